Source: an optimization exercise on an open RTL-to-GDS flow (aim: a short achievable clock period and few clock cycles). Production flows keep margins and buffers that such runs may drop.
RTL that was checked went through simulation tests only; none was proved equivalent to the original.
The runs stand in the order in which they began. Some may have run side by side, so a run need not build on the results above it, and the first need not be the original design.
Not every run is shown, and edits may drop behaviour that the tests do not exercise.
For run 4, only the layout was checked, not whether the RTL still works.
No activity file was given, so power comes from the tool's default toggle rates.

### design/flow/run.sh
#!/bin/bash
# synth_recipe.tcl (not shown) runs the flow's synth.tcl, then flattens the netlist and writes it again
# the make line also repeats each setting of config.mk as NAME=value (left out here)
make -C /OpenROAD-flow-scripts/flow DESIGN_CONFIG=/design/flow/config.mk WORK_HOME=/design/flow/orfs CLKGATE_MAP_FILE= SYNTH_SCRIPT=/design/flow/synth_recipe.tcl finish
### design/flow/config.mk
export PLATFORM = sky130hd
export DESIGN_NAME = mipsPipeline
export DESIGN_NICKNAME = mipsPipeline
export VERILOG_FILES = /design/flow/design.v
export SDC_FILE = /design/flow/constraint.sdc
export NUM_CORES = 4
export LEC_CHECK = 0
export CAP_MARGIN = 20
export CORE_MARGIN = 10
export CORE_UTILIZATION = 30
export PLACE_DENSITY = 0.4
export SLEW_MARGIN = 20
### design/flow/constraint.sdc
create_clock -name core_clock -period 8.0 [get_ports {clk}]
set_input_delay 1.6000 -clock core_clock [delete_from_list [all_inputs] [get_ports {clk}]]
set_output_delay 1.6000 -clock core_clock [all_outputs]
set_load 0.01 [all_outputs]
### design/flow/design.v
package mipsPkg;
    typedef logic [31:0] wordT;
    typedef logic [29:0] wordAddrT;
    typedef logic [4:0]  regIdxT;
    typedef logic [15:0] immT;
    localparam wordT ResetPc = 32'h0000_0000;
    localparam int   NumRegs = 32;
    typedef enum logic [5:0] {
        opRtype = 6'h00,
        opJ     = 6'h02,
        opBeq   = 6'h04,
        opAddi  = 6'h08,
        opLw    = 6'h23,
        opSw    = 6'h2b
    } opcodeT;
    typedef enum logic [5:0] {
        fnAdd = 6'h20,
        fnSub = 6'h22,
        fnAnd = 6'h24,
        fnOr  = 6'h25,
        fnSlt = 6'h2a
    } functT;
    typedef enum logic [2:0] {
        aluAdd = 3'd0,
        aluSub = 3'd1,
        aluAnd = 3'd2,
        aluOr  = 3'd3,
        aluSlt = 3'd4
    } aluCtrlT;
    typedef enum logic [1:0] {
        fwdNone = 2'd0,
        fwdMem  = 2'd1,
        fwdWb   = 2'd2
    } fwdSelT;
    typedef struct packed {
        logic    regWrite;
        logic    memRead;
        logic    memWrite;
        logic    branch;
        logic    aluSrcImm;
        aluCtrlT aluCtrl;
    } ctrlT;
    typedef struct packed {
        wordT instr;
        wordT pcPlus4;
    } ifIdRegT;
    typedef struct packed {
        ctrlT   ctrl;
        regIdxT rs;
        regIdxT rt;
        regIdxT wsel;
        wordT   opA;
        wordT   opB;
        wordT   imm;
        wordT   branchTarget;
    } idExRegT;
    typedef struct packed {
        logic   regWrite;
        logic   memRead;
        logic   memWrite;
        logic   branch;
        logic   zero;
        wordT   aluOut;
        wordT   storeData;
        regIdxT wsel;
        wordT   branchTarget;
    } exMemRegT;
    typedef struct packed {
        logic   regWrite;
        logic   memRead;
        wordT   aluOut;
        wordT   loadData;
        regIdxT wsel;
    } memWbRegT;
endpackage
`timescale 1ns/1ns
module registerFile (
    input  logic        clk,
    input  logic        rst_n,
    input  logic        writeEn,
    input  logic [4:0]  writeIdx,
    input  logic [31:0] writeData,
    input  logic [4:0]  readIdxA,
    input  logic [4:0]  readIdxB,
    output logic [31:0] readA,
    output logic [31:0] readB
);
    logic [31:0] regs [1:31];
    always_ff @(posedge clk or negedge rst_n) begin
        if (!rst_n) begin
            for (int i = 1; i < 32; i++) begin
                regs[i] <= '0;
            end
        end else if (writeEn && writeIdx != '0) begin
            regs[writeIdx] <= writeData;
        end
    end
    assign readA = (readIdxA == '0) ? '0 : regs[readIdxA];
    assign readB = (readIdxB == '0) ? '0 : regs[readIdxB];
endmodule
`timescale 1ns/1ns
module mipsPipeline (
    input  logic        clk,
    input  logic        rst_n,
    output logic [29:0] icacheAddr,
    input  logic [31:0] icacheRdata,
    input  logic        icacheStall,
    output logic        dcacheRen,
    output logic        dcacheWen,
    output logic [29:0] dcacheAddr,
    output logic [31:0] dcacheWdata,
    input  logic [31:0] dcacheRdata,
    input  logic        dcacheStall
);
    localparam logic [5:0] OpR = 6'h00, OpJ = 6'h02, OpBeq = 6'h04, OpAddi = 6'h08,
                           OpLw = 6'h23, OpSw = 6'h2b;
    localparam logic [5:0] FnAdd = 6'h20, FnSub = 6'h22, FnAnd = 6'h24, FnOr = 6'h25,
                           FnSlt = 6'h2a;
    logic freeze;
    assign freeze = icacheStall || dcacheStall;
    logic [29:0] pc;             
    logic        dValid;
    logic [31:0] dIns;
    logic [29:0] dPc1;
    logic        eRegWrite, eRead, eWrite, eBeq;
    logic        eAdd, eSub, eAnd, eOr, eSlt;
    logic [4:0]  eWsel;
    logic [31:0] eA, eB, eS;
    logic        eAM, eAW, eBM, eBW, eSM, eSW;    
    logic [29:0] eBt;
    logic        mRegWrite, mRead, mWrite;
    logic [4:0]  mWsel;
    logic [31:0] mAlu, mSd;
    logic [31:0] wData;           
    logic [31:0] wbData;          
    logic        stallD;
    logic        takenE;
    logic [29:0] pc1;
    logic        fJ, fBs;
    logic [29:0] fJt, fBt;
    assign icacheAddr = pc;
    assign pc1 = pc + 30'd1;
    assign fJ  = (icacheRdata[31:26] == OpJ);
    assign fBs = (icacheRdata[31:26] == OpBeq) && (icacheRdata[25:21] == icacheRdata[20:16]);
    assign fJt = {pc1[29:26], icacheRdata[25:0]};
    assign fBt = pc1 + {{14{icacheRdata[15]}}, icacheRdata[15:0]};
    always_ff @(posedge clk or negedge rst_n) begin
        if (!rst_n) begin
            pc <= '0;
        end else if (!freeze) begin
            if (takenE)      pc <= eBt;
            else if (fJ)     pc <= fJt;
            else if (fBs)    pc <= fBt;
            else if (!stallD) pc <= pc1;
        end
    end
    always_ff @(posedge clk or negedge rst_n) begin
        if (!rst_n) begin
            dValid <= 1'b0;
        end else if (!freeze) begin
            if (takenE)           dValid <= 1'b0;
            else if (!stallD)     dValid <= !(fJ || fBs);
        end
    end
    always_ff @(posedge clk) begin
        if (!freeze && !stallD) begin
            dIns <= icacheRdata;
            dPc1 <= pc1;
        end
    end
    logic [5:0]  op, fn;
    logic [4:0]  rs, rt, rd, wsel;
    logic [31:0] immExt;
    logic        isR, isAddi, isLw, isSw, isBeq;
    logic        regWrite, usesRs, usesRt;
    logic [31:0] regA, regB;
    assign op = dIns[31:26];
    assign fn = dIns[5:0];
    assign rs = dIns[25:21];
    assign rt = dIns[20:16];
    assign rd = dIns[15:11];
    assign immExt = {{16{dIns[15]}}, dIns[15:0]};
    assign isR    = dValid && (op == OpR) &&
                    (fn == FnAdd || fn == FnSub || fn == FnAnd || fn == FnOr || fn == FnSlt);
    assign isAddi = dValid && (op == OpAddi);
    assign isLw   = dValid && (op == OpLw);
    assign isSw   = dValid && (op == OpSw);
    assign isBeq  = dValid && (op == OpBeq);
    assign wsel     = (op == OpR) ? rd : rt;
    assign regWrite = (isR || isAddi || isLw) && (wsel != 5'd0);
    assign usesRs   = isR || isAddi || isLw || isSw || isBeq;
    assign usesRt   = isR || isSw || isBeq;
    assign stallD = eRead && eRegWrite &&
                    ((usesRs && eWsel == rs) || (usesRt && eWsel == rt));
    registerFile registerFile_i (
        .clk       (clk),
        .rst_n     (rst_n),
        .writeEn   (mRegWrite && !freeze),
        .writeIdx  (mWsel),
        .writeData (wbData),
        .readIdxA  (rs),
        .readIdxB  (rt),
        .readA     (regA),
        .readB     (regB)
    );
    logic matchEA, matchEB, matchMA, matchMB;
    assign matchEA = eRegWrite && (eWsel == rs);
    assign matchEB = eRegWrite && (eWsel == rt);
    assign matchMA = mRegWrite && (mWsel == rs);
    assign matchMB = mRegWrite && (mWsel == rt);
    always_ff @(posedge clk or negedge rst_n) begin
        if (!rst_n) begin
            eRegWrite <= 1'b0;
            eRead     <= 1'b0;
            eWrite    <= 1'b0;
            eBeq      <= 1'b0;
        end else if (!freeze) begin
            if (takenE || stallD) begin
                eRegWrite <= 1'b0;
                eRead     <= 1'b0;
                eWrite    <= 1'b0;
                eBeq      <= 1'b0;
            end else begin
                eRegWrite <= regWrite;
                eRead     <= isLw;
                eWrite    <= isSw;
                eBeq      <= isBeq;
            end
        end
    end
    always_ff @(posedge clk) begin
        if (!freeze) begin
            eAdd  <= !isR || fn == FnAdd;
            eSub  <= isR && fn == FnSub;
            eAnd  <= isR && fn == FnAnd;
            eOr   <= isR && fn == FnOr;
            eSlt  <= isR && fn == FnSlt;
            eWsel <= wsel;
            eA    <= regA;
            eB    <= (isAddi || isLw || isSw) ? immExt : regB;
            eS    <= regB;
            eAM   <= matchEA;
            eAW   <= !matchEA && matchMA;
            eBM   <= !(isAddi || isLw || isSw) && matchEB;
            eBW   <= !(isAddi || isLw || isSw) && !matchEB && matchMB;
            eSM   <= matchEB;
            eSW   <= !matchEB && matchMB;
            eBt   <= dPc1 + immExt[29:0];
        end
    end
    logic [31:0] opA, opB, opS, sum, diff, aluOut;
    logic        lt;
    assign opA = eAM ? mAlu : (eAW ? wData : eA);
    assign opB = eBM ? mAlu : (eBW ? wData : eB);
    assign opS = eSM ? mAlu : (eSW ? wData : eS);
    assign sum  = opA + opB;
    assign diff = opA - opB;
    assign lt   = (opA[31] != opB[31]) ? opA[31] : diff[31];
    always_comb begin
        aluOut = '0;
        if (eAdd) aluOut = aluOut | sum;
        if (eSub) aluOut = aluOut | diff;
        if (eAnd) aluOut = aluOut | (opA & opB);
        if (eOr)  aluOut = aluOut | (opA | opB);
        if (eSlt) aluOut = aluOut | {31'd0, lt};
    end
    assign takenE = eBeq && (opA == opB);
    always_ff @(posedge clk or negedge rst_n) begin
        if (!rst_n) begin
            mRegWrite <= 1'b0;
            mRead     <= 1'b0;
            mWrite    <= 1'b0;
        end else if (!freeze) begin
            mRegWrite <= eRegWrite;
            mRead     <= eRead;
            mWrite    <= eWrite;
        end
    end
    always_ff @(posedge clk) begin
        if (!freeze) begin
            mWsel <= eWsel;
            mAlu  <= aluOut;
            mSd   <= opS;
        end
    end
    assign dcacheRen   = mRead;
    assign dcacheWen   = mWrite;
    assign dcacheAddr  = mAlu[31:2];
    assign dcacheWdata = mSd;
    assign wbData      = mRead ? dcacheRdata : mAlu;
    always_ff @(posedge clk) begin
        if (!freeze) begin
            wData <= wbData;
        end
    end
endmodule
==> impl_results.md, run 1 <==
- Post-Syn Area per Cell: 9.482 µm²
- Initial Util: 0.3010
- Crit-path max FO: 26
- FF-to-FF End: mAlu[31]$_DFFE_PP_
- Maximum vdd drop: 0.2493 mV
- Yosys warning count: 3
- CP dominant cell by count: a211oi_1
- H-tree levels: 4
- Slowest cell on crit path: a211oi_1
- Critical path class: reg -> reg
- DRC Markers: 0
- Cell taking the most area after synthesis: dfrtp_1
- Hpwl dp: 227200 µm
- Grt ovf: 0
- Chip height: 500.1 µm
- FF-to-FF path depth: 16
- Share of layout cells above drive strength 1: 0.09458
- Routed length per instance: 35.66 µm
- Clk sinks: 1335
- Total track usage: 0.2845
- CTS buffer count: 162
- Initial antenna violation count: 15
- Least-Margin Pin Slew: 1247 ps
- CTS Hold Bufs: 0
- RSZ-0062 raised after global routing: false
- Worst hold endpoint: mWrite$_DFFE_PN0P_
- #FFs+latches synth: 1335
- Clk buf depth: 3
- Crit path DAT: 6360 ps
- Power Dens Cells: 212.8 nW/µm²
- Status: no timing/DRC/antenna violations
- Yosys top cell area share: 0.3728
- Clock latency on the worst-skew pair: 860 ps
- Via count: 63.23k
- Startpoint class of the critical path: flip-flop
- Tmin final: 5669 ps
- Area delta synth->final: 16.59%
- Cell count after synthesis: 7292
- Post-CTS Setup Inserts: 0
- Synth top area cells: dfrtp_1 (37%), edfxtp_1 (13%), o21ai_0 (5.4%)
- Core Area: 229700 µm²
- Post-synth EDFFs: 305
- Post-route ant nets: 0
- Crit path cell chain: buf_4 > mux2i_1 > o21a_1 > ha_1 > inv_1 > a21oi_1 > o31ai_1 > a211oi_1 > nor3_1 > o41a_1 > o21ai_0 > a211oi_1 > a211oi_1 > fa_1 > o221a_2 > o21ai_1
- Total power: 17.15 mW
- Period utilization: 0.7086
- Worst slew margin: 0.1685
- Final setup TNS: 0 ps
- Cts repair resizes: 0
- Max incr delay on CP: 730 ps
- Die width: 500.1 µm
- Root Buffer: clkbuf_16
- Achievable Freq: 176.4 MHz
- Leak pwr: 33.62 nW
- Hold Path Stages: 2
- Final Hold Vio Count: 0
- Count of different cell masters after synthesis: 92
- Max Cap Viol: 0
- Clock Skew: 32.57 ps
- CTS tree: built
- Initial DRC Count: 9246
- Vias in the first global route: 61.36k
- Crit. End Element: flip-flop
- Top FF cell, synth: dfrtp_1
- Row count: 176
- Synth Cell Area: 69140 µm²
- Via density: 6.097
- Post-synthesis sequential area ratio: 0.5052
- Die area: 250100 µm²
- Nets: 7429
- Drt pass-1 iters: 12
- FF-to-FF Start: eBW$_DFFE_PP_
- Async set or reset register ratio after synthesis: 0.7715
- CP Data Required Time: 8690 ps
- I/O Buffers: 161
- Min-Delay Path Class: reg -> reg
- Global-route wire length before repair: 508800 µm
- Final Wtd Congestion: 0.9050
- I/O Pins: 162
- Final setup viols: 0
- Routed WL: 369800 µm
- Largest net degree at the start of global routing: 152
- Max-slew violations: 0
- Worst hold start: eWrite$_DFFE_PN0P_
- Clk slew on worst S/H paths: 60 ps
- R2R setup slack: 2330 ps
final cells by class:
| cell class | instances | area [µm²] |
|---|---|---|
| flip-flops and latches | 1335 | 34940 |
| well taps | 3026 | 3786 |
| clock buffers | 234 | 4720 |
| diodes | 6 | 15.01 |
| inverters | 165 | 626.9 |
| clock inverters | 67 | 793.3 |
| fillers | 23200 | 149100 |
| multi-input cells | 5147 | 32130 |
| repair buffers | 390 | 3608 |
worst max-delay path: cells and delay by family, from the launching register on:
family,cells,cell delay (ps)
simple gates,1,170
mux,1,160
fa+ha+maj,2,890
buf+inv,2,710
flops,1,570
compound gates,10,2970
flip-flops by register name, summed over array words and instances, names as in the netlist, 5 cells and up:
register and flops:
eA 32, dPc1 30, eB 32, dIns 32, mSd 32, registerFile_i.regs 992, eBt 30, eWsel 5
wData 32, mWsel 5, eS 32, pc 30, mAlu 32
where the power goes:
group | switching [mW] | internal (mW) | total, mW | leakage [nW]
Combinational | 1.32 | 0.673 | 2.00 | 13.8
Sequential | 0.177 | 7.16 | 7.34 | 17.1
Clock | 3.26 | 4.56 | 7.82 | 2.71
Total | 4.76 | 12.4 | 17.2 | 33.6
worst max path at each step:
stage / start / to / depth (start not counted)
2_1_floorplan: dcacheStall / dValid$_DFFE_PN0P_ / 7
3_3_place_gp: dcacheStall / registerFile_i.regs[28][24]$_DFFE_PN0P_ / 9
3_5_place_dp: dcacheStall / registerFile_i.regs[28][19]$_DFFE_PN0P_ / 9
4_1_cts: eAW$_DFFE_PP_ / mAlu[31]$_DFFE_PP_ / 16
5_1_grt: eAW$_DFFE_PP_ / mAlu[31]$_DFFE_PP_ / 16
6_report: eBW$_DFFE_PP_ / mAlu[31]$_DFFE_PP_ / 16
kinds of logic after synthesis:
logic type / Yosys count / synth area share
xor+xnor: 105 / 0.01357
mux: 155 / 0.02278
compound gates: 2694 / 0.2558
buf+inv: 810 / 0.04609
simple gates: 2033 / 0.1270
fa+ha+maj: 160 / 0.02950
flops: 1335 / 0.5052
through the flow:
| step | hold WS [ps] | setup WS [ps] | cell area [µm²] | cells | utilization |
|---|---|---|---|---|---|
| after detailed placement | 468.3 | 2208 | 74990 | 10060 | 0.3265 |
| after global placement | 471.2 | 2210 | 74820 | 10052 | 0.3257 |
| final | 490.7 | 2331 | 80610 | 10370 | 0.3510 |
| after global routing | 511.7 | 1897 | 80600 | 10365 | 0.3509 |
| after CTS | 484.4 | 2377 | 80510 | 10361 | 0.3505 |
| after floorplan | 439.9 | 1866 | 69140 | 7292 | - |
synth_stat cells (all sizes together) (6+ instances only):
cell and n:
o22ai 17, o31ai 20, buf 71, a2bb2oi 10, o21ai 749, a21oi 650
mux2 19, or2 10, a21boi 6, o21a 74, a22oi 362, and3 18
mux2i 136, a221oi 262, nand3 127, nand4 142, nand2b 23, inv 164
nor2 607, o211ai 18, nor3 96, a22o 242, xnor2 58, or3 15
nor2b 17, dfrtp 1030, o21bai 20, a222oi 58, o221a 9, clkbuf 574
and2 12, nor4 27, o221ai 18, a211oi 20, and4 7, ha 155
xor2 47, a21o 76, edfxtp 305, o41ai 7, nand3b 10, a31oi 11
nand2 907, a221o 11
per-layer routing:
| layer | GRT usage | routed length [µm] |
|---|---|---|
| met3 | 0.07004 | 33220 |
| met4 | 0.1500 | 22700 |
| met1 | 0.3806 | 156000 |
| met2 | 0.4237 | 157800 |
| met5 | 0 | 68 |
cells in the final DEF, fill, tap and decap left out, types with 58 or more instances in the layout:
| cell | instances |
|---|---|
| a21o_1 | 75 |
| a21oi_1 | 650 |
| a221oi_1 | 262 |
| a222oi_1 | 58 |
| a22o_1 | 242 |
| a22oi_1 | 362 |
| buf_4 | 209 |
| clkbuf_16 | 166 |
| clkdlybuf4s50_1 | 160 |
| dfrtp_1 | 1029 |
| edfxtp_1 | 305 |
| ha_1 | 155 |
| inv_1 | 162 |
| mux2i_1 | 104 |
| nand2_1 | 888 |
| nand3_1 | 125 |
| nand4_1 | 141 |
| nor2_1 | 541 |
| nor2_4 | 65 |
| nor3_1 | 80 |
| o21a_1 | 74 |
| o21ai_0 | 747 |
Testbench counts, summed over its fixed seeds: cycles 159,099.
==> inputs of run 2 (changes only) <==
--- a/design/flow/config.mk
+++ b/design/flow/config.mk
@@ -10,3 +10,4 @@
 export CORE_UTILIZATION = 30
 export PLACE_DENSITY = 0.4
+export SETUP_SLACK_MARGIN = 4
 export SLEW_MARGIN = 20
==> run 2 against run 1 <==
Setup slack better by 1300 ps. Via count increased by 1.5%. Critical path depth increased by 3. Sequential share of layout area fell by 1.5 points. Combinational power is 11% higher. Total power rose by 0.31%. Global-route usage up 0.42 points. Clock skew grew 1.4 ps. Cell area increased by 3.5%.
==> impl_results.md, run 2 <==
- Final setup TNS: 0 ps
- Most frequent cells in the layout: dfrtp_1 (1028), nand2_1 (873), o21ai_0 (715)
- Total track usage: 0.2887
- Grt ovf: 0
- Area after DPL: 74910 µm²
- Routed length per instance: 35.89 µm
- Power Dens Cells: 206.2 nW/µm²
- Top FF cell, synth: dfrtp_1
- Async set or reset register ratio after synthesis: 0.7715
- Row count: 176
- Clk sinks: 1335
- Maximum vdd drop: 0.1745 mV
- Top cells by count, synth: dfrtp_1 (1030), nand2_1 (906), o21ai_0 (747)
- Initial DRC Count: 9280
- Post-Syn Area per Cell: 9.482 µm²
- Final setup viols: 0
- Most common cell after layout, fill and taps aside: dfrtp_1
- Layout filler cell count: 22.90k
- Total power: 17.21 mW
- I/O Pins: 162
- Least-Margin Pin Slew: 1132 ps
- Vias in the first global route: 61.50k
- Leak pwr: 34.54 nW
- I/O Buffers: 161
- Min-Delay Path Class: reg -> reg
- Synth Cell Area: 69140 µm²
- Largest net degree at the start of global routing: 162
- #FFs+latches synth: 1335
- Area of the multi-input gates: 33690 µm²
- Period utilization: 0.5459
- Post-Layout Cell Count: 10.50k
- CTS buffer count: 163
- Critical path class: reg -> reg
- Global-route wire length before repair: 515100 µm
- Post-synthesis sequential area ratio: 0.5052
- Yosys warning count: 3
- CTS Hold Bufs: 0
- Cell count after synthesis: 7292
- CTS tree: built
- Clock latency on the worst-skew pair: 840 ps
- Synth top area cells: dfrtp_1 (37%), edfxtp_1 (13%), o21ai_0 (5.4%)
- Share of layout cells above drive strength 1: 0.1360
- Initial Util: 0.3010
- Initial antenna violation count: 18
- Via count: 64.15k
- Yosys top cell area share: 0.3728
- Root Buffer: clkbuf_16
- H-tree levels: 4
- Drt pass-1 iters: 8
- DRC Markers: 0
- CP Data Required Time: 8560 ps
- Chip height: 500.1 µm
- Hpwl dp: 226800 µm
- Tmin final: 4367 ps
- Max-slew violations: 0
- Clock Skew: 33.94 ps
- Final Hold Vio Count: 0
- Worst slew margin: 0.2293
- Cell taking the most area after synthesis: dfrtp_1
- RSZ-0062 raised after global routing: true
- Achievable Freq: 229.0 MHz
- Clk buf depth: 3
- Post-route ant nets: 0
- Die width: 500.1 µm
- Most flops, register: registerFile_i.regs
- Max Cap Viol: 0
- Final Wtd Congestion: 0.8863
- Count leader, synth: dfrtp_1
- Crit path DAT: 4930 ps
- Post-synth EDFFs: 305
- Clk slew on worst S/H paths: 60 ps
- Placed cells: 10.05k
- Routed WL: 376700 µm
- Area delta synth->final: 20.72%
- Status: no timing/DRC/antenna violations
- Crit. End Element: flip-flop
- Nets: 7559
- Via density: 6.112
- Die area: 250100 µm²
- Post-route cell area: 83470 µm²
- Max reg flops: 992
- Sequential cell area: 34940 µm²
- Count of different cell masters after synthesis: 92
- Startpoint class of the critical path: flip-flop
- Core Area: 229700 µm²
- Crit-path max FO: 7
## run 2: cell counts after synthesis
Identical to the previous run, type by type.
## run 2: routing by layer
metal | share of wire | vias up | track usage
met5 | 0.00014 | - | 0
met4 | 0.062 | 8 | 0.1466
met3 | 0.095 | 1020 | 0.07403
met2 | 0.43 | 3984 | 0.4333
met1 | 0.42 | 32127 | 0.3838
li1 | - | 27015 | -
## run 2: cell families after synthesis
group                    count (synthesis)  share of synthesized area
AO/OA/AOI/OAI                         2694                     0.2558
flip-flops                            1335                     0.5052
buffers and inverters                  810                    0.04609
XOR/XNOR                               105                    0.01357
AND/OR/NAND/NOR                       2033                     0.1270
multiplexers                           155                    0.02278
adder cells (fa/ha/maj)                160                    0.02950
## run 2: worst paths after layout
path | from | to | slack [ps] | cells past startpoint
min in group asynchronous | rst_n | registerFile_i.regs[3][25]$_DFFE_PN0P_ | 810 | 1
max | eBW$_DFFE_PP_ | mAlu[31]$_DFFE_PP_ | 3630 | 19
max reg2reg | eBW$_DFFE_PP_ | mAlu[31]$_DFFE_PP_ | 3630 | 19
max in group asynchronous | rst_n | mRead$_DFFE_PN0P_ | 5550 | 2
min | eWrite$_DFFE_PN0P_ | mWrite$_DFFE_PN0P_ | 470 | 2
min reg2reg | eWrite$_DFFE_PN0P_ | mWrite$_DFFE_PN0P_ | 470 | 2
## run 2: timing repair
| action | 4_1_cts | 5_1_grt |
|---|---|---|
| setup endpoints to repair | 896 | 571 |
| setup buffers | 85 | 47 |
| pin swaps | 66 | 82 |
| cloned | 7 | 4 |
| gates resized for setup | 250 | 163 |
## run 2: cell type report
type                    instances  area share
inverters                     165    0.007720
repair buffers                513     0.05986
repair inverters                1   0.0001049
clock inverters                43    0.005861
diodes                          9   0.0002698
well taps                    3026     0.04536
clock buffers                 253     0.05864
multi-input cells            5152      0.4036
flip-flops and latches       1335      0.4186
## run 2: per-stage QoR
stage	worst slack, ps	hold slack (ps)	utilization
CTS	3518	474.4	0.3582
global route	3498	516.6	0.3633
global placement	2206	463.8	0.3258
floorplan	4014	439.9	-
detailed placement	2201	458.7	0.3261
finish	3633	473.6	0.3634
## run 2: power breakdown
| group | internal, mW | leakage [nW] | switching, mW |
|---|---|---|---|
| Combinational | 0.797 | 14.8 | 1.42 |
| Clock | 4.43 | 2.63 | 3.20 |
| Sequential | 7.16 | 17.1 | 0.193 |
| Total | 12.4 | 34.5 | 4.81 |
## run 2: critical path: stages (launching register included)
cell and delay [ps]:
edfxtp_1 410, buf_12 170, buf_16 150, buf_12 150
mux2i_2 150, o21a_2 230, ha_4 270, o21ba_2 210
or4_4 440, nand3_4 120, a211oi_4 60, buf_6 150
nor3_4 160, o41a_1 220, o21ai_2 70, a211oi_2 210
a211oi_2 80, fa_2 570, o221a_2 170, o21ai_1 50
==> inputs of run 3 (changes only) <==
--- a/design/flow/config.mk
+++ b/design/flow/config.mk
@@ -10,4 +10,4 @@
 export CORE_UTILIZATION = 30
 export PLACE_DENSITY = 0.4
-export SETUP_SLACK_MARGIN = 4
+export SETUP_SLACK_MARGIN = 5
 export SLEW_MARGIN = 20
==> run 3 against run 2 <==
Global-route usage grew 3.1 points. Fmax rose by 0.46%. Area after synthesis unchanged.
==> impl_results.md, run 3 <==
- Global routing's busiest layer: met2
- Post-route ant nets: 0
- CTS tree: built
- Post-synthesis compound-gate area fraction: 0.2558
- Period utilization: 0.5434
- M3 GR Usage: 0.09429
- Clock Skew: 58.57 ps
- Die area: 250100 µm²
- Most common cell after layout, fill and taps aside: dfrtp_1
- I/O Pins: 162
- Internal power: 12.71 mW
- Achievable Freq: 230.0 MHz
- Met1 GRT Util: 0.4197
- M2 GR Usage: 0.4611
- Drt pass-1 iters: 9
- Row count: 176
- Yosys top cell area share: 0.3728
- Area delta synth->final: 33.81%
- Most frequent cells in the layout: dfrtp_1 (1008), nand2_1 (870), o21ai_0 (710)
- Sw Ratio: 0.2834
- DRC Markers: 0
- Post-route cell area: 92520 µm²
- Core Area: 229700 µm²
- Worst slew margin: 0.2173
- Clk slew on worst S/H paths: 60 ps
- Initial Util: 0.3010
- Final setup TNS: 0 ps
- Crit-path max FO: 9
- Final setup viols: 0
- Critical path class: reg -> reg
- Largest net degree at the start of global routing: 184
- Total track usage: 0.3195
- Max Cap Viol: 0
- Routed WL: 424000 µm
- CP Data Required Time: 8690 ps
- Vias in the first global route: 66.10k
- Power Dens Cells: 191.7 nW/µm²
- Tmin final: 4347 ps
- Simple-gate share of the synthesized area: 0.1270
- Max incr delay on CP: 480 ps
- Count of different cell masters after synthesis: 92
- Status: no timing/DRC/antenna violations
- Combinational power share: 0.151
- Via count: 69.57k
- Clk buf depth: 3
- CP dominant cell by count: a211oi_2
- Clock latency on the worst-skew pair: 890 ps
- Die width: 500.1 µm
- Async set or reset register ratio after synthesis: 0.7715
- Cell taking the most area after synthesis: dfrtp_1
- Post-synthesis mux area share: 0.02278
- H-tree levels: 4
- Initial DRC Count: 11.50k
- Yosys warning count: 3
- Post-Syn Area per Cell: 9.482 µm²
- CTS Hold Bufs: 0
- Seq pwr share: 0.412
- Final Wtd Congestion: 0.9170
- Crit. End Element: flip-flop
- Min-Delay Path Class: reg -> reg
- Slowest cell on crit path: fa_2
- Least-Margin Pin Slew: 1173 ps
- Post-synthesis sequential area ratio: 0.5052
- Adder-Cell Fraction of Synth Area: 0.02950
- Hpwl dp: 229300 µm
- Count leader, synth: dfrtp_1
- Psw: 5.027 mW
- I/O Buffers: 161
- #FFs+latches synth: 1335
- Synth top area cells: dfrtp_1 (37%), edfxtp_1 (13%), o21ai_0 (5.4%)
- Post-synth EDFFs: 305
- Share of layout cells above drive strength 1: 0.2360
- Clock Power Share: 0.437
- Maximum vdd drop: 0.2622 mV
- Final Hold Vio Count: 0
- Max reg flops: 992
- Grt ovf: 0
- Routed length per instance: 38.47 µm
- Crit path DAT: 5040 ps
- Top cells by count, synth: dfrtp_1 (1030), nand2_1 (906), o21ai_0 (747)
- Leak pwr: 38.69 nW
- Cell count after synthesis: 7292
- Via density: 6.312
- Clk sinks: 1335
- Xor/xnor share of the synthesized area: 0.01357
- Root Buffer: clkbuf_16
- Synth Cell Area: 69140 µm²
- Area after DPL: 75310 µm²
- Chip height: 500.1 µm
- CTS buffer count: 162
- Top FF cell, synth: dfrtp_1
- Global-route wire length before repair: 563600 µm
- Most flops, register: registerFile_i.regs
- RSZ-0062 raised after global routing: true
- Main combinational cell family by area after synthesis: compound AO/OA/AOI/OAI gates
- Max-slew violations: 0
- Crit path cell chain: buf_12 > buf_16 > mux2i_1 > o21a_1 > ha_4 > inv_1 > a21oi_2 > o31ai_2 > a211oi_4 > nor3_4 > o41a_1 > o21ai_2 > a211oi_2 > a211oi_2 > fa_2 > o221a_2 > o21ai_1
- Startpoint class of the critical path: flip-flop
- Nets: 8076
- Initial antenna violation count: 36
## run 3: worst max-delay path: cells and delay by family, from the launching register on
kind / cells / cell delay, ps
and+or+nand+nor: 1 / 100
adders and majority gates: 2 / 870
DFF: 1 / 410
muxes: 1 / 130
AOI/OAI and AO/OA: 10 / 2200
buffers and inverters: 3 / 470
## run 3: cell type report
type                            count  area (µm²)
Antenna cell                       15       37.54
Clock buffer                      246        4825
Clock inverter                     50       634.4
Fill cell                       22264      137200
Inverter                          165       649.4
Multi-Input combinational cell   5176       35900
Sequential cell                  1335       34960
Tap cell                         3026        3786
Timing Repair Buffer             1004       11670
Timing Repair inverter              4       53.80
## run 3: through the flow
step / utilization / hold WS (ps) / setup slack (ps) / power, mW / cells
after floorplan: - / 439.9 / 4193 / 8.571 / 7292
after global placement: 0.3270 / 484.1 / 2601 / 9.486 / 10047
after detailed placement: 0.3279 / 492.4 / 2528 / 9.493 / 10055
after CTS: 0.3904 / 505.9 / 3707 / 17.59 / 10861
after global routing: 0.4027 / 529.8 / 3519 / 18.25 / 11010
final: 0.4028 / 507.3 / 3653 / 17.74 / 11021
## run 3: logic make-up (layout without fill, tap and decap cells)
family                     count (synthesis)  after routing
DFF                                     1335           1335
xor gates and xnor gates                 105            105
adders and majority gates                160            160
AOI/OAI and AO/OA                       2694           2696
other                                      0             15
buffers and inverters                    810           1469
muxes                                    155            161
and+or+nand+nor                         2033           2054
## run 3: per-layer routing
metal	up-vias	share of wire	wire, µm
met5	-	0.00078	331
met4	28	0.078	33270
met3	1525	0.12	49730
met2	5119	0.41	173800
met1	34755	0.39	166900
li1	28140	-	-
## run 3: power by group through the flow
stage / registers, mW / logic (mW) / clock network, mW
CTS: 7.30 / 2.49 / 7.80
finish: 7.31 / 2.67 / 7.76
global route: 7.32 / 2.83 / 8.10
detailed placement: 7.47 / 2.02 / 0
global placement: 7.48 / 2.01 / 0
floorplan: 7.40 / 1.17 / 0
## run 3: path summary, 6_finish.rpt
| kind | slack (ps) | cells past startpoint | to | from |
|---|---|---|---|---|
| max | 3650 | 17 | mAlu[31]$_DFFE_PP_ | eBW$_DFFE_PP_ |
| min | 510 | 2 | registerFile_i.regs[16][11]$_DFFE_PN0P_ | registerFile_i.regs[16][11]$_DFFE_PN0P_ |
| max reg2reg | 3650 | 17 | mAlu[31]$_DFFE_PP_ | eBW$_DFFE_PP_ |
| min reg2reg | 510 | 2 | registerFile_i.regs[16][11]$_DFFE_PN0P_ | registerFile_i.regs[16][11]$_DFFE_PN0P_ |
| max in group asynchronous | 5470 | 3 | registerFile_i.regs[30][10]$_DFFE_PN0P_ | rst_n |
| min in group asynchronous | 770 | 1 | registerFile_i.regs[11][23]$_DFFE_PN0P_ | rst_n |
## run 3: what timing repair did
| action | CTS | global route |
|---|---|---|
| setup endpoints to repair | 1441 | 634 |
| setup buffers | 442 | 127 |
| pin swaps | 251 | 226 |
| gates cloned | 68 | 17 |
| resized for setup | 1294 | 293 |
==> inputs of run 4 (changes only) <==
--- a/design/flow/design.v
+++ b/design/flow/design.v
@@ -78,9 +78,8 @@
     input  logic        clk,
     input  logic        rst_n,
-    input  logic        writeEn,
-    input  logic [4:0]  writeIdx,
+    input  logic [31:1] writeSel,
     input  logic [31:0] writeData,
-    input  logic [4:0]  readIdxA,
-    input  logic [4:0]  readIdxB,
+    input  logic [31:1] readSelA,
+    input  logic [31:1] readSelB,
     output logic [31:0] readA,
     output logic [31:0] readB
@@ -92,10 +91,18 @@
                 regs[i] <= '0;
             end
-        end else if (writeEn && writeIdx != '0) begin
-            regs[writeIdx] <= writeData;
+        end else begin
+            for (int i = 1; i < 32; i++) begin
+                if (writeSel[i]) regs[i] <= writeData;
+            end
+        end
+    end
+    always_comb begin
+        readA = '0;
+        readB = '0;
+        for (int i = 1; i < 32; i++) begin
+            readA = readA | ({32{readSelA[i]}} & regs[i]);
+            readB = readB | ({32{readSelB[i]}} & regs[i]);
         end
     end
-    assign readA = (readIdxA == '0) ? '0 : regs[readIdxA];
-    assign readB = (readIdxB == '0) ? '0 : regs[readIdxB];
 endmodule
 `timescale 1ns/1ns
@@ -122,16 +129,18 @@
     logic        dValid;
     logic [31:0] dIns;
-    logic [29:0] dPc1;
+    logic [29:0] dBt;            
+    logic [31:1] dRsSel, dRtSel;
     logic        eRegWrite, eRead, eWrite, eBeq;
     logic        eAdd, eSub, eAnd, eOr, eSlt;
     logic [4:0]  eWsel;
     logic [31:0] eA, eB, eS;
-    logic        eAM, eAW, eBM, eBW, eSM, eSW;    
     logic [29:0] eBt;
     logic        mRegWrite, mRead, mWrite;
     logic [4:0]  mWsel;
+    logic [31:1] mWsel1h;
     logic [31:0] mAlu, mSd;
-    logic [31:0] wData;           
-    logic [31:0] wbData;          
+    logic [31:0] wbData;
+    logic [31:0] aluOut, logicOut, sum, diff;
+    logic        lt;
     logic        stallD;
     logic        takenE;
@@ -139,4 +148,7 @@
     logic        fJ, fBs;
     logic [29:0] fJt, fBt;
+    logic [16:0] fBtLo;
+    logic [13:0] fHi, fHiUp, fHiDn;
+    logic [31:0] fRsSel, fRtSel;
     assign icacheAddr = pc;
     assign pc1 = pc + 30'd1;
@@ -144,12 +156,38 @@
     assign fBs = (icacheRdata[31:26] == OpBeq) && (icacheRdata[25:21] == icacheRdata[20:16]);
     assign fJt = {pc1[29:26], icacheRdata[25:0]};
-    assign fBt = pc1 + {{14{icacheRdata[15]}}, icacheRdata[15:0]};
+    logic [4:0] fNib0 [4];
+    logic [4:0] fNib1 [4];
+    logic [4:0] fCy;
+    always_comb begin
+        for (int k = 0; k < 4; k++) begin
+            fNib0[k] = {1'b0, pc1[4*k +: 4]} + {1'b0, icacheRdata[4*k +: 4]};
+            fNib1[k] = {1'b0, pc1[4*k +: 4]} + {1'b0, icacheRdata[4*k +: 4]} + 5'd1;
+        end
+        fCy[0] = 1'b0;
+        for (int k = 0; k < 4; k++) begin
+            fBtLo[4*k +: 4] = fCy[k] ? fNib1[k][3:0] : fNib0[k][3:0];
+            fCy[k+1]        = fCy[k] ? fNib1[k][4] : fNib0[k][4];
+        end
+        fBtLo[16] = fCy[4];
+    end
+    assign fHi   = pc1[29:16];
+    assign fHiUp = fHi + 14'd1;
+    assign fHiDn = fHi - 14'd1;
+    assign fBt[15:0]  = fBtLo[15:0];
+    assign fBt[29:16] = icacheRdata[15] ? (fBtLo[16] ? fHi : fHiDn)
+                                        : (fBtLo[16] ? fHiUp : fHi);
+    always_comb begin
+        fRsSel = '0;
+        fRtSel = '0;
+        fRsSel[icacheRdata[25:21]] = 1'b1;
+        fRtSel[icacheRdata[20:16]] = 1'b1;
+    end
     always_ff @(posedge clk or negedge rst_n) begin
         if (!rst_n) begin
             pc <= '0;
         end else if (!freeze) begin
-            if (takenE)      pc <= eBt;
-            else if (fJ)     pc <= fJt;
-            else if (fBs)    pc <= fBt;
+            if (takenE)       pc <= eBt;
+            else if (fJ)      pc <= fJt;
+            else if (fBs)     pc <= fBt;
             else if (!stallD) pc <= pc1;
         end
@@ -159,12 +197,14 @@
             dValid <= 1'b0;
         end else if (!freeze) begin
-            if (takenE)           dValid <= 1'b0;
-            else if (!stallD)     dValid <= !(fJ || fBs);
+            if (takenE)       dValid <= 1'b0;
+            else if (!stallD) dValid <= !(fJ || fBs);
         end
     end
     always_ff @(posedge clk) begin
         if (!freeze && !stallD) begin
-            dIns <= icacheRdata;
-            dPc1 <= pc1;
+            dIns   <= icacheRdata;
+            dBt    <= fBt;
+            dRsSel <= fRsSel[31:1];
+            dRtSel <= fRtSel[31:1];
         end
     end
@@ -172,7 +212,7 @@
     logic [4:0]  rs, rt, rd, wsel;
     logic [31:0] immExt;
-    logic        isR, isAddi, isLw, isSw, isBeq;
+    logic        isR, isAddi, isLw, isSw, isBeq, useImm;
     logic        regWrite, usesRs, usesRt;
-    logic [31:0] regA, regB;
+    logic [31:0] regA, regB, valA, valB, nextA, nextB, nextS;
     assign op = dIns[31:26];
     assign fn = dIns[5:0];
@@ -187,4 +227,5 @@
     assign isSw   = dValid && (op == OpSw);
     assign isBeq  = dValid && (op == OpBeq);
+    assign useImm = (op == OpAddi) || (op == OpLw) || (op == OpSw);
     assign wsel     = (op == OpR) ? rd : rt;
     assign regWrite = (isR || isAddi || isLw) && (wsel != 5'd0);
@@ -196,9 +237,8 @@
         .clk       (clk),
         .rst_n     (rst_n),
-        .writeEn   (mRegWrite && !freeze),
-        .writeIdx  (mWsel),
+        .writeSel  (mWsel1h),
         .writeData (wbData),
-        .readIdxA  (rs),
-        .readIdxB  (rt),
+        .readSelA  (dRsSel),
+        .readSelB  (dRtSel),
         .readA     (regA),
         .readB     (regB)
@@ -209,4 +249,14 @@
     assign matchMA = mRegWrite && (mWsel == rs);
     assign matchMB = mRegWrite && (mWsel == rt);
+    assign valA = matchMA ? wbData : regA;
+    assign valB = matchMB ? wbData : regB;
+    logic fwdB;
+    assign fwdB  = !useImm && matchEB;
+    assign nextA = ({32{matchEA && eAdd}} & sum) | ({32{matchEA && eSub}} & diff) |
+                   {31'd0, matchEA && eSlt && lt} | (matchEA ? logicOut : valA);
+    assign nextS = ({32{matchEB && eAdd}} & sum) | ({32{matchEB && eSub}} & diff) |
+                   {31'd0, matchEB && eSlt && lt} | (matchEB ? logicOut : valB);
+    assign nextB = ({32{fwdB && eAdd}} & sum) | ({32{fwdB && eSub}} & diff) |
+                   {31'd0, fwdB && eSlt && lt} | (fwdB ? logicOut : (useImm ? immExt : valB));
     always_ff @(posedge clk or negedge rst_n) begin
         if (!rst_n) begin
@@ -237,33 +287,24 @@
             eSlt  <= isR && fn == FnSlt;
             eWsel <= wsel;
-            eA    <= regA;
-            eB    <= (isAddi || isLw || isSw) ? immExt : regB;
-            eS    <= regB;
-            eAM   <= matchEA;
-            eAW   <= !matchEA && matchMA;
-            eBM   <= !(isAddi || isLw || isSw) && matchEB;
-            eBW   <= !(isAddi || isLw || isSw) && !matchEB && matchMB;
-            eSM   <= matchEB;
-            eSW   <= !matchEB && matchMB;
-            eBt   <= dPc1 + immExt[29:0];
+            eA    <= nextA;
+            eB    <= nextB;
+            eS    <= nextS;
+            eBt   <= dBt;
         end
     end
-    logic [31:0] opA, opB, opS, sum, diff, aluOut;
-    logic        lt;
-    assign opA = eAM ? mAlu : (eAW ? wData : eA);
-    assign opB = eBM ? mAlu : (eBW ? wData : eB);
-    assign opS = eSM ? mAlu : (eSW ? wData : eS);
+    logic [31:0] opA, opB;
+    logic [31:0] wsel1h;
+    assign opA = eA;
+    assign opB = eB;
     assign sum  = opA + opB;
     assign diff = opA - opB;
     assign lt   = (opA[31] != opB[31]) ? opA[31] : diff[31];
+    assign logicOut = ({32{eAnd}} & (opA & opB)) | ({32{eOr}} & (opA | opB));
+    assign aluOut   = ({32{eAdd}} & sum) | ({32{eSub}} & diff) | {31'd0, eSlt && lt} | logicOut;
+    assign takenE = eBeq && (eA == eB);
     always_comb begin
-        aluOut = '0;
-        if (eAdd) aluOut = aluOut | sum;
-        if (eSub) aluOut = aluOut | diff;
-        if (eAnd) aluOut = aluOut | (opA & opB);
-        if (eOr)  aluOut = aluOut | (opA | opB);
-        if (eSlt) aluOut = aluOut | {31'd0, lt};
+        wsel1h = '0;
+        wsel1h[eWsel] = eRegWrite;
     end
-    assign takenE = eBeq && (opA == opB);
     always_ff @(posedge clk or negedge rst_n) begin
         if (!rst_n) begin
@@ -271,8 +312,10 @@
             mRead     <= 1'b0;
             mWrite    <= 1'b0;
+            mWsel1h   <= '0;
         end else if (!freeze) begin
             mRegWrite <= eRegWrite;
             mRead     <= eRead;
             mWrite    <= eWrite;
+            mWsel1h   <= wsel1h[31:1];
         end
     end
@@ -281,5 +324,5 @@
             mWsel <= eWsel;
             mAlu  <= aluOut;
-            mSd   <= opS;
+            mSd   <= eS;
         end
     end
@@ -289,8 +332,3 @@
     assign dcacheWdata = mSd;
     assign wbData      = mRead ? dcacheRdata : mAlu;
-    always_ff @(posedge clk) begin
-        if (!freeze) begin
-            wData <= wbData;
-        end
-    end
 endmodule
==> design/flow/flow/run.sh (new file) <==
#!/bin/bash
cp standard.sh standard_sh.txt
cp config.mk config_orig.txt
echo 'export ADDER_MAP_FILE =' >> config.mk
bash standard.sh > standard.log 2>&1
==> design/flow/standard.sh (new file) <==
#!/bin/bash
# synth_recipe.tcl (not shown) runs the flow's synth.tcl, then flattens the netlist and writes it again
# the make line also repeats each setting of config.mk as NAME=value (left out here)
make -C /OpenROAD-flow-scripts/flow DESIGN_CONFIG=/design/flow/config.mk WORK_HOME=/design/flow/orfs CLKGATE_MAP_FILE= SYNTH_SCRIPT=/design/flow/synth_recipe.tcl "${@:-finish}"
--- a/design/flow/config.mk
+++ b/design/flow/config.mk
@@ -12,2 +12,3 @@
 export SETUP_SLACK_MARGIN = 5
 export SLEW_MARGIN = 20
+export ADDER_MAP_FILE =
removed: design/flow/run.sh
==> run 4 against run 3 <==
Still clean. Sequential share of layout area is 5.1 points higher. Die area shrank 1.4%. Clock-buffer cell count fell by 11. Final cell count shrank 5.5%. Flip-flop and latch count grew 55. Highest routed layer unchanged.
==> impl_results.md, run 4 <==
- Max reg flops: 992
- Clk sinks: 1390
- Max-slew violations: 0
- Count of different cell masters after synthesis: 100
- Cell taking the most area after synthesis: dfrtp_1
- Post-synthesis compound-gate area fraction: 0.2484
- Post-Syn Area per Cell: 9.720 µm²
- Share of layout cells above drive strength 1: 0.2084
- Most common cell after layout, fill and taps aside: nor2_1
- Final Wtd Congestion: 0.8663
- Most flops, register: registerFile_i.regs
- Routed length per instance: 36.72 µm
- Crit. End Element: flip-flop
- Clock latency on the worst-skew pair: 860 ps
- Post-synthesis sequential area ratio: 0.5347
- Xor/xnor share of the synthesized area: 0.02426
- Combinational power share: 0.130
- Final Hold Vio Count: 0
- I/O Pins: 162
- Post-synth EDFFs: 329
- Yosys warning count: 5
- Root Buffer: clkbuf_16
- Internal power: 13.20 mW
- Largest net degree at the start of global routing: 156
- Hpwl dp: 216900 µm
- Seq pwr share: 0.426
- Worst slew margin: 0.2093
- Via count: 65.06k
- Post-route cell area: 85310 µm²
- Clock Power Share: 0.444
- Achievable Freq: 265.6 MHz
- Global-route wire length before repair: 517800 µm
- Most frequent cells in the layout: nor2_1 (1197), a21oi_1 (1076), dfrtp_1 (1000)
- Clk slew on worst S/H paths: 60 ps
- Simple-gate share of the synthesized area: 0.1268
- Maximum vdd drop: 0.1431 mV
- Status: no timing/DRC/antenna violations
- Synth Cell Area: 68140 µm²
- Crit path DAT: 4470 ps
- CTS tree: built
- Crit-path max FO: 5
- Critical path class: in -> reg
- Worst slack, placed: 1969 ps
- Final setup TNS: 0 ps
- Top FF cell, synth: dfrtp_1
- Nets: 7356
- CTS buffer count: 168
- Leak pwr: 30.52 nW
- Total track usage: 0.2977
- Die area: 246600 µm²
- FF-to-FF Start: eB[1]$_DFFE_PP_
- Initial antenna violation count: 19
- Yosys top cell area share: 0.3897
- Core Area: 225300 µm²
- Clock Skew: 35.28 ps
- Post-synthesis mux area share: 0.01335
- Grt ovf: 0
- Initial Util: 0.3024
- Top cells by count, synth: nor2_1 (1223), a21oi_1 (1096), dfrtp_1 (1061)
- Cell count after synthesis: 7010
- Drt pass-1 iters: 8
- Die width: 496.6 µm
- RSZ-0062 raised after global routing: true
- Area after DPL: 73620 µm²
- Initial DRC Count: 10.20k
- Via density: 6.243
- Adder-Cell Fraction of Synth Area: 0.008098
- Clk buf depth: 3
- Main combinational cell family by area after synthesis: compound AO/OA/AOI/OAI gates
- Least-Margin Pin Slew: 1186 ps
- I/O Buffers: 161
- Post-route ant nets: 0
- Startpoint class of the critical path: primary input
- Row count: 174
- Synth top area cells: dfrtp_1 (39%), edfxtp_1 (14%), a21oi_1 (8.1%)
- Post-Layout Cell Count: 10.42k
- Max Cap Viol: 0
- CTS Hold Bufs: 0
- DRC Markers: 0
- Final setup viols: 0
- CP Data Required Time: 8710 ps
- Total power: 18.11 mW
- Sw Ratio: 0.2709
- Final setup margin: 4236 ps
- Async set or reset register ratio after synthesis: 0.7633
- Psw: 4.905 mW
- Worst setup path start: icacheRdata[5]
- Count leader, synth: nor2_1
- Placed cells: 9696
- Min-Delay Path Class: reg -> reg
- R2R setup slack: 4310 ps
- #FFs+latches synth: 1390
- Routed WL: 382600 µm
- Tmin final: 3764 ps
- Vias in the first global route: 61.63k
- H-tree levels: 4
- Power Dens Cells: 212.2 nW/µm²
- Period utilization: 0.4706
- Area delta synth->final: 25.20%
- Worst hold start: dBt[26]$_DFFE_PP_
- Chip height: 496.6 µm
run 4: changes by cell type in the layout (fill, tap and decap cells not counted), moves of 57 or more:
cell,change
buf_6,-64
nor2_4,-80
a221oi_1,+108
a221oi_2,-58
buf_12,-100
a21oi_1,+476
ha_1,-115
nor2_1,+713
mux2i_1,-64
inv_1,-99
a22o_1,+57
o21ai_0,-624
nand2_1,-647
run 4: per-layer routing:
layer / global-route usage / routed length (µm) / up-vias
li1: - / - / 26639
met1: 0.3990 / 156300 / 33196
met2: 0.4446 / 164300 / 4184
met3: 0.07455 / 38870 / 1026
met4: 0.1517 / 23090 / 12
met5: 0 / 90 / -
run 4: critical path, cell delays in order:
cell and delay (ps):
buf_12 110, xnor2_4 110, or4b_4 500, o311ai_4 110, nand3b_4 150, a31oi_4 220, o211ai_4 150, buf_6 170
o2111a_2 320, buf_12 150, nor2_4 220, buf_6 140, nor2_4 30, or3_4 330, a21oi_2 120, nor3_1 50
run 4: power groups by stage:
stage	Sequential, mW	Clock (mW)	Combinational (mW)
after floorplan	7.76	0	1.05
after global placement	7.90	0	1.63
after detailed placement	7.90	0	1.63
after CTS	7.70	8.15	2.10
after global routing	7.72	8.42	2.52
final	7.70	8.04	2.36
run 4: layout make-up:
| type | count | area, µm² |
|---|---|---|
| antenna | 5 | 12.51 |
| clock buffer | 235 | 4778 |
| clock inverter | 70 | 913.4 |
| fill | 22347 | 140000 |
| inverter | 75 | 319.1 |
| multi-input combinational | 4855 | 31750 |
| sequential | 1390 | 36590 |
| tap | 2992 | 3744 |
| timing repair buffer | 798 | 7211 |
run 4: what timing repair did:
action / 4_1_cts / 5_1_grt
endpoints found under the setup margin: 393 / 470
setup buffers: 257 / 147
gates resized for setup: 913 / 264
cloned: 5 / 2
pin swaps: 159 / 174
run 4: path summary, 6_finish.rpt:
check	cells after the start	end
max	16	pc[16]$_DFFE_PN0P_
min	0	eBt[26]$_DFFE_PP_
max reg2reg	13	eB[26]$_DFFE_PP_
min reg2reg	0	eBt[26]$_DFFE_PP_
max in group asynchronous	3	registerFile_i.regs[24][8]$_DFFE_PN0P_
min in group asynchronous	1	registerFile_i.regs[27][16]$_DFFE_PN0P_
run 4: cells by family (layout without fill, tap and decap cells):
family / after synthesis / after routing
compound gates: 2526 / 2526
simple gates: 1997 / 2000
flops: 1390 / 1390
buf+inv: 768 / 1178
xor+xnor: 187 / 187
mux: 88 / 88
fa+ha+maj: 54 / 54
other cells: 0 / 5
run 4: metrics by stage:
stage	hold slack, ps	util
2_1_floorplan	400.3	-
3_3_place_gp	400.6	0.3265
3_5_place_dp	404.5	0.3267
4_1_cts	414.8	0.3679
5_1_grt	417.0	0.3786
6_report	417.1	0.3786
==> inputs of run 5 (changes only) <==
--- a/design/flow/design.v
+++ b/design/flow/design.v
@@ -107,4 +107,40 @@
 endmodule
 `timescale 1ns/1ns
+module addKS #(
+    parameter int W = 32,
+    parameter int L = 5             
+) (
+    input  logic [W-1:0] a,
+    input  logic [W-1:0] b,
+    input  logic         cin,
+    output logic [W-1:0] s,
+    output logic         cout
+);
+    logic [W-1:0] p;
+    logic [W-1:0] g [L+1];
+    logic [W-1:0] t [L+1];
+    always_comb begin
+        p    = a ^ b;
+        g[0] = a & b;
+        t[0] = p;
+        for (int l = 0; l < L; l++) begin
+            for (int i = 0; i < W; i++) begin
+                if (i >= (1 << l)) begin
+                    g[l+1][i] = g[l][i] | (t[l][i] & g[l][i - (1 << l)]);
+                    t[l+1][i] = t[l][i] & t[l][i - (1 << l)];
+                end else begin
+                    g[l+1][i] = g[l][i];
+                    t[l+1][i] = t[l][i];
+                end
+            end
+        end
+        s[0] = p[0] ^ cin;
+        for (int i = 1; i < W; i++) begin
+            s[i] = p[i] ^ (g[L][i-1] | (t[L][i-1] & cin));
+        end
+        cout = g[L][W-1] | (t[L][W-1] & cin);
+    end
+endmodule
+`timescale 1ns/1ns
 module mipsPipeline (
     input  logic        clk,
@@ -156,19 +192,7 @@
     assign fBs = (icacheRdata[31:26] == OpBeq) && (icacheRdata[25:21] == icacheRdata[20:16]);
     assign fJt = {pc1[29:26], icacheRdata[25:0]};
-    logic [4:0] fNib0 [4];
-    logic [4:0] fNib1 [4];
-    logic [4:0] fCy;
-    always_comb begin
-        for (int k = 0; k < 4; k++) begin
-            fNib0[k] = {1'b0, pc1[4*k +: 4]} + {1'b0, icacheRdata[4*k +: 4]};
-            fNib1[k] = {1'b0, pc1[4*k +: 4]} + {1'b0, icacheRdata[4*k +: 4]} + 5'd1;
-        end
-        fCy[0] = 1'b0;
-        for (int k = 0; k < 4; k++) begin
-            fBtLo[4*k +: 4] = fCy[k] ? fNib1[k][3:0] : fNib0[k][3:0];
-            fCy[k+1]        = fCy[k] ? fNib1[k][4] : fNib0[k][4];
-        end
-        fBtLo[16] = fCy[4];
-    end
+    addKS #(.W(16), .L(4)) addBt_i (
+        .a(pc1[15:0]), .b(icacheRdata[15:0]), .cin(1'b0), .s(fBtLo[15:0]), .cout(fBtLo[16])
+    );
     assign fHi   = pc1[29:16];
     assign fHiUp = fHi + 14'd1;
@@ -297,6 +321,6 @@
     assign opA = eA;
     assign opB = eB;
-    assign sum  = opA + opB;
-    assign diff = opA - opB;
+    addKS addSum_i  (.a(opA), .b(opB),  .cin(1'b0), .s(sum),  .cout());
+    addKS addDiff_i (.a(opA), .b(~opB), .cin(1'b1), .s(diff), .cout());
     assign lt   = (opA[31] != opB[31]) ? opA[31] : diff[31];
     assign logicOut = ({32{eAnd}} & (opA & opB)) | ({32{eOr}} & (opA | opB));
==> design/flow/run.sh (new file) <==
#!/bin/bash
# synth_recipe.tcl (not shown) runs the flow's synth.tcl, then flattens the netlist and writes it again
# the make line also repeats each setting of config.mk as NAME=value (left out here)
make -C /OpenROAD-flow-scripts/flow DESIGN_CONFIG=/design/flow/config.mk WORK_HOME=/design/flow/orfs CLKGATE_MAP_FILE= SYNTH_SCRIPT=/design/flow/synth_recipe.tcl finish
--- a/design/flow/config.mk
+++ b/design/flow/config.mk
@@ -12,3 +12,2 @@
 export SETUP_SLACK_MARGIN = 5
 export SLEW_MARGIN = 20
-export ADDER_MAP_FILE =
removed: design/flow/flow/run.sh
removed: design/flow/standard.sh
==> run 5 against run 4 <==
Die area up 0.77%. Clock power up 0.7%. Flip-flop and latch count unchanged. Sequential power up 11%. Clock-buffer cell count down 1. Critical path depth up 3. Combinational power up 27%. Sequential share of layout area down 0.090 points. Still clean on timing, DRC and antenna. Fmax up 0.79%. Synthesized cell count up 0.43%. Critical endpoint is now pc[26]$_DFFE_PN0P_. Via count up 0.85%. Highest routed layer unchanged. Core utilization down 0.28 points.
==> impl_results.md, run 5 <==
- Startpoint class of the critical path: flip-flop
- DRC Markers: 0
- Cell count after synthesis: 7040
- CP Data Required Time: 8710 ps
- Most flops, register: registerFile_i.regs
- Crit. End Element: flip-flop
- Final Hold Vio Count: 0
- Root Buffer: clkbuf_16
- Post-synth EDFFs: 329
- Global-route wire length before repair: 521500 µm
- Setup crit end: pc[26]$_DFFE_PN0P_
- Largest net degree at the start of global routing: 134
- Clk buf depth: 3
- Clk sinks: 1390
- Initial Util: 0.3019
- Synth Cell Area: 68680 µm²
- Final Wtd Congestion: 0.8719
- Final setup TNS: 0 ps
- Via count: 65.61k
- Final Core Density: 0.3758
- Post-Syn Area per Cell: 9.756 µm²
- Routed WL: 386600 µm
- Final setup viols: 0
- Tmin final: 3735 ps
- CTS buffer count: 166
- Post-route ant nets: 0
- Count leader, synth: nor2_1
- Most common cell after layout, fill and taps aside: nor2_1
- FF-to-FF Start: pc[0]$_DFFE_PN0P_
- Clk slew on worst S/H paths: 60 ps
- FF-to-FF End: pc[26]$_DFFE_PN0P_
- Async set or reset register ratio after synthesis: 0.7633
- Max reg flops: 992
- Initial DRC Count: 9916
- Worst slew margin: 0.1875
- Clock Skew: 41.88 ps
- Area delta synth->final: 24.47%
- Chip height: 498.5 µm
- Period utilization: 0.4669
- Count of different cell masters after synthesis: 87
- Post-synthesis sequential area ratio: 0.5304
- Yosys top cell area share: 0.3866
- Cell taking the most area after synthesis: dfrtp_1
- Via density: 6.283
- Power Dens Cells: 229.9 nW/µm²
- Routed length per instance: 37.02 µm
- Synth top area cells: dfrtp_1 (39%), edfxtp_1 (14%), a21oi_1 (8.2%)
- Layout filler cell count: 22.59k
- Vias in the first global route: 61.18k
- Worst setup path start: pc[0]$_DFFE_PN0P_
- Crit-path max FO: 5
- Min-Delay Path Class: reg -> reg
- Clock latency on the worst-skew pair: 850 ps
- Grt ovf: 0
- Top cells by count, synth: nor2_1 (1182), a21oi_1 (1120), dfrtp_1 (1061)
- Core Area: 227500 µm²
- Die area: 248500 µm²
- Initial antenna violation count: 16
- RSZ-0062 raised after global routing: true
- Max Cap Viol: 0
- Hpwl dp: 222000 µm
- Status: no timing/DRC/antenna violations
- Top FF cell, synth: dfrtp_1
- I/O Pins: 162
- CTS tree: built
- Share of layout cells above drive strength 1: 0.1982
- Critical path class: reg -> reg
- Maximum vdd drop: 0.1793 mV
- Die width: 498.5 µm
- Crit path DAT: 4450 ps
- R2R setup slack: 4270 ps
- Drt pass-1 iters: 10
- Leak pwr: 31.36 nW
- FF-to-FF path depth: 19
- Row count: 175
- Achievable Freq: 267.8 MHz
- I/O Buffers: 161
- Nets: 7480
- Total track usage: 0.2945
- Yosys warning count: 9
- H-tree levels: 4
- Most frequent cells in the layout: nor2_1 (1155), a21oi_1 (1090), dfrtp_1 (999)
- #FFs+latches synth: 1390
- Max-slew violations: 0
- Least-Margin Pin Slew: 1219 ps
run 5: cell type report:
cell class	count	area, µm²	area share
well taps	3009	3765	0.04404
flip-flops and latches	1390	36590	0.4280
clock inverters	74	917.1	0.01073
inverters	132	534.3	0.006249
repair buffers	720	6285	0.07351
repair inverters	1	16.27	0.0001903
diodes	7	17.52	0.0002049
multi-input cells	4876	32590	0.3812
clock buffers	234	4777	0.05588
run 5: cells by family after synthesis:
| group | after synthesis | share of synthesized area |
|---|---|---|
| AO/OA/AOI/OAI | 2553 | 0.2471 |
| AND/OR/NAND/NOR | 1994 | 0.1278 |
| XOR/XNOR | 102 | 0.01301 |
| multiplexers | 93 | 0.01403 |
| adder cells (fa/ha/maj) | 125 | 0.02310 |
| buffers and inverters | 783 | 0.04454 |
| flip-flops | 1390 | 0.5304 |
run 5: layer usage:
| layer | GRT usage | up-vias | part of all wire |
|---|---|---|---|
| li1 | - | 26767 | - |
| met1 | 0.4026 | 33447 | 0.41 |
| met2 | 0.4325 | 4369 | 0.42 |
| met3 | 0.07625 | 1020 | 0.11 |
| met4 | 0.1401 | 8 | 0.059 |
| met5 | 0 | - | 0.00024 |
run 5: worst max-delay path: stages (launching register included):
cell and delay (ps):
dfrtp_2 440, ha_4 170, nand4_4 110, nor2_4 170, nand2_4 100, nor2_4 150
xor2_4 210, ha_4 260, a21oi_4 130, o211ai_1 110, a221oi_2 360, and3_4 310
buf_6 110, buf_6 100, o2111ai_4 110, o31ai_4 110, buf_6 160, nor3b_4 180
mux2i_1 220, nand3_1 80
run 5: stage by stage:
stage	hold WS, ps	area (µm²)	std cells	setup slack (ps)	power [mW]
4_1_cts	416.5	82950	10282	4271	19.43
6_report	408.3	85490	10443	4265	19.65
2_1_floorplan	400.3	69360	7040	4002	9.912
3_5_place_dp	404.5	74510	9792	2910	11.01
5_1_grt	423.5	85480	10437	4075	20.31
3_3_place_gp	401.8	74440	9788	2888	10.99
run 5: timing repair:
| action | CTS | global route |
|---|---|---|
| cloned | 9 | 3 |
| setup endpoints to repair | 603 | 362 |
| setup buffers | 173 | 149 |
| pin swaps | 96 | 134 |
| hold buffers | 0 | 0 |
| gates resized for setup | 841 | 317 |
run 5: worst min-delay path by stage:
stage / depth (start not counted) / from / endpoint / slack, ps
final: 0 / dBt[20]$_DFFE_PP_ / eBt[20]$_DFFE_PP_ / 410
after global routing: 0 / eS[16]$_DFFE_PP_ / mSd[16]$_DFFE_PP_ / 420
after CTS: 0 / dBt[20]$_DFFE_PP_ / eBt[20]$_DFFE_PP_ / 420
after detailed placement: 0 / dBt[16]$_DFFE_PP_ / eBt[16]$_DFFE_PP_ / 400
after global placement: 0 / dBt[1]$_DFFE_PP_ / eBt[1]$_DFFE_PP_ / 400
after floorplan: 0 / dBt[0]$_DFFE_PP_ / eBt[0]$_DFFE_PP_ / 400
run 5: where the power goes:
group / switching [mW] / internal [mW] / total, mW
clock network: 3.32 / 4.78 / 8.10
logic: 1.75 / 1.25 / 2.99
registers: 0.621 / 7.94 / 8.56
Testbench counts for the RTL of run 5, summed over its fixed seeds: cycles 159,099.
==> inputs of run 6 (changes only) <==
--- a/design/flow/design.v
+++ b/design/flow/design.v
@@ -167,15 +167,19 @@
     logic [29:0] dBt;            
     logic [31:1] dRsSel, dRtSel;
-    logic        eRegWrite, eRead, eWrite, eBeq;
+    logic        eRegWrite, eRead, eWrite, eBeq;    
+    logic        eELoad;                            
     logic        eAdd, eSub, eAnd, eOr, eSlt;
     logic [4:0]  eWsel;
     logic [31:0] eA, eB, eS;
     logic [29:0] eBt;
-    logic        mRegWrite, mRead, mWrite;
+    logic        mRegWrite, mRead;
     logic [4:0]  mWsel;
     logic [31:1] mWsel1h;
-    logic [31:0] mAlu, mSd;
+    logic [31:0] mAlu;
+    logic        pRen, pWen;
+    logic [29:0] pAddr;
+    logic [31:0] pWdata;
     logic [31:0] wbData;
-    logic [31:0] aluOut, logicOut, sum, diff;
+    logic [31:0] aluOut, logicOut, sum, diff, eLoadData;
     logic        lt;
     logic        stallD;
@@ -273,4 +277,6 @@
     assign matchMA = mRegWrite && (mWsel == rs);
     assign matchMB = mRegWrite && (mWsel == rt);
+    logic early;
+    assign early = (isLw || (isSw && !matchEB)) && (rs == 5'd0) && !(eRead || eWrite);
     assign valA = matchMA ? wbData : regA;
     assign valB = matchMB ? wbData : regB;
@@ -278,9 +284,12 @@
     assign fwdB  = !useImm && matchEB;
     assign nextA = ({32{matchEA && eAdd}} & sum) | ({32{matchEA && eSub}} & diff) |
-                   {31'd0, matchEA && eSlt && lt} | (matchEA ? logicOut : valA);
+                   {31'd0, matchEA && eSlt && lt} | ({32{matchEA}} & eLoadData) |
+                   (matchEA ? logicOut : valA);
     assign nextS = ({32{matchEB && eAdd}} & sum) | ({32{matchEB && eSub}} & diff) |
-                   {31'd0, matchEB && eSlt && lt} | (matchEB ? logicOut : valB);
+                   {31'd0, matchEB && eSlt && lt} | ({32{matchEB}} & eLoadData) |
+                   (matchEB ? logicOut : valB);
     assign nextB = ({32{fwdB && eAdd}} & sum) | ({32{fwdB && eSub}} & diff) |
-                   {31'd0, fwdB && eSlt && lt} | (fwdB ? logicOut : (useImm ? immExt : valB));
+                   {31'd0, fwdB && eSlt && lt} | ({32{fwdB}} & eLoadData) |
+                   (fwdB ? logicOut : (useImm ? immExt : valB));
     always_ff @(posedge clk or negedge rst_n) begin
         if (!rst_n) begin
@@ -288,4 +297,5 @@
             eRead     <= 1'b0;
             eWrite    <= 1'b0;
+            eELoad    <= 1'b0;
             eBeq      <= 1'b0;
         end else if (!freeze) begin
@@ -294,16 +304,43 @@
                 eRead     <= 1'b0;
                 eWrite    <= 1'b0;
+                eELoad    <= 1'b0;
                 eBeq      <= 1'b0;
             end else begin
                 eRegWrite <= regWrite;
-                eRead     <= isLw;
-                eWrite    <= isSw;
+                eRead     <= isLw && !early;
+                eWrite    <= isSw && !early;
+                eELoad    <= isLw && early;
                 eBeq      <= isBeq;
             end
         end
     end
+    always_ff @(posedge clk or negedge rst_n) begin
+        if (!rst_n) begin
+            pRen <= 1'b0;
+            pWen <= 1'b0;
+        end else if (!freeze) begin
+            if (eRead || eWrite) begin
+                pRen <= eRead;
+                pWen <= eWrite;
+            end else begin
+                pRen <= isLw && early && !takenE && !stallD;
+                pWen <= isSw && early && !takenE && !stallD;
+            end
+        end
+    end
+    always_ff @(posedge clk) begin
+        if (!freeze) begin
+            if (eRead || eWrite) begin
+                pAddr  <= aluOut[31:2];
+                pWdata <= eS;
+            end else begin
+                pAddr  <= immExt[31:2];
+                pWdata <= valB;
+            end
+        end
+    end
     always_ff @(posedge clk) begin
         if (!freeze) begin
-            eAdd  <= !isR || fn == FnAdd;
+            eAdd  <= isR ? fn == FnAdd : !(isLw && early);
             eSub  <= isR && fn == FnSub;
             eAnd  <= isR && fn == FnAnd;
@@ -326,4 +363,5 @@
     assign logicOut = ({32{eAnd}} & (opA & opB)) | ({32{eOr}} & (opA | opB));
     assign aluOut   = ({32{eAdd}} & sum) | ({32{eSub}} & diff) | {31'd0, eSlt && lt} | logicOut;
+    assign eLoadData = {32{eELoad}} & dcacheRdata;
     assign takenE = eBeq && (eA == eB);
     always_comb begin
@@ -335,10 +373,8 @@
             mRegWrite <= 1'b0;
             mRead     <= 1'b0;
-            mWrite    <= 1'b0;
             mWsel1h   <= '0;
         end else if (!freeze) begin
             mRegWrite <= eRegWrite;
             mRead     <= eRead;
-            mWrite    <= eWrite;
             mWsel1h   <= wsel1h[31:1];
         end
@@ -347,12 +383,11 @@
         if (!freeze) begin
             mWsel <= eWsel;
-            mAlu  <= aluOut;
-            mSd   <= eS;
+            mAlu  <= aluOut | eLoadData;
         end
     end
-    assign dcacheRen   = mRead;
-    assign dcacheWen   = mWrite;
-    assign dcacheAddr  = mAlu[31:2];
-    assign dcacheWdata = mSd;
+    assign dcacheRen   = pRen;
+    assign dcacheWen   = pWen;
+    assign dcacheAddr  = pAddr;
+    assign dcacheWdata = pWdata;
     assign wbData      = mRead ? dcacheRdata : mAlu;
 endmodule
==> design/flow/flow/run.sh (new file) <==
#!/bin/bash
cp standard.sh standard_sh.txt
cp config.mk config_orig.txt
echo 'export ADDER_MAP_FILE =' >> config.mk
bash standard.sh > standard.log 2>&1
==> design/flow/standard.sh (new file) <==
#!/bin/bash
# synth_recipe.tcl (not shown) runs the flow's synth.tcl, then flattens the netlist and writes it again
# the make line also repeats each setting of config.mk as NAME=value (left out here)
make -C /OpenROAD-flow-scripts/flow DESIGN_CONFIG=/design/flow/config.mk WORK_HOME=/design/flow/orfs CLKGATE_MAP_FILE= SYNTH_SCRIPT=/design/flow/synth_recipe.tcl "${@:-finish}"
--- a/design/flow/config.mk
+++ b/design/flow/config.mk
@@ -12,2 +12,3 @@
 export SETUP_SLACK_MARGIN = 5
 export SLEW_MARGIN = 20
+export ADDER_MAP_FILE =
removed: design/flow/run.sh
==> run 6 against run 5 <==
Largest power group is now the clock network. Critical endpoint is now eA[28]$_DFFE_PP_. Area after synthesis is 2.0% higher. Non-clock buffer count is 102 higher. Clock-buffer cell count is 9 higher. Worst hold slack worse by 10 ps. Core utilization is 0.30 points higher.
==> impl_results.md, run 6 <==
- Status: no timing/DRC/antenna violations
- DRC Markers: 0
- Leak pwr: 30.20 nW
- Global-route wire length before repair: 537400 µm
- Layout filler cell count: 23.07k
- Most frequent cells in the layout: nor2_1 (1190), a21oi_1 (1100), dfrtp_1 (1001)
- Most flops, register: registerFile_i.regs
- R2R setup slack: 4240 ps
- Nets: 7595
- Post-Layout Cell Count: 10.71k
- Met3 WL: 40130 µm
- FF-to-FF Start: dRsSel[20]$_DFFE_PP_
- Final setup margin: 4238 ps
- Top FF cell, synth: dfrtp_1
- Psw: 5.411 mW
- Post-route ant nets: 0
- Max layer used: met5
- Final Hold Vio Count: 0
- Via count: 67.33k
- Row count: 177
- Crit-path max FO: 18
- Max-slew violations: 0
- Count leader, synth: nor2_1
- Chip height: 503.2 µm
- #FFs+latches synth: 1422
- FF-to-FF End: eA[28]$_DFFE_PP_
- Achievable Freq: 265.8 MHz
- Critical path class: reg -> reg
- Maximum vdd drop: 0.1639 mV
- Crit. End Element: flip-flop
- Clock Power Share: 0.432
- Routed WL: 398700 µm
- Hpwl dp: 221600 µm
- Max Cap Viol: 0
- Synth top area cells: dfrtp_1 (38%), edfxtp_1 (15%), a21oi_1 (8.2%)
- Clk buf depth: 3
- Core Area: 232500 µm²
- Hold Path Stages: 0
- CTS tree: built
- Final Wtd Congestion: 0.8704
- Clk slew on worst S/H paths: 60 ps
- Min-Delay Path Class: reg -> reg
- CP Data Required Time: 8590 ps
- Via density: 6.286
- Crit path DAT: 4350 ps
- Initial antenna violation count: 18
- Worst hold start: dBt[4]$_DFFE_PP_
- Power Dens Cells: 213.9 nW/µm²
- Post-Syn Area per Cell: 9.740 µm²
- Sw Ratio: 0.2872
- Post-synthesis sequential area ratio: 0.5336
- CTS Hold Bufs: 0
- Count of different cell masters after synthesis: 107
- Clock latency on the worst-skew pair: 850 ps
- I/O Buffers: 161
- Post-synth EDFFs: 359
- FF-to-FF path depth: 8
- Synth Cell Area: 70050 µm²
- Worst hold endpoint: eBt[4]$_DFFE_PP_
- Top cells by count, synth: nor2_1 (1215), a21oi_1 (1152), dfrtp_1 (1063)
- Initial DRC Count: 10.48k
- Die width: 503.2 µm
- Placed cells: 9957
- Yosys top cell area share: 0.3797
- Startpoint class of the critical path: flip-flop
- Drt pass-1 iters: 9
- Worst slew margin: 0.1176
- CTS buffer count: 172
- Area delta synth->final: 25.73%
- Met2 wire len: 171800 µm
- Root Buffer: clkbuf_16
- Final setup TNS: 0 ps
- Clk sinks: 1422
- Grt ovf: 0
- Period utilization: 0.4702
- Internal power: 13.43 mW
- Final setup viols: 0
- Yosys warning count: 9
- Share of layout cells above drive strength 1: 0.2172
- Most common cell after layout, fill and taps aside: nor2_1
- Initial Util: 0.3013
- Routed length per instance: 37.22 µm
- Worst slack, placed: 2541 ps
- Total track usage: 0.3005
- Max reg flops: 992
- H-tree levels: 4
- Async set or reset register ratio after synthesis: 0.7475
- Die area: 253200 µm²
- Cell taking the most area after synthesis: dfrtp_1
- RSZ-0062 raised after global routing: true
- Combinational power share: 0.151
- Total power: 18.84 mW
- I/O Pins: 162
- Cell count after synthesis: 7192
- Tmin final: 3762 ps
- Vias in the first global route: 63.52k
- Met1 Wirelength: 162600 µm
- Clock Skew: 34.75 ps
- Largest net degree at the start of global routing: 152
- Seq pwr share: 0.416
- Least-Margin Pin Slew: 1313 ps
==> run 6: cell types whose count changed in the layout (fill, tap and decap cells not counted), sizes merged, moves of 30 or more <==
cell / delta
ha: -122
nand2: +117
maj3: +41
inv: -37
buf: +106
a22o: +69
o21ai: -56
a221oi: +65
a21oi: +33
edfxtp: +30
nor2: +35
xnor2: +65
a22oi: -106
nand3: -39
==> run 6: power groups by stage <==
stage          logic, mW  clock network [mW]  registers (mW)
2_1_floorplan       1.12                   0            7.93
3_3_place_gp        2.06                   0            8.06
3_5_place_dp        2.06                   0            8.06
4_1_cts             2.56                8.26            7.84
5_1_grt             2.94                8.54            7.86
6_report            2.85                8.15            7.85
==> run 6: metal layers <==
| layer | vias up | track usage |
|---|---|---|
| li1 | 27471 | - |
| met1 | 34536 | 0.3998 |
| met2 | 4259 | 0.4464 |
| met3 | 1050 | 0.08346 |
| met4 | 18 | 0.1532 |
| met5 | - | 0 |
==> run 6: how the worst max path moves through the flow <==
stage	cells after the start	startpoint	slack, ps	to
CTS	13	eA[3]$_DFFE_PP_	4320	eB[31]$_DFFE_PP_
finish	8	dRsSel[20]$_DFFE_PP_	4240	eA[28]$_DFFE_PP_
detailed placement	13	icacheRdata[11]	2540	pc[19]$_DFFE_PN0P_
global placement	13	icacheRdata[31]	2450	pc[13]$_DFFE_PN0P_
global route	14	eB[2]$_DFFE_PP_	4180	eB[31]$_DFFE_PP_
floorplan	4	dcacheStall	3630	dBt[0]$_DFFE_PP_
==> run 6: logic make-up after synthesis <==
kind of cell / Yosys count / share of synthesized area
multiplexers: 102 / 0.01527
AND/OR/NAND/NOR: 2095 / 0.1288
AO/OA/AOI/OAI: 2577 / 0.2499
flip-flops: 1422 / 0.5336
adder cells (fa/ha/maj): 41 / 0.005965
XOR/XNOR: 192 / 0.02484
buffers and inverters: 763 / 0.04165
==> run 6: final cells by class <==
cell class              instances  area (µm²)  area share
flip-flops and latches       1422       37540      0.4262
well taps                    3043        3807     0.04323
clock buffers                 243        4875     0.05535
inverters                      90       376.6    0.004276
clock inverters                69       804.5    0.009134
multi-input cells            5019       33330      0.3785
diodes                          4       10.01   0.0001136
repair buffers                822        7332     0.08325
==> run 6: what timing repair did <==
action                                  4_1_cts  5_1_grt
endpoints found under the hold margin         0        0
pin swaps                                   186      133
setup buffers                               308      110
resized for setup                          1042      253
endpoints found under the setup margin      611      454
gates cloned                                 15        6
==> run 6: worst max-delay path, stage by stage (launching register included) <==
cell and delay [ps]:
edfxtp_1 370, buf_4 310, buf_4 420, a22o_1 320
a221oi_1 220, nand4_1 120, nor3_1 1060, mux2i_1 250
mux2_2 360
==> run 6: metrics by stage <==
step	hold slack, ps	utilization	instance area (µm²)
finish	397.9	0.3788	88080
global route	408.2	0.3787	88070
CTS	396.5	0.3699	86020
detailed placement	406.5	0.3258	75770
global placement	400.4	0.3255	75700
floorplan	400.3	-	70490
Testbench counts for the RTL of run 6, summed over its fixed seeds: cycles 155,364.
==> inputs of run 7 (changes only) <==
--- a/design/flow/design.v
+++ b/design/flow/design.v
@@ -142,4 +142,62 @@
     end
 endmodule
+module aluFwd (
+    input  logic [31:0] a,
+    input  logic [31:0] b,           
+    input  logic        bInv,        
+    input  logic        opArith,     
+    input  logic        opAnd,
+    input  logic        opOr,
+    input  logic        opSlt,
+    input  logic [31:0] loadData,    
+    input  logic        selA,
+    input  logic        selB,
+    input  logic        selS,
+    input  logic        invNext,     
+    input  logic [31:0] altA,
+    input  logic [31:0] altB,        
+    input  logic [31:0] altS,
+    output logic [31:0] res,
+    output logic [31:0] nextA,
+    output logic [31:0] nextB,
+    output logic [31:0] nextS,
+    output logic        eq
+);
+    logic [31:0] sum, early;
+    logic        lt;
+    logic [31:0] p;
+    logic [31:0] g [6];
+    logic [31:0] t [6];
+    always_comb begin
+        p    = a ^ b;
+        g[0] = a & b;
+        t[0] = p;
+        for (int l = 0; l < 5; l++) begin
+            for (int i = 0; i < 32; i++) begin
+                if (i >= (1 << l)) begin
+                    g[l+1][i] = g[l][i] | (t[l][i] & g[l][i - (1 << l)]);
+                    t[l+1][i] = t[l][i] & t[l][i - (1 << l)];
+                end else begin
+                    g[l+1][i] = g[l][i];
+                    t[l+1][i] = t[l][i];
+                end
+            end
+        end
+        sum[0] = p[0] ^ bInv;
+        for (int i = 1; i < 32; i++) begin
+            sum[i] = p[i] ^ (g[5][i-1] | (t[5][i-1] & bInv));
+        end
+    end
+    assign lt    = (a[31] == b[31]) ? a[31] : sum[31];
+    assign early = ({32{opAnd}} & (a & b)) | ({32{opOr}} & (a | b)) | loadData;
+    assign res   = ({32{opArith}} & sum) | {31'd0, opSlt && lt} | early;
+    assign nextA = ({32{selA && opArith}} & sum) | {31'd0, selA && opSlt && lt} |
+                   (selA ? early : altA);
+    assign nextB = (({32{selB && opArith}} & sum) | {31'd0, selB && opSlt && lt} |
+                    (selB ? early : 32'd0)) ^ {32{selB && invNext}} | (selB ? 32'd0 : altB);
+    assign nextS = ({32{selS && opArith}} & sum) | {31'd0, selS && opSlt && lt} |
+                   (selS ? early : altS);
+    assign eq = (a == b);
+endmodule
 `timescale 1ns/1ns
 module mipsPipeline (
@@ -165,9 +223,9 @@
     logic        dValid;
     logic [31:0] dIns;
-    logic [29:0] dBt;            
+    logic [29:0] dPc1;
     logic [31:1] dRsSel, dRtSel;
     logic        eRegWrite, eRead, eWrite, eBeq;    
     logic        eELoad;                            
-    logic        eAdd, eSub, eAnd, eOr, eSlt;
+    logic        eArith, eInv, eAnd, eOr, eSlt;
     logic [4:0]  eWsel;
     logic [31:0] eA, eB, eS;
@@ -181,13 +239,14 @@
     logic [31:0] pWdata;
     logic [31:0] wbData;
-    logic [31:0] aluOut, logicOut, sum, diff, eLoadData;
-    logic        lt;
+    logic [31:0] aluOut;
     logic        stallD;
+    logic        takenD;
     logic        takenE;
+    logic [29:0] dBt;
     logic [29:0] pc1;
-    logic        fJ, fBs;
+    logic        fJ, fBs, fShort;
     logic [29:0] fJt, fBt;
-    logic [16:0] fBtLo;
-    logic [13:0] fHi, fHiUp, fHiDn;
+    logic [5:0]  fBtLo;
+    logic [24:0] fHi, fHiUp, fHiDn;
     logic [31:0] fRsSel, fRtSel;
     assign icacheAddr = pc;
@@ -196,13 +255,12 @@
     assign fBs = (icacheRdata[31:26] == OpBeq) && (icacheRdata[25:21] == icacheRdata[20:16]);
     assign fJt = {pc1[29:26], icacheRdata[25:0]};
-    addKS #(.W(16), .L(4)) addBt_i (
-        .a(pc1[15:0]), .b(icacheRdata[15:0]), .cin(1'b0), .s(fBtLo[15:0]), .cout(fBtLo[16])
-    );
-    assign fHi   = pc1[29:16];
-    assign fHiUp = fHi + 14'd1;
-    assign fHiDn = fHi - 14'd1;
-    assign fBt[15:0]  = fBtLo[15:0];
-    assign fBt[29:16] = icacheRdata[15] ? (fBtLo[16] ? fHi : fHiDn)
-                                        : (fBtLo[16] ? fHiUp : fHi);
+    assign fShort = (icacheRdata[15:5] == 11'h000) || (icacheRdata[15:5] == 11'h7ff);
+    assign fBtLo  = {1'b0, pc1[4:0]} + {1'b0, icacheRdata[4:0]};
+    assign fHi    = pc1[29:5];
+    assign fHiUp  = fHi + 25'd1;
+    assign fHiDn  = fHi - 25'd1;
+    assign fBt[4:0]  = fBtLo[4:0];
+    assign fBt[29:5] = icacheRdata[15] ? (fBtLo[5] ? fHi : fHiDn)
+                                       : (fBtLo[5] ? fHiUp : fHi);
     always_comb begin
         fRsSel = '0;
@@ -215,8 +273,9 @@
             pc <= '0;
         end else if (!freeze) begin
-            if (takenE)       pc <= eBt;
-            else if (fJ)      pc <= fJt;
-            else if (fBs)     pc <= fBt;
-            else if (!stallD) pc <= pc1;
+            if (takenE)             pc <= eBt;
+            else if (takenD)        pc <= dBt;
+            else if (fJ)            pc <= fJt;
+            else if (fBs && fShort) pc <= fBt;
+            else if (!stallD)       pc <= pc1;
         end
     end
@@ -225,6 +284,6 @@
             dValid <= 1'b0;
         end else if (!freeze) begin
-            if (takenE)       dValid <= 1'b0;
-            else if (!stallD) dValid <= !(fJ || fBs);
+            if (takenE || takenD) dValid <= 1'b0;
+            else if (!stallD)     dValid <= !(fJ || (fBs && fShort));
         end
     end
@@ -232,5 +291,5 @@
         if (!freeze && !stallD) begin
             dIns   <= icacheRdata;
-            dBt    <= fBt;
+            dPc1   <= pc1;
             dRsSel <= fRsSel[31:1];
             dRtSel <= fRtSel[31:1];
@@ -254,5 +313,7 @@
     assign isLw   = dValid && (op == OpLw);
     assign isSw   = dValid && (op == OpSw);
-    assign isBeq  = dValid && (op == OpBeq);
+    assign isBeq  = dValid && (op == OpBeq) && (rs != rt);
+    assign takenD = dValid && (op == OpBeq) && (rs == rt);
+    assign dBt    = dPc1 + immExt[29:0];
     assign useImm = (op == OpAddi) || (op == OpLw) || (op == OpSw);
     assign wsel     = (op == OpR) ? rd : rt;
@@ -282,14 +343,7 @@
     assign valB = matchMB ? wbData : regB;
     logic fwdB;
-    assign fwdB  = !useImm && matchEB;
-    assign nextA = ({32{matchEA && eAdd}} & sum) | ({32{matchEA && eSub}} & diff) |
-                   {31'd0, matchEA && eSlt && lt} | ({32{matchEA}} & eLoadData) |
-                   (matchEA ? logicOut : valA);
-    assign nextS = ({32{matchEB && eAdd}} & sum) | ({32{matchEB && eSub}} & diff) |
-                   {31'd0, matchEB && eSlt && lt} | ({32{matchEB}} & eLoadData) |
-                   (matchEB ? logicOut : valB);
-    assign nextB = ({32{fwdB && eAdd}} & sum) | ({32{fwdB && eSub}} & diff) |
-                   {31'd0, fwdB && eSlt && lt} | ({32{fwdB}} & eLoadData) |
-                   (fwdB ? logicOut : (useImm ? immExt : valB));
+    assign fwdB = !useImm && matchEB;
+    logic invB;
+    assign invB = isR && (fn == FnSub || fn == FnSlt);
     always_ff @(posedge clk or negedge rst_n) begin
         if (!rst_n) begin
@@ -342,6 +396,6 @@
     always_ff @(posedge clk) begin
         if (!freeze) begin
-            eAdd  <= isR ? fn == FnAdd : !(isLw && early);
-            eSub  <= isR && fn == FnSub;
+            eArith <= isR ? (fn == FnAdd || fn == FnSub) : !(isLw && early);
+            eInv   <= isR && (fn == FnSub || fn == FnSlt);
             eAnd  <= isR && fn == FnAnd;
             eOr   <= isR && fn == FnOr;
@@ -354,15 +408,29 @@
         end
     end
-    logic [31:0] opA, opB;
     logic [31:0] wsel1h;
-    assign opA = eA;
-    assign opB = eB;
-    addKS addSum_i  (.a(opA), .b(opB),  .cin(1'b0), .s(sum),  .cout());
-    addKS addDiff_i (.a(opA), .b(~opB), .cin(1'b1), .s(diff), .cout());
-    assign lt   = (opA[31] != opB[31]) ? opA[31] : diff[31];
-    assign logicOut = ({32{eAnd}} & (opA & opB)) | ({32{eOr}} & (opA | opB));
-    assign aluOut   = ({32{eAdd}} & sum) | ({32{eSub}} & diff) | {31'd0, eSlt && lt} | logicOut;
-    assign eLoadData = {32{eELoad}} & dcacheRdata;
-    assign takenE = eBeq && (eA == eB);
+    logic eqE;
+    aluFwd aluFwd_i (
+        .a        (eA),
+        .b        (eB),
+        .bInv     (eInv),
+        .opArith  (eArith),
+        .opAnd    (eAnd),
+        .opOr     (eOr),
+        .opSlt    (eSlt),
+        .loadData ({32{eELoad}} & dcacheRdata),
+        .selA     (matchEA),
+        .selB     (fwdB),
+        .selS     (matchEB),
+        .altA     (valA),
+        .invNext  (invB),
+        .altB     (useImm ? immExt : (invB ? ~valB : valB)),
+        .altS     (valB),
+        .res      (aluOut),
+        .nextA    (nextA),
+        .nextB    (nextB),
+        .nextS    (nextS),
+        .eq       (eqE)
+    );
+    assign takenE = eBeq && eqE;
     always_comb begin
         wsel1h = '0;
@@ -383,5 +451,5 @@
         if (!freeze) begin
             mWsel <= eWsel;
-            mAlu  <= aluOut | eLoadData;
+            mAlu  <= aluOut;
         end
     end
--- a/design/flow/config.mk
+++ b/design/flow/config.mk
@@ -12,3 +12,5 @@
 export SETUP_SLACK_MARGIN = 5
 export SLEW_MARGIN = 20
+export SYNTH_HIERARCHICAL = 1
+export SYNTH_MINIMUM_KEEP_SIZE = 0
 export ADDER_MAP_FILE =
==> run 7 against run 6 <==
Core utilization decreased by 0.67 points. Clock-buffer cell count increased by 6. Final cell count decreased by 4.5%. Critical path depth increased by 2. Cell area increased by 4.1%. Clock power decreased by 2%. Sequential share of layout area decreased by 1.8 points. Highest routed layer unchanged.
==> impl_results.md, run 7 <==
- Status: no timing/DRC/antenna violations
- CP Data Required Time: 8680 ps
- Vias in the first global route: 59.22k
- Clock latency on the worst-skew pair: 820 ps
- Maximum vdd drop: 0.2192 mV
- Simple-gate share of the synthesized area: 0.08884
- Post-Syn Area per Cell: 11.37 µm²
- Max reg flops: 992
- Most frequent cells in the layout: mux2_2 (1015), dfrtp_1 (1001), a22oi_1 (777)
- Post-route ant nets: 0
- Chip height: 518.0 µm
- Final Wtd Congestion: 0.8438
- H-tree levels: 4
- CTS tree: built
- Cell count after synthesis: 6541
- Via density: 5.833
- Die area: 268300 µm²
- Period utilization: 0.4530
- RSZ-0062 raised after global routing: true
- Power Dens Cells: 224.3 nW/µm²
- Tmin final: 3624 ps
- Root Buffer: clkbuf_16
- Most common cell after layout, fill and taps aside: mux2_2
- #FFs+latches synth: 1422
- Async set or reset register ratio after synthesis: 0.7475
- Row count: 182
- Post-synthesis mux area share: 0.1628
- Synth Cell Area: 74390 µm²
- I/O Pins: 162
- Startpoint class of the critical path: primary input
- Post-synthesis compound-gate area fraction: 0.1736
- Initial Util: 0.3019
- Total power: 20.57 mW
- Via count: 59.64k
- DRC Markers: 0
- Crit path DAT: 4310 ps
- Clk buf depth: 3
- I/O Buffers: 161
- Largest net degree at the start of global routing: 150
- Nets: 6839
- Die width: 518.0 µm
- Cell taking the most area after synthesis: dfrtp_1
- Clk sinks: 1422
- Post-synthesis sequential area ratio: 0.5025
- CTS buffer count: 170
- Initial DRC Count: 6058
- Most flops, register: registerFile_i.regs
- Final setup viols: 0
- Clock Skew: 34.36 ps
- Final Core Density: 0.3721
- Routed WL: 324900 µm
- Final setup TNS: 0 ps
- Drt pass-1 iters: 7
- Main combinational cell family by area after synthesis: compound AO/OA/AOI/OAI gates
- Share of layout cells above drive strength 1: 0.3803
- Yosys warning count: 12
- Critical path class: in -> reg
- Post-synth EDFFs: 359
- Hpwl dp: 200400 µm
- Routed length per instance: 31.77 µm
- Grt ovf: 0
- Achievable Freq: 276.0 MHz
- Total track usage: 0.2260
- Top cells by count, synth: dfrtp_1 (1063), mux2_2 (1032), a22oi_1 (777)
- Leak pwr: 37.00 nW
- Global-route wire length before repair: 450700 µm
- Count of different cell masters after synthesis: 99
- Worst slew margin: 0.2309
- Xor/xnor share of the synthesized area: 0.02743
- Least-Margin Pin Slew: 1154 ps
- Top FF cell, synth: dfrtp_1
- Adder-Cell Fraction of Synth Area: 0.003835
- Crit. End Element: flip-flop
- Initial antenna violation count: 4
- Yosys top cell area share: 0.3576
- Synth top area cells: dfrtp_1 (36%), mux2_2 (16%), edfxtp_1 (14%)
- Min-Delay Path Class: reg -> reg
- Count leader, synth: dfrtp_1
- Max Cap Viol: 0
- Hold_ws: 493.4 ps
- Crit-path max FO: 4
- Clk slew on worst S/H paths: 60 ps
- Area delta synth->final: 23.25%
- Core Area: 246400 µm²
- Max-slew violations: 0
- Final Hold Vio Count: 0
-- run 7: routing by layer --
layer	vias up	share of wire	GRT usage
met1	31471	0.44	0.3082
met4	2	0.047	0.08958
met2	2115	0.46	0.3620
li1	25488	-	-
met3	563	0.051	0.03103
met5	-	0.000040	0
-- run 7: critical path: stages --
cell	delay (ps)
buf_8	80
nand4_1	370
or3_4	490
a211o_4	380
or4_4	540
nor3_4	200
mux2i_2	150
a21oi_2	170
mux2i_1	210
a31oi_1	100
-- run 7: logic make-up after synthesis --
kind of cell,Yosys count
flip-flops,1422
AND/OR/NAND/NOR,1287
buffers and inverters,767
multiplexers,1081
adder cells (fa/ha/maj),28
XOR/XNOR,233
AO/OA/AOI/OAI,1723
-- run 7: path summary, 6_finish.rpt --
| path | from | endpoint | slack, ps | depth (start not counted) |
|---|---|---|---|---|
| worst max-delay path | icacheRdata[5] | pc[23]$_DFFE_PN0P_ | 4380 | 10 |
| min in group asynchronous | rst_n | registerFile_i.regs[20][21]$_DFFE_PN0P_ | 810 | 1 |
| worst min register to register | mRegWrite$_DFFE_PN0P_ | mRegWrite$_DFFE_PN0P_ | 490 | 2 |
| max in group asynchronous | rst_n | registerFile_i.regs[25][8]$_DFFE_PN0P_ | 5510 | 3 |
| worst min-delay path | mRegWrite$_DFFE_PN0P_ | mRegWrite$_DFFE_PN0P_ | 490 | 2 |
| worst max register to register | eB[17]$_DFFE_PP_ | pc[26]$_DFFE_PN0P_ | 4540 | 12 |
-- run 7: timing repair --
item | 4_1_cts | 5_1_grt
pin swaps | 236 | 128
gates resized for setup | 1117 | 289
hold buffers | 0 | 0
setup buffers | 248 | 93
gates cloned | 20 | 15
endpoints found under the setup margin | 927 | 812
-- run 7: report_power, final --
group          leakage (nW)  total (mW)  internal (mW)  switching (mW)
Sequential             17.2        8.49           8.03           0.463
Combinational          17.0        4.08           1.63            2.45
Clock                  2.79        8.00           4.69            3.31
-- run 7: cell type report --
type	count	area (µm²)
fill	24144	154700
sequential	1422	37470
multi-input combinational	4354	37440
timing repair buffer	662	6171
clock buffer	249	5050
tap	3312	4144
inverter	138	636.9
clock inverter	63	611.8
timing repair inverter	23	162.7
antenna	2	5.005
-- run 7: Yosys stat by module, one instance, submodules excluded --
module / times used / flops+latches / cells
aluFwd: 1 / 0 / 741
mipsPipeline: 1 / 430 / 2130
registerFile: 1 / 992 / 3670
-- run 7: per-stage QoR --
step	area [µm²]	setup slack (ps)	std cells
6_report	91680	4376	10225
4_1_cts	89520	4520	10113
3_3_place_gp	79150	2701	9532
3_5_place_dp	79170	2626	9533
2_1_floorplan	74770	3519	6541
5_1_grt	91680	4385	10223
Testbench counts for the RTL of run 7, summed over its fixed seeds: cycles 155,364.
==> inputs of run 8 (changes only) <==
--- a/design/flow/design.v
+++ b/design/flow/design.v
@@ -107,39 +107,4 @@
 endmodule
 `timescale 1ns/1ns
-module addKS #(
-    parameter int W = 32,
-    parameter int L = 5             
-) (
-    input  logic [W-1:0] a,
-    input  logic [W-1:0] b,
-    input  logic         cin,
-    output logic [W-1:0] s,
-    output logic         cout
-);
-    logic [W-1:0] p;
-    logic [W-1:0] g [L+1];
-    logic [W-1:0] t [L+1];
-    always_comb begin
-        p    = a ^ b;
-        g[0] = a & b;
-        t[0] = p;
-        for (int l = 0; l < L; l++) begin
-            for (int i = 0; i < W; i++) begin
-                if (i >= (1 << l)) begin
-                    g[l+1][i] = g[l][i] | (t[l][i] & g[l][i - (1 << l)]);
-                    t[l+1][i] = t[l][i] & t[l][i - (1 << l)];
-                end else begin
-                    g[l+1][i] = g[l][i];
-                    t[l+1][i] = t[l][i];
-                end
-            end
-        end
-        s[0] = p[0] ^ cin;
-        for (int i = 1; i < W; i++) begin
-            s[i] = p[i] ^ (g[L][i-1] | (t[L][i-1] & cin));
-        end
-        cout = g[L][W-1] | (t[L][W-1] & cin);
-    end
-endmodule
 module aluFwd (
     input  logic [31:0] a,
@@ -263,4 +228,9 @@
     assign fBt[29:5] = icacheRdata[15] ? (fBtLo[5] ? fHi : fHiDn)
                                        : (fBtLo[5] ? fHiUp : fHi);
+    logic        fRedir;
+    logic [29:0] fTgt, pcEarly;
+    assign fRedir  = fJ || (fBs && fShort);
+    assign fTgt    = fJ ? fJt : fBt;
+    assign pcEarly = takenE ? eBt : (takenD ? dBt : (stallD ? pc : pc1));
     always_comb begin
         fRsSel = '0;
@@ -273,9 +243,5 @@
             pc <= '0;
         end else if (!freeze) begin
-            if (takenE)             pc <= eBt;
-            else if (takenD)        pc <= dBt;
-            else if (fJ)            pc <= fJt;
-            else if (fBs && fShort) pc <= fBt;
-            else if (!stallD)       pc <= pc1;
+            pc <= (fRedir && !takenE && !takenD) ? fTgt : pcEarly;
         end
     end
@@ -285,5 +251,5 @@
         end else if (!freeze) begin
             if (takenE || takenD) dValid <= 1'b0;
-            else if (!stallD)     dValid <= !(fJ || (fBs && fShort));
+            else if (!stallD)     dValid <= !fRedir;
         end
     end
==> run 8 against run 7 <==
Area after synthesis decreased by 1.2%. Critical path depth decreased by 6. Global-route usage decreased by 0.39 points. Via count decreased by 2.0%. Cell area decreased by 1.0%. Register-to-register slack improved by 30 ps. Critical path type unchanged. Non-clock buffer count increased by 22. Still clean on timing, DRC and antenna. Worst hold slack got worse by 6.1 ps.
==> impl_results.md, run 8 <==
- Status: no timing/DRC/antenna violations
- Global-route wire length before repair: 434800 µm
- Final Core Density: 0.3728
- Post-Syn Area per Cell: 11.45 µm²
- Top cells by count, synth: dfrtp_1 (1063), mux2_2 (1023), a22oi_1 (782)
- Cell count after synthesis: 6419
- Max reg flops: 992
- Die area: 265100 µm²
- Root Buffer: clkbuf_16
- CP top delay family: multiplexers
- Row count: 181
- Min-Delay Path Class: reg -> reg
- Layout filler cell count: 23.68k
- WP depth: 4
- Most common cell after layout, fill and taps aside: mux2_2
- FF-to-FF Start: dRtSel[7]$_DFFE_PP_
- Via count: 58.45k
- Max-slew violations: 0
- H-tree levels: 4
- I/O Buffers: 161
- Final Wtd Congestion: 0.8524
- Routed length per instance: 31.22 µm
- Most flops, register: registerFile_i.regs
- Most frequent cells in the layout: mux2_2 (1010), dfrtp_1 (1000), a22oi_1 (775)
- CP bufs+invs: 2
- Count of different cell masters after synthesis: 103
- Chip height: 514.9 µm
- Synth top area cells: dfrtp_1 (36%), mux2_2 (16%), edfxtp_1 (15%)
- Vias in the first global route: 57.47k
- Critical path class: in -> reg
- Clock latency on the worst-skew pair: 870 ps
- Sequential cell area: 37460 µm²
- Crit. End Element: flip-flop
- Clock Skew: 40.86 ps
- CP Data Required Time: 8720 ps
- Nets: 6760
- Post-synthesis sequential area ratio: 0.5087
- Initial DRC Count: 5915
- Worst slew margin: 0.2353
- Clk sinks: 1422
- Routed WL: 313200 µm
- Post-synth EDFFs: 359
- Clk buf depth: 3
- Startpoint class of the critical path: primary input
- Crit path cell chain: clkdlybuf4s50_1 > mux2i_2 > clkinvlp_4 > mux2_2
- Tmin final: 3443 ps
- Initial Util: 0.3018
- Hold Path Stages: 2
- Final setup viols: 0
- Hpwl dp: 192900 µm
- Maximum vdd drop: 0.2552 mV
- Period utilization: 0.4303
- CTS Hold Bufs: 0
- Crit-path max FO: 16
- Post-route cell area: 90760 µm²
- Top FF cell, synth: dfrtp_1
- DRC Markers: 0
- Area after DPL: 77920 µm²
- #FFs+latches synth: 1422
- Post-route ant nets: 0
- Yosys top cell area share: 0.3620
- Yosys warning count: 12
- Synth Cell Area: 73480 µm²
- Clk slew on worst S/H paths: 60 ps
- Achievable Freq: 290.5 MHz
- RSZ-0062 raised after global routing: true
- Largest net degree at the start of global routing: 159
- Cell taking the most area after synthesis: dfrtp_1
- Crit path DAT: 4170 ps
- Via density: 5.826
- Total track usage: 0.2221
- Max incr delay on CP: 810 ps
- Async set or reset register ratio after synthesis: 0.7475
- Initial antenna violation count: 6
- Final setup TNS: 0 ps
- I/O Pins: 162
- FF-to-FF path depth: 12
- Leak pwr: 36.77 nW
- Least-Margin Pin Slew: 1147 ps
- Area of the multi-input gates: 36760 µm²
- CTS buffer count: 170
- Power Dens Cells: 237.2 nW/µm²
- Die width: 514.9 µm
- Slowest cell on crit path: mux2i_2
- Final Hold Vio Count: 0
- Drt pass-1 iters: 8
- Max Cap Viol: 0
- Core Area: 243500 µm²
- Share of layout cells above drive strength 1: 0.3814
- CTS tree: built
- Worst setup path start: dcacheRdata[29]
- Grt ovf: 0
- Area delta synth->final: 23.51%
- Count leader, synth: dfrtp_1
- Total power: 21.53 mW
- Worst hold start: mWsel1h[1]$_DFFE_PN0P_
## run 8: report_power, final
| group | switching (mW) | internal (mW) |
|---|---|---|
| Clock | 3.32 | 4.49 |
| Sequential | 0.632 | 8.22 |
| Combinational | 2.82 | 2.05 |
| Total | 6.77 | 14.8 |
## run 8: what timing repair did
| action | 4_1_cts | 5_1_grt |
|---|---|---|
| gates resized for setup | 1115 | 348 |
| setup buffers | 227 | 145 |
| endpoints found under the setup margin | 912 | 723 |
| pin swaps | 219 | 209 |
| cloned | 16 | 15 |
## run 8: logic make-up (layout without fill, tap and decap cells)
group	count (synthesis)	after routing	synth area share
AOI/OAI and AO/OA	1668	1668	0.1695
DFF	1422	1422	0.5087
and+or+nand+nor	1230	1235	0.08384
muxes	1075	1075	0.1639
buffers and inverters	745	1148	0.04001
xor gates and xnor gates	250	250	0.03010
adders and majority gates	29	29	0.004018
other	0	4	0
## run 8: layer usage
metal / part of all wire / global-route usage / wire, µm
met5: 0 / 0 / 0
met4: 0.034 / 0.06788 / 10600
met2: 0.47 / 0.3562 / 146300
met3: 0.057 / 0.02847 / 17860
met1: 0.44 / 0.3119 / 138500
## run 8: per-module statistics from Yosys (local to each module, per instance)
module,cells,flip-flops and latches,area [µm²],copies in the design
registerFile,3670,992,47420,1
mipsPipeline,2008,430,21510,1
aluFwd,741,0,4551,1
## run 8: area by class of cell
type / instances / share of cell area
Multi-Input combinational cell: 4257 / 0.4050
Inverter: 140 / 0.007086
Sequential cell: 1422 / 0.4128
Timing Repair inverter: 17 / 0.001268
Antenna cell: 4 / 0.0001103
Clock buffer: 266 / 0.05552
Tap cell: 3202 / 0.04414
Timing Repair Buffer: 684 / 0.06915
Clock inverter: 41 / 0.004963
## run 8: through the flow
step,setup WS (ps),hold WS [ps],cells
2_1_floorplan,3615,424.4,6419
3_5_place_dp,2589,477.9,9315
6_report,4557,487.3,10033
4_1_cts,4567,491.3,9865
3_3_place_gp,2524,474.2,9315
5_1_grt,4473,503.1,10030
## run 8: worst min-delay path, delay by kind of cell (launching register included)
| family | cells | cell delay, ps |
|---|---|---|
| AND/OR/NAND/NOR | 1 | 40 |
| flip-flops | 1 | 350 |
| AO/OA/AOI/OAI | 1 | 50 |
## run 8: path summary, 6_finish.rpt
| path | slack (ps) | endpoint |
|---|---|---|
| max | 4560 | registerFile_i.regs[24][29]$_DFFE_PN0P_ |
| min | 490 | mWsel1h[1]$_DFFE_PN0P_ |
| max reg2reg | 4570 | eB[9]$_DFFE_PP_ |
| min reg2reg | 490 | mWsel1h[1]$_DFFE_PN0P_ |
| max in group asynchronous | 5520 | pc[16]$_DFFE_PN0P_ |
| min in group asynchronous | 790 | registerFile_i.regs[19][17]$_DFFE_PN0P_ |
Testbench counts for the RTL of run 8, summed over its fixed seeds: cycles 155,364.
==> inputs of run 9 (changes only) <==
--- a/design/flow/design.v
+++ b/design/flow/design.v
@@ -107,4 +107,33 @@
 endmodule
 `timescale 1ns/1ns
+module fetchNext (
+    input  logic [31:0] ins,
+    input  logic [29:0] pc,
+    input  logic [29:0] takenTgt,   
+    input  logic        taken,      
+    input  logic        stall,
+    output logic [29:0] pc1,
+    output logic [29:0] next,
+    output logic        redir
+);
+    localparam logic [5:0] OpJ = 6'h02, OpBeq = 6'h04;
+    logic        isJ, isBs, short;
+    logic [5:0]  lo;
+    logic [24:0] hiUp, hiDn;
+    logic [29:0] jt, bt, early;
+    assign pc1  = pc + 30'd1;
+    assign hiUp = pc[29:5] + 25'd1;
+    assign hiDn = pc[29:5] - 25'd1;
+    assign isJ   = (ins[31:26] == OpJ);
+    assign isBs  = (ins[31:26] == OpBeq) && (ins[25:21] == ins[20:16]);
+    assign short = (ins[15:5] == 11'h000) || (ins[15:5] == 11'h7ff);
+    assign lo    = {1'b0, pc[4:0]} + {1'b0, ins[4:0]} + 6'd1;
+    assign jt    = {pc1[29:26], ins[25:0]};
+    assign bt    = {ins[15] ? (lo[5] ? pc[29:5] : hiDn) : (lo[5] ? hiUp : pc[29:5]), lo[4:0]};
+    assign early = taken ? takenTgt : (stall ? pc : pc1);
+    assign redir = isJ || (isBs && short);
+    assign next  = (redir && !taken) ? (isJ ? jt : bt) : early;
+endmodule
+`timescale 1ns/1ns
 module aluFwd (
     input  logic [31:0] a,
@@ -206,31 +235,20 @@
     logic [31:0] aluOut;
     logic        stallD;
-    logic        takenD;
     logic        takenE;
     logic [29:0] dBt;
-    logic [29:0] pc1;
-    logic        fJ, fBs, fShort;
-    logic [29:0] fJt, fBt;
-    logic [5:0]  fBtLo;
-    logic [24:0] fHi, fHiUp, fHiDn;
+    logic [29:0] pc1, pcNext;
+    logic        fRedir;
     logic [31:0] fRsSel, fRtSel;
     assign icacheAddr = pc;
-    assign pc1 = pc + 30'd1;
-    assign fJ  = (icacheRdata[31:26] == OpJ);
-    assign fBs = (icacheRdata[31:26] == OpBeq) && (icacheRdata[25:21] == icacheRdata[20:16]);
-    assign fJt = {pc1[29:26], icacheRdata[25:0]};
-    assign fShort = (icacheRdata[15:5] == 11'h000) || (icacheRdata[15:5] == 11'h7ff);
-    assign fBtLo  = {1'b0, pc1[4:0]} + {1'b0, icacheRdata[4:0]};
-    assign fHi    = pc1[29:5];
-    assign fHiUp  = fHi + 25'd1;
-    assign fHiDn  = fHi - 25'd1;
-    assign fBt[4:0]  = fBtLo[4:0];
-    assign fBt[29:5] = icacheRdata[15] ? (fBtLo[5] ? fHi : fHiDn)
-                                       : (fBtLo[5] ? fHiUp : fHi);
-    logic        fRedir;
-    logic [29:0] fTgt, pcEarly;
-    assign fRedir  = fJ || (fBs && fShort);
-    assign fTgt    = fJ ? fJt : fBt;
-    assign pcEarly = takenE ? eBt : (takenD ? dBt : (stallD ? pc : pc1));
+    fetchNext fetchNext_i (
+        .ins      (icacheRdata),
+        .pc       (pc),
+        .takenTgt (eBt),
+        .taken    (takenE),
+        .stall    (stallD),
+        .pc1      (pc1),
+        .next     (pcNext),
+        .redir    (fRedir)
+    );
     always_comb begin
         fRsSel = '0;
@@ -243,5 +261,5 @@
             pc <= '0;
         end else if (!freeze) begin
-            pc <= (fRedir && !takenE && !takenD) ? fTgt : pcEarly;
+            pc <= pcNext;
         end
     end
@@ -250,5 +268,5 @@
             dValid <= 1'b0;
         end else if (!freeze) begin
-            if (takenE || takenD) dValid <= 1'b0;
+            if (takenE)           dValid <= 1'b0;
             else if (!stallD)     dValid <= !fRedir;
         end
@@ -279,6 +297,5 @@
     assign isLw   = dValid && (op == OpLw);
     assign isSw   = dValid && (op == OpSw);
-    assign isBeq  = dValid && (op == OpBeq) && (rs != rt);
-    assign takenD = dValid && (op == OpBeq) && (rs == rt);
+    assign isBeq  = dValid && (op == OpBeq);
     assign dBt    = dPc1 + immExt[29:0];
     assign useImm = (op == OpAddi) || (op == OpLw) || (op == OpSw);
==> run 9 against run 8 <==
Area after synthesis up 1.1%. Final cell count up 1.6%. Non-clock buffer count down 44. Register-to-register slack better by 20 ps. Global-route usage up 0.55 points. Synthesized cell count up 1.6%. Largest power group unchanged.
==> impl_results.md, run 9 <==
- Status: no timing/DRC/antenna violations
- Cell count after synthesis: 6521
- Achievable Freq: 293.6 MHz
- Least-Margin Pin Slew: 1119 ps
- Post-Syn Area per Cell: 11.39 µm²
- Clk sinks: 1422
- Total power: 20.56 mW
- Area delta synth->final: 22.73%
- Seq pwr share: 0.424
- Most frequent cells in the layout: mux2_2 (1012), dfrtp_1 (1001), a22oi_1 (782)
- Sw Ratio: 0.2971
- Chip height: 517.6 µm
- Final Wtd Congestion: 0.9338
- Clock Power Share: 0.391
- Internal power: 14.45 mW
- Hold Path Stages: 2
- Worst hold endpoint: mWsel1h[7]$_DFFE_PN0N_
- Total track usage: 0.2276
- CTS Hold Bufs: 0
- Clk buf depth: 3
- Max Cap Viol: 0
- Drt pass-1 iters: 8
- Psw: 6.110 mW
- Yosys top cell area share: 0.3581
- Share of layout cells above drive strength 1: 0.3756
- Hold_ws: 485.3 ps
- Critical path class: reg -> reg
- R2R setup slack: 4590 ps
- Final setup margin: 4594 ps
- Most common cell after layout, fill and taps aside: mux2_2
- Synth top area cells: dfrtp_1 (36%), mux2_2 (16%), edfxtp_1 (15%)
- Count of different cell masters after synthesis: 116
- Tmin final: 3406 ps
- Crit path DAT: 3980 ps
- CTS tree: built
- Routed WL: 323000 µm
- Final Hold Vio Count: 0
- Cell taking the most area after synthesis: dfrtp_1
- Top cells by count, synth: dfrtp_1 (1063), mux2_2 (1025), a22oi_1 (784)
- CP Data Required Time: 8580 ps
- Root Buffer: clkbuf_16
- Yosys warning count: 12
- Post-route ant nets: 0
- Worst slack, placed: 2628 ps
- Startpoint class of the critical path: flip-flop
- Nets: 6807
- Async set or reset register ratio after synthesis: 0.7475
- Routed length per instance: 31.70 µm
- Maximum vdd drop: 0.2400 mV
- Crit. End Element: flip-flop
- Initial Util: 0.3017
- Post-synth EDFFs: 359
- Core Area: 246200 µm²
- FF-to-FF Start: eB[0]$_DFFE_PN_
- Hpwl dp: 198100 µm
- Count leader, synth: dfrtp_1
- Initial DRC Count: 6235
- Via density: 5.792
- Min-Delay Path Class: reg -> reg
- Max reg flops: 992
- Post-synthesis sequential area ratio: 0.5033
- Post-Layout Cell Count: 10.19k
- Die area: 267900 µm²
- H-tree levels: 4
- Most flops, register: registerFile_i.regs
- Power Dens Cells: 225.6 nW/µm²
- Row count: 182
- Synth Cell Area: 74270 µm²
- Max-slew violations: 0
- RSZ-0062 raised after global routing: true
- Leak pwr: 36.04 nW
- Combinational power share: 0.185
- DRC Markers: 0
- Initial antenna violation count: 4
- Worst slew margin: 0.2540
- I/O Pins: 162
- Global-route wire length before repair: 452100 µm
- Top FF cell, synth: dfrtp_1
- Final setup viols: 0
- Clock Skew: 37.06 ps
- FF-to-FF path depth: 13
- Crit-path max FO: 4
- Placed cells: 9518
- Largest net degree at the start of global routing: 114
- Worst hold start: mWsel1h[7]$_DFFE_PN0N_
- FF-to-FF End: pAddr[27]$_DFFE_PN_
- Final setup TNS: 0 ps
- I/O Buffers: 161
- Grt ovf: 0
- Layout filler cell count: 24.09k
- Clk slew on worst S/H paths: 60 ps
- Clock latency on the worst-skew pair: 830 ps
- Period utilization: 0.4257
- CTS buffer count: 171
- Die width: 517.6 µm
- Vias in the first global route: 58.82k
- #FFs+latches synth: 1422
- Via count: 59.03k
-- run 9: cell count changes in the layout (fill, tap and decap cells not counted), moves of 15 or more --
cell | previous run | this run
o21ai_0 | 97 | 79
dlygate4sd2_1 | 2 | 17
buf_4 | 388 | 348
a21oi_1 | 185 | 166
o31ai_1 | 7 | 22
a21oi_2 | 32 | 50
nand2_1 | 251 | 313
-- run 9: what timing repair did --
item                                    in CTS  in global routing
endpoints found under the setup margin     870                852
gates cloned                                24                 12
pin swaps                                  263                143
hold endpoints to repair                     0                  0
gates resized for setup                   1092                261
setup buffers                              248                 74
-- run 9: worst max-delay path by stage --
stage          slack (ps)  depth (start not counted)                   to        startpoint
2_1_floorplan        3600                          4    dIns[0]$_DFFE_PP_       dcacheStall
3_3_place_gp         2670                         14   pc[22]$_DFFE_PN0N_  eA[19]$_DFFE_PN_
3_5_place_dp         2630                         14   pc[22]$_DFFE_PN0N_  eA[19]$_DFFE_PN_
4_1_cts              4640                         17   pc[19]$_DFFE_PN0N_  eA[21]$_DFFE_PN_
5_1_grt              4440                         16   pc[19]$_DFFE_PN0N_  eB[19]$_DFFE_PN_
6_report             4590                         13  pAddr[27]$_DFFE_PN_   eB[0]$_DFFE_PN_
-- run 9: cells by family (layout without fill, tap and decap cells) --
group | Yosys count | after routing | synth area share
flops | 1422 | 1422 | 0.5033
fa+ha+maj | 26 | 26 | 0.003605
other cells | 0 | 2 | 0
mux | 1069 | 1069 | 0.1613
compound gates | 1684 | 1685 | 0.1712
simple gates | 1324 | 1329 | 0.09045
buf+inv | 756 | 1106 | 0.04178
xor+xnor | 240 | 240 | 0.02840
-- run 9: layout make-up --
class                      instances  area, µm²  area share
timing repair inverter            17      126.4    0.001386
antenna                            2      5.005  0.00005490
multi-input combinational       4349      37040      0.4063
sequential                      1422      37460      0.4110
timing repair buffer             640       6107     0.06700
tap                             3312       4144     0.04546
inverter                         138      626.9    0.006877
clock buffer                     261       5041     0.05530
clock inverter                    50      605.6    0.006643
-- run 9: per-stage QoR --
step	util	instance area, µm²
floorplan	-	74620
global placement	0.3207	78940
detailed placement	0.3207	78940
CTS	0.3625	89230
global route	0.3703	91150
finish	0.3703	91160
-- run 9: Yosys stat by module (local to each module, per instance) --
module        flops+latches  times used
registerFile            992           1
aluFwd                    0           1
fetchNext                 0           1
mipsPipeline            430           1
-- run 9: metal layers --
layer	vias up	part of all wire	track usage
met5	-	0	0
met4	0	0.046	0.08847
met3	545	0.056	0.02928
met2	2179	0.46	0.3636
met1	31086	0.44	0.3129
li1	25217	-	-
-- run 9: critical path, stage by stage, from the launching register on --
cell	delay, ps
edfxtp_1	410
buf_6	140
maj3_2	320
o211a_1	230
o2111a_1	260
o211ai_1	190
buf_4	190
o221ai_4	110
and3_4	190
o211ai_4	280
a2111oi_4	130
nor3_4	410
inv_2	120
a21o_1	170
-- run 9: power by group through the flow --
stage	Sequential, mW	Combinational, mW	Clock [mW]
2_1_floorplan	8.69	2.13	0
3_3_place_gp	8.90	3.30	0
3_5_place_dp	8.93	3.33	0
4_1_cts	8.72	3.73	8.22
5_1_grt	8.81	4.03	8.50
6_report	8.73	3.79	8.04
Testbench counts for the RTL of run 9, summed over its fixed seeds: cycles 155,364.
==> inputs of run 10 (changes only) <==
--- a/design/flow/design.v
+++ b/design/flow/design.v
@@ -233,4 +233,8 @@
     logic [31:0] pWdata;
     logic [31:0] wbData;
+    logic        wRegWrite;
+    logic [4:0]  wWsel;
+    logic [31:1] wWsel1h;
+    logic [31:0] wData;
     logic [31:0] aluOut;
     logic        stallD;
@@ -309,6 +313,6 @@
         .clk       (clk),
         .rst_n     (rst_n),
-        .writeSel  (mWsel1h),
-        .writeData (wbData),
+        .writeSel  (wWsel1h),
+        .writeData (wData),
         .readSelA  (dRsSel),
         .readSelB  (dRtSel),
@@ -316,5 +320,7 @@
         .readB     (regB)
     );
-    logic matchEA, matchEB, matchMA, matchMB;
+    logic matchEA, matchEB, matchMA, matchMB, matchWA, matchWB;
+    assign matchWA = wRegWrite && (wWsel == rs);
+    assign matchWB = wRegWrite && (wWsel == rt);
     assign matchEA = eRegWrite && (eWsel == rs);
     assign matchEB = eRegWrite && (eWsel == rt);
@@ -323,6 +329,6 @@
     logic early;
     assign early = (isLw || (isSw && !matchEB)) && (rs == 5'd0) && !(eRead || eWrite);
-    assign valA = matchMA ? wbData : regA;
-    assign valB = matchMB ? wbData : regB;
+    assign valA = matchMA ? wbData : (matchWA ? wData : regA);
+    assign valB = matchMB ? wbData : (matchWB ? wData : regB);
     logic fwdB;
     assign fwdB = !useImm && matchEB;
@@ -442,3 +448,18 @@
     assign dcacheWdata = pWdata;
     assign wbData      = mRead ? dcacheRdata : mAlu;
+    always_ff @(posedge clk or negedge rst_n) begin
+        if (!rst_n) begin
+            wRegWrite <= 1'b0;
+            wWsel1h   <= '0;
+        end else if (!freeze) begin
+            wRegWrite <= mRegWrite;
+            wWsel1h   <= mWsel1h;
+        end
+    end
+    always_ff @(posedge clk) begin
+        if (!freeze) begin
+            wWsel <= mWsel;
+            wData <= wbData;
+        end
+    end
 endmodule
==> run 10 against run 9 <==
Combinational power grew 1%. Critical endpoint is now eB[29]$_DFFE_PN_. Flip-flop and latch count increased by 69. Register-to-register slack gained 20 ps. Global-route usage rose by 0.18 points. Critical path type unchanged. Still clean on timing, DRC and antenna. Cell area up 4.0%. Total power rose by 5.9%. Die area rose by 3.8%. Worst hold slack got worse by 18 ps.
==> impl_results.md, run 10 <==
- Critical path class: reg -> reg
- Total track usage: 0.2294
- Clk sinks: 1491
- FF-to-FF Start: eA[0]$_DFFE_PN_
- Achievable Freq: 295.0 MHz
- Most flops, register: registerFile_i.regs
- Count leader, synth: dfrtp_1
- Count of different cell masters after synthesis: 113
- Top cells by count, synth: dfrtp_1 (1095), mux2_2 (1047), a22oi_1 (787)
- Synth top area cells: dfrtp_1 (35%), edfxtp_1 (15%), mux2_2 (15%)
- Most frequent cells in the layout: mux2_2 (1040), dfrtp_1 (1031), a22oi_1 (784)
- Layout filler cell count: 25.20k
- Post-Syn Area per Cell: 11.42 µm²
- Cell taking the most area after synthesis: dfrtp_1
- Crit path cell chain: maj3_2 > o211a_1 > o2111a_2 > o211ai_1 > buf_4 > o221ai_4 > and3_4 > o211ai_4 > a2111oi_4 > buf_4 > o31a_1 > a221o_1
- Crit-path max FO: 4
- Hold Path Stages: 2
- Startpoint class of the critical path: flip-flop
- CTS buffer count: 179
- Vias in the first global route: 61.58k
- Cell count after synthesis: 6759
- Global routing's busiest layer: met2
- CP dominant cell by count: buf_4
- Placed cells: 9854
- Max-slew violations: 0
- Post-Layout Cell Count: 10.56k
- Final setup viols: 0
- #FFs+latches synth: 1491
- Met1 GRT Util: 0.3197
- Drt pass-1 iters: 7
- Clock latency on the worst-skew pair: 840 ps
- Post-synth EDFFs: 396
- Period utilization: 0.4237
- Die area: 278000 µm²
- I/O Buffers: 161
- Maximum vdd drop: 0.2188 mV
- Max incr delay on CP: 400 ps
- Chip height: 527.3 µm
- M3 GR Usage: 0.03329
- Min-Delay Path Class: reg -> reg
- DRC Markers: 0
- Post-route ant nets: 0
- CTS tree: built
- Clock Skew: 82.19 ps
- Final Wtd Congestion: 0.8408
- CTS Hold Bufs: 0
- Area delta synth->final: 22.81%
- Row count: 186
- Area after DPL: 82270 µm²
- Core Area: 256500 µm²
- FF-to-FF End: eB[29]$_DFFE_PN_
- Nets: 7091
- Synth Cell Area: 77200 µm²
- Hpwl dp: 204000 µm
- Final Hold Vio Count: 0
- R2R setup slack: 4610 ps
- Initial antenna violation count: 5
- Share of layout cells above drive strength 1: 0.3669
- Initial DRC Count: 6589
- Grt ovf: 0
- Crit. End Element: flip-flop
- Yosys warning count: 12
- Worst slack, placed: 2792 ps
- Async set or reset register ratio after synthesis: 0.7344
- Max reg flops: 992
- Routed length per instance: 31.72 µm
- Tmin final: 3390 ps
- Final setup TNS: 0 ps
- H-tree levels: 4
- Post-synthesis sequential area ratio: 0.5090
- Via density: 5.825
- Clk slew on worst S/H paths: 60 ps
- M2 GR Usage: 0.3555
- Global-route wire length before repair: 470600 µm
- Least-Margin Pin Slew: 1122 ps
- Top FF cell, synth: dfrtp_1
- Post-route cell area: 94810 µm²
- Most common cell after layout, fill and taps aside: mux2_2
- Final setup margin: 4610 ps
- Yosys top cell area share: 0.3549
- Root Buffer: clkbuf_16
- Worst setup path start: eA[0]$_DFFE_PN_
- Largest net degree at the start of global routing: 139
- Routed WL: 334900 µm
- Die width: 527.3 µm
- Clk buf depth: 3
- Status: no timing/DRC/antenna violations
- Slowest cell on crit path: edfxtp_1
- Worst slew margin: 0.2518
- Crit path DAT: 3960 ps
- CP Data Required Time: 8570 ps
- Power Dens Cells: 229.7 nW/µm²
- Initial Util: 0.3010
- Max Cap Viol: 0
- RSZ-0062 raised after global routing: true
- FF-to-FF path depth: 12
- Leak pwr: 38.98 nW
- Setup crit end: eB[29]$_DFFE_PN_
- Via count: 61.48k
- I/O Pins: 162
[run 10: cell families (layout without fill, tap and decap cells)]
kind of cell / count (synthesis) / in the layout / synth area share
fa+ha+maj: 27 / 27 / 0.003614
other cells: 0 / 4 / 0
simple gates: 1506 / 1511 / 0.09562
xor+xnor: 248 / 248 / 0.02813
compound gates: 1658 / 1658 / 0.1637
buf+inv: 705 / 1109 / 0.03729
flops: 1491 / 1491 / 0.5090
mux: 1124 / 1124 / 0.1627
[run 10: final cells by class]
| type | instances | area, µm² | area share |
|---|---|---|---|
| clock buffers | 260 | 5186 | 0.05470 |
| repair buffers | 709 | 6770 | 0.07141 |
| repair inverters | 3 | 23.77 | 0.0002507 |
| diodes | 4 | 10.01 | 0.0001056 |
| clock inverters | 66 | 754.5 | 0.007958 |
| multi-input cells | 4568 | 38140 | 0.4022 |
| well taps | 3384 | 4234 | 0.04466 |
| flip-flops and latches | 1491 | 39380 | 0.4153 |
| inverters | 71 | 320.3 | 0.003378 |
[run 10: critical path: cells and delay by family, from the launching register on]
kind                       cells  cell delay (ps)
adders and majority gates      1              340
and+or+nand+nor                1              210
buffers and inverters          2              340
AOI/OAI and AO/OA              8             1830
DFF                            1              400
[run 10: routing by layer]
metal  wire length [µm]  part of all wire
met5                  0                 0
met4              15760             0.047
met3              20310             0.061
met2             149600              0.45
met1             149200              0.45
[run 10: worst min-delay path by stage]
stage / start / endpoint / slack (ps)
floorplan: eWsel[3]$_DFFE_PN_ / mWsel[3]$_DFFE_PN_ / 420
global placement: mWsel1h[15]$_DFFE_PN0N_ / wWsel1h[15]$_DFFE_PN0N_ / 450
detailed placement: mWsel1h[27]$_DFFE_PN0N_ / wWsel1h[27]$_DFFE_PN0N_ / 450
CTS: mWsel1h[27]$_DFFE_PN0N_ / wWsel1h[27]$_DFFE_PN0N_ / 470
global route: mWsel1h[13]$_DFFE_PN0N_ / mWsel1h[13]$_DFFE_PN0N_ / 490
finish: mWsel1h[27]$_DFFE_PN0N_ / wWsel1h[27]$_DFFE_PN0N_ / 470
[run 10: what timing repair did]
action	4_1_cts	5_1_grt
endpoints found under the setup margin	707	315
resized for setup	1035	225
setup buffers	261	82
gates cloned	19	7
pin swaps	272	186
hold endpoints to repair	0	0
[run 10: per-module statistics from Yosys (local to each module, per instance)]
module / copies in the design / cells inside / cell area, µm²
aluFwd: 1 / 741 / 4551
fetchNext: 1 / 512 / 3289
mipsPipeline: 1 / 1836 / 21940
registerFile: 1 / 3670 / 47420
[run 10: stage by stage]
step | total power, mW | util | hold WS [ps]
2_1_floorplan | 11.52 | - | 420.6
3_3_place_gp | 12.75 | 0.3206 | 448.8
3_5_place_dp | 12.82 | 0.3208 | 451.1
4_1_cts | 21.78 | 0.3627 | 467.0
5_1_grt | 22.66 | 0.3697 | 491.8
6_report | 21.78 | 0.3697 | 467.1
[run 10: power by group]
part | internal (mW) | switching [mW]
Sequential | 8.81 | 0.751
Clock | 4.86 | 3.53
Combinational | 1.76 | 2.06
Testbench counts for the RTL of run 10, summed over its fixed seeds: cycles 155,364.
==> inputs of run 11 (changes only) <==
--- a/design/flow/design.v
+++ b/design/flow/design.v
@@ -113,7 +113,9 @@
     input  logic        taken,      
     input  logic        stall,
+    input  logic        predT,      
     output logic [29:0] pc1,
     output logic [29:0] next,
-    output logic        redir
+    output logic        redir,      
+    output logic        predTk      
 );
     localparam logic [5:0] OpJ = 6'h02, OpBeq = 6'h04;
@@ -132,6 +134,7 @@
     assign bt    = {ins[15] ? (lo[5] ? pc[29:5] : hiDn) : (lo[5] ? hiUp : pc[29:5]), lo[4:0]};
     assign early = taken ? takenTgt : (stall ? pc : pc1);
-    assign redir = isJ || (isBs && short);
-    assign next  = (redir && !taken) ? (isJ ? jt : bt) : early;
+    assign redir  = isJ || (isBs && short);
+    assign predTk = (ins[31:26] == OpBeq) && !isBs && short && predT && !stall;
+    assign next   = ((redir || predTk) && !taken) ? (isJ ? jt : bt) : early;
 endmodule
 `timescale 1ns/1ns
@@ -218,4 +221,5 @@
     logic [31:0] dIns;
     logic [29:0] dPc1;
+    logic        dPred;          
     logic [31:1] dRsSel, dRtSel;
     logic        eRegWrite, eRead, eWrite, eBeq;    
@@ -225,4 +229,7 @@
     logic [31:0] eA, eB, eS;
     logic [29:0] eBt;
+    logic        ePred;
+    logic [29:0] eFall;          
+    logic [5:0]  eIdx;           
     logic        mRegWrite, mRead;
     logic [4:0]  mWsel;
@@ -242,5 +249,15 @@
     logic [29:0] dBt;
     logic [29:0] pc1, pcNext;
-    logic        fRedir;
+    logic        fRedir, fPredTk;
+    logic [1:0]  bpCtr [64];
+    logic        fPred;
+    always_ff @(posedge clk or negedge rst_n) begin
+        if (!rst_n) begin
+            fPred <= 1'b0;
+        end else if (!freeze) begin
+            if (takenE || fRedir || fPredTk) fPred <= 1'b0;
+            else if (!stallD)                fPred <= bpCtr[pc1[5:0]][1];
+        end
+    end
     logic [31:0] fRsSel, fRtSel;
     assign icacheAddr = pc;
@@ -248,6 +265,8 @@
         .ins      (icacheRdata),
         .pc       (pc),
-        .takenTgt (eBt),
+        .takenTgt (ePred ? eFall : eBt),
         .taken    (takenE),
+        .predT    (fPred),
+        .predTk   (fPredTk),
         .stall    (stallD),
         .pc1      (pc1),
@@ -280,4 +299,5 @@
             dIns   <= icacheRdata;
             dPc1   <= pc1;
+            dPred  <= fPredTk;
             dRsSel <= fRsSel[31:1];
             dRtSel <= fRtSel[31:1];
@@ -395,4 +415,7 @@
             eS    <= nextS;
             eBt   <= dBt;
+            ePred <= dPred;
+            eFall <= dPc1;
+            eIdx  <= dPc1[5:0] - 6'd1;
         end
     end
@@ -421,5 +444,13 @@
         .eq       (eqE)
     );
-    assign takenE = eBeq && eqE;
+    assign takenE = eBeq && (eqE != ePred);
+    always_ff @(posedge clk or negedge rst_n) begin
+        if (!rst_n) begin
+            for (int i = 0; i < 64; i++) bpCtr[i] <= 2'b01;
+        end else if (!freeze && eBeq) begin
+            if (eqE) bpCtr[eIdx] <= (bpCtr[eIdx] == 2'b11) ? 2'b11 : bpCtr[eIdx] + 2'b01;
+            else     bpCtr[eIdx] <= (bpCtr[eIdx] == 2'b00) ? 2'b00 : bpCtr[eIdx] - 2'b01;
+        end
+    end
     always_comb begin
         wsel1h = '0;
==> run 11 against run 10 <==
Setup slack got worse by 140 ps. Cell area rose by 12%. Synthesized cell count rose by 12%. Combinational power rose by 67%. Still clean on timing, DRC and antenna.
==> impl_results.md, run 11 <==
- Clk sinks: 1658
- Post-route ant nets: 0
- Initial DRC Count: 6989
- Clock Skew: 58.56 ps
- Worst slew margin: 0.3106
- H-tree levels: 4
- Worst hold start: dPred$_DFFE_PP_
- Clock Power Share: 0.354
- Final Hold Vio Count: 0
- Most frequent cells in the layout: mux2_2 (1108), dfrtp_1 (1098), a22oi_1 (784)
- Share of layout cells above drive strength 1: 0.3814
- Synth Cell Area: 85880 µm²
- Area after DPL: 91310 µm²
- Total track usage: 0.2245
- Vias in the first global route: 68.70k
- Crit path DAT: 4160 ps
- Psw: 8.420 mW
- Area delta synth->final: 23.83%
- RSZ-0062 raised after global routing: true
- Tmin final: 3531 ps
- DRC Markers: 0
- Worst hold endpoint: ePred$_DFFE_PN_
- R2R setup slack: 4470 ps
- Crit-path max FO: 32
- Top cells by count, synth: dfrtp_1 (1160), mux2_2 (1125), a22oi_1 (792)
- Final setup TNS: 0 ps
- FF-to-FF End: eB[19]$_DFFE_PN_
- Post-route cell area: 106300 µm²
- Initial antenna violation count: 8
- Combinational power share: 0.242
- Period utilization: 0.4414
- CP Data Required Time: 8630 ps
- Yosys warning count: 13
- Cell taking the most area after synthesis: dfrtp_1
- Row count: 196
- Clk slew on worst S/H paths: 60 ps
- Top FF cell, synth: dfrtp_1
- Count of different cell masters after synthesis: 115
- Clock latency on the worst-skew pair: 880 ps
- Final Wtd Congestion: 0.9439
- Post-Syn Area per Cell: 11.30 µm²
- Post-synth EDFFs: 434
- Chip height: 555.0 µm
- Drt pass-1 iters: 9
- Power Dens Cells: 248.1 nW/µm²
- FF-to-FF path depth: 12
- Top flop regs: registerFile_i.regs x992, bpCtr x128
- Post-synthesis sequential area ratio: 0.5094
- Global-route wire length before repair: 515200 µm
- Sw Ratio: 0.3192
- Startpoint class of the critical path: flip-flop
- Most flops, register: registerFile_i.regs
- Crit. End Element: flip-flop
- Most common cell after layout, fill and taps aside: mux2_2
- Core Area: 285000 µm²
- Clk buf depth: 4
- Cell count after synthesis: 7599
- Yosys top cell area share: 0.3380
- Status: no timing/DRC/antenna violations
- Achievable Freq: 283.2 MHz
- CTS buffer count: 205
- Initial Util: 0.3014
- CTS tree: built
- I/O Pins: 162
- Root Buffer: clkbuf_16
- Die area: 308100 µm²
- #FFs+latches synth: 1658
- Max Cap Viol: 0
- Routed WL: 367100 µm
- Max-slew violations: 0
- Largest net degree at the start of global routing: 147
- CTS Hold Bufs: 0
- Async set or reset register ratio after synthesis: 0.7382
- Min-Delay Path Class: reg -> reg
- Count leader, synth: dfrtp_1
- Critical path class: reg -> reg
- Hold Path Stages: 0
- Maximum vdd drop: 0.2314 mV
- Final setup viols: 0
- Grt ovf: 0
- Hpwl dp: 221700 µm
- Least-Margin Pin Slew: 1025 ps
- Nets: 7977
- Routed length per instance: 31.00 µm
- Die width: 555.0 µm
- Via count: 68.77k
- Via density: 5.809
- Seq pwr share: 0.404
- Internal power: 17.96 mW
- Synth top area cells: dfrtp_1 (34%), edfxtp_1 (15%), mux2_2 (15%)
- FF-to-FF Start: dRtSel[2]$_DFFE_PP_
- Leak pwr: 42.70 nW
- Max reg flops: 992
- I/O Buffers: 161
run 11: worst max path at each step:
| stage | cells after the start | from | endpoint | slack [ps] |
|---|---|---|---|---|
| 2_1_floorplan | 5 | dcacheStall | fPred$_DFFE_PN0P_ | 3420 |
| 3_3_place_gp | 7 | dcacheStall | bpCtr[39][0]$_DFFE_PN1P_ | 3060 |
| 3_5_place_dp | 10 | icacheRdata[21] | pc[27]$_DFFE_PN0N_ | 3100 |
| 4_1_cts | 12 | dRtSel[2]$_DFFE_PP_ | eB[19]$_DFFE_PN_ | 4540 |
| 5_1_grt | 14 | eB[17]$_DFFE_PN_ | pc[28]$_DFFE_PN0N_ | 4400 |
| 6_report | 12 | dRtSel[2]$_DFFE_PP_ | eB[19]$_DFFE_PN_ | 4470 |
run 11: kinds of logic (layout without fill, tap and decap cells):
kind of cell | after synthesis | count (layout) | share of synthesized area
flip-flops | 1658 | 1658 | 0.5094
other | 0 | 6 | 0
XOR/XNOR | 263 | 263 | 0.02682
AND/OR/NAND/NOR | 1764 | 1767 | 0.1016
adder cells (fa/ha/maj) | 30 | 37 | 0.003628
AO/OA/AOI/OAI | 1869 | 1870 | 0.1638
multiplexers | 1190 | 1190 | 0.1555
buffers and inverters | 825 | 1287 | 0.03924
run 11: layout make-up:
cell class                      instances  area (µm²)
Clock buffer                          306        6032
Tap cell                             3762        4707
Antenna cell                            6       15.01
Clock inverter                         64       571.8
Timing Repair Buffer                  794        7804
Timing Repair inverter                  1       8.758
Fill cell                           27702      178600
Inverter                              122       516.7
Multi-Input combinational cell       5127       42840
Sequential cell                      1658       43840
run 11: modules after synthesis, one instance, submodules excluded:
| module | flops+latches | cells | area [µm²] | copies in the design |
|---|---|---|---|---|
| aluFwd | 0 | 741 | 4551 | 1 |
| fetchNext | 0 | 497 | 3196 | 1 |
| mipsPipeline | 666 | 2691 | 30710 | 1 |
| registerFile | 992 | 3670 | 47420 | 1 |
run 11: metal layers:
| layer | up-vias | global-route usage | share of wire |
|---|---|---|---|
| met4 | 0 | 0.1047 | 0.054 |
| li1 | 29372 | - | - |
| met1 | 35877 | 0.3023 | 0.43 |
| met5 | - | 0 | 0 |
| met3 | 736 | 0.03073 | 0.059 |
| met2 | 2788 | 0.3574 | 0.46 |
run 11: worst max-delay path, stage by stage (launching register included):
cell and delay (ps):
edfxtp_1 410, buf_12 200, a22o_1 270, a221oi_2 260
nand3_2 240, or4_4 610, nor2b_1 180, a211oi_2 250
a21oi_1 130, xnor2_1 220, a21oi_1 120, a22oi_1 220
nand3_1 110
run 11: metrics by stage:
step	setup WS, ps	util	instances	power [mW]	hold WS (ps)
floorplan	3419	-	7599	13.83	400.3
global placement	3061	0.3203	11020	16.03	409.4
detailed placement	3104	0.3204	11022	16.12	408.4
CTS	4538	0.3622	11682	26.24	404.5
global route	4404	0.3731	11837	27.40	403.5
finish	4469	0.3732	11840	26.38	404.9
run 11: repair_timing:
| action | CTS | global route |
|---|---|---|
| gates resized for setup | 1179 | 384 |
| setup buffers | 261 | 138 |
| endpoints found under the setup margin | 868 | 561 |
| cloned | 29 | 14 |
| pin swaps | 304 | 288 |
run 11: power groups by stage:
stage                     Clock (mW)  Sequential, mW  Combinational [mW]
after CTS                       9.56            10.6                6.05
final                           9.34            10.7                6.39
after global routing            9.89            10.8                6.72
after floorplan                    0            10.5                3.30
after global placement             0            10.9                5.18
after detailed placement           0            10.9                5.22
Testbench counts for the RTL of run 11, summed over its fixed seeds: cycles 154,328.
==> inputs of run 12 (changes only) <==
--- a/design/flow/design.v
+++ b/design/flow/design.v
@@ -113,9 +113,7 @@
     input  logic        taken,      
     input  logic        stall,
-    input  logic        predT,      
     output logic [29:0] pc1,
     output logic [29:0] next,
-    output logic        redir,      
-    output logic        predTk      
+    output logic        redir
 );
     localparam logic [5:0] OpJ = 6'h02, OpBeq = 6'h04;
@@ -134,7 +132,6 @@
     assign bt    = {ins[15] ? (lo[5] ? pc[29:5] : hiDn) : (lo[5] ? hiUp : pc[29:5]), lo[4:0]};
     assign early = taken ? takenTgt : (stall ? pc : pc1);
-    assign redir  = isJ || (isBs && short);
-    assign predTk = (ins[31:26] == OpBeq) && !isBs && short && predT && !stall;
-    assign next   = ((redir || predTk) && !taken) ? (isJ ? jt : bt) : early;
+    assign redir = isJ || (isBs && short);
+    assign next  = (redir && !taken) ? (isJ ? jt : bt) : early;
 endmodule
 `timescale 1ns/1ns
@@ -163,27 +160,5 @@
     logic [31:0] sum, early;
     logic        lt;
-    logic [31:0] p;
-    logic [31:0] g [6];
-    logic [31:0] t [6];
-    always_comb begin
-        p    = a ^ b;
-        g[0] = a & b;
-        t[0] = p;
-        for (int l = 0; l < 5; l++) begin
-            for (int i = 0; i < 32; i++) begin
-                if (i >= (1 << l)) begin
-                    g[l+1][i] = g[l][i] | (t[l][i] & g[l][i - (1 << l)]);
-                    t[l+1][i] = t[l][i] & t[l][i - (1 << l)];
-                end else begin
-                    g[l+1][i] = g[l][i];
-                    t[l+1][i] = t[l][i];
-                end
-            end
-        end
-        sum[0] = p[0] ^ bInv;
-        for (int i = 1; i < 32; i++) begin
-            sum[i] = p[i] ^ (g[5][i-1] | (t[5][i-1] & bInv));
-        end
-    end
+    ksAdd32 ksAdd32_i (.a(a), .b(b), .cin(bInv), .s(sum), .eq(eq));
     assign lt    = (a[31] == b[31]) ? a[31] : sum[31];
     assign early = ({32{opAnd}} & (a & b)) | ({32{opOr}} & (a | b)) | loadData;
@@ -195,5 +170,82 @@
     assign nextS = ({32{selS && opArith}} & sum) | {31'd0, selS && opSlt && lt} |
                    (selS ? early : altS);
-    assign eq = (a == b);
+endmodule
+module ksAdd32 (
+    input  logic [31:0] a,
+    input  logic [31:0] b,
+    input  logic        cin,
+    output logic [31:0] s,
+    output logic        eq
+);
+    logic [31:0] p;
+    logic [5:0][31:0] G;
+    logic [5:0][31:0] P;
+    assign p = a ^ b;
+    assign G[0][0]    = (a[0] & b[0]) | (p[0] & cin);
+    assign G[0][31:1] = a[31:1] & b[31:1];
+    assign P[0]       = p;
+    for (genvar l = 0; l < 5; l++) begin : gLevel
+        localparam int D = 1 << l;
+        for (genvar i = 0; i < 32; i++) begin : gBit
+            if (i >= 2 * D) begin : gBlack
+                if (l % 2 == 0) begin : gN
+                    ksBlackN u (.gh(G[l][i]), .ph(P[l][i]), .gl(G[l][i-D]), .pl(P[l][i-D]),
+                                .gn(G[l+1][i]), .pn(P[l+1][i]));
+                end else begin : gP
+                    ksBlackP u (.ghN(G[l][i]), .phN(P[l][i]), .glN(G[l][i-D]), .plN(P[l][i-D]),
+                                .g(G[l+1][i]), .p(P[l+1][i]));
+                end
+            end else if (i >= D) begin : gGray
+                if (l % 2 == 0) begin : gN
+                    ksGrayN u (.gh(G[l][i]), .ph(P[l][i]), .gl(G[l][i-D]), .gn(G[l+1][i]));
+                end else begin : gP
+                    ksGrayP u (.ghN(G[l][i]), .phN(P[l][i]), .glN(G[l][i-D]), .g(G[l+1][i]));
+                end
+                assign P[l+1][i] = 1'b0;     
+            end else begin : gPass
+                assign G[l+1][i] = ~G[l][i];
+                assign P[l+1][i] = 1'b0;
+            end
+        end
+    end
+    assign s[0]    = p[0] ^ cin;
+    assign s[31:1] = ~(p[31:1] ^ G[5][30:0]);
+    logic [15:0] e1;
+    logic [7:0]  e2;
+    logic [3:0]  e3;
+    logic [1:0]  e4;
+    for (genvar i = 0; i < 16; i++) begin : gEq1
+        ksNor2 u (.a(p[2*i]), .b(p[2*i+1]), .y(e1[i]));
+    end
+    for (genvar i = 0; i < 8; i++) begin : gEq2
+        ksNand2 u (.a(e1[2*i]), .b(e1[2*i+1]), .y(e2[i]));
+    end
+    for (genvar i = 0; i < 4; i++) begin : gEq3
+        ksNor2 u (.a(e2[2*i]), .b(e2[2*i+1]), .y(e3[i]));
+    end
+    for (genvar i = 0; i < 2; i++) begin : gEq4
+        ksNand2 u (.a(e3[2*i]), .b(e3[2*i+1]), .y(e4[i]));
+    end
+    ksNor2 uEq5 (.a(e4[0]), .b(e4[1]), .y(eq));
+endmodule
+module ksBlackN (input logic gh, ph, gl, pl, output logic gn, pn);
+    assign gn = ~(gh | (ph & gl));
+    assign pn = ~(ph & pl);
+endmodule
+module ksGrayN (input logic gh, ph, gl, output logic gn);
+    assign gn = ~(gh | (ph & gl));
+endmodule
+module ksBlackP (input logic ghN, phN, glN, plN, output logic g, p);
+    assign g = ~(ghN & (phN | glN));
+    assign p = ~(phN | plN);
+endmodule
+module ksGrayP (input logic ghN, phN, glN, output logic g);
+    assign g = ~(ghN & (phN | glN));
+endmodule
+module ksNor2 (input logic a, b, output logic y);
+    assign y = ~(a | b);
+endmodule
+module ksNand2 (input logic a, b, output logic y);
+    assign y = ~(a & b);
 endmodule
 `timescale 1ns/1ns
@@ -221,5 +273,4 @@
     logic [31:0] dIns;
     logic [29:0] dPc1;
-    logic        dPred;          
     logic [31:1] dRsSel, dRtSel;
     logic        eRegWrite, eRead, eWrite, eBeq;    
@@ -229,7 +280,4 @@
     logic [31:0] eA, eB, eS;
     logic [29:0] eBt;
-    logic        ePred;
-    logic [29:0] eFall;          
-    logic [5:0]  eIdx;           
     logic        mRegWrite, mRead;
     logic [4:0]  mWsel;
@@ -249,15 +297,5 @@
     logic [29:0] dBt;
     logic [29:0] pc1, pcNext;
-    logic        fRedir, fPredTk;
-    logic [1:0]  bpCtr [64];
-    logic        fPred;
-    always_ff @(posedge clk or negedge rst_n) begin
-        if (!rst_n) begin
-            fPred <= 1'b0;
-        end else if (!freeze) begin
-            if (takenE || fRedir || fPredTk) fPred <= 1'b0;
-            else if (!stallD)                fPred <= bpCtr[pc1[5:0]][1];
-        end
-    end
+    logic        fRedir;
     logic [31:0] fRsSel, fRtSel;
     assign icacheAddr = pc;
@@ -265,8 +303,6 @@
         .ins      (icacheRdata),
         .pc       (pc),
-        .takenTgt (ePred ? eFall : eBt),
+        .takenTgt (eBt),
         .taken    (takenE),
-        .predT    (fPred),
-        .predTk   (fPredTk),
         .stall    (stallD),
         .pc1      (pc1),
@@ -299,5 +335,4 @@
             dIns   <= icacheRdata;
             dPc1   <= pc1;
-            dPred  <= fPredTk;
             dRsSel <= fRsSel[31:1];
             dRtSel <= fRtSel[31:1];
@@ -415,7 +450,4 @@
             eS    <= nextS;
             eBt   <= dBt;
-            ePred <= dPred;
-            eFall <= dPc1;
-            eIdx  <= dPc1[5:0] - 6'd1;
         end
     end
@@ -444,13 +476,5 @@
         .eq       (eqE)
     );
-    assign takenE = eBeq && (eqE != ePred);
-    always_ff @(posedge clk or negedge rst_n) begin
-        if (!rst_n) begin
-            for (int i = 0; i < 64; i++) bpCtr[i] <= 2'b01;
-        end else if (!freeze && eBeq) begin
-            if (eqE) bpCtr[eIdx] <= (bpCtr[eIdx] == 2'b11) ? 2'b11 : bpCtr[eIdx] + 2'b01;
-            else     bpCtr[eIdx] <= (bpCtr[eIdx] == 2'b00) ? 2'b00 : bpCtr[eIdx] - 2'b01;
-        end
-    end
+    assign takenE = eBeq && eqE;
     always_comb begin
         wsel1h = '0;
==> run 12 against run 11 <==
Still clean on timing, DRC and antenna. Routed wire length shrank 8.9%. Die area decreased by 9.7%. Synthesized cell count fell by 9.8%. Worst hold slack improved by 55 ps. Register-to-register slack improved by 140 ps. Global-route usage rose by 0.36 points. Critical endpoint is now eB[24]$_DFFE_PN_. Highest routed layer is now met5.
==> impl_results.md, run 12 <==
- Vias in the first global route: 61.14k
- Tmin final: 3394 ps
- Final Hold Vio Count: 0
- Max reg flops: 992
- Leak pwr: 37.84 nW
- Maximum vdd drop: 0.2262 mV
- Max-slew violations: 0
- Initial DRC Count: 6612
- Crit path DAT: 3960 ps
- Adder-Cell Fraction of Synth Area: 0.0008266
- Row count: 186
- Total track usage: 0.2282
- Final setup viols: 0
- Chip height: 527.3 µm
- Hold_ws: 459.9 ps
- Grt ovf: 0
- Clock latency on the worst-skew pair: 840 ps
- Min-Delay Path Class: reg -> reg
- Hpwl dp: 203000 µm
- Achievable Freq: 294.6 MHz
- R2R setup slack: 4610 ps
- CTS buffer count: 176
- Seq pwr share: 0.419
- Clock Power Share: 0.355
- Clk buf depth: 3
- Count of different cell masters after synthesis: 99
- Period utilization: 0.4243
- Synth Cell Area: 77200 µm²
- Drt pass-1 iters: 10
- #FFs+latches synth: 1491
- Post-synthesis compound-gate area fraction: 0.1692
- Least-Margin Pin Slew: 1096 ps
- Crit. End Element: flip-flop
- Top cells by count, synth: dfrtp_1 (1095), mux2_2 (1000), a22oi_1 (778)
- I/O Buffers: 161
- Routed WL: 334500 µm
- Cell count after synthesis: 6854
- Simple-gate share of the synthesized area: 0.09985
- RSZ-0062 raised after global routing: true
- Layout filler cell count: 25.24k
- Yosys warning count: 9
- Nets: 7102
- I/O Pins: 162
- Core Area: 256500 µm²
- Placed cells: 9967
- CTS tree: built
- Share of layout cells above drive strength 1: 0.3613
- FF-to-FF End: eB[24]$_DFFE_PN_
- Post-Layout Cell Count: 10.57k
- Post-synthesis sequential area ratio: 0.5090
- Worst slew margin: 0.2693
- CP Data Required Time: 8570 ps
- Clock Skew: 36.87 ps
- CP bufs+invs: 3
- Max Cap Viol: 0
- Critical path class: reg -> reg
- Crit-path max FO: 17
- Worst setup path start: dRtSel[2]$_DFFE_PP_
- Max incr delay on CP: 570 ps
- Post-synthesis mux area share: 0.1556
- Global-route wire length before repair: 469400 µm
- FF-to-FF Start: dRtSel[2]$_DFFE_PP_
- Post-route ant nets: 0
- Clk sinks: 1491
- CP top delay family: compound AO/OA/AOI/OAI gates
- Power Dens Cells: 247.0 nW/µm²
- Most frequent cells in the layout: dfrtp_1 (1034), mux2_2 (999), a22oi_1 (777)
- Root Buffer: clkbuf_16
- Area delta synth->final: 21.82%
- Most flops, register: registerFile_i.regs
- WP depth: 13
- Final setup TNS: 0 ps
- Status: no timing/DRC/antenna violations
- DRC Markers: 0
- Die area: 278000 µm²
- Psw: 7.280 mW
- H-tree levels: 4
- Die width: 527.3 µm
- Final Wtd Congestion: 0.8961
- Yosys top cell area share: 0.3549
- Count leader, synth: dfrtp_1
- Sw Ratio: 0.3134
- Routed length per instance: 31.63 µm
- Top FF cell, synth: dfrtp_1
- Crit path cell chain: buf_4 > buf_12 > a22o_1 > a221oi_2 > nand3_2 > or4_4 > nor2b_1 > a211oi_2 > a21oi_1 > xnor2_1 > a21oi_1 > inv_1 > o21ai_0
- Xor/xnor share of the synthesized area: 0.02642
- Startpoint class of the critical path: flip-flop
- Post-synth EDFFs: 396
- Setup crit end: eB[24]$_DFFE_PN_
- Combinational power share: 0.226
- Post-Syn Area per Cell: 11.26 µm²
- Synth top area cells: dfrtp_1 (35%), edfxtp_1 (15%), mux2_2 (15%)
- Async set or reset register ratio after synthesis: 0.7344
- Clk slew on worst S/H paths: 60 ps
- Most common cell after layout, fill and taps aside: dfrtp_1
- Via density: 5.809
- Main combinational cell family by area after synthesis: compound AO/OA/AOI/OAI gates
- Cell taking the most area after synthesis: dfrtp_1
- CP dominant cell by count: a21oi_1
- Largest net degree at the start of global routing: 131
- Via count: 61.43k
- Initial Util: 0.3010
- Slowest cell on crit path: or4_4
- CTS Hold Bufs: 0
- Initial antenna violation count: 11
- FF-to-FF path depth: 13
- Internal power: 15.95 mW
run 12: changes by cell type in the layout (fill, tap and decap cells not counted), moves of 38 or more:
cell and change:
nand2_1 -105, dfrtp_1 -64, inv_1 +43, a21oi_2 +47, edfxtp_1 -38, mux2_2 -109, dfstp_2 -64, buf_4 -147
run 12: repair_timing:
| item | CTS | global route |
|---|---|---|
| cloned | 13 | 25 |
| setup endpoints to repair | 570 | 453 |
| setup buffers | 137 | 92 |
| pin swaps | 291 | 238 |
| gates resized for setup | 1059 | 290 |
run 12: cells by family after synthesis:
kind of cell	after synthesis
compound gates	1716
buf+inv	757
mux	1075
simple gates	1577
xor+xnor	232
fa+ha+maj	6
flops	1491
run 12: how the worst min path moves through the flow:
stage,from,end,cells after the start
6_report,mWsel1h[9]$_DFFE_PN0N_,wWsel1h[9]$_DFFE_PN0N_,2
3_5_place_dp,mWsel1h[9]$_DFFE_PN0N_,wWsel1h[9]$_DFFE_PN0N_,2
3_3_place_gp,mWsel1h[3]$_DFFE_PN0N_,wWsel1h[3]$_DFFE_PN0N_,2
5_1_grt,mWsel1h[1]$_DFFE_PN0N_,wWsel1h[1]$_DFFE_PN0N_,2
2_1_floorplan,eWsel[3]$_DFFE_PN_,mWsel[3]$_DFFE_PN_,0
4_1_cts,mWsel1h[9]$_DFFE_PN0N_,wWsel1h[9]$_DFFE_PN0N_,2
run 12: per-layer routing:
layer	vias up	share of wire	GRT usage	wire length (µm)
li1	26194	-	-	-
met4	2	0.040	0.08093	13300
met3	572	0.062	0.03660	20640
met5	-	0.00020	0.001709	67
met2	2387	0.45	0.3565	151600
met1	32273	0.45	0.3190	148900
run 12: layout make-up:
| type | count | area (µm²) | area share |
|---|---|---|---|
| Sequential cell | 1491 | 39380 | 0.4187 |
| Multi-Input combinational cell | 4611 | 37970 | 0.4037 |
| Timing Repair Buffer | 603 | 6032 | 0.06414 |
| Clock buffer | 272 | 5231 | 0.05562 |
| Tap cell | 3384 | 4234 | 0.04502 |
| Clock inverter | 54 | 596.8 | 0.006346 |
| Inverter | 151 | 586.8 | 0.006240 |
| Antenna cell | 8 | 20.02 | 0.0002129 |
run 12: per-stage QoR:
| step | instance area, µm² | power (mW) | setup slack [ps] | util |
|---|---|---|---|---|
| detailed placement | 82100 | 14.56 | 2761 | 0.3201 |
| finish | 94050 | 23.23 | 4606 | 0.3667 |
| global placement | 82080 | 14.48 | 2765 | 0.3201 |
| global route | 94040 | 24.18 | 4491 | 0.3667 |
| CTS | 91510 | 23.28 | 4618 | 0.3568 |
| floorplan | 77260 | 12.54 | 3462 | - |
run 12: worst register-to-register path: cells and delay by family (launching register included):
kind                   cells  cell delay, ps
XOR/XNOR                   1             230
buffers and inverters      3             490
AO/OA/AOI/OAI              6            1040
AND/OR/NAND/NOR            3             980
flip-flops                 1             430
run 12: per-module statistics from Yosys, one instance, submodules excluded:
module	cells inside	flops+latches	area [µm²]
registerFile	3670	992	47420
ksNand2	1	0	3.754
aluFwd	427	0	2240
mipsPipeline	1867	499	21910
ksBlackN	2	0	12.51
ksGrayP	1	0	5.005
ksAdd32	103	0	797.0
ksBlackP	2	0	12.51
ksNor2	1	0	3.754
fetchNext	538	0	3312
ksGrayN	1	0	8.758
run 12: power by group through the flow:
stage               clock, mW  sequential, mW  combinational, mW
finish                   8.24            9.72               5.26
global route             8.74            9.85               5.59
CTS                      8.44            9.70               5.15
detailed placement          0            9.92               4.64
global placement            0            9.88               4.60
floorplan                   0            9.61               2.93
Testbench counts for the RTL of run 12, summed over its fixed seeds: cycles 155,364.
==> inputs of run 13 (changes only) <==
--- a/design/flow/design.v
+++ b/design/flow/design.v
@@ -82,6 +82,8 @@
     input  logic [31:1] readSelA,
     input  logic [31:1] readSelB,
+    input  logic [31:1] readSelS,
     output logic [31:0] readA,
-    output logic [31:0] readB
+    output logic [31:0] readB,
+    output logic [31:0] readS
 );
     logic [31:0] regs [1:31];
@@ -100,7 +102,9 @@
         readA = '0;
         readB = '0;
+        readS = '0;
         for (int i = 1; i < 32; i++) begin
             readA = readA | ({32{readSelA[i]}} & regs[i]);
             readB = readB | ({32{readSelB[i]}} & regs[i]);
+            readS = readS | ({32{readSelS[i]}} & regs[i]);
         end
     end
@@ -117,21 +121,43 @@
     output logic        redir
 );
-    localparam logic [5:0] OpJ = 6'h02, OpBeq = 6'h04;
-    logic        isJ, isBs, short;
+    logic        isJ, take;
     logic [5:0]  lo;
     logic [24:0] hiUp, hiDn;
-    logic [29:0] jt, bt, early;
+    logic [29:0] jt, bt, tgt, seq;
+    logic        sT, sR, sS;
     assign pc1  = pc + 30'd1;
     assign hiUp = pc[29:5] + 25'd1;
     assign hiDn = pc[29:5] - 25'd1;
-    assign isJ   = (ins[31:26] == OpJ);
-    assign isBs  = (ins[31:26] == OpBeq) && (ins[25:21] == ins[20:16]);
-    assign short = (ins[15:5] == 11'h000) || (ins[15:5] == 11'h7ff);
+    fetchDecide fetchDecide_i (.ins(ins), .taken(taken), .isJ(isJ), .redir(redir), .take(take));
     assign lo    = {1'b0, pc[4:0]} + {1'b0, ins[4:0]} + 6'd1;
     assign jt    = {pc1[29:26], ins[25:0]};
     assign bt    = {ins[15] ? (lo[5] ? pc[29:5] : hiDn) : (lo[5] ? hiUp : pc[29:5]), lo[4:0]};
-    assign early = taken ? takenTgt : (stall ? pc : pc1);
-    assign redir = isJ || (isBs && short);
-    assign next  = (redir && !taken) ? (isJ ? jt : bt) : early;
+    assign seq = stall ? pc : pc1;
+    assign tgt = isJ ? jt : bt;
+    assign sT  = taken;
+    assign sR  = take;                   
+    assign sS  = !taken && !redir;
+    assign next  = ({30{sT}} & takenTgt) | ({30{sR}} & tgt) | ({30{sS}} & seq);
+endmodule
+module fetchDecide (
+    input  logic [31:0] ins,
+    input  logic        taken,
+    output logic        isJ,
+    output logic        redir,
+    output logic        take
+);
+    logic [4:0] x;
+    logic       sameRsRt, opHi0, isBeqOp, isBs, allZ, allO, short;
+    assign x        = ~(ins[25:21] ^ ins[20:16]);
+    assign sameRsRt = &x;
+    assign opHi0    = ~(ins[31] | ins[30] | ins[29] | ins[26]);
+    assign isJ      = opHi0 & ~ins[28] &  ins[27];
+    assign isBeqOp  = opHi0 &  ins[28] & ~ins[27];
+    assign isBs     = isBeqOp & sameRsRt;
+    assign allZ     = ~(|ins[15:5]);
+    assign allO     = &ins[15:5];
+    assign short    = allZ | allO;
+    assign redir    = isJ | (isBs & short);
+    assign take     = redir & ~taken;
 endmodule
 `timescale 1ns/1ns
@@ -165,9 +191,9 @@
     assign res   = ({32{opArith}} & sum) | {31'd0, opSlt && lt} | early;
     assign nextA = ({32{selA && opArith}} & sum) | {31'd0, selA && opSlt && lt} |
-                   (selA ? early : altA);
-    assign nextB = (({32{selB && opArith}} & sum) | {31'd0, selB && opSlt && lt} |
-                    (selB ? early : 32'd0)) ^ {32{selB && invNext}} | (selB ? 32'd0 : altB);
+                   ({32{selA}} & early) | altA;
+    assign nextB = ((({32{selB && opArith}} & sum) | {31'd0, selB && opSlt && lt} |
+                     ({32{selB}} & early)) ^ {32{selB && invNext}}) | altB;
     assign nextS = ({32{selS && opArith}} & sum) | {31'd0, selS && opSlt && lt} |
-                   (selS ? early : altS);
+                   ({32{selS}} & early) | altS;
 endmodule
 module ksAdd32 (
@@ -273,5 +299,6 @@
     logic [31:0] dIns;
     logic [29:0] dPc1;
-    logic [31:1] dRsSel, dRtSel;
+    logic        dAE, dAM, dAW, dBE, dBM, dBW, dBI, dSE, dSM, dSW, dInvB;
+    logic [31:1] dAR, dBR, dSR;
     logic        eRegWrite, eRead, eWrite, eBeq;    
     logic        eELoad;                            
@@ -289,5 +316,4 @@
     logic [31:0] wbData;
     logic        wRegWrite;
-    logic [4:0]  wWsel;
     logic [31:1] wWsel1h;
     logic [31:0] wData;
@@ -298,5 +324,4 @@
     logic [29:0] pc1, pcNext;
     logic        fRedir;
-    logic [31:0] fRsSel, fRtSel;
     assign icacheAddr = pc;
     fetchNext fetchNext_i (
@@ -310,10 +335,4 @@
         .redir    (fRedir)
     );
-    always_comb begin
-        fRsSel = '0;
-        fRtSel = '0;
-        fRsSel[icacheRdata[25:21]] = 1'b1;
-        fRtSel[icacheRdata[20:16]] = 1'b1;
-    end
     always_ff @(posedge clk or negedge rst_n) begin
         if (!rst_n) begin
@@ -335,6 +354,4 @@
             dIns   <= icacheRdata;
             dPc1   <= pc1;
-            dRsSel <= fRsSel[31:1];
-            dRtSel <= fRtSel[31:1];
         end
     end
@@ -344,5 +361,5 @@
     logic        isR, isAddi, isLw, isSw, isBeq, useImm;
     logic        regWrite, usesRs, usesRt;
-    logic [31:0] regA, regB, valA, valB, nextA, nextB, nextS;
+    logic [31:0] regA, regB, regS, valA, valB, valS, nextA, nextB, nextS;
     assign op = dIns[31:26];
     assign fn = dIns[5:0];
@@ -370,24 +387,57 @@
         .writeSel  (wWsel1h),
         .writeData (wData),
-        .readSelA  (dRsSel),
-        .readSelB  (dRtSel),
+        .readSelA  (dAR),
+        .readSelB  (dBR),
+        .readSelS  (dSR),
         .readA     (regA),
-        .readB     (regB)
+        .readB     (regB),
+        .readS     (regS)
     );
-    logic matchEA, matchEB, matchMA, matchMB, matchWA, matchWB;
-    assign matchWA = wRegWrite && (wWsel == rs);
-    assign matchWB = wRegWrite && (wWsel == rt);
-    assign matchEA = eRegWrite && (eWsel == rs);
+    logic matchEB;
     assign matchEB = eRegWrite && (eWsel == rt);
-    assign matchMA = mRegWrite && (mWsel == rs);
-    assign matchMB = mRegWrite && (mWsel == rt);
     logic early;
     assign early = (isLw || (isSw && !matchEB)) && (rs == 5'd0) && !(eRead || eWrite);
-    assign valA = matchMA ? wbData : (matchWA ? wData : regA);
-    assign valB = matchMB ? wbData : (matchWB ? wData : regB);
-    logic fwdB;
-    assign fwdB = !useImm && matchEB;
-    logic invB;
-    assign invB = isR && (fn == FnSub || fn == FnSlt);
+    assign valA = regA | ({32{dAM}} & wbData) | ({32{dAW}} & wData);
+    assign valB = regB | ({32{dBM}} & wbData) | ({32{dBW}} & wData) | ({32{dBI}} & immExt);
+    assign valS = regS | ({32{dSM}} & wbData) | ({32{dSW}} & wData);
+    logic [4:0]  rsN, rtN;
+    logic [5:0]  opN, fnN;
+    logic        immN, hitEA, hitMA, hitWA, hitEB, hitMB, hitWB;
+    logic [31:0] rsN1h, rtN1h;
+    assign rsN   = stallD ? rs : icacheRdata[25:21];
+    assign rtN   = stallD ? rt : icacheRdata[20:16];
+    assign opN   = stallD ? op : icacheRdata[31:26];
+    assign fnN   = stallD ? fn : icacheRdata[5:0];
+    assign immN  = (opN == OpAddi) || (opN == OpLw) || (opN == OpSw);
+    assign hitEA = !stallD && regWrite && (wsel == rsN);
+    assign hitMA = eRegWrite && (eWsel == rsN);
+    assign hitWA = mRegWrite && (mWsel == rsN);
+    assign hitEB = !stallD && regWrite && (wsel == rtN);
+    assign hitMB = eRegWrite && (eWsel == rtN);
+    assign hitWB = mRegWrite && (mWsel == rtN);
+    always_comb begin
+        rsN1h = '0;
+        rtN1h = '0;
+        rsN1h[rsN] = 1'b1;
+        rtN1h[rtN] = 1'b1;
+    end
+    always_ff @(posedge clk) begin
+        if (!freeze) begin
+            dAE   <= hitEA;
+            dAM   <= !hitEA && hitMA;
+            dAW   <= !hitEA && !hitMA && hitWA;
+            dAR   <= (hitEA || hitMA || hitWA) ? 31'd0 : rsN1h[31:1];
+            dBE   <= !immN && hitEB;
+            dBM   <= !immN && !hitEB && hitMB;
+            dBW   <= !immN && !hitEB && !hitMB && hitWB;
+            dBI   <= immN;
+            dBR   <= (immN || hitEB || hitMB || hitWB) ? 31'd0 : rtN1h[31:1];
+            dSE   <= hitEB;
+            dSM   <= !hitEB && hitMB;
+            dSW   <= !hitEB && !hitMB && hitWB;
+            dSR   <= (hitEB || hitMB || hitWB) ? 31'd0 : rtN1h[31:1];
+            dInvB <= (opN == OpR) && (fnN == FnSub || fnN == FnSlt);
+        end
+    end
     always_ff @(posedge clk or negedge rst_n) begin
         if (!rst_n) begin
@@ -434,5 +484,5 @@
             end else begin
                 pAddr  <= immExt[31:2];
-                pWdata <= valB;
+                pWdata <= valS;
             end
         end
@@ -463,11 +513,11 @@
         .opSlt    (eSlt),
         .loadData ({32{eELoad}} & dcacheRdata),
-        .selA     (matchEA),
-        .selB     (fwdB),
-        .selS     (matchEB),
+        .selA     (dAE),
+        .selB     (dBE),
+        .selS     (dSE),
         .altA     (valA),
-        .invNext  (invB),
-        .altB     (useImm ? immExt : (invB ? ~valB : valB)),
-        .altS     (valB),
+        .invNext  (dInvB),
+        .altB     (valB ^ {32{dInvB && !dBE}}),
+        .altS     (valS),
         .res      (aluOut),
         .nextA    (nextA),
@@ -514,5 +564,4 @@
     always_ff @(posedge clk) begin
         if (!freeze) begin
-            wWsel <= mWsel;
             wData <= wbData;
         end
==> run 13 against run 12 <==
Largest cell class is now multi-input combinational cells. Sequential power decreased by 2.5%. Total power rose by 2.1%. Synthesized cell count up 6.4%. Still clean on timing, DRC and antenna. First-iteration DRC count up 64%. Register-to-register slack worse by 100 ps. Core utilization grew 0.75 points. Critical path type unchanged.
==> impl_results.md, run 13 <==
- Yosys top cell area share: 0.3286
- Max Cap Viol: 0
- Crit-path max FO: 8
- Initial DRC Count: 10.82k
- Achievable Freq: 285.9 MHz
- Most frequent cells in the layout: a22oi_1 (1146), mux2_2 (1067), dfrtp_1 (1034)
- Clk buf depth: 4
- RSZ-0062 raised after global routing: true
- Final Wtd Congestion: 0.9027
- Post-synth EDFFs: 433
- Cell count after synthesis: 7293
- Least-Margin Pin Slew: 1240 ps
- Total power: 23.70 mW
- CTS tree: built
- Worst hold endpoint: wWsel1h[12]$_DFFE_PN0N_
- #FFs+latches synth: 1527
- FF-to-FF Start: eB[29]$_DFFE_PN_
- Via density: 6.462
- Max-slew violations: 0
- Sw Ratio: 0.3212
- Crit path DAT: 4280 ps
- Chip height: 547.0 µm
- Core Area: 276500 µm²
- Period utilization: 0.4372
- Async set or reset register ratio after synthesis: 0.7164
- I/O Buffers: 161
- Internal power: 16.09 mW
- Root Buffer: clkbuf_16
- Maximum vdd drop: 0.1800 mV
- Worst slack, placed: 2650 ps
- Synth top area cells: dfrtp_1 (33%), edfxtp_1 (16%), mux2_2 (15%)
- Grt ovf: 0
- Routed length per instance: 39.63 µm
- Yosys warning count: 9
- Area delta synth->final: 24.17%
- Layout filler cell count: 26.72k
- Final setup viols: 0
- Startpoint class of the critical path: flip-flop
- Drt pass-1 iters: 10
- H-tree levels: 4
- CTS buffer count: 195
- Count of different cell masters after synthesis: 109
- Max reg flops: 992
- Most flops, register: registerFile_i.regs
- Worst slew margin: 0.1731
- Count leader, synth: a22oi_1
- Psw: 7.613 mW
- Top cells by count, synth: a22oi_1 (1170), dfrtp_1 (1094), mux2_2 (1073)
- Via count: 74.09k
- Worst hold start: mWsel1h[12]$_DFFE_PN0N_
- Hold Path Stages: 2
- Nets: 7651
- Post-route ant nets: 0
- Die area: 299200 µm²
- Vias in the first global route: 71.52k
- Power Dens Cells: 229.1 nW/µm²
- Clk sinks: 1527
- Final setup TNS: 0 ps
- Final Hold Vio Count: 0
- Clock Power Share: 0.378
- Min-Delay Path Class: reg -> reg
- Post-Layout Cell Count: 11.47k
- Post-synthesis sequential area ratio: 0.4846
- DRC Markers: 0
- Final setup margin: 4502 ps
- Clock latency on the worst-skew pair: 920 ps
- Post-Syn Area per Cell: 11.42 µm²
- Hold_ws: 446.7 ps
- Total track usage: 0.2854
- Hpwl dp: 262900 µm
- Initial antenna violation count: 47
- Crit. End Element: flip-flop
- Die width: 547.0 µm
- Critical path class: reg -> reg
- I/O Pins: 162
- Leak pwr: 42.05 nW
- Synth Cell Area: 83320 µm²
- Row count: 193
- Most common cell after layout, fill and taps aside: a22oi_1
- FF-to-FF path depth: 21
- Clk slew on worst S/H paths: 60 ps
- Combinational power share: 0.222
- Clock Skew: 48.74 ps
- Tmin final: 3498 ps
- Largest net degree at the start of global routing: 165
- Routed WL: 454400 µm
- Share of layout cells above drive strength 1: 0.3838
- Initial Util: 0.3014
- FF-to-FF End: pc[23]$_DFFE_PN0N_
- R2R setup slack: 4500 ps
- Seq pwr share: 0.400
- Global-route wire length before repair: 608300 µm
- Top FF cell, synth: dfrtp_1
- Placed cells: 10.70k
- Status: no timing/DRC/antenna violations
- Cell taking the most area after synthesis: dfrtp_1
- CP Data Required Time: 8790 ps
## run 13: changes by cell type after synthesis, moves of 66 or more
cell / delta
inv_1: -76
a22oi_1: +392
nand2_1: -138
mux2_2: +73
a21o_1: +66
clkbuf_1: +68
a221o_1: +77
a211oi_1: -71
a21oi_1: -137
nor2_1: -84
## run 13: how the worst max path moves through the flow
stage                               endpoint              from  slack, ps
final                     pc[23]$_DFFE_PN0N_  eB[29]$_DFFE_PN_       4500
after global routing      pc[23]$_DFFE_PN0N_  eB[29]$_DFFE_PN_       4410
after CTS                 pc[28]$_DFFE_PN0N_   eB[4]$_DFFE_PN_       4640
after detailed placement  pc[22]$_DFFE_PN0N_   icacheRdata[15]       2650
after global placement    pc[10]$_DFFE_PN0N_   icacheRdata[15]       2640
after floorplan           pc[23]$_DFFE_PN0N_   icacheRdata[29]       4010
## run 13: per-stage QoR
stage	cell area (µm²)	util
after floorplan	83560	-
after CTS	100800	0.3646
after detailed placement	88950	0.3217
after global routing	103400	0.3740
after global placement	88740	0.3209
final	103500	0.3742
## run 13: layout make-up
class / instances / area (µm²) / area share
timing repair buffer: 772 / 7780 / 0.07520
timing repair inverter: 1 / 5.005 / 0.00004837
multi-input combinational: 5010 / 43840 / 0.4237
clock inverter: 60 / 571.8 / 0.005527
clock buffer: 292 / 5718 / 0.05527
sequential: 1527 / 40510 / 0.3916
antenna: 22 / 55.05 / 0.0005321
inverter: 76 / 342.8 / 0.003314
tap: 3705 / 4636 / 0.04481
## run 13: what timing repair did
action / CTS / global route
resized for setup: 1171 / 320
hold buffers: 0 / 0
pin swaps: 268 / 190
gates cloned: 26 / 10
setup endpoints to repair: 623 / 520
endpoints found under the hold margin: 0 / 0
setup buffers: 264 / 86
## run 13: worst max-delay path, stage by stage, from the launching register on
cell,delay (ps)
edfxtp_1,470
xor2_2,250
nor2_1,130
nand2_1,70
nor2_2,120
nand2_2,160
nor2_4,490
nand2_2,110
inv_2,110
buf_12,110
inv_8,30
nand2b_4,60
o41ai_2,60
buf_4,170
and2_4,200
buf_4,150
a22oi_2,130
o311a_1,230
mux2_4,170
o22ai_2,50
nand2_1,70
nand2_1,50
## run 13: logic make-up after synthesis
| logic type | synth area share |
|---|---|
| buffers and inverters | 0.03769 |
| DFF | 0.4846 |
| muxes | 0.1480 |
| AOI/OAI and AO/OA | 0.2102 |
| and+or+nand+nor | 0.09276 |
| adders and majority gates | 0.001111 |
| xor gates and xnor gates | 0.02563 |
## run 13: power by group through the flow
stage / combinational (mW) / sequential (mW) / clock, mW
6_report: 5.26 / 9.48 / 8.96
5_1_grt: 5.48 / 9.56 / 9.38
4_1_cts: 4.87 / 9.45 / 9.09
3_5_place_dp: 4.29 / 9.68 / 0
3_3_place_gp: 4.26 / 9.67 / 0
2_1_floorplan: 2.57 / 9.41 / 0
## run 13: modules after synthesis (local to each module, per instance)
module        cells  cell area (µm²)  flip-flops and latches  times used
mipsPipeline   1776            23560                     535           1
ksAdd32         103            797.0                       0           1
ksGrayP           1            5.005                       0          10
ksGrayN           1            8.758                       0          20
fetchNext       450             2801                       0           1
ksBlackN          2            12.51                       0          52
registerFile   4403            52350                     992           1
ksBlackP          2            12.51                       0          42
aluFwd          288             2120                       0           1
ksNor2            1            3.754                       0          21
fetchDecide      24            173.9                       0           1
ksNand2           1            3.754                       0          10
## run 13: per-layer routing
metal | share of wire | GRT usage | vias to the layer above
met5 | 0.00061 | 0.001741 | -
met4 | 0.063 | 0.1475 | 17
met3 | 0.12 | 0.1106 | 1378
met2 | 0.42 | 0.4194 | 5201
met1 | 0.39 | 0.3623 | 38161
li1 | - | - | 29334
Testbench counts for the RTL of run 13, summed over its fixed seeds: cycles 155,364.
==> inputs of run 14 (changes only) <==
--- a/design/flow/design.v
+++ b/design/flow/design.v
@@ -76,14 +76,9 @@
 `timescale 1ns/1ns
 module registerFile (
-    input  logic        clk,
-    input  logic        rst_n,
-    input  logic [31:1] writeSel,
-    input  logic [31:0] writeData,
-    input  logic [31:1] readSelA,
-    input  logic [31:1] readSelB,
-    input  logic [31:1] readSelS,
-    output logic [31:0] readA,
-    output logic [31:0] readB,
-    output logic [31:0] readS
+    input  logic          clk,
+    input  logic          rst_n,
+    input  logic [31:1]   writeSel,
+    input  logic [31:0]   writeData,
+    output logic [991:0]  q             
 );
     logic [31:0] regs [1:31];
@@ -100,14 +95,54 @@
     end
     always_comb begin
-        readA = '0;
-        readB = '0;
-        readS = '0;
         for (int i = 1; i < 32; i++) begin
-            readA = readA | ({32{readSelA[i]}} & regs[i]);
-            readB = readB | ({32{readSelB[i]}} & regs[i]);
-            readS = readS | ({32{readSelS[i]}} & regs[i]);
+            q[32*(i-1) +: 32] = regs[i];
         end
     end
 endmodule
+module readTree (
+    input  logic [991:0] q,
+    input  logic [31:0]  wb,
+    input  logic [31:0]  wd,
+    input  logic [31:0]  im,
+    input  logic [31:1]  selR,
+    input  logic         selWb,
+    input  logic         selWd,
+    input  logic         selIm,
+    output logic [31:0]  y
+);
+    logic [33:0] s;
+    assign s = {selIm, selWd, selWb, selR};
+    for (genvar b = 0; b < 32; b++) begin : gBit
+        logic [33:0] d;
+        logic [16:0] l1;
+        logic [5:0]  l2;
+        logic [1:0]  l3;
+        for (genvar i = 0; i < 31; i++) begin : gD
+            assign d[i] = q[32*i + b];
+        end
+        assign d[31] = wb[b];
+        assign d[32] = wd[b];
+        assign d[33] = im[b];
+        for (genvar k = 0; k < 17; k++) begin : gL1
+            rtAoi22 u (.a1(s[2*k]), .b1(d[2*k]), .a2(s[2*k+1]), .b2(d[2*k+1]), .y(l1[k]));
+        end
+        for (genvar k = 0; k < 5; k++) begin : gL2
+            rtNand3 u (.a(l1[3*k]), .b(l1[3*k+1]), .c(l1[3*k+2]), .y(l2[k]));
+        end
+        ksNand2 uL2 (.a(l1[15]), .b(l1[16]), .y(l2[5]));
+        rtNor3 uL3a (.a(l2[0]), .b(l2[1]), .c(l2[2]), .y(l3[0]));
+        rtNor3 uL3b (.a(l2[3]), .b(l2[4]), .c(l2[5]), .y(l3[1]));
+        ksNand2 uL4 (.a(l3[0]), .b(l3[1]), .y(y[b]));
+    end
+endmodule
+module rtAoi22 (input logic a1, b1, a2, b2, output logic y);
+    assign y = ~((a1 & b1) | (a2 & b2));
+endmodule
+module rtNand3 (input logic a, b, c, output logic y);
+    assign y = ~(a & b & c);
+endmodule
+module rtNor3 (input logic a, b, c, output logic y);
+    assign y = ~(a | b | c);
+endmodule
 `timescale 1ns/1ns
 module fetchNext (
@@ -129,5 +164,7 @@
     assign hiUp = pc[29:5] + 25'd1;
     assign hiDn = pc[29:5] - 25'd1;
-    fetchDecide fetchDecide_i (.ins(ins), .taken(taken), .isJ(isJ), .redir(redir), .take(take));
+    logic        stay;
+    fetchDecide fetchDecide_i (.ins(ins), .taken(taken), .isJ(isJ), .redir(redir), .take(take),
+                               .stay(stay));
     assign lo    = {1'b0, pc[4:0]} + {1'b0, ins[4:0]} + 6'd1;
     assign jt    = {pc1[29:26], ins[25:0]};
@@ -137,6 +174,9 @@
     assign sT  = taken;
     assign sR  = take;                   
-    assign sS  = !taken && !redir;
-    assign next  = ({30{sT}} & takenTgt) | ({30{sR}} & tgt) | ({30{sS}} & seq);
+    assign sS  = stay;                   
+    for (genvar i = 0; i < 30; i++) begin : gNext
+        mux3oh u (.s0(sT), .d0(takenTgt[i]), .s1(sR), .d1(tgt[i]), .s2(sS), .d2(seq[i]),
+                  .y(next[i]));
+    end
 endmodule
 module fetchDecide (
@@ -145,5 +185,6 @@
     output logic        isJ,
     output logic        redir,
-    output logic        take
+    output logic        take,
+    output logic        stay
 );
     logic [4:0] x;
@@ -160,4 +201,12 @@
     assign redir    = isJ | (isBs & short);
     assign take     = redir & ~taken;
+    assign stay     = ~(redir | taken);
+endmodule
+module mux3oh (input logic s0, d0, s1, d1, s2, d2, output logic y);
+    logic n01;
+    rtAoi22 u01 (.a1(s0), .b1(d0), .a2(s1), .b2(d1), .y(n01));
+    logic n2;
+    ksNand2 u2 (.a(s2), .b(d2), .y(n2));
+    ksNand2 uy (.a(n01), .b(n2), .y(y));
 endmodule
 `timescale 1ns/1ns
@@ -275,4 +324,14 @@
     assign y = ~(a & b);
 endmodule
+module holdMux #(
+    parameter int W = 1
+) (
+    input  logic         hold,
+    input  logic [W-1:0] q,
+    input  logic [W-1:0] d,
+    output logic [W-1:0] y
+);
+    assign y = hold ? q : d;
+endmodule
 `timescale 1ns/1ns
 module mipsPipeline (
@@ -310,4 +369,5 @@
     logic [4:0]  mWsel;
     logic [31:1] mWsel1h;
+    logic [31:0] wsel1h;         
     logic [31:0] mAlu;
     logic        pRen, pWen;
@@ -324,5 +384,10 @@
     logic [29:0] pc1, pcNext;
     logic        fRedir;
-    assign icacheAddr = pc;
+    logic [29:0] icAddr, icAddrNext;
+    assign icacheAddr = icAddr;
+    holdMux #(.W(30)) holdI_i (.hold(freeze), .q(icAddr), .d(pcNext), .y(icAddrNext));
+    always_ff @(posedge clk) begin
+        icAddr <= rst_n ? icAddrNext : 30'd0;
+    end
     fetchNext fetchNext_i (
         .ins      (icacheRdata),
@@ -361,5 +426,5 @@
     logic        isR, isAddi, isLw, isSw, isBeq, useImm;
     logic        regWrite, usesRs, usesRt;
-    logic [31:0] regA, regB, regS, valA, valB, valS, nextA, nextB, nextS;
+    logic [31:0] valA, valB, valS, nextA, nextB, nextS;
     assign op = dIns[31:26];
     assign fn = dIns[5:0];
@@ -380,6 +445,5 @@
     assign usesRs   = isR || isAddi || isLw || isSw || isBeq;
     assign usesRt   = isR || isSw || isBeq;
-    assign stallD = eRead && eRegWrite &&
-                    ((usesRs && eWsel == rs) || (usesRt && eWsel == rt));
+    logic [991:0] regQ;
     registerFile registerFile_i (
         .clk       (clk),
@@ -387,18 +451,16 @@
         .writeSel  (wWsel1h),
         .writeData (wData),
-        .readSelA  (dAR),
-        .readSelB  (dBR),
-        .readSelS  (dSR),
-        .readA     (regA),
-        .readB     (regB),
-        .readS     (regS)
+        .q         (regQ)
     );
+    readTree readA_i (.q(regQ), .wb(wbData), .wd(wData), .im(immExt),
+                      .selR(dAR), .selWb(dAM), .selWd(dAW), .selIm(1'b0), .y(valA));
+    readTree readB_i (.q(regQ), .wb(wbData), .wd(wData), .im(immExt),
+                      .selR(dBR), .selWb(dBM), .selWd(dBW), .selIm(dBI), .y(valB));
+    readTree readS_i (.q(regQ), .wb(wbData), .wd(wData), .im(immExt),
+                      .selR(dSR), .selWb(dSM), .selWd(dSW), .selIm(1'b0), .y(valS));
     logic matchEB;
     assign matchEB = eRegWrite && (eWsel == rt);
     logic early;
     assign early = (isLw || (isSw && !matchEB)) && (rs == 5'd0) && !(eRead || eWrite);
-    assign valA = regA | ({32{dAM}} & wbData) | ({32{dAW}} & wData);
-    assign valB = regB | ({32{dBM}} & wbData) | ({32{dBW}} & wData) | ({32{dBI}} & immExt);
-    assign valS = regS | ({32{dSM}} & wbData) | ({32{dSW}} & wData);
     logic [4:0]  rsN, rtN;
     logic [5:0]  opN, fnN;
@@ -416,4 +478,24 @@
     assign hitMB = eRegWrite && (eWsel == rtN);
     assign hitWB = mRegWrite && (mWsel == rtN);
+    logic [31:1] pend1h;
+    always_comb begin
+        pend1h = mWsel1h | wsel1h[31:1];
+        if (!stallD && regWrite) pend1h[wsel] = 1'b1;
+    end
+    logic validN, isRN, usesRsN, usesRtN, stallNext;
+    assign validN    = stallD ? dValid : !fRedir;
+    assign isRN      = (opN == OpR) &&
+                       (fnN == FnAdd || fnN == FnSub || fnN == FnAnd || fnN == FnOr || fnN == FnSlt);
+    assign usesRsN   = isRN || (opN == OpAddi) || (opN == OpLw) || (opN == OpSw) || (opN == OpBeq);
+    assign usesRtN   = isRN || (opN == OpSw) || (opN == OpBeq);
+    assign stallNext = !stallD && !takenE && validN && isLw && !early && regWrite &&
+                       ((usesRsN && wsel == rsN) || (usesRtN && wsel == rtN));
+    always_ff @(posedge clk or negedge rst_n) begin
+        if (!rst_n) begin
+            stallD <= 1'b0;
+        end else if (!freeze) begin
+            stallD <= stallNext;
+        end
+    end
     always_comb begin
         rsN1h = '0;
@@ -427,14 +509,14 @@
             dAM   <= !hitEA && hitMA;
             dAW   <= !hitEA && !hitMA && hitWA;
-            dAR   <= (hitEA || hitMA || hitWA) ? 31'd0 : rsN1h[31:1];
+            dAR   <= rsN1h[31:1] & ~pend1h;
             dBE   <= !immN && hitEB;
             dBM   <= !immN && !hitEB && hitMB;
             dBW   <= !immN && !hitEB && !hitMB && hitWB;
             dBI   <= immN;
-            dBR   <= (immN || hitEB || hitMB || hitWB) ? 31'd0 : rtN1h[31:1];
+            dBR   <= rtN1h[31:1] & ~pend1h & {31{!immN}};
             dSE   <= hitEB;
             dSM   <= !hitEB && hitMB;
             dSW   <= !hitEB && !hitMB && hitWB;
-            dSR   <= (hitEB || hitMB || hitWB) ? 31'd0 : rtN1h[31:1];
+            dSR   <= rtN1h[31:1] & ~pend1h;
             dInvB <= (opN == OpR) && (fnN == FnSub || fnN == FnSlt);
         end
@@ -463,28 +545,24 @@
         end
     end
-    always_ff @(posedge clk or negedge rst_n) begin
-        if (!rst_n) begin
-            pRen <= 1'b0;
-            pWen <= 1'b0;
-        end else if (!freeze) begin
-            if (eRead || eWrite) begin
-                pRen <= eRead;
-                pWen <= eWrite;
-            end else begin
-                pRen <= isLw && early && !takenE && !stallD;
-                pWen <= isSw && early && !takenE && !stallD;
-            end
-        end
+    logic        pRenNew, pWenNew, pRenNext, pWenNext;
+    logic [29:0] pAddrNew, pAddrNext;
+    logic [31:0] pWdataNew, pWdataNext;
+    assign pRenNew   = (eRead || eWrite) ? eRead  : (isLw && early && !takenE && !stallD);
+    assign pWenNew   = (eRead || eWrite) ? eWrite : (isSw && early && !takenE && !stallD);
+    assign pAddrNew  = (eRead || eWrite) ? aluOut[31:2] : immExt[31:2];
+    assign pWdataNew = (eRead || eWrite) ? eS : valS;
+    holdMux #(.W(64)) holdP_i (
+        .hold (freeze),
+        .q    ({pRen, pWen, pAddr, pWdata}),
+        .d    ({pRenNew, pWenNew, pAddrNew, pWdataNew}),
+        .y    ({pRenNext, pWenNext, pAddrNext, pWdataNext})
+    );
+    always_ff @(posedge clk) begin
+        pRen <= rst_n && pRenNext;
+        pWen <= rst_n && pWenNext;
     end
     always_ff @(posedge clk) begin
-        if (!freeze) begin
-            if (eRead || eWrite) begin
-                pAddr  <= aluOut[31:2];
-                pWdata <= eS;
-            end else begin
-                pAddr  <= immExt[31:2];
-                pWdata <= valS;
-            end
-        end
+        pAddr  <= pAddrNext;
+        pWdata <= pWdataNext;
     end
     always_ff @(posedge clk) begin
@@ -502,5 +580,4 @@
         end
     end
-    logic [31:0] wsel1h;
     logic eqE;
     aluFwd aluFwd_i (
==> run 14 against run 13 <==
Setup slack improved by 400 ps. Cell area increased by 11%. Flip-flop and latch count rose by 31. Worst hold slack gained 29 ps. Core utilization fell by 1.7 points. Sequential share of layout area is 3.8 points lower. Largest power group unchanged. Highest routed layer unchanged.
==> impl_results.md, run 14 <==
- Least-Margin Pin Slew: 1149 ps
- Final setup TNS: 0 ps
- Core Area: 321400 µm²
- Slowest cell on crit path: nor3_2
- Status: no timing/DRC/antenna violations
- Post-synthesis sequential area ratio: 0.4164
- Largest net degree at the start of global routing: 144
- Routed WL: 451700 µm
- Cell count after synthesis: 7847
- Hpwl dp: 277900 µm
- Leak pwr: 44.07 nW
- Drt pass-1 iters: 5
- Met1 Wirelength: 201500 µm
- Die width: 588.5 µm
- Routed length per instance: 35.33 µm
- Total power: 26.25 mW
- CTS buffer count: 201
- Row count: 208
- Psw: 9.022 mW
- Most frequent cells in the layout: a22oi_2 (1662), dfrtp_1 (1036), nand2_1 (785)
- Crit-path max FO: 32
- Chip height: 588.5 µm
- Maximum vdd drop: 0.1767 mV
- Final Wtd Congestion: 0.8556
- Crit. End Element: flip-flop
- Count of different cell masters after synthesis: 103
- #FFs+latches synth: 1558
- Max Cap Viol: 0
- Final setup margin: 4902 ps
- CP bufs+invs: 1
- Combinational power share: 0.259
- Clk sinks: 1558
- Post-Layout Cell Count: 12.79k
- Die area: 346300 µm²
- Post-route cell area: 114900 µm²
- Initial DRC Count: 6829
- Post-synth EDFFs: 371
- Startpoint class of the critical path: flip-flop
- Crit path cell chain: buf_4 > a22oi_2 > nand3_1 > nor3_2 > nand2_1 > xnor2_1 > a211o_1
- Seq pwr share: 0.387
- R2R setup slack: 4900 ps
- Most common cell after layout, fill and taps aside: a22oi_2
- FF-to-FF Start: dBR[11]$_DFFE_PN_
- Nets: 8380
- Via count: 74.64k
- Final Hold Vio Count: 0
- Area delta synth->final: 18.46%
- Top FF cell, synth: dfrtp_1
- Initial Util: 0.3017
- Period utilization: 0.3873
- Worst hold endpoint: wWsel1h[13]$_DFFE_PN0N_
- Top cells by count, synth: a22oi_2 (1662), dfrtp_1 (1093), nand2_1 (805)
- FF-to-FF path depth: 7
- Post-Syn Area per Cell: 12.36 µm²
- Synth Cell Area: 96960 µm²
- Max layer used: met5
- Placed cells: 12.21k
- Area after DPL: 103900 µm²
- CP Data Required Time: 8640 ps
- I/O Buffers: 161
- Yosys warning count: 9
- Share of layout cells above drive strength 1: 0.5281
- Crit path DAT: 3740 ps
- Grt ovf: 0
- FF-to-FF End: eB[9]$_DFFE_PN_
- Worst slack, placed: 2255 ps
- Max reg flops: 992
- Count leader, synth: a22oi_2
- RSZ-0062 raised after global routing: true
- I/O Pins: 162
- Post-route ant nets: 0
- Vias in the first global route: 75.25k
- Met3 WL: 29200 µm
- Via density: 5.837
- Total track usage: 0.2482
- Clk slew on worst S/H paths: 60 ps
- Cell taking the most area after synthesis: dfrtp_1
- Most flops, register: registerFile_i.regs
- Power Dens Cells: 228.5 nW/µm²
- Layout filler cell count: 31.37k
- Yosys top cell area share: 0.2821
- Min-Delay Path Class: reg -> reg
- CP top delay family: simple AND/OR/NAND/NOR gates
- Root Buffer: clkbuf_16
- Tmin final: 3098 ps
- Sw Ratio: 0.3437
- Clock latency on the worst-skew pair: 920 ps
- Async set or reset register ratio after synthesis: 0.7015
- CTS tree: built
- Clock Skew: 60.69 ps
- Critical path class: reg -> reg
- Initial antenna violation count: 5
- Final setup viols: 0
- Met2 wire len: 195100 µm
- Hold Path Stages: 2
- Global-route wire length before repair: 622400 µm
- Internal power: 17.23 mW
- Synth top area cells: dfrtp_1 (28%), a22oi_2 (21%), edfxtp_1 (11%)
- DRC Markers: 0
- Achievable Freq: 322.7 MHz
- Clk buf depth: 4
- Clock Power Share: 0.353
- H-tree levels: 4
- Worst hold start: wWsel1h[13]$_DFFE_PN0N_
- Max incr delay on CP: 730 ps
- Worst slew margin: 0.2338
- Max-slew violations: 0
[run 14: changes by cell type after synthesis, moves of 195 or more]
cell and change:
a22oi_2 +1662, a22oi_1 -1166, mux2_4 +478, mux2_2 -425
nand2_1 +419, nand3_1 +289, clkbuf_1 -284, nor3_2 +195
[run 14: cells by family after synthesis]
family	count (synthesis)	synth area share
buffers and inverters	472	0.03069
AOI/OAI and AO/OA	2229	0.2621
other	1	0.00003868
xor gates and xnor gates	260	0.02356
adders and majority gates	11	0.001187
DFF	1558	0.4164
and+or+nand+nor	2172	0.1146
muxes	1144	0.1514
[run 14: power by group through the flow]
stage | registers, mW | clock network [mW] | logic (mW)
floorplan | 10.1 | 0 | 3.66
global placement | 10.2 | 0 | 6.12
detailed placement | 10.2 | 0 | 6.14
CTS | 10.1 | 9.51 | 6.55
global route | 10.3 | 9.80 | 7.12
finish | 10.2 | 9.27 | 6.81
[run 14: layer usage]
metal / global-route usage / vias to the layer above
met4: 0.1208 / 2
li1: - / 31226
met2: 0.3740 / 3072
met5: 0.001642 / -
met3: 0.04395 / 846
met1: 0.3426 / 39490
[run 14: stage by stage]
stage	utilization	hold WS, ps
finish	0.3574	475.9
detailed placement	0.3232	468.2
global route	0.3574	492.2
global placement	0.3231	464.2
CTS	0.3520	482.4
floorplan	-	424.4
[run 14: per-module statistics from Yosys, one instance, submodules excluded, excerpt]
module        times used  cells  area [µm²]
ksGrayN               20      1       8.758
fetchDecide            1     23       155.1
fetchNext              1    414        2675
mipsPipeline           1   1876       22860
ksGrayP               10      1       5.005
aluFwd                 1    288        2120
rtNand3              480      1       5.005
registerFile           1   2204       39210
ksAdd32                1    103       797.0
ksBlackN              52      2       12.51
ksNand2              262      1       3.754
ksNor2                21      1       3.754
[run 14: final cells by class]
cell class                 instances  area [µm²]  share of cell area
sequential                      1558       40640              0.3538
tap                             4305        5386             0.04689
antenna                            1       2.502          0.00002179
clock inverter                    80       684.4            0.005958
timing repair inverter             1       7.507          0.00006536
clock buffer                     291        5903             0.05139
timing repair buffer             604        5618             0.04891
inverter                          63       256.5            0.002233
multi-input combinational       5883       56360              0.4907
[run 14: worst max-delay path by stage]
stage | end | start | slack [ps] | cells past startpoint
finish | eB[9]$_DFFE_PN_ | dBR[11]$_DFFE_PN_ | 4900 | 7
global route | pAddr[21]$_DFF_P_ | eB[8]$_DFFE_PN_ | 4880 | 12
CTS | dcacheWdata[7] | pWdata[7]$_DFF_P_ | 4900 | 1
detailed placement | icAddr[26]$_SDFF_PN0_ | icacheRdata[31] | 2250 | 12
global placement | icAddr[26]$_SDFF_PN0_ | icacheRdata[30] | 2330 | 12
floorplan | icAddr[0]$_SDFF_PN0_ | icacheRdata[21] | 3400 | 8
[run 14: worst min-delay path, cell delays in order (launching register included)]
cell and delay [ps]:
dfrtp_2 350, nand2_1 40, nand2_1 50
[run 14: repair_timing]
item,CTS,global route
endpoints found under the setup margin,776,268
endpoints found under the hold margin,0,0
cloned,7,4
hold buffers,0,0
pin swaps,41,102
gates resized for setup,928,242
setup buffers,120,69
Testbench counts for the RTL of run 14, summed over its fixed seeds: cycles 155,364.
==> inputs of run 15 (changes only) <==
--- a/design/flow/design.v
+++ b/design/flow/design.v
@@ -152,4 +152,6 @@
     input  logic        taken,      
     input  logic        stall,
+    input  logic        hold,       
+    input  logic        run,        
     output logic [29:0] pc1,
     output logic [29:0] next,
@@ -160,5 +162,5 @@
     logic [24:0] hiUp, hiDn;
     logic [29:0] jt, bt, tgt, seq;
-    logic        sT, sR, sS;
+    logic        sT, sR, sS, sH, ok;
     assign pc1  = pc + 30'd1;
     assign hiUp = pc[29:5] + 25'd1;
@@ -172,10 +174,12 @@
     assign seq = stall ? pc : pc1;
     assign tgt = isJ ? jt : bt;
-    assign sT  = taken;
-    assign sR  = take;                   
-    assign sS  = stay;                   
+    assign ok  = run & ~hold;
+    assign sT  = taken & ok;
+    assign sR  = take & ok;              
+    assign sS  = stay & ok;              
+    assign sH  = hold & run;
     for (genvar i = 0; i < 30; i++) begin : gNext
-        mux3oh u (.s0(sT), .d0(takenTgt[i]), .s1(sR), .d1(tgt[i]), .s2(sS), .d2(seq[i]),
-                  .y(next[i]));
+        mux4oh u (.s0(sT), .d0(takenTgt[i]), .s1(sR), .d1(tgt[i]), .s2(sS), .d2(seq[i]),
+                  .s3(sH), .d3(pc[i]), .y(next[i]));
     end
 endmodule
@@ -210,4 +214,10 @@
     ksNand2 uy (.a(n01), .b(n2), .y(y));
 endmodule
+module mux4oh (input logic s0, d0, s1, d1, s2, d2, s3, d3, output logic y);
+    logic n01, n23;
+    rtAoi22 u01 (.a1(s0), .b1(d0), .a2(s1), .b2(d1), .y(n01));
+    rtAoi22 u23 (.a1(s2), .b1(d2), .a2(s3), .b2(d3), .y(n23));
+    ksNand2 uy (.a(n01), .b(n23), .y(y));
+endmodule
 `timescale 1ns/1ns
 module aluFwd (
@@ -324,13 +334,18 @@
     assign y = ~(a & b);
 endmodule
-module holdMux #(
+module mux3ohW #(
     parameter int W = 1
 ) (
-    input  logic         hold,
+    input  logic         sq,
     input  logic [W-1:0] q,
+    input  logic         sm,
+    input  logic [W-1:0] m,
+    input  logic         sd,
     input  logic [W-1:0] d,
     output logic [W-1:0] y
 );
-    assign y = hold ? q : d;
+    for (genvar i = 0; i < W; i++) begin : gBit
+        mux3oh u (.s0(sq), .d0(q[i]), .s1(sm), .d1(m[i]), .s2(sd), .d2(d[i]), .y(y[i]));
+    end
 endmodule
 `timescale 1ns/1ns
@@ -384,9 +399,8 @@
     logic [29:0] pc1, pcNext;
     logic        fRedir;
-    logic [29:0] icAddr, icAddrNext;
+    logic [29:0] icAddr;
     assign icacheAddr = icAddr;
-    holdMux #(.W(30)) holdI_i (.hold(freeze), .q(icAddr), .d(pcNext), .y(icAddrNext));
     always_ff @(posedge clk) begin
-        icAddr <= rst_n ? icAddrNext : 30'd0;
+        icAddr <= pcNext;
     end
     fetchNext fetchNext_i (
@@ -396,4 +410,6 @@
         .taken    (takenE),
         .stall    (stallD),
+        .hold     (freeze),
+        .run      (rst_n),
         .pc1      (pc1),
         .next     (pcNext),
@@ -403,5 +419,5 @@
         if (!rst_n) begin
             pc <= '0;
-        end else if (!freeze) begin
+        end else begin
             pc <= pcNext;
         end
@@ -545,20 +561,27 @@
         end
     end
-    logic        pRenNew, pWenNew, pRenNext, pWenNext;
-    logic [29:0] pAddrNew, pAddrNext;
-    logic [31:0] pWdataNew, pWdataNext;
-    assign pRenNew   = (eRead || eWrite) ? eRead  : (isLw && early && !takenE && !stallD);
-    assign pWenNew   = (eRead || eWrite) ? eWrite : (isSw && early && !takenE && !stallD);
-    assign pAddrNew  = (eRead || eWrite) ? aluOut[31:2] : immExt[31:2];
-    assign pWdataNew = (eRead || eWrite) ? eS : valS;
-    holdMux #(.W(64)) holdP_i (
-        .hold (freeze),
-        .q    ({pRen, pWen, pAddr, pWdata}),
-        .d    ({pRenNew, pWenNew, pAddrNew, pWdataNew}),
-        .y    ({pRenNext, pWenNext, pAddrNext, pWdataNext})
+    logic        pRenNext, pWenNext;
+    logic [29:0] pAddrNext;
+    logic [31:0] pWdataNext;
+    logic pSelQ, pSelM, pSelD;
+    assign pSelQ = freeze;
+    assign pSelM = !freeze && (eRead || eWrite);
+    assign pSelD = !freeze && !(eRead || eWrite);
+    mux3ohW #(.W(62)) muxP_i (
+        .sq (pSelQ), .q ({pAddr, pWdata}),
+        .sm (pSelM), .m ({aluOut[31:2], eS}),
+        .sd (pSelD), .d ({immExt[31:2], valS}),
+        .y  ({pAddrNext, pWdataNext})
+    );
+    mux3ohW #(.W(2)) muxPen_i (
+        .sq (pSelQ && rst_n), .q ({pRen, pWen}),
+        .sm (pSelM && rst_n), .m ({eRead, eWrite}),
+        .sd (pSelD && rst_n), .d ({isLw && early && !takenE && !stallD,
+                                   isSw && early && !takenE && !stallD}),
+        .y  ({pRenNext, pWenNext})
     );
     always_ff @(posedge clk) begin
-        pRen <= rst_n && pRenNext;
-        pWen <= rst_n && pWenNext;
+        pRen <= pRenNext;
+        pWen <= pWenNext;
     end
     always_ff @(posedge clk) begin
==> run 15 against run 14 <==
Still clean. Setup slack got worse by 65 ps. Global-route usage increased by 0.57 points. Combinational power decreased by 17%.
==> impl_results.md, run 15 <==
- Area delta synth->final: 19.33%
- Slowest cell on crit path: nor3_2
- FF-to-FF path depth: 8
- I/O Buffers: 161
- Via count: 74.47k
- Internal power: 16.18 mW
- Hold_ws: 461.5 ps
- Post-synthesis mux area share: 0.1399
- Leak pwr: 44.56 nW
- Die area: 343200 µm²
- Most common cell after layout, fill and taps aside: a22oi_2
- Count of different cell masters after synthesis: 98
- Power Dens Cells: 212.6 nW/µm²
- CP dominant cell by count: buf_4
- FF-to-FF Start: dBR[9]$_DFFE_PP_
- Max incr delay on CP: 520 ps
- Clk sinks: 1558
- Top cells by count, synth: a22oi_2 (1756), dfrtp_1 (1093), nand2_1 (662)
- Post-route ant nets: 0
- Achievable Freq: 316.1 MHz
- Critical path class: reg -> reg
- Crit-path max FO: 19
- Die width: 585.9 µm
- Yosys top cell area share: 0.2847
- Yosys warning count: 9
- Total power: 24.37 mW
- Status: no timing/DRC/antenna violations
- Cell taking the most area after synthesis: dfrtp_1
- Worst slew margin: 0.2082
- DRC Markers: 0
- Core Area: 318300 µm²
- Cell count after synthesis: 7687
- I/O Pins: 162
- Total track usage: 0.2539
- Post-Syn Area per Cell: 12.50 µm²
- Final setup viols: 0
- Adder-Cell Fraction of Synth Area: 0.0006382
- CTS buffer count: 200
- Routed WL: 455100 µm
- Hpwl dp: 279500 µm
- H-tree levels: 4
- Startpoint class of the critical path: flip-flop
- Grt ovf: 0
- Vias in the first global route: 74.74k
- Count leader, synth: a22oi_2
- Largest net degree at the start of global routing: 125
- Clk slew on worst S/H paths: 60 ps
- Drt pass-1 iters: 6
- Worst hold start: eS[29]$_DFFE_PP_
- Clock Power Share: 0.380
- Hold Path Stages: 2
- Initial Util: 0.3018
- Final Hold Vio Count: 0
- Most flops, register: registerFile_i.regs
- Post-synth EDFFs: 371
- Final Wtd Congestion: 0.8738
- FF-to-FF End: eB[28]$_DFFE_PP_
- Seq pwr share: 0.389
- Initial DRC Count: 7214
- Worst slack, placed: 3327 ps
- Nets: 8322
- Global-route wire length before repair: 623400 µm
- CTS Hold Bufs: 0
- Crit path DAT: 3790 ps
- Max reg flops: 992
- CTS tree: built
- Crit. End Element: flip-flop
- R2R setup slack: 4840 ps
- CP Data Required Time: 8630 ps
- Post-synthesis sequential area ratio: 0.4203
- Least-Margin Pin Slew: 1188 ps
- Top FF cell, synth: dfrtp_1
- Period utilization: 0.3955
- Min-Delay Path Class: reg -> reg
- Final setup TNS: 0 ps
- Psw: 8.185 mW
- Most frequent cells in the layout: a22oi_2 (1758), dfrtp_1 (1055), mux2_2 (653)
- Combinational power share: 0.231
- Share of layout cells above drive strength 1: 0.5360
- Xor/xnor share of the synthesized area: 0.02397
- Final setup margin: 4836 ps
- Clock latency on the worst-skew pair: 910 ps
- Worst hold endpoint: pWdata[29]$_DFF_P_
- Simple-gate share of the synthesized area: 0.1109
- RSZ-0062 raised after global routing: true
- Clk buf depth: 4
- Maximum vdd drop: 0.1764 mV
- Async set or reset register ratio after synthesis: 0.7015
- #FFs+latches synth: 1558
- Routed length per instance: 36.10 µm
- Synth top area cells: dfrtp_1 (28%), a22oi_2 (23%), edfxtp_1 (12%)
- Row count: 207
- Post-synthesis compound-gate area fraction: 0.2759
- Initial antenna violation count: 14
- Max-slew violations: 0
- Root Buffer: clkbuf_16
- Via density: 5.908
- Sw Ratio: 0.3359
- Main combinational cell family by area after synthesis: compound AO/OA/AOI/OAI gates
- Clock Skew: 73.00 ps
- Synth Cell Area: 96060 µm²
- Chip height: 585.9 µm
- Final Core Density: 0.3601
- Tmin final: 3164 ps
- Crit path cell chain: buf_4 > buf_4 > a22oi_2 > nand3_1 > nor3_2 > nand2_1 > xnor2_1 > a211o_1
- Max Cap Viol: 0
==> run 15: final cells by class <==
class | instances | area (µm²)
Clock buffer | 287 | 5757
Sequential cell | 1558 | 40610
Clock inverter | 82 | 745.7
Antenna cell | 4 | 10.01
Tap cell | 4180 | 5230
Timing Repair Buffer | 675 | 6187
Inverter | 67 | 282.8
Fill cell | 30874 | 203700
Multi-Input combinational cell | 5752 | 55820
==> run 15: timing repair <==
| action | 4_1_cts | 5_1_grt |
|---|---|---|
| endpoints found under the setup margin | 543 | 419 |
| gates cloned | 6 | 4 |
| setup buffers | 137 | 119 |
| resized for setup | 832 | 255 |
| pin swaps | 49 | 112 |
| hold endpoints to repair | 0 | 0 |
==> run 15: per-module statistics from Yosys (local to each module, per instance), a selection <==
module / copies in the design / cells inside
ksGrayP: 10 / 1
registerFile: 1 / 2204
ksAdd32: 1 / 103
ksBlackN: 52 / 2
fetchNext: 1 / 417
fetchDecide: 1 / 23
aluFwd: 1 / 288
==> run 15: logic make-up (layout without fill, tap and decap cells) <==
group / after synthesis / in the layout
AO/OA/AOI/OAI: 2313 / 2313
XOR/XNOR: 262 / 262
adder cells (fa/ha/maj): 6 / 6
buffers and inverters: 445 / 1111
flip-flops: 1558 / 1558
multiplexers: 1063 / 1063
other: 1 / 68
AND/OR/NAND/NOR: 2039 / 2044
==> run 15: worst max-delay path by stage <==
stage                        from           endpoint  slack, ps  depth (start not counted)
2_1_floorplan  dIns[15]$_DFFE_PP_  eBt[22]$_DFFE_PP_       4140                          8
3_3_place_gp       icacheRdata[4]   pc[19]$_DFF_PN0_       3360                          9
3_5_place_dp       icacheRdata[4]   pc[19]$_DFF_PN0_       3330                          9
4_1_cts         pWdata[3]$_DFF_P_     dcacheWdata[3]       4860                          1
5_1_grt        dIns[30]$_DFFE_PP_   dAR[1]$_DFFE_PP_       4850                         11
6_report         dBR[9]$_DFFE_PP_   eB[28]$_DFFE_PP_       4840                          8
==> run 15: stage by stage <==
step / area [µm²] / std cells
after floorplan: 96740 / 7750
after global routing: 114600 / 12603
final: 114600 / 12605
after CTS: 112300 / 12478
after detailed placement: 103100 / 11966
after global placement: 103100 / 11966
==> run 15: critical path: cells and delay by family, from the launching register on <==
family | cells | cell delay [ps]
xor+xnor | 1 | 230
simple gates | 3 | 1050
flops | 1 | 420
buf+inv | 2 | 650
compound gates | 2 | 500
==> run 15: metal layers <==
metal,vias to the layer above,part of all wire,global-route usage
met5,-,0,0
met4,0,0.054,0.1179
met3,790,0.064,0.04160
met2,2993,0.44,0.3845
met1,39567,0.45,0.3535
li1,31120,-,-
==> run 15: power groups by stage <==
stage	Sequential [mW]	Combinational [mW]	Clock, mW
5_1_grt	9.56	5.81	9.79
2_1_floorplan	9.66	2.55	0
6_report	9.48	5.62	9.27
3_5_place_dp	9.58	5.07	0
4_1_cts	9.46	5.40	9.49
3_3_place_gp	9.56	5.06	0
Testbench counts for the RTL of run 15, summed over its fixed seeds: cycles 155,364.
==> inputs of run 16 (changes only) <==
--- a/design/flow/config.mk
+++ b/design/flow/config.mk
@@ -8,6 +8,6 @@
 export CAP_MARGIN = 20
 export CORE_MARGIN = 10
-export CORE_UTILIZATION = 30
-export PLACE_DENSITY = 0.4
+export CORE_UTILIZATION = 40
+export PLACE_DENSITY = 0.55
 export SETUP_SLACK_MARGIN = 5
 export SLEW_MARGIN = 20
==> run 16 against run 15 <==
Still clean on timing, DRC and antenna. First-iteration DRC count is 16% higher. Total power decreased by 4.1%. Clock skew shrank 7.7 ps. Sequential share of layout area increased by 1.3 points. Die area fell by 24%. Register-to-register slack gained 97 ps. Synthesized cell count stayed put.
==> impl_results.md, run 16 <==
- Psw: 7.759 mW
- Clk slew on worst S/H paths: 60 ps
- Die area: 260200 µm²
- Routed WL: 407300 µm
- Drt pass-1 iters: 6
- Share of layout cells above drive strength 1: 0.5190
- Least-Margin Pin Slew: 1210 ps
- Total track usage: 0.3001
- FF-to-FF End: eB[12]$_DFFE_PP_
- Hold_ws: 460.6 ps
- Area of the multi-input gates: 55000 µm²
- Sequential cell area: 40580 µm²
- RSZ-0062 raised after global routing: true
- Synth Cell Area: 96060 µm²
- CTS tree: built
- Post-synth EDFFs: 371
- Worst setup path start: dBR[1]$_DFFE_PP_
- Crit-path max FO: 18
- Via density: 6.608
- Most frequent cells in the layout: a22oi_2 (1758), dfrtp_1 (1055), mux2_2 (653)
- FF-to-FF Start: dBR[1]$_DFFE_PP_
- Cell taking the most area after synthesis: dfrtp_1
- Vias in the first global route: 73.80k
- Crit. End Element: flip-flop
- CP Data Required Time: 8610 ps
- Chip height: 510.1 µm
- Area after DPL: 101600 µm²
- Post-synthesis sequential area ratio: 0.4203
- H-tree levels: 4
- Global-route wire length before repair: 566400 µm
- Clk buf depth: 3
- Grt ovf: 0
- Hold Path Stages: 2
- Seq pwr share: 0.405
- Root Buffer: clkbuf_16
- Leak pwr: 43.38 nW
- M3 GR Usage: 0.07437
- Yosys top cell area share: 0.2847
- Sw Ratio: 0.3319
- CTS buffer count: 182
- Final Hold Vio Count: 0
- Row count: 179
- Crit path DAT: 3670 ps
- Yosys warning count: 9
- Period utilization: 0.3834
- Routed length per instance: 35.68 µm
- Met1 GRT Util: 0.4061
- Worst slack, placed: 3128 ps
- Worst hold endpoint: pWdata[0]$_DFF_P_
- FF-to-FF path depth: 8
- R2R setup slack: 4930 ps
- M2 GR Usage: 0.4338
- Final setup TNS: 0 ps
- Initial antenna violation count: 7
- Async set or reset register ratio after synthesis: 0.7015
- Global routing's busiest layer: met2
- Critical path class: reg -> reg
- Final Wtd Congestion: 0.9166
- Area delta synth->final: 15.10%
- Initial Util: 0.4027
- Nets: 8155
- Worst hold start: eS[0]$_DFFE_PP_
- Final setup margin: 4933 ps
- Count of different cell masters after synthesis: 98
- Core Area: 238500 µm²
- Top FF cell, synth: dfrtp_1
- Clock latency on the worst-skew pair: 870 ps
- Min-Delay Path Class: reg -> reg
- #FFs+latches synth: 1558
- Layout filler cell count: 21.56k
- Post-Syn Area per Cell: 12.50 µm²
- Synth top area cells: dfrtp_1 (28%), a22oi_2 (23%), edfxtp_1 (12%)
- Count leader, synth: a22oi_2
- I/O Buffers: 161
- Startpoint class of the critical path: flip-flop
- Largest net degree at the start of global routing: 150
- Final setup viols: 0
- Status: no timing/DRC/antenna violations
- Cell count after synthesis: 7687
- Worst slew margin: 0.1931
- Via count: 75.43k
- Die width: 510.1 µm
- Most flops, register: registerFile_i.regs
- Most common cell after layout, fill and taps aside: a22oi_2
- Achievable Freq: 326.1 MHz
- Post-route ant nets: 0
- Tmin final: 3067 ps
- Maximum vdd drop: 0.2266 mV
- Post-route cell area: 110600 µm²
- Clock Power Share: 0.373
- Max Cap Viol: 0
- Top cells by count, synth: a22oi_2 (1756), dfrtp_1 (1093), nand2_1 (662)
- I/O Pins: 162
- Power Dens Cells: 211.4 nW/µm²
- Combinational power share: 0.222
- Max-slew violations: 0
- Max reg flops: 992
- Clk sinks: 1558
- Clock Skew: 65.28 ps
- DRC Markers: 0
- Internal power: 15.62 mW
- Initial DRC Count: 8403
- Hpwl dp: 241400 µm
run 16: area by class of cell:
type,count,area share
tap,3167,0.03584
timing repair inverter,1,0.00007921
clock inverter,58,0.007310
multi-input combinational,5750,0.4974
timing repair buffer,527,0.04104
sequential,1558,0.3670
antenna,7,0.0001584
clock buffer,280,0.04861
inverter,67,0.002489
run 16: how the worst max path moves through the flow:
| stage | cells past startpoint | to | slack, ps |
|---|---|---|---|
| finish | 8 | eB[12]$_DFFE_PP_ | 4930 |
| global route | 10 | eB[28]$_DFFE_PP_ | 4860 |
| CTS | 10 | eB[28]$_DFFE_PP_ | 4900 |
| detailed placement | 11 | pc[27]$_DFF_PN0_ | 3130 |
| global placement | 11 | pc[27]$_DFF_PN0_ | 3170 |
| floorplan | 8 | eBt[22]$_DFFE_PP_ | 4140 |
run 16: power by group through the flow:
stage / clock, mW / combinational (mW) / sequential [mW]
finish: 8.71 / 5.19 / 9.48
global route: 9.14 / 5.30 / 9.54
detailed placement: 0 / 4.81 / 9.58
global placement: 0 / 4.78 / 9.54
floorplan: 0 / 2.55 / 9.66
CTS: 8.81 / 4.94 / 9.45
run 16: worst max-delay path, cell delays in order, from the launching register on:
cell and delay, ps:
edfxtp_1 360, buf_4 310, buf_4 390, a22oi_2 250, nand3_1 110, nor3_2 530
nand2_1 390, xnor2_1 230, a211o_1 260
run 16: repair_timing:
item	CTS	global route
setup endpoints to repair	656	352
setup buffers	80	56
hold buffers	0	0
gates resized for setup	693	160
cloned	8	1
pin swaps	30	51
run 16: through the flow:
step,cells,total power [mW],util
final,11415,23.38,0.4636
after global routing,11410,23.99,0.4635
after CTS,11351,23.20,0.4586
after detailed placement,10925,14.39,0.4261
after global placement,10925,14.32,0.4261
after floorplan,7750,12.21,-
run 16: per-module statistics from Yosys (local to each module, per instance), excerpt:
module | times used | flip-flops and latches | cells | area, µm²
mipsPipeline | 1 | 566 | 1625 | 22080
ksNor2 | 21 | 0 | 1 | 3.754
rtAoi22 | 1756 | 0 | 1 | 12.51
ksBlackN | 52 | 0 | 2 | 12.51
rtNand3 | 480 | 0 | 1 | 5.005
aluFwd | 1 | 0 | 288 | 2120
run 16: metal layers:
layer	routed length (µm)	vias up	part of all wire
li1	-	30735	-
met5	20	-	0.000049
met2	170200	4478	0.42
met1	169100	39182	0.42
met3	39050	1029	0.096
met4	28860	2	0.071
run 16: kinds of logic (layout without fill, tap and decap cells):
| logic type | Yosys count | count (layout) | synth area share |
|---|---|---|---|
| AO/OA/AOI/OAI | 2313 | 2313 | 0.2759 |
| multiplexers | 1063 | 1063 | 0.1399 |
| XOR/XNOR | 262 | 262 | 0.02397 |
| flip-flops | 1558 | 1558 | 0.4203 |
| other | 1 | 71 | 0.00003904 |
| buffers and inverters | 445 | 933 | 0.02839 |
| adder cells (fa/ha/maj) | 6 | 6 | 0.0006382 |
| AND/OR/NAND/NOR | 2039 | 2042 | 0.1109 |
==> inputs of run 17 (changes only) <==
--- a/design/flow/config.mk
+++ b/design/flow/config.mk
@@ -8,6 +8,6 @@
 export CAP_MARGIN = 20
 export CORE_MARGIN = 10
-export CORE_UTILIZATION = 40
-export PLACE_DENSITY = 0.55
+export CORE_UTILIZATION = 50
+export PLACE_DENSITY = 0.65
 export SETUP_SLACK_MARGIN = 5
 export SLEW_MARGIN = 20
==> run 17 against run 16 <==
Non-clock buffer count fell by 27. Clock-buffer cell count shrank 12. Synthesized cell count is the same. Fmax up 0.62%. Clock power is 3.9% lower. Core utilization grew 11 points. Register-to-register slack gained 20 ps. Sequential share of layout area increased by 0.51 points. Cell area shrank 1.6%. Sequential power decreased by 0.5%.
==> impl_results.md, run 17 <==
- #FFs+latches synth: 1558
- Die width: 458.3 µm
- Final Core Density: 0.5710
- Post-synthesis sequential area ratio: 0.4203
- Post-route ant nets: 0
- Row count: 160
- Final Hold Vio Count: 0
- Initial antenna violation count: 4
- Status: no timing/DRC/antenna violations
- Post-synth EDFFs: 371
- Root Buffer: clkbuf_16
- H-tree levels: 4
- I/O Buffers: 161
- Routed length per instance: 35.11 µm
- Yosys warning count: 9
- Least-Margin Pin Slew: 1082 ps
- Global-route wire length before repair: 532700 µm
- Synth Cell Area: 96060 µm²
- Total track usage: 0.3418
- Final Wtd Congestion: 0.9490
- Clk buf depth: 3
- Count leader, synth: a22oi_2
- Via density: 7.056
- Routed WL: 376500 µm
- Max reg flops: 992
- Vias in the first global route: 73.85k
- Most common cell after layout, fill and taps aside: a22oi_2
- RSZ-0062 raised after global routing: true
- Period utilization: 0.3810
- Area after DPL: 100700 µm²
- Cell count after synthesis: 7687
- Crit-path max FO: 27
- Initial Util: 0.5041
- Max-slew violations: 0
- Nets: 8123
- Hpwl dp: 224100 µm
- Min-Delay Path Class: reg -> reg
- Maximum vdd drop: 0.2347 mV
- CTS Hold Bufs: 0
- Cell taking the most area after synthesis: dfrtp_1
- Clk slew on worst S/H paths: 60 ps
- Initial DRC Count: 9666
- CTS tree: built
- Area delta synth->final: 13.28%
- Post-Syn Area per Cell: 12.50 µm²
- Grt ovf: 0
- Crit. End Element: flip-flop
- I/O Pins: 162
- Final setup TNS: 0 ps
- Final setup viols: 0
- Core Area: 190600 µm²
- CTS buffer count: 175
- Area of the multi-input gates: 54830 µm²
- Most frequent cells in the layout: a22oi_2 (1758), dfrtp_1 (1058), mux2_2 (653)
- Tmin final: 3048 ps
- CP Data Required Time: 8600 ps
- Startpoint class of the critical path: flip-flop
- Critical path class: reg -> reg
- Die area: 210100 µm²
- Most flops, register: registerFile_i.regs
- Crit path DAT: 3650 ps
- Sequential cell area: 40500 µm²
- Count of different cell masters after synthesis: 98
- Leak pwr: 43.09 nW
- Synth top area cells: dfrtp_1 (28%), a22oi_2 (23%), edfxtp_1 (12%)
- Clock latency on the worst-skew pair: 870 ps
- Layout filler cell count: 15.54k
- Clk sinks: 1558
- Post-route cell area: 108800 µm²
- Largest net degree at the start of global routing: 130
- Clock Skew: 61.85 ps
- Async set or reset register ratio after synthesis: 0.7015
- Power Dens Cells: 209.7 nW/µm²
- Top FF cell, synth: dfrtp_1
- Drt pass-1 iters: 6
- Top cells by count, synth: a22oi_2 (1756), dfrtp_1 (1093), nand2_1 (662)
- Chip height: 458.3 µm
- Max Cap Viol: 0
- DRC Markers: 0
- Worst slew margin: 0.2785
- Share of layout cells above drive strength 1: 0.5101
- Via count: 75.67k
- Yosys top cell area share: 0.2847
- Achievable Freq: 328.1 MHz
## run 17: cell types whose count changed in the layout (fill, tap and decap cells not counted), moves of 10 or more
| cell | delta |
|---|---|
| buf_2 | +30 |
| buf_4 | -30 |
| dfxtp_1 | +23 |
| buf_6 | -21 |
| dfxtp_2 | -12 |
| dfxtp_4 | -11 |
| dfrtp_4 | -10 |
| nor2_2 | -10 |
## run 17: layer usage
| metal | wire length, µm | global-route usage | vias up |
|---|---|---|---|
| li1 | - | - | 30660 |
| met1 | 147900 | 0.4474 | 38840 |
| met2 | 158700 | 0.4955 | 4933 |
| met3 | 38100 | 0.08189 | 1230 |
| met4 | 31810 | 0.2412 | 4 |
| met5 | 27 | 0 | - |
## run 17: worst paths after layout
| kind | slack, ps | endpoint | startpoint | cells after the start |
|---|---|---|---|---|
| worst max register to register | 4950 | eA[23]$_DFFE_PP_ | dAR[5]$_DFFE_PP_ | 6 |
| worst max-delay path | 4950 | eA[23]$_DFFE_PP_ | dAR[5]$_DFFE_PP_ | 6 |
| max in group asynchronous | 5370 | registerFile_i.regs[9][7]$_DFFE_PN0P_ | rst_n | 3 |
| worst min-delay path | 470 | pWdata[26]$_DFF_P_ | eS[26]$_DFFE_PP_ | 2 |
| worst min register to register | 470 | pWdata[26]$_DFF_P_ | eS[26]$_DFFE_PP_ | 2 |
| min in group asynchronous | 650 | registerFile_i.regs[9][17]$_DFFE_PN0P_ | rst_n | 1 |
## run 17: final cells by class
cell class | instances | area share
multi-input cells | 5752 | 0.5038
well taps | 2511 | 0.02887
clock buffers | 268 | 0.04771
repair inverters | 1 | 0.00008048
repair buffers | 500 | 0.03810
inverters | 67 | 0.002495
flip-flops and latches | 1558 | 0.3721
diodes | 3 | 0.00006898
clock inverters | 64 | 0.006738
## run 17: stage by stage
| step | hold WS (ps) | power [mW] | setup WS (ps) | cells |
|---|---|---|---|---|
| 4_1_cts | 468.8 | 22.56 | 4929 | 10656 |
| 3_5_place_dp | 453.2 | 14.24 | 3124 | 10263 |
| 6_report | 466.2 | 22.82 | 4952 | 10724 |
| 2_1_floorplan | 424.4 | 12.21 | 4141 | 7750 |
| 3_3_place_gp | 444.3 | 14.14 | 3150 | 10261 |
| 5_1_grt | 486.8 | 23.39 | 4817 | 10722 |
## run 17: logic make-up (layout without fill, tap and decap cells)
logic type	after synthesis	in the layout	share of synthesized area
compound gates	2313	2313	0.2759
simple gates	2039	2044	0.1109
flops	1558	1558	0.4203
mux	1063	1063	0.1399
buf+inv	445	900	0.02839
xor+xnor	262	262	0.02397
fa+ha+maj	6	6	0.0006382
other cells	1	67	0.00003904
## run 17: critical path, stage by stage, from the launching register on
cell	delay [ps]
edfxtp_1	670
buf_4	490
a22oi_2	280
nand3_1	110
nor3_2	580
nand2_1	370
a21o_1	250
## run 17: power by group
group	switching (mW)	internal, mW
clock	3.58	4.79
combinational	3.21	1.81
sequential	0.709	8.73
total	7.49	15.3
## run 17: per-module statistics from Yosys (local to each module, per instance), excerpt
module	copies in the design	cells	flops+latches
ksNor2	21	1	0
ksGrayP	10	1	0
rtAoi22	1756	1	0
ksNand2	360	1	0
rtNor3	192	1	0
registerFile	1	2204	992
rtNand3	480	1	0
ksBlackP	42	2	0
ksAdd32	1	103	0
aluFwd	1	288	0
mipsPipeline	1	1625	566
ksGrayN	20	1	0
fetchNext	1	417	0
ksBlackN	52	2	0
fetchDecide	1	23	0
## run 17: repair_timing
action	in CTS	in global routing
cloned	9	2
setup buffers	52	63
setup endpoints to repair	685	389
pin swaps	16	48
gates resized for setup	575	165
==> inputs of run 18 (changes only) <==
--- a/design/flow/design.v
+++ b/design/flow/design.v
@@ -267,12 +267,12 @@
     logic [5:0][31:0] P;
     assign p = a ^ b;
-    assign G[0][0]    = (a[0] & b[0]) | (p[0] & cin);
-    assign G[0][31:1] = a[31:1] & b[31:1];
-    assign P[0]       = p;
+    assign G[0][0]    = ~((a[0] & b[0]) | (p[0] & cin));
+    assign G[0][31:1] = ~(a[31:1] & b[31:1]);
+    assign P[0]       = ~(a ^ b);
     for (genvar l = 0; l < 5; l++) begin : gLevel
         localparam int D = 1 << l;
         for (genvar i = 0; i < 32; i++) begin : gBit
             if (i >= 2 * D) begin : gBlack
-                if (l % 2 == 0) begin : gN
+                if (l % 2 == 1) begin : gN
                     ksBlackN u (.gh(G[l][i]), .ph(P[l][i]), .gl(G[l][i-D]), .pl(P[l][i-D]),
                                 .gn(G[l+1][i]), .pn(P[l+1][i]));
@@ -282,5 +282,5 @@
                 end
             end else if (i >= D) begin : gGray
-                if (l % 2 == 0) begin : gN
+                if (l % 2 == 1) begin : gN
                     ksGrayN u (.gh(G[l][i]), .ph(P[l][i]), .gl(G[l][i-D]), .gn(G[l+1][i]));
                 end else begin : gP
@@ -295,5 +295,5 @@
     end
     assign s[0]    = p[0] ^ cin;
-    assign s[31:1] = ~(p[31:1] ^ G[5][30:0]);
+    assign s[31:1] = p[31:1] ^ G[5][30:0];
     logic [15:0] e1;
     logic [7:0]  e2;
@@ -455,5 +455,7 @@
     assign isSw   = dValid && (op == OpSw);
     assign isBeq  = dValid && (op == OpBeq);
-    assign dBt    = dPc1 + immExt[29:0];
+    logic [31:0] dBtSum;
+    ksAdd32 addBt_i (.a({2'b00, dPc1}), .b({2'b00, immExt[29:0]}), .cin(1'b0), .s(dBtSum), .eq());
+    assign dBt    = dBtSum[29:0];
     assign useImm = (op == OpAddi) || (op == OpLw) || (op == OpSw);
     assign wsel     = (op == OpR) ? rd : rt;
==> design/flow/flow/run.sh (replaced) <==
#!/bin/bash
cp standard.sh standard_sh.txt
cp config.mk config_orig.txt
echo 'export ADDER_MAP_FILE =' >> config.mk
bash standard.sh MATCH_CELL_FOOTPRINT=0 "BUFFER_PORTS_ARGS=-buffer_cell sky130_fd_sc_hd__buf_4" finish > standard.log 2>&1
--- a/design/flow/config.mk
+++ b/design/flow/config.mk
@@ -8,6 +8,6 @@
 export CAP_MARGIN = 20
 export CORE_MARGIN = 10
-export CORE_UTILIZATION = 50
-export PLACE_DENSITY = 0.65
+export CORE_UTILIZATION = 40
+export PLACE_DENSITY = 0.55
 export SETUP_SLACK_MARGIN = 5
 export SLEW_MARGIN = 20
==> run 18 against run 17 <==
Synthesized cell count rose by 1.1%. Still clean. Worst hold slack worse by 7.7 ps. Clock-buffer cell count rose by 4. Critical path type is now in -> reg. Critical endpoint is now wData[26]$_DFFE_PP_. Highest routed layer unchanged.
==> impl_results.md, run 18 <==
- Status: no timing/DRC/antenna violations
- Clock Skew: 58.04 ps
- Placed cells: 11.05k
- Internal power: 15.27 mW
- H-tree levels: 4
- CTS tree: built
- Die width: 511.5 µm
- Period utilization: 0.3927
- RSZ-0062 raised after global routing: true
- Final Hold Vio Count: 0
- CTS buffer count: 182
- Die area: 261600 µm²
- Critical path class: in -> reg
- Initial DRC Count: 8859
- Maximum vdd drop: 0.1898 mV
- Area delta synth->final: 13.74%
- Final setup TNS: 0 ps
- Layout filler cell count: 21.73k
- Initial antenna violation count: 6
- Hpwl dp: 237900 µm
- Clk slew on worst S/H paths: 60 ps
- Crit. End Element: flip-flop
- CP Data Required Time: 8380 ps
- Area of the multi-input gates: 55050 µm²
- Most flops, register: registerFile_i.regs
- Achievable Freq: 318.3 MHz
- Leak pwr: 43.15 nW
- Crit-path max FO: 176
- I/O Buffers: 161
- DRC Markers: 0
- FF-to-FF path depth: 7
- Max reg flops: 992
- Nets: 8208
- Clock latency on the worst-skew pair: 870 ps
- Post-Layout Cell Count: 11.48k
- Tmin final: 3142 ps
- Largest net degree at the start of global routing: 177
- Post-route ant nets: 0
- Routed WL: 403700 µm
- Drt pass-1 iters: 6
- Startpoint class of the critical path: primary input
- Power Dens Cells: 204.0 nW/µm²
- Most common cell after layout, fill and taps aside: a22oi_2
- Max Cap Viol: 0
- Clock Power Share: 0.385
- Yosys warning count: 9
- Final setup viols: 0
- Hold Path Stages: 2
- Total track usage: 0.2919
- Worst slew margin: 0.2130
- Vias in the first global route: 73.91k
- Global-route wire length before repair: 561200 µm
- Post-Syn Area per Cell: 12.43 µm²
- Cell count after synthesis: 7773
- Routed length per instance: 35.16 µm
- Sequential cell area: 40510 µm²
- Row count: 180
- Via density: 6.554
- Least-Margin Pin Slew: 1180 ps
- Synth Cell Area: 96630 µm²
- Final Wtd Congestion: 0.9241
- I/O Pins: 162
- Clk buf depth: 3
- Grt ovf: 0
- Psw: 7.155 mW
- Seq pwr share: 0.416
- Clk sinks: 1558
- Most frequent cells in the layout: a22oi_2 (1758), dfrtp_1 (1055), nand2_1 (743)
- Initial Util: 0.4018
- Via count: 75.25k
- Root Buffer: clkbuf_16
- Share of layout cells above drive strength 1: 0.5216
- Sw Ratio: 0.3191
- Crit path DAT: 3520 ps
- Core Area: 240500 µm²
- Max-slew violations: 0
- Chip height: 511.5 µm
- Min-Delay Path Class: reg -> reg
- Combinational power share: 0.199
-- run 18: final timing paths --
kind                                   startpoint                                endpoint  slack, ps
worst max-delay path                  dcacheStall                     wData[26]$_DFFE_PP_       4860
worst min-delay path             eS[23]$_DFFE_PP_                      pWdata[23]$_DFF_P_        460
worst max register to register  dIns[5]$_DFFE_PP_                       dAR[15]$_DFFE_PP_       4920
worst min register to register   eS[23]$_DFFE_PP_                      pWdata[23]$_DFF_P_        460
max in group asynchronous                   rst_n                  wWsel1h[9]$_DFFE_PN0P_       5320
min in group asynchronous                   rst_n  registerFile_i.regs[5][17]$_DFFE_PN0P_        740
-- run 18: layout make-up --
| class | instances | share of cell area |
|---|---|---|
| inverters | 102 | 0.003779 |
| clock inverters | 66 | 0.007092 |
| well taps | 3185 | 0.03626 |
| repair buffers | 467 | 0.03522 |
| diodes | 2 | 0.00004553 |
| flip-flops and latches | 1558 | 0.3686 |
| multi-input cells | 5829 | 0.5008 |
| clock buffers | 272 | 0.04821 |
-- run 18: power groups by stage --
stage	registers (mW)	logic [mW]	clock network (mW)
floorplan	9.52	2.25	0
global placement	9.41	4.12	0
detailed placement	9.44	4.15	0
CTS	9.31	4.24	8.73
global route	9.39	4.58	9.05
finish	9.33	4.46	8.63
-- run 18: what timing repair did --
item / in CTS / in global routing
hold buffers: 0 / 0
gates cloned: 1 / 5
resized for setup: 143 / 144
endpoints found under the setup margin: 517 / 531
pin swaps: 11 / 38
setup buffers: 33 / 53
-- run 18: layer usage --
| metal | vias to the layer above | track usage | share of wire |
|---|---|---|---|
| met3 | 1081 | 0.06960 | 0.096 |
| met1 | 39017 | 0.3994 | 0.42 |
| met5 | - | 0 | 0.000027 |
| met4 | 2 | 0.1642 | 0.067 |
| met2 | 4369 | 0.4210 | 0.42 |
| li1 | 30783 | - | - |
-- run 18: through the flow --
stage / power (mW) / area [µm²] / utilization / setup WS [ps] / hold slack (ps)
CTS: 22.28 / 108700 / 0.4518 / 4872 / 460.8
finish: 22.42 / 109900 / 0.4570 / 4858 / 458.6
global placement: 13.53 / 101800 / 0.4232 / 3715 / 449.4
floorplan: 11.77 / 97270 / - / 3180 / 424.4
global route: 23.03 / 109900 / 0.4569 / 4907 / 473.4
detailed placement: 13.59 / 101800 / 0.4232 / 3722 / 447.8
-- run 18: critical path: stages --
cell	delay, ps
buf_4	80
or2_4	390
clkinv_16	490
buf_16	450
Testbench counts for the RTL of run 18, summed over its fixed seeds: cycles 155,364.
==> inputs of run 19 (changes only) <==
--- a/design/flow/design.v
+++ b/design/flow/design.v
@@ -349,4 +349,18 @@
     end
 endmodule
+module portSel (
+    input  logic hold,
+    input  logic fromM,
+    output logic sq,
+    output logic sm,
+    output logic sd
+);
+    assign sq = hold;
+    assign sm = !hold && fromM;
+    assign sd = !hold && !fromM;
+endmodule
+module stallOr (input logic a, b, output logic y);
+    assign y = a | b;
+endmodule
 `timescale 1ns/1ns
 module mipsPipeline (
@@ -367,6 +381,10 @@
     localparam logic [5:0] FnAdd = 6'h20, FnSub = 6'h22, FnAnd = 6'h24, FnOr = 6'h25,
                            FnSlt = 6'h2a;
-    logic freeze;
-    assign freeze = icacheStall || dcacheStall;
+    logic       freeze;
+    logic [9:0] fz;
+    assign freeze = fz[9];
+    for (genvar k = 0; k < 10; k++) begin : gFz
+        stallOr u (.a(icacheStall), .b(dcacheStall), .y(fz[k]));
+    end
     logic [29:0] pc;             
     logic        dValid;
@@ -410,5 +428,5 @@
         .taken    (takenE),
         .stall    (stallD),
-        .hold     (freeze),
+        .hold     (fz[0]),
         .run      (rst_n),
         .pc1      (pc1),
@@ -426,5 +444,5 @@
         if (!rst_n) begin
             dValid <= 1'b0;
-        end else if (!freeze) begin
+        end else if (!fz[0]) begin
             if (takenE)           dValid <= 1'b0;
             else if (!stallD)     dValid <= !fRedir;
@@ -432,5 +450,5 @@
     end
     always_ff @(posedge clk) begin
-        if (!freeze && !stallD) begin
+        if (!fz[0] && !stallD) begin
             dIns   <= icacheRdata;
             dPc1   <= pc1;
@@ -512,5 +530,5 @@
         if (!rst_n) begin
             stallD <= 1'b0;
-        end else if (!freeze) begin
+        end else if (!fz[0]) begin
             stallD <= stallNext;
         end
@@ -523,5 +541,5 @@
     end
     always_ff @(posedge clk) begin
-        if (!freeze) begin
+        if (!fz[1]) begin
             dAE   <= hitEA;
             dAM   <= !hitEA && hitMA;
@@ -533,4 +551,8 @@
             dBI   <= immN;
             dBR   <= rtN1h[31:1] & ~pend1h & {31{!immN}};
+        end
+    end
+    always_ff @(posedge clk) begin
+        if (!fz[2]) begin
             dSE   <= hitEB;
             dSM   <= !hitEB && hitMB;
@@ -547,5 +569,5 @@
             eELoad    <= 1'b0;
             eBeq      <= 1'b0;
-        end else if (!freeze) begin
+        end else if (!fz[3]) begin
             if (takenE || stallD) begin
                 eRegWrite <= 1'b0;
@@ -566,18 +588,24 @@
     logic [29:0] pAddrNext;
     logic [31:0] pWdataNext;
-    logic pSelQ, pSelM, pSelD;
-    assign pSelQ = freeze;
-    assign pSelM = !freeze && (eRead || eWrite);
-    assign pSelD = !freeze && !(eRead || eWrite);
-    mux3ohW #(.W(62)) muxP_i (
-        .sq (pSelQ), .q ({pAddr, pWdata}),
-        .sm (pSelM), .m ({aluOut[31:2], eS}),
-        .sd (pSelD), .d ({immExt[31:2], valS}),
-        .y  ({pAddrNext, pWdataNext})
-    );
+    logic [3:0] pSelQ, pSelM, pSelD;
+    logic [63:0] pMuxQ, pMuxM, pMuxD, pMuxY;
+    assign pMuxQ = {2'b00, pAddr, pWdata};
+    assign pMuxM = {2'b00, aluOut[31:2], eS};
+    assign pMuxD = {2'b00, immExt[31:2], valS};
+    for (genvar k = 0; k < 4; k++) begin : gPort
+        portSel sel_i (.hold(fz[8]), .fromM(eRead || eWrite),
+                       .sq(pSelQ[k]), .sm(pSelM[k]), .sd(pSelD[k]));
+        mux3ohW #(.W(16)) mux_i (
+            .sq (pSelQ[k]), .q (pMuxQ[16*k +: 16]),
+            .sm (pSelM[k]), .m (pMuxM[16*k +: 16]),
+            .sd (pSelD[k]), .d (pMuxD[16*k +: 16]),
+            .y  (pMuxY[16*k +: 16])
+        );
+    end
+    assign {pAddrNext, pWdataNext} = pMuxY[61:0];
     mux3ohW #(.W(2)) muxPen_i (
-        .sq (pSelQ && rst_n), .q ({pRen, pWen}),
-        .sm (pSelM && rst_n), .m ({eRead, eWrite}),
-        .sd (pSelD && rst_n), .d ({isLw && early && !takenE && !stallD,
+        .sq (freeze && rst_n), .q ({pRen, pWen}),
+        .sm (!freeze && (eRead || eWrite) && rst_n), .m ({eRead, eWrite}),
+        .sd (!freeze && !(eRead || eWrite) && rst_n), .d ({isLw && early && !takenE && !stallD,
                                    isSw && early && !takenE && !stallD}),
         .y  ({pRenNext, pWenNext})
@@ -592,5 +620,5 @@
     end
     always_ff @(posedge clk) begin
-        if (!freeze) begin
+        if (!fz[3]) begin
             eArith <= isR ? (fn == FnAdd || fn == FnSub) : !(isLw && early);
             eInv   <= isR && (fn == FnSub || fn == FnSlt);
@@ -600,5 +628,13 @@
             eWsel <= wsel;
             eA    <= nextA;
+        end
+    end
+    always_ff @(posedge clk) begin
+        if (!fz[4]) begin
             eB    <= nextB;
+        end
+    end
+    always_ff @(posedge clk) begin
+        if (!fz[5]) begin
             eS    <= nextS;
             eBt   <= dBt;
@@ -638,5 +674,5 @@
             mRead     <= 1'b0;
             mWsel1h   <= '0;
-        end else if (!freeze) begin
+        end else if (!fz[6]) begin
             mRegWrite <= eRegWrite;
             mRead     <= eRead;
@@ -645,5 +681,5 @@
     end
     always_ff @(posedge clk) begin
-        if (!freeze) begin
+        if (!fz[6]) begin
             mWsel <= eWsel;
             mAlu  <= aluOut;
@@ -659,5 +695,5 @@
             wRegWrite <= 1'b0;
             wWsel1h   <= '0;
-        end else if (!freeze) begin
+        end else if (!fz[7]) begin
             wRegWrite <= mRegWrite;
             wWsel1h   <= mWsel1h;
@@ -665,5 +701,5 @@
     end
     always_ff @(posedge clk) begin
-        if (!freeze) begin
+        if (!fz[7]) begin
             wData <= wbData;
         end
--- a/design/flow/config.mk
+++ b/design/flow/config.mk
@@ -8,6 +8,6 @@
 export CAP_MARGIN = 20
 export CORE_MARGIN = 10
-export CORE_UTILIZATION = 40
-export PLACE_DENSITY = 0.55
+export CORE_UTILIZATION = 50
+export PLACE_DENSITY = 0.65
 export SETUP_SLACK_MARGIN = 5
 export SLEW_MARGIN = 20
==> run 19 against run 18 <==
Still clean. Clock skew fell by 22 ps. Critical path depth rose by 3. Core utilization rose by 11 points. Critical path type is now reg -> reg.
==> impl_results.md, run 19 <==
- Period utilization: 0.3750
- FF-to-FF Start: dSR[10]$_DFFE_PN_
- Most flops, register: registerFile_i.regs
- Worst hold endpoint: pWdata[27]$_DFF_P_
- Tmin final: 3000 ps
- Final Core Density: 0.5660
- H-tree levels: 4
- Row count: 161
- Post-Syn Area per Cell: 12.50 µm²
- Clock latency on the worst-skew pair: 860 ps
- Max Cap Viol: 0
- Vias in the first global route: 74.72k
- Final setup margin: 5000 ps
- Most common cell after layout, fill and taps aside: a22oi_2
- Hold_ws: 464.9 ps
- Total power: 27.14 mW
- Final Hold Vio Count: 0
- Clk sinks: 1558
- Global-route wire length before repair: 537700 µm
- Crit path DAT: 3610 ps
- Leak pwr: 40.20 nW
- CTS buffer count: 175
- FF-to-FF End: eS[26]$_DFFE_PN_
- Worst hold start: eS[27]$_DFFE_PN_
- DRC Markers: 0
- Initial Util: 0.5029
- Initial antenna violation count: 8
- Clk slew on worst S/H paths: 60 ps
- Clock Skew: 36.18 ps
- Routed WL: 380000 µm
- Total track usage: 0.3451
- Area after DPL: 101300 µm²
- Root Buffer: clkbuf_16
- Via density: 7.013
- Least-Margin Pin Slew: 1095 ps
- Power Dens Cells: 249.0 nW/µm²
- Grt ovf: 0
- Status: no timing/DRC/antenna violations
- Area delta synth->final: 12.55%
- Maximum vdd drop: 0.2522 mV
- Chip height: 460.1 µm
- Cell count after synthesis: 7747
- I/O Pins: 162
- R2R setup slack: 5000 ps
- Post-Layout Cell Count: 10.79k
- Worst slew margin: 0.2699
- Startpoint class of the critical path: flip-flop
- Achievable Freq: 333.3 MHz
- FF-to-FF path depth: 7
- Layout filler cell count: 15.88k
- Drt pass-1 iters: 6
- Core Area: 192600 µm²
- Die width: 460.1 µm
- Die area: 211700 µm²
- Nets: 8180
- Final setup viols: 0
- Initial DRC Count: 9755
- Yosys warning count: 9
- RSZ-0062 raised after global routing: true
- Max reg flops: 992
- Hpwl dp: 226300 µm
- CP Data Required Time: 8610 ps
- Post-route cell area: 109000 µm²
- CTS tree: built
- Critical path class: reg -> reg
- Most frequent cells in the layout: a22oi_2 (1758), dfrtp_1 (1054), mux2_2 (677)
- Largest net degree at the start of global routing: 167
- Final setup TNS: 0 ps
- Synth Cell Area: 96850 µm²
- Via count: 75.66k
- Post-route ant nets: 0
- Hold Path Stages: 2
- Placed cells: 10.37k
- Clk buf depth: 3
- CTS Hold Bufs: 0
- Crit-path max FO: 20
- Max-slew violations: 0
- I/O Buffers: 161
- Min-Delay Path Class: reg -> reg
- Routed length per instance: 35.22 µm
- Worst slack, placed: 3673 ps
- Crit. End Element: flip-flop
- Final Wtd Congestion: 0.9561
- Share of layout cells above drive strength 1: 0.5301
## run 19: power by group
part / total, mW / internal [mW] / switching [mW]
sequential: 12.0 / 9.67 / 2.29
combinational: 6.79 / 3.58 / 3.21
clock: 8.40 / 4.87 / 3.53
## run 19: worst max-delay path by stage
stage / from / to / slack (ps) / cells past startpoint
after floorplan: dIns[15]$_DFFE_PP_ / dAR[9]$_DFFE_PN_ / 3120 / 6
after global placement: icacheRdata[30] / pc[27]$_DFF_PN0_ / 3660 / 11
after detailed placement: icacheRdata[30] / pc[27]$_DFF_PN0_ / 3670 / 11
after CTS: eA[8]$_DFFE_PN_ / eB[25]$_DFFE_PN_ / 4930 / 10
after global routing: eB[3]$_DFFE_PN_ / eB[24]$_DFFE_PN_ / 4910 / 12
final: dSR[10]$_DFFE_PN_ / eS[26]$_DFFE_PN_ / 5000 / 7
## run 19: what timing repair did
action | in CTS | in global routing
setup buffers | 26 | 65
resized for setup | 109 | 147
pin swaps | 12 | 41
endpoints found under the setup margin | 263 | 210
gates cloned | 2 | 2
## run 19: layout make-up
type,count,area (µm²),share of cell area
Antenna cell,1,2.502,0.00002296
Clock buffer,262,5132,0.04709
Clock inverter,64,760.7,0.006979
Sequential cell,1558,40480,0.3714
Inverter,110,437.9,0.004018
Multi-Input combinational cell,5798,55260,0.5070
Timing Repair Buffer,469,3766,0.03455
Tap cell,2526,3161,0.02900
## run 19: routing by layer
metal	routed length, µm	track usage	vias to the layer above
li1	-	-	30757
met1	149800	0.4610	38422
met2	158400	0.4930	5272
met3	42470	0.09263	1207
met4	29280	0.2196	2
met5	13	0	-
## run 19: worst max-delay path, cell delays in order (launching register included)
cell and delay [ps]:
edfxtp_1 620, buf_8 270, buf_4 320, a22oi_2 210, nand3_1 170, nor3_2 560
nand2_1 360, a21o_1 240
Testbench counts for the RTL of run 19, summed over its fixed seeds: cycles 155,364.
==> inputs of run 20 (changes only) <==
==> design/flow/flow/run.sh (replaced) <==
#!/bin/bash
cp standard.sh standard_sh.txt
cp config.mk config_orig.txt
echo 'export ADDER_MAP_FILE =' >> config.mk
bash standard.sh > standard.log 2>&1
==> run 20 against run 19 <==
Still clean on timing, DRC and antenna. Via count rose by 1.0%. Sequential power hardly changed. Synthesized cell count unchanged. First-iteration DRC count rose by 0.23%. Cell area grew 0.98%. Core utilization is 0.55 points higher. Fmax down 4.7%. Combinational power rose by 0.9%. Die area stayed put. Register-to-register slack got worse by 150 ps. Clock power grew 2.4%. Critical path type unchanged. Critical endpoint is now eB[19]$_DFFE_PN_. Highest routed layer unchanged.
==> impl_results.md, run 20 <==
- Min-Delay Path Class: reg -> reg
- CTS tree: built
- Maximum vdd drop: 0.2512 mV
- Crit path DAT: 3750 ps
- CTS buffer count: 177
- Post-route cell area: 110100 µm²
- Leak pwr: 40.74 nW
- Total power: 27.42 mW
- Yosys warning count: 9
- Final Hold Vio Count: 0
- Share of layout cells above drive strength 1: 0.5350
- Clk slew on worst S/H paths: 60 ps
- Root Buffer: clkbuf_16
- Die width: 460.1 µm
- I/O Pins: 162
- Clock Skew: 43.07 ps
- Tmin final: 3150 ps
- Hold_ws: 461.5 ps
- Clk buf depth: 3
- Hpwl dp: 228500 µm
- I/O Buffers: 161
- Layout filler cell count: 15.79k
- Clk sinks: 1558
- Initial antenna violation count: 11
- Grt ovf: 0
- Psw: 9.124 mW
- Routed length per instance: 35.52 µm
- Largest net degree at the start of global routing: 152
- Critical path class: reg -> reg
- Period utilization: 0.3937
- Final setup viols: 0
- Via density: 7.030
- Routed WL: 386100 µm
- Most flops, register: registerFile_i.regs
- RSZ-0062 raised after global routing: true
- Startpoint class of the critical path: flip-flop
- Nets: 8254
- Worst slew margin: 0.2467
- Core Area: 192600 µm²
- Max-slew violations: 0
- Achievable Freq: 317.5 MHz
- Max reg flops: 992
- Chip height: 460.1 µm
- Die area: 211700 µm²
- Initial DRC Count: 9777
- Post-route ant nets: 0
- Total track usage: 0.3502
- H-tree levels: 4
- Post-Syn Area per Cell: 12.50 µm²
- Internal power: 18.29 mW
- Vias in the first global route: 74.86k
- Area after DPL: 101700 µm²
- Final Wtd Congestion: 0.9496
- Synth Cell Area: 96850 µm²
- DRC Markers: 0
- Cell count after synthesis: 7747
- Max Cap Viol: 0
- Row count: 161
- Via count: 76.43k
- Final Core Density: 0.5715
- Crit. End Element: flip-flop
- Seq pwr share: 0.436
- Status: no timing/DRC/antenna violations
- Final setup TNS: 0 ps
- Area delta synth->final: 13.65%
- Clock latency on the worst-skew pair: 860 ps
- Power Dens Cells: 249.1 nW/µm²
- Least-Margin Pin Slew: 1130 ps
- Global-route wire length before repair: 544800 µm
- CP Data Required Time: 8600 ps
- Initial Util: 0.5029
- Clock Power Share: 0.314
- Crit-path max FO: 18
- Sw Ratio: 0.3328
- Combinational power share: 0.250
- Most common cell after layout, fill and taps aside: a22oi_2
- Most frequent cells in the layout: a22oi_2 (1758), dfrtp_1 (1057), mux2_2 (677)
- Drt pass-1 iters: 9
[run 20: path summary, 6_finish.rpt]
| path | start | endpoint | slack, ps | cells past startpoint |
|---|---|---|---|---|
| worst max-delay path | dBR[1]$_DFFE_PN_ | eB[19]$_DFFE_PN_ | 4850 | 8 |
| worst min-delay path | eS[19]$_DFFE_PN_ | pWdata[19]$_DFF_P_ | 460 | 2 |
| worst max register to register | dBR[1]$_DFFE_PN_ | eB[19]$_DFFE_PN_ | 4850 | 8 |
| worst min register to register | eS[19]$_DFFE_PN_ | pWdata[19]$_DFF_P_ | 460 | 2 |
| max in group asynchronous | rst_n | wWsel1h[25]$_DFFE_PN0N_ | 5350 | 3 |
| min in group asynchronous | rst_n | registerFile_i.regs[26][1]$_DFFE_PN0P_ | 730 | 1 |
[run 20: area by class of cell]
| class | count | area, µm² | area share |
|---|---|---|---|
| multi-input combinational | 5802 | 55550 | 0.5047 |
| antenna | 6 | 15.01 | 0.0001364 |
| timing repair buffer | 537 | 4285 | 0.03893 |
| tap | 2526 | 3161 | 0.02871 |
| clock inverter | 88 | 1052 | 0.009560 |
| clock buffer | 245 | 5041 | 0.04580 |
| sequential | 1558 | 40520 | 0.3681 |
| inverter | 110 | 451.7 | 0.004104 |
[run 20: metrics by stage]
stage	std cells	setup WS [ps]
final	10872	4850
after global routing	10868	4902
after CTS	10776	4797
after detailed placement	10370	3338
after global placement	10370	3322
after floorplan	7812	3115
[run 20: worst max-delay path, stage by stage, from the launching register on]
cell and delay [ps]:
edfxtp_1 370, buf_4 300, buf_4 380, a22oi_2 250, nand3_1 180, nor3_2 590
nand2_1 350, xnor2_1 220, a211o_1 250
[run 20: power groups by stage]
stage	clock network, mW	logic, mW	registers [mW]
final	8.60	6.85	12.0
after global routing	9.01	7.16	12.2
after CTS	8.66	6.63	11.9
after detailed placement	0	6.59	12.0
after global placement	0	6.47	11.9
after floorplan	0	4.72	11.8
[run 20: per-layer routing]
metal  vias to the layer above  routed length [µm]  track usage  part of all wire
li1                      30919                   -            -                 -
met1                     38964              151700       0.4656              0.39
met2                      5223              159900       0.4961              0.41
met3                      1319               42370      0.09171              0.11
met4                         6               32120       0.2406             0.083
met5                         -                  35            0          0.000091
[run 20: timing repair]
| item | CTS | global route |
|---|---|---|
| hold buffers | 0 | 0 |
| setup buffers | 66 | 87 |
| cloned | 7 | 3 |
| endpoints found under the setup margin | 480 | 411 |
| pin swaps | 23 | 51 |
| gates resized for setup | 615 | 192 |
==> inputs of run 21 (changes only) <==
--- a/design/flow/design.v
+++ b/design/flow/design.v
@@ -154,7 +154,9 @@
     input  logic        hold,       
     input  logic        run,        
+    input  logic        predT,      
     output logic [29:0] pc1,
     output logic [29:0] next,
-    output logic        redir
+    output logic        redir,      
+    output logic        predTk      
 );
     logic        isJ, take;
@@ -167,5 +169,6 @@
     assign hiDn = pc[29:5] - 25'd1;
     logic        stay;
-    fetchDecide fetchDecide_i (.ins(ins), .taken(taken), .isJ(isJ), .redir(redir), .take(take),
+    fetchDecide fetchDecide_i (.ins(ins), .taken(taken), .predT(predT), .stall(stall),
+                               .isJ(isJ), .redir(redir), .predTk(predTk), .take(take),
                                .stay(stay));
     assign lo    = {1'b0, pc[4:0]} + {1'b0, ins[4:0]} + 6'd1;
@@ -187,6 +190,9 @@
     input  logic [31:0] ins,
     input  logic        taken,
+    input  logic        predT,      
+    input  logic        stall,      
     output logic        isJ,
-    output logic        redir,
+    output logic        redir,      
+    output logic        predTk,     
     output logic        take,
     output logic        stay
@@ -204,6 +210,7 @@
     assign short    = allZ | allO;
     assign redir    = isJ | (isBs & short);
-    assign take     = redir & ~taken;
-    assign stay     = ~(redir | taken);
+    assign predTk   = isBeqOp & ~sameRsRt & short & predT & ~stall;
+    assign take     = (redir | predTk) & ~taken;
+    assign stay     = ~(redir | predTk | taken);
 endmodule
 module mux3oh (input logic s0, d0, s1, d1, s2, d2, output logic y);
@@ -391,4 +398,5 @@
     logic [31:0] dIns;
     logic [29:0] dPc1;
+    logic        dPred;          
     logic        dAE, dAM, dAW, dBE, dBM, dBW, dBI, dSE, dSM, dSW, dInvB;
     logic [31:1] dAR, dBR, dSR;
@@ -399,4 +407,7 @@
     logic [31:0] eA, eB, eS;
     logic [29:0] eBt;
+    logic        ePred;
+    logic [29:0] eFall;          
+    logic [5:0]  eIdx;           
     logic        mRegWrite, mRead;
     logic [4:0]  mWsel;
@@ -416,5 +427,15 @@
     logic [29:0] dBt;
     logic [29:0] pc1, pcNext;
-    logic        fRedir;
+    logic        fRedir, fPredTk;
+    logic [1:0]  bpCtr [64];
+    logic        fPred;
+    always_ff @(posedge clk or negedge rst_n) begin
+        if (!rst_n) begin
+            fPred <= 1'b0;
+        end else if (!fz[0]) begin
+            if (takenE || fRedir || fPredTk) fPred <= 1'b0;
+            else if (!stallD)                fPred <= bpCtr[pc1[5:0]][1];
+        end
+    end
     logic [29:0] icAddr;
     assign icacheAddr = icAddr;
@@ -425,9 +446,11 @@
         .ins      (icacheRdata),
         .pc       (pc),
-        .takenTgt (eBt),
+        .takenTgt (ePred ? eFall : eBt),
         .taken    (takenE),
         .stall    (stallD),
         .hold     (fz[0]),
         .run      (rst_n),
+        .predT    (fPred),
+        .predTk   (fPredTk),
         .pc1      (pc1),
         .next     (pcNext),
@@ -453,4 +476,5 @@
             dIns   <= icacheRdata;
             dPc1   <= pc1;
+            dPred  <= fPredTk;
         end
     end
@@ -639,4 +663,7 @@
             eS    <= nextS;
             eBt   <= dBt;
+            ePred <= dPred;
+            eFall <= dPc1;
+            eIdx  <= dPc1[5:0] - 6'd1;
         end
     end
@@ -664,5 +691,28 @@
         .eq       (eqE)
     );
-    assign takenE = eBeq && eqE;
+    assign takenE = eBeq && (eqE != ePred);
+    logic       bpUpd, bpTaken;
+    logic [5:0] bpIdx;
+    always_ff @(posedge clk or negedge rst_n) begin
+        if (!rst_n) begin
+            bpUpd <= 1'b0;
+        end else if (!freeze) begin
+            bpUpd <= eBeq;
+        end
+    end
+    always_ff @(posedge clk) begin
+        if (!freeze) begin
+            bpTaken <= eqE;
+            bpIdx   <= eIdx;
+        end
+    end
+    always_ff @(posedge clk or negedge rst_n) begin
+        if (!rst_n) begin
+            for (int i = 0; i < 64; i++) bpCtr[i] <= 2'b01;
+        end else if (!freeze && bpUpd) begin
+            if (bpTaken) bpCtr[bpIdx] <= (bpCtr[bpIdx] == 2'b11) ? 2'b11 : bpCtr[bpIdx] + 2'b01;
+            else         bpCtr[bpIdx] <= (bpCtr[bpIdx] == 2'b00) ? 2'b00 : bpCtr[bpIdx] - 2'b01;
+        end
+    end
     always_comb begin
         wsel1h = '0;
==> design/flow/flow/run.sh (replaced) <==
#!/bin/bash
cp standard.sh standard_sh.txt
cp config.mk config_orig.txt
echo 'export ADDER_MAP_FILE =' >> config.mk
bash standard.sh MATCH_CELL_FOOTPRINT=0 "BUFFER_PORTS_ARGS=-buffer_cell sky130_fd_sc_hd__buf_4" finish > standard.log 2>&1
==> run 21 against run 20 <==
First-iteration DRC count rose by 16%. Clock-buffer cell count rose by 24. Still clean. Sequential share of layout area rose by 0.45 points. Area after synthesis increased by 9.3%. Setup slack improved by 6.2 ps. Routed wire length rose by 11%. Flip-flop and latch count rose by 175.
==> impl_results.md, run 21 <==
- Status: no timing/DRC/antenna violations
- Share of layout cells above drive strength 1: 0.5257
- Crit-path max FO: 5
- Clk slew on worst S/H paths: 60 ps
- Max Cap Viol: 0
- Initial Util: 0.5036
- CTS tree: built
- Most common cell after layout, fill and taps aside: a22oi_2
- Nets: 9160
- Final setup TNS: 0 ps
- Seq pwr share: 0.453
- Internal power: 19.74 mW
- Power Dens Cells: 244.0 nW/µm²
- Chip height: 480.1 µm
- Row count: 168
- Largest net degree at the start of global routing: 161
- Initial DRC Count: 11.33k
- Max incr delay on CP: 440 ps
- Final Hold Vio Count: 0
- Grt ovf: 0
- CP Data Required Time: 8600 ps
- RSZ-0062 raised after global routing: true
- Post-Syn Area per Cell: 12.29 µm²
- Sw Ratio: 0.3332
- Worst slew margin: 0.1948
- Maximum vdd drop: 0.2643 mV
- Post-route cell area: 121300 µm²
- Core Area: 210200 µm²
- Max reg flops: 992
- Total power: 29.61 mW
- Final Wtd Congestion: 0.9696
- I/O Pins: 162
- Top flop regs: registerFile_i.regs x992, bpCtr x128
- Yosys warning count: 10
- Psw: 9.863 mW
- Vias in the first global route: 82.91k
- Cell count after synthesis: 8613
- Most flops, register: registerFile_i.regs
- FF-to-FF path depth: 10
- H-tree levels: 4
- Initial antenna violation count: 12
- Clk buf depth: 3
- CTS buffer count: 189
- Clock latency on the worst-skew pair: 870 ps
- Routed WL: 430200 µm
- Clk sinks: 1733
- Crit path DAT: 3740 ps
- Crit. End Element: flip-flop
- Max-slew violations: 0
- Min-Delay Path Class: reg -> reg
- Global-route wire length before repair: 602400 µm
- Crit path cell chain: or3_4 > or3_4 > buf_6 > o32ai_4 > nand3b_1 > buf_6 > nor3_4 > a221o_1 > or2_4 > nor2_1
- Critical path class: reg -> reg
- Achievable Freq: 318.1 MHz
- Root Buffer: clkbuf_16
- Synth Cell Area: 105900 µm²
- R2R setup slack: 4860 ps
- Setup crit end: dSR[14]$_DFFE_PN_
- FF-to-FF Start: dIns[26]$_DFFE_PP_
- Clock Power Share: 0.304
- Area after DPL: 110600 µm²
- Most frequent cells in the layout: a22oi_2 (1759), dfrtp_1 (1118), nand2_1 (840)
- Combinational power share: 0.244
- FF-to-FF End: dSR[14]$_DFFE_PN_
- I/O Buffers: 161
- Least-Margin Pin Slew: 1208 ps
- Post-route ant nets: 0
- Clock Skew: 39.19 ps
- Routed length per instance: 35.65 µm
- Via density: 7.063
- Slowest cell on crit path: or3_4
- CTS Hold Bufs: 0
- Worst setup path start: dIns[26]$_DFFE_PP_
- Area delta synth->final: 14.62%
- Worst slack, placed: 3673 ps
- Final setup viols: 0
- DRC Markers: 0
- Die width: 480.1 µm
- Total track usage: 0.3533
- Startpoint class of the critical path: flip-flop
- Final setup margin: 4857 ps
- Drt pass-1 iters: 10
- Tmin final: 3143 ps
- Final Core Density: 0.5773
- Hpwl dp: 255300 µm
- Die area: 230500 µm²
- Via count: 85.22k
- Leak pwr: 44.39 nW
- Period utilization: 0.3929
## run 21: cell count changes in the layout (fill, tap and decap cells not counted), moves of 45 or more
cell / delta
dfstp_2: +64
buf_4: +171
nand2_1: +213
buf_2: -88
dfrtp_1: +61
edfxtp_1: +45
o21ai_2: +48
o21ai_0: +77
## run 21: power by group through the flow
stage | registers [mW] | logic, mW | clock network (mW)
2_1_floorplan | 13.2 | 5.01 | 0
3_3_place_gp | 13.3 | 6.72 | 0
3_5_place_dp | 13.4 | 6.86 | 0
4_1_cts | 13.3 | 6.96 | 9.05
5_1_grt | 13.6 | 7.56 | 9.40
6_report | 13.4 | 7.22 | 8.99
## run 21: worst max-delay path: cells and delay by family, from the launching register on
| kind | cells | cell delay [ps] |
|---|---|---|
| DFF | 1 | 400 |
| AOI/OAI and AO/OA | 2 | 510 |
| buffers and inverters | 2 | 390 |
| and+or+nand+nor | 6 | 1600 |
## run 21: what timing repair did
| action | 4_1_cts | 5_1_grt |
|---|---|---|
| gates resized for setup | 259 | 253 |
| gates cloned | 11 | 21 |
| endpoints found under the setup margin | 470 | 405 |
| setup buffers | 76 | 122 |
| pin swaps | 44 | 168 |
## run 21: metal layers
layer / GRT usage / part of all wire / vias up
met1: 0.4667 / 0.39 / 43468
met3: 0.1001 / 0.11 / 1581
li1: - / - / 34153
met2: 0.5006 / 0.41 / 6003
met4: 0.2382 / 0.084 / 12
met5: 0.002692 / 0.00038 / -
## run 21: through the flow
step | cells | hold WS [ps]
after global routing | 12064 | 434.7
after floorplan | 8678 | 400.3
after CTS | 11917 | 420.8
after global placement | 11474 | 404.1
final | 12065 | 422.3
after detailed placement | 11474 | 406.5
## run 21: area by class of cell
cell class	count	area [µm²]
fillers	17089	88860
multi-input cells	6424	60350
flip-flops and latches	1733	45210
repair buffers	617	5504
clock buffers	269	5385
well taps	2805	3510
clock inverters	87	854.6
inverters	126	518.0
diodes	3	7.507
repair inverters	1	5.005
## run 21: worst min path at each step
stage / slack, ps / start / cells past startpoint / endpoint
detailed placement: 410 / dPred$_DFFE_PP_ / 0 / ePred$_DFFE_PN_
global placement: 400 / dPred$_DFFE_PP_ / 0 / ePred$_DFFE_PN_
floorplan: 400 / eIdx[0]$_DFFE_PN_ / 0 / bpIdx[0]$_DFFE_PN_
finish: 420 / dPred$_DFFE_PP_ / 0 / ePred$_DFFE_PN_
CTS: 420 / dPred$_DFFE_PP_ / 0 / ePred$_DFFE_PN_
global route: 430 / dPred$_DFFE_PP_ / 0 / ePred$_DFFE_PN_
Testbench counts for the RTL of run 21, summed over its fixed seeds: cycles 154,328.
==> inputs of run 22 (changes only) <==
--- a/design/flow/design.v
+++ b/design/flow/design.v
@@ -236,4 +236,5 @@
     input  logic        opOr,
     input  logic        opSlt,
+    input  logic        opLoad,      
     input  logic [31:0] loadData,    
     input  logic        selA,
@@ -250,7 +251,9 @@
     output logic        eq
 );
-    logic [31:0] sum, early;
-    logic        lt;
-    ksAdd32 ksAdd32_i (.a(a), .b(b), .cin(bInv), .s(sum), .eq(eq));
+    logic [31:0] sum, early, carry, sumB;
+    logic        lt, invB;
+    ksAdd32 ksAdd32_i (.a(a), .b(b), .cin(bInv), .s(sum), .c(carry), .eq(eq));
+    assign invB = selB && invNext;
+    assign sumB = (a ^ b ^ {32{invB}}) ^ carry;
     assign lt    = (a[31] == b[31]) ? a[31] : sum[31];
     assign early = ({32{opAnd}} & (a & b)) | ({32{opOr}} & (a | b)) | loadData;
@@ -258,6 +261,7 @@
     assign nextA = ({32{selA && opArith}} & sum) | {31'd0, selA && opSlt && lt} |
                    ({32{selA}} & early) | altA;
-    assign nextB = ((({32{selB && opArith}} & sum) | {31'd0, selB && opSlt && lt} |
-                     ({32{selB}} & early)) ^ {32{selB && invNext}}) | altB;
+    assign nextB = ({32{selB && opArith}} & sumB) |
+                   ({32{selB && (opAnd || opOr || opLoad)}} & (early ^ {32{invB}})) |
+                   ((selB && opSlt) ? {{31{invNext}}, lt ^ invNext} : 32'd0) | altB;
     assign nextS = ({32{selS && opArith}} & sum) | {31'd0, selS && opSlt && lt} |
                    ({32{selS}} & early) | altS;
@@ -268,4 +272,5 @@
     input  logic        cin,
     output logic [31:0] s,
+    output logic [31:0] c,         
     output logic        eq
 );
@@ -301,4 +306,5 @@
         end
     end
+    assign c       = {G[5][30:0], cin};
     assign s[0]    = p[0] ^ cin;
     assign s[31:1] = p[31:1] ^ G[5][30:0];
@@ -399,4 +405,5 @@
     logic [29:0] dPc1;
     logic        dPred;          
+    logic [31:1] dW1h;           
     logic        dAE, dAM, dAW, dBE, dBM, dBW, dBI, dSE, dSM, dSW, dInvB;
     logic [31:1] dAR, dBR, dSR;
@@ -477,4 +484,5 @@
             dPc1   <= pc1;
             dPred  <= fPredTk;
+            dW1h   <= fW1h[31:1];
         end
     end
@@ -498,5 +506,6 @@
     assign isBeq  = dValid && (op == OpBeq);
     logic [31:0] dBtSum;
-    ksAdd32 addBt_i (.a({2'b00, dPc1}), .b({2'b00, immExt[29:0]}), .cin(1'b0), .s(dBtSum), .eq());
+    ksAdd32 addBt_i (.a({2'b00, dPc1}), .b({2'b00, immExt[29:0]}), .cin(1'b0), .s(dBtSum),
+                     .c(), .eq());
     assign dBt    = dBtSum[29:0];
     assign useImm = (op == OpAddi) || (op == OpLw) || (op == OpSw);
@@ -539,8 +548,19 @@
     assign hitWB = mRegWrite && (mWsel == rtN);
     logic [31:1] pend1h;
+    logic [5:0]  opF, fnF;
+    logic        wrF;
+    logic [4:0]  wselF;
+    logic [31:0] fW1h;
+    assign opF   = icacheRdata[31:26];
+    assign fnF   = icacheRdata[5:0];
+    assign wrF   = ((opF == OpR) &&
+                    (fnF == FnAdd || fnF == FnSub || fnF == FnAnd || fnF == FnOr || fnF == FnSlt)) ||
+                   (opF == OpAddi) || (opF == OpLw);
+    assign wselF = (opF == OpR) ? icacheRdata[15:11] : icacheRdata[20:16];
     always_comb begin
-        pend1h = mWsel1h | wsel1h[31:1];
-        if (!stallD && regWrite) pend1h[wsel] = 1'b1;
+        fW1h = '0;
+        fW1h[wselF] = wrF;
     end
+    assign pend1h = mWsel1h | wsel1h[31:1] | (dW1h & {31{dValid && !stallD}});
     logic validN, isRN, usesRsN, usesRtN, stallNext;
     assign validN    = stallD ? dValid : !fRedir;
@@ -677,4 +697,5 @@
         .opOr     (eOr),
         .opSlt    (eSlt),
+        .opLoad   (eELoad),
         .loadData ({32{eELoad}} & dcacheRdata),
         .selA     (dAE),
@@ -692,5 +713,5 @@
     );
     assign takenE = eBeq && (eqE != ePred);
-    logic       bpUpd, bpTaken;
+    logic       bpUpd;
     logic [5:0] bpIdx;
     always_ff @(posedge clk or negedge rst_n) begin
@@ -701,8 +722,11 @@
         end
     end
+    logic [1:0] bpCur, bpNew;
+    assign bpCur = bpCtr[eIdx];
     always_ff @(posedge clk) begin
         if (!freeze) begin
-            bpTaken <= eqE;
-            bpIdx   <= eIdx;
+            bpIdx <= eIdx;
+            if (eqE) bpNew <= (bpCur == 2'b11) ? 2'b11 : bpCur + 2'b01;
+            else     bpNew <= (bpCur == 2'b00) ? 2'b00 : bpCur - 2'b01;
         end
     end
@@ -711,6 +735,5 @@
             for (int i = 0; i < 64; i++) bpCtr[i] <= 2'b01;
         end else if (!freeze && bpUpd) begin
-            if (bpTaken) bpCtr[bpIdx] <= (bpCtr[bpIdx] == 2'b11) ? 2'b11 : bpCtr[bpIdx] + 2'b01;
-            else         bpCtr[bpIdx] <= (bpCtr[bpIdx] == 2'b00) ? 2'b00 : bpCtr[bpIdx] - 2'b01;
+            bpCtr[bpIdx] <= bpNew;
         end
     end
==> run 22 against run 21 <==
Still clean. Sequential share of layout area is 0.56 points higher. Critical path depth is 2 lower. Cell area is 0.63% higher. Via count hardly changed. Clock skew is 0.84 ps higher. Global-route usage is 0.23 points lower. Non-clock buffer count is 59 lower. Fmax is 1.8% higher. Total power is 3.5% higher. Final cell count is 0.40% higher. Worst hold slack better by 2.7 ps. Critical endpoint is now eB[1]$_DFFE_PN_. Largest power group unchanged.
==> impl_results.md, run 22 <==
- R2R setup slack: 4910 ps
- Post-route cell area: 122100 µm²
- Area after DPL: 112800 µm²
- Die area: 235300 µm²
- Max-slew violations: 0
- DRC Markers: 0
- I/O Pins: 162
- Crit-path max FO: 32
- Root Buffer: clkbuf_16
- RSZ-0062 raised after global routing: true
- Least-Margin Pin Slew: 1123 ps
- Most common cell after layout, fill and taps aside: a22oi_2
- Routed WL: 435000 µm
- Maximum vdd drop: 0.2194 mV
- Power Dens Cells: 251.0 nW/µm²
- Worst hold endpoint: ePred$_DFFE_PN_
- Max Cap Viol: 0
- FF-to-FF Start: dBR[8]$_DFFE_PN_
- Area delta synth->final: 12.90%
- Layout filler cell count: 17.77k
- Yosys warning count: 10
- FF-to-FF End: eB[1]$_DFFE_PN_
- Startpoint class of the critical path: flip-flop
- Placed cells: 11.57k
- Clk slew on worst S/H paths: 60 ps
- Post-Syn Area per Cell: 12.39 µm²
- Worst slew margin: 0.2511
- Drt pass-1 iters: 8
- CTS Hold Bufs: 0
- Final Wtd Congestion: 0.9583
- Routed length per instance: 35.92 µm
- Synth Cell Area: 108200 µm²
- Crit. End Element: flip-flop
- CTS tree: built
- Clk sinks: 1765
- H-tree levels: 4
- Final setup viols: 0
- Clock latency on the worst-skew pair: 900 ps
- Period utilization: 0.3860
- Achievable Freq: 323.8 MHz
- Sequential cell area: 46190 µm²
- Most flops, register: registerFile_i.regs
- Largest net degree at the start of global routing: 153
- Min-Delay Path Class: reg -> reg
- Cell count after synthesis: 8729
- FF-to-FF path depth: 8
- Tmin final: 3088 ps
- Final setup TNS: 0 ps
- Nets: 9171
- I/O Buffers: 161
- Hold_ws: 424.9 ps
- Core Area: 214800 µm²
- Initial DRC Count: 10.73k
- Hold Path Stages: 0
- Share of layout cells above drive strength 1: 0.5109
- Top flop regs: registerFile_i.regs x992, bpCtr x128
- Area of the multi-input gates: 60570 µm²
- Max reg flops: 992
- Initial antenna violation count: 11
- Via density: 7.033
- Crit path DAT: 3660 ps
- Total track usage: 0.3510
- Via count: 85.19k
- Status: no timing/DRC/antenna violations
- Vias in the first global route: 83.65k
- Clock Skew: 40.03 ps
- Grt ovf: 0
- Post-Layout Cell Count: 12.11k
- Hpwl dp: 258500 µm
- CP Data Required Time: 8580 ps
- Final Hold Vio Count: 0
- Final Core Density: 0.5684
- Global-route wire length before repair: 610800 µm
- Leak pwr: 45.05 nW
- Die width: 485.1 µm
- Post-route ant nets: 0
- Row count: 170
- Most frequent cells in the layout: a22oi_2 (1758), dfrtp_1 (1118), mux2_2 (838)
- Clk buf depth: 3
- Critical path class: reg -> reg
- Worst hold start: dPred$_DFFE_PP_
- Initial Util: 0.5035
- Chip height: 485.1 µm
- CTS buffer count: 195
[run 22: cell count changes in the layout (fill, tap and decap cells not counted), sizes merged, moves of 32 or more]
cell and delta:
a221oi -41, a31oi +38, buf -50, edfxtp +32
mux2 +118, nand2 -140, nor3 +38, nor4 -37
o21ai -139, o221ai +32, xnor2 +112
[run 22: layout make-up]
type	count	share of cell area
flip-flops and latches	1765	0.3782
inverters	104	0.003422
repair buffers	558	0.03885
clock inverters	100	0.008976
clock buffers	266	0.04538
multi-input cells	6479	0.4960
well taps	2838	0.02908
diodes	3	0.00006148
[run 22: worst max path at each step]
stage | from | to | slack [ps] | cells past startpoint
2_1_floorplan | dIns[15]$_DFFE_PP_ | dAM$_DFFE_PN_ | 3460 | 5
3_3_place_gp | icacheRdata[30] | pc[27]$_DFF_PN0_ | 3700 | 11
3_5_place_dp | icacheRdata[30] | pc[27]$_DFF_PN0_ | 3660 | 11
4_1_cts | icAddr[3]$_DFF_P_ | icacheAddr[3] | 4940 | 1
5_1_grt | eB[6]$_DFFE_PN_ | eA[0]$_DFFE_PN_ | 4930 | 10
6_report | dBR[8]$_DFFE_PN_ | eB[1]$_DFFE_PN_ | 4910 | 8
[run 22: worst max-delay path, stage by stage (launching register included)]
cell and delay (ps):
edfxtp_1 350, buf_4 350, a22oi_2 300, nand3_1 130
nor3_2 690, nand2_1 330, xnor2_1 210, nor2_1 140
o221ai_1 150
[run 22: stage by stage]
step                power, mW  worst slack [ps]
CTS                     30.37              4943
floorplan               18.69              3460
finish                  30.65              4912
global route            31.68              4934
detailed placement      20.87              3663
global placement        20.56              3705
[run 22: report_power, final]
part	switching [mW]	internal [mW]	total, mW
combinational	3.58	4.06	7.65
sequential	2.57	11.0	13.5
clock	4.07	5.42	9.49
total	10.2	20.4	30.6
[run 22: per-layer routing]
layer | track usage | vias to the layer above | share of wire
met5 | 0.002857 | - | 0.00039
met4 | 0.2446 | 13 | 0.083
met3 | 0.1024 | 1483 | 0.11
met2 | 0.4974 | 5814 | 0.42
met1 | 0.4586 | 43610 | 0.39
li1 | - | 34272 | -
[run 22: repair_timing]
item | in CTS | in global routing
cloned | 3 | 6
gates resized for setup | 191 | 120
setup buffers | 67 | 99
setup endpoints to repair | 475 | 517
pin swaps | 23 | 84
Testbench counts for the RTL of run 22, summed over its fixed seeds: cycles 154,328.

==> separate check: timing with driven ports <==
In the flow no input, the clock included, has a driving cell. The finished layouts below were timed again as built, in two steps.
Step 1 sets driving cells, clkbuf_16 on the clock port and buf_2 on the other inputs (assumed; they add their load-dependent delay and slew).
Step 2 adds t to the input delays and takes it off the output delays; t is the mean of the earliest and latest rising clock arrival at the registers after step 1. Input paths then give back, and output paths get back, about the clock's delay inside the block.
Slacks: ideal ports / drivers / drivers and shift; pairs: ideal ports / drivers.
| run | t (ns) | slack for setup (ns) | hold WS [ns] | latest minus earliest clock arrival (ns) | pins driven straight from the clock port |
|---|---|---|---|---|---|
| run 1 | 0.934 | 2.331 / 2.331 / 2.152 | 0.491 / 0.491 / 0.491 | 0.037 / 0.037 | 1 |
| run 2 | 0.923 | 3.633 / 3.633 / 3.009 | 0.474 / 0.474 / 0.474 | 0.034 / 0.035 | 1 |
| run 3 | 0.953 | 3.653 / 3.653 / 3.130 | 0.507 / 0.507 / 0.507 | 0.058 / 0.058 | 1 |
| run 4 | 0.925 | 4.236 / 4.273 / 3.348 | 0.417 / 0.417 / 0.417 | 0.044 / 0.044 | 1 |
| run 5 | 0.918 | 4.265 / 4.265 / 3.481 | 0.408 / 0.408 / 0.408 | 0.045 / 0.045 | 1 |
| run 6 | 0.927 | 4.238 / 4.238 / 3.543 | 0.398 / 0.398 / 0.398 | 0.039 / 0.040 | 1 |
| run 7 | 0.905 | 4.376 / 4.418 / 3.514 | 0.493 / 0.493 / 0.493 | 0.040 / 0.039 | 1 |
| run 8 | 0.928 | 4.557 / 4.574 / 3.675 | 0.487 / 0.487 / 0.487 | 0.045 / 0.044 | 1 |
| run 9 | 0.901 | 4.594 / 4.594 / 3.882 | 0.485 / 0.485 / 0.485 | 0.037 / 0.037 | 1 |
| run 10 | 0.894 | 4.610 / 4.610 / 4.105 | 0.467 / 0.467 / 0.467 | 0.086 / 0.087 | 1 |
| run 11 | 0.963 | 4.469 / 4.469 / 3.727 | 0.405 / 0.405 / 0.405 | 0.059 / 0.059 | 1 |
| run 12 | 0.911 | 4.606 / 4.606 / 3.896 | 0.460 / 0.460 / 0.460 | 0.046 / 0.047 | 1 |
| run 13 | 0.984 | 4.502 / 4.502 / 3.701 | 0.447 / 0.447 / 0.447 | 0.049 / 0.048 | 1 |
| run 14 | 1.010 | 4.902 / 4.861 / 3.985 | 0.476 / 0.476 / 0.476 | 0.064 / 0.064 | 1 |
| run 15 | 0.978 | 4.836 / 4.836 / 4.066 | 0.462 / 0.462 / 0.462 | 0.074 / 0.073 | 1 |
| run 16 | 0.933 | 4.933 / 4.886 / 4.117 | 0.461 / 0.461 / 0.461 | 0.069 / 0.069 | 1 |
| run 17 | 0.929 | 4.952 / 4.941 / 4.094 | 0.466 / 0.466 / 0.466 | 0.072 / 0.071 | 1 |
| run 18 | 0.931 | 4.858 / 4.917 / 3.991 | 0.459 / 0.459 / 0.459 | 0.060 / 0.060 | 1 |
| run 19 | 0.938 | 5.000 / 4.908 / 4.134 | 0.465 / 0.465 / 0.465 | 0.040 / 0.040 | 1 |
| run 20 | 0.924 | 4.850 / 4.850 / 4.123 | 0.461 / 0.461 / 0.461 | 0.046 / 0.046 | 1 |
| run 21 | 0.947 | 4.857 / 4.857 / 4.074 | 0.422 / 0.422 / 0.422 | 0.045 / 0.045 | 1 |
| run 22 | 0.974 | 4.912 / 4.878 / 4.123 | 0.425 / 0.425 / 0.425 | 0.043 / 0.043 | 1 |
After both steps every run listed still meets setup and hold. The setup slack of run 14, which loses most, moves by -0.041 ns with the drivers and by -0.917 ns with both steps.
